Background: an optimization exercise with open tools, aiming at small area. Do not read the settings as production practice. At most, simulation tests tie the RTL to the original design; equivalence was not proved. Order is by start time. A run may have started before the one above it ended, and the first run may already hold edits. Some runs may be left out. An edit can pass the tests and still lose a function that they never use. Only the layout flow was run in runs 4 and 5; the RTL was not checked for function there. No activity file was given, so power comes from the tool's default toggle rates.

File: design/flow/design.v
package als_pkg;
   localparam int LEVEL_W = 10;
   typedef enum logic [2:0] {
      CSR_ALPHA_UP        = 3'd0,
      CSR_ALPHA_DOWN      = 3'd1,
      CSR_CURVE_MIDPOINT  = 3'd2,
      CSR_HYSTERESIS_BAND = 3'd3,
      CSR_RAMP_SHIFT      = 3'd4,
      CSR_MIN_LEVEL       = 3'd5,
      CSR_MAX_LEVEL       = 3'd6
   } als_csr_type;
   localparam logic [7:0]  ALPHA_UP_RST   = 8'd77;
   localparam logic [7:0]  ALPHA_DOWN_RST = 8'd20;
   localparam logic [9:0]  MIDPOINT_RST   = 10'd50;
   localparam logic [5:0]  BAND_RST       = 6'd6;
   localparam logic [2:0]  SHIFT_RST      = 3'd3;
   localparam logic [9:0]  MIN_LEVEL_RST  = 10'd2;
   localparam logic [9:0]  MAX_LEVEL_RST  = 10'd510;
   localparam logic [7:0]  SLIDER_RST     = 8'd128;
   localparam logic [7:0]  SLIDER_FULL    = 8'd255;
   typedef struct packed {
      logic wr_en;
      logic clear;
      logic start;
   } als_win_ctl_type;
   function automatic logic [LEVEL_W-1:0] als_clamp(input logic signed [12:0] v,
                                                    input logic [LEVEL_W-1:0] lo,
                                                    input logic [LEVEL_W-1:0] hi);
      logic [LEVEL_W-1:0] r;
      if (v < $signed({3'b000, lo})) begin
         r = lo;
      end else if (v > $signed({3'b000, hi})) begin
         r = hi;
      end else begin
         r = v[LEVEL_W-1:0];
      end
      als_clamp = r;
   endfunction
endpackage
module ambient_light_backlight_controller #(
   parameter int WINDOW_SIZE = 5,
   parameter int LUX_BITS    = 16
) (
   input  logic       clock,
   input  logic       reset,
   input  logic        req_valid,
   output logic        req_ready,
   input  logic        req_kind,
   input  logic [15:0] req_lux_sample,
   input  logic        req_auto_mode,
   input  logic        req_slider_valid,
   input  logic [7:0]  req_slider_level,
   output logic        rsp_valid,
   input  logic        rsp_ready,
   output logic [9:0]  rsp_backlight_level,
   output logic        rsp_level_written,
   output logic [9:0]  rsp_target_level,
   output logic [15:0] rsp_filtered_lux,
   input  logic       csr_wr_en,
   input  logic [2:0] csr_index,
   input  logic [9:0] csr_wr_data
);
   typedef enum logic [4:0] {
      S_IDLE, S_SAMP, S_MEDC, S_FLOAD, S_CMP, S_EMA, S_SPAN, S_D255, S_SMAP,
      S_DIV, S_OFFC, S_TGT, S_TGT2, S_GUPD, S_DIST, S_PREROT, S_RAMP, S_MSMAP,
      S_ACC
   } st_t;
   logic [7:0]  alpha_up_ff, alpha_down_ff;
   logic [9:0]  midpoint_ff;
   logic [5:0]  band_ff;
   logic [2:0]  shift_ff;
   logic [9:0]  min_ff, max_ff;
   st_t         state_ff;
   logic [3:0]  ph_ff;         
   logic [5:0]  cnt_ff;        
   logic [3:0]  pass_ff;       
   logic [2:0]  count_ff;      
   logic        lm_ff, lmv_ff;
   logic        lsv_ff;
   logic [7:0]  lsl_ff;
   logic [7:0]  man_ff;
   logic        cv_ff;
   logic        wr_ff;
   logic        rspv_ff;
   logic [15:0] w0, w1, w2, w3, w4;
   logic [23:0] f_ff;
   logic [17:0] r_ff;
   logic [9:0]  q_ff;
   logic [10:0] off_ff;
   logic [9:0]  goal_ff;
   logic [9:0]  cur_ff;
   logic [7:0]  acc_ff;
   logic g01, g02, g03, g04, g12, g13, g14, g23, g24, g34;
   logic mcar_ff;
   logic k1, k2, k3, k4, k5, k6, k7;
   logic [1:0] d_ff;
   logic up_ff, neg_ff, lt_ff, ltm_ff, gtm_ff, nz_ff, gtc_ff, eqc_ff;
   logic auto_m, mc, capture;
   logic [7:0] sw;
   assign auto_m  = req_auto_mode;
   assign mc      = !lmv_ff || (req_auto_mode != lm_ff);
   assign capture = req_auto_mode && req_slider_valid && lsv_ff && !mc &&
                    (req_slider_level != lsl_ff);
   assign sw      = req_slider_valid ? req_slider_level : man_ff;
   logic [5:0] bi;
   logic [3:0] mi;
   logic [15:0] min_x, max_x, mid_x, band_x;
   logic min_b, max_b, mid_b, band_b, maxd_b;
   assign bi     = (state_ff == S_DIV) ? (cnt_ff - 6'd8) : cnt_ff;
   assign mi     = 4'd9 - pass_ff;
   assign min_x  = {6'd0, min_ff};
   assign max_x  = {6'd0, max_ff};
   assign mid_x  = {6'd0, midpoint_ff};
   assign band_x = {10'd0, band_ff};
   assign min_b  = (bi[5:4] == 2'b00) && min_x[bi[3:0]];
   assign max_b  = (bi[5:4] == 2'b00) && max_x[bi[3:0]];
   assign mid_b  = (bi[5:4] == 2'b00) && mid_x[bi[3:0]];
   assign band_b = (bi[5:4] == 2'b00) && band_x[bi[3:0]];
   assign maxd_b = max_x[mi];
   logic [2:0] ceff;
   logic [4:0] vld;
   logic [2:0] rk0, rk1, rk2, rk3, rk4;
   logic [2:0] klo, khi;
   logic [4:0] taps, sel_lo, sel_hi;
   logic lo_b, hi_b, med_b, m_b;
   assign ceff = mc ? 3'd0 : count_ff;
   assign vld  = {ceff > 3'd4, ceff > 3'd3, ceff > 3'd2, ceff > 3'd1, ceff > 3'd0};
   assign rk0 = 3'(vld[1] & g01) + 3'(vld[2] & g02) + 3'(vld[3] & g03) + 3'(vld[4] & g04);
   assign rk1 = 3'(vld[0] & !g01) + 3'(vld[2] & g12) + 3'(vld[3] & g13) + 3'(vld[4] & g14);
   assign rk2 = 3'(vld[0] & !g02) + 3'(vld[1] & !g12) + 3'(vld[3] & g23) + 3'(vld[4] & g24);
   assign rk3 = 3'(vld[0] & !g03) + 3'(vld[1] & !g13) + 3'(vld[2] & !g23) + 3'(vld[4] & g34);
   assign rk4 = 3'(vld[0] & !g04) + 3'(vld[1] & !g14) + 3'(vld[2] & !g24) + 3'(vld[3] & !g34);
   assign klo = (ceff - 3'd1) >> 1;
   assign khi = ceff >> 1;
   assign sel_lo = vld & {rk4 == klo, rk3 == klo, rk2 == klo, rk1 == klo, rk0 == klo};
   assign sel_hi = vld & {rk4 == khi, rk3 == khi, rk2 == khi, rk1 == khi, rk0 == khi};
   assign taps   = {w4[0], w3[0], w2[0], w1[0], w0[0]};
   assign lo_b   = |(sel_lo & taps);
   assign hi_b   = |(sel_hi & taps);
   assign med_b  = (ph_ff == 4'd0) ? mcar_ff : (lo_b ^ hi_b ^ mcar_ff);
   assign m_b    = (cnt_ff < 6'd8) ? (cnt_ff == 6'd7) : med_b;
   logic [7:0] mul_p;
   logic [7:0] acc_e;
   logic       mul_s;
   logic [8:0] mul_sum;
   assign mul_p   = (state_ff == S_EMA) ? (up_ff ? alpha_up_ff : alpha_down_ff) : sw;
   assign acc_e   = (cnt_ff == 6'd0) ? ((state_ff == S_SPAN) ? 8'd1 : 8'd0) : acc_ff;
   assign mul_sum = {1'b0, acc_e} + (mul_s ? {1'b0, mul_p} : 9'd0);
   logic first;        
   logic active;       
   logic last;         
   logic f_sh, r_sh, q_sh, off_sh, goal_sh, cur_sh;
   logic f23_in, f15_in, r_in, q_in, off_in, goal_in, cur_in;
   logic nk1, nk2, nk3, nk4, nk5, nk6, nk7;
   logic [1:0] nd;
   logic nup, nneg, nlt, nltm, ngtm, nnz, ngtc, neqc;
   logic k1e, k2e;
   logic ph9_state;
   assign ph9_state = (state_ff == S_FLOAD) || (state_ff == S_CMP) || (state_ff == S_EMA);
   assign first     = (cnt_ff == 6'd0);
   assign active    = !ph9_state || !first || (ph_ff == 4'd9);
   assign k1e = first ? 1'b0 : k1;
   assign k2e = first ? 1'b0 : k2;
   function automatic logic maj(input logic a, input logic b, input logic c);
      maj = (a & b) | (a & c) | (b & c);
   endfunction
   function automatic logic bor(input logic a, input logic b, input logic c);
      bor = (!a & b) | (!a & c) | (b & c);
   endfunction
   logic a_x, b_x, s_x, t_x, g_x, c_x, st_x, au_x, ox_x;
   logic fl, d2x, dD, sD, rr, xx, xd, aa, tt, qd, dbit, nq;
   logic [2:0] tot;
   logic [5:0] rem_i;
   logic z8;
   assign z8 = (cnt_ff == 6'd8);
   always_comb begin
      f_sh = 1'b0; r_sh = 1'b0; q_sh = 1'b0; off_sh = 1'b0; goal_sh = 1'b0; cur_sh = 1'b0;
      f23_in  = f_ff[0];
      f15_in  = f_ff[16];
      r_in    = r_ff[0];
      q_in    = q_ff[0];
      off_in  = off_ff[0];
      goal_in = goal_ff[0];
      cur_in  = cur_ff[0];
      nk1 = k1; nk2 = k2; nk3 = k3; nk4 = k4; nk5 = k5; nk6 = k6; nk7 = k7;
      nd = d_ff;
      nup = up_ff; nneg = neg_ff; nlt = lt_ff; nltm = ltm_ff; ngtm = gtm_ff;
      nnz = nz_ff; ngtc = gtc_ff; neqc = eqc_ff;
      mul_s = 1'b0;
      a_x = 1'b0; b_x = 1'b0; s_x = 1'b0; t_x = 1'b0; g_x = 1'b0; c_x = 1'b0;
      st_x = 1'b0; au_x = 1'b0; ox_x = 1'b0;
      fl = 1'b0; d2x = 1'b0; dD = 1'b0; sD = 1'b0; rr = 1'b0; xx = 1'b0; xd = 1'b0;
      aa = 1'b0; tt = 1'b0; qd = 1'b0; dbit = 1'b0; nq = 1'b0;
      tot = 3'd0;
      rem_i = 6'd0;
      last = 1'b0;
      unique case (state_ff)
         S_MEDC: begin
            if (max_b != min_b) nneg = min_b;
            else if (first)     nneg = 1'b0;
            last = (cnt_ff == 6'd15);
         end
         S_FLOAD: begin
            if (active) begin
               f_sh   = 1'b1;
               f23_in = m_b;
            end
            last = (cnt_ff == 6'd23);
         end
         S_CMP: begin
            if (active) begin
               f_sh = 1'b1;
               if (m_b != f_ff[0]) nup = m_b;
               else if (first)     nup = 1'b0;
            end
            last = (cnt_ff == 6'd23);
         end
         S_EMA: begin
            if (active) begin
               f_sh = 1'b1;
               a_x  = up_ff ? m_b : f_ff[0];
               b_x  = up_ff ? f_ff[0] : m_b;
               s_x  = a_x ^ b_x ^ k1e;
               nk1  = bor(a_x, b_x, k1e);
               mul_s = (cnt_ff < 6'd24) && s_x;
               if (cnt_ff >= 6'd8 && cnt_ff < 6'd32) begin
                  c_x    = (cnt_ff == 6'd8) ? 1'b0 : k2;
                  f15_in = f_ff[16] ^ mul_sum[0] ^ c_x;
                  nk2    = up_ff ? maj(f_ff[16], mul_sum[0], c_x)
                                 : bor(f_ff[16], mul_sum[0], c_x);
               end
            end
            last = (cnt_ff == 6'd47);
         end
         S_SPAN: begin
            a_x   = neg_ff ? min_b : max_b;
            b_x   = neg_ff ? max_b : min_b;
            s_x   = a_x ^ b_x ^ k1e;
            nk1   = bor(a_x, b_x, k1e);
            mul_s = (cnt_ff < 6'd10) && s_x;
            r_sh  = 1'b1;
            r_in  = mul_sum[0];
            last  = (cnt_ff == 6'd17);
         end
         S_D255: begin
            r_sh = 1'b1;
            tot  = 3'((cnt_ff < 6'd18) && r_ff[0]) +
                   3'((cnt_ff >= 6'd8) && (cnt_ff < 6'd26) && r_ff[10]) +
                   3'((cnt_ff >= 6'd16) && r_ff[2]) +
                   (first ? 3'd0 : {1'b0, k2, k1});
            nk1  = tot[1];
            nk2  = tot[2];
            if (cnt_ff >= 6'd24) begin
               q_sh = 1'b1;
               q_in = tot[0];
            end
            last = (cnt_ff == 6'd33);
         end
         S_SMAP, S_MSMAP: begin
            q_sh = (cnt_ff < 6'd10);
            a_x  = (cnt_ff < 6'd10) && q_ff[0];
            s_x  = min_b ^ a_x ^ k1e;
            nk1  = neg_ff ? bor(min_b, a_x, k1e) : maj(min_b, a_x, k1e);
            if (state_ff == S_SMAP) begin
               off_sh = 1'b1;
               off_in = (cnt_ff < 6'd10) && s_x;
               last   = (cnt_ff == 6'd10);
            end else begin
               cur_sh  = 1'b1;
               goal_sh = 1'b1;
               cur_in  = s_x;
               goal_in = s_x;
               neqc    = (first ? 1'b1 : eqc_ff) & (s_x == cur_ff[0]);
               last    = (cnt_ff == 6'd9);
            end
         end
         S_DIV: begin
            f_sh = (cnt_ff < 6'd24);
            if (cnt_ff >= 6'd8) begin
               r_sh = 1'b1;
               fl   = (cnt_ff < 6'd24) && f_ff[0];
               dD   = fl ^ mid_b ^ (z8 ? 1'b0 : k1);
               nk1  = maj(fl, mid_b, (z8 ? 1'b0 : k1));
               d2x   = (cnt_ff == 6'd8) ? 1'b0 : k2;    
               nk2  = dD;
               sD   = (pass_ff == 4'd0) ? 1'b0 : (d_ff == 2'd1) ? dD : (d_ff == 2'd2) ? d2x : 1'b0;
               rr   = (pass_ff != 4'd0) && r_ff[0];
               xx   = rr ^ sD ^ (z8 ? 1'b0 : k3);
               nk3  = bor(rr, sD, (z8 ? 1'b0 : k3));
               xd   = (cnt_ff == 6'd8) ? 1'b0 : k4;    
               nk4  = xx;
               aa   = maxd_b && fl && (pass_ff != 4'd10);
               tt   = xd ^ aa ^ (z8 ? 1'b0 : k5);
               nk5  = maj(xd, aa, (z8 ? 1'b0 : k5));
               r_in = tt;
               if (tt != dD)               nup  = tt;
               else if (cnt_ff == 6'd8)    nup  = 1'b1;
               if (tt != d2x)               nneg = tt;    
               else if (cnt_ff == 6'd8)    nneg = 1'b1;
            end
            if (cnt_ff >= 6'd8 && cnt_ff < 6'd18) begin
               q_sh = 1'b1;
               qd   = (cnt_ff == 6'd8) ? 1'b0 : k6;
               nk6  = q_ff[0];
               dbit = (cnt_ff == 6'd8) ? d_ff[0] : (cnt_ff == 6'd9) ? d_ff[1] : 1'b0;
               nq   = (pass_ff != 4'd0) && (qd ^ dbit ^ (z8 ? 1'b0 : k7));
               nk7  = maj(qd, dbit, (z8 ? 1'b0 : k7));
               q_in = nq;
               if (nq != min_b)            nlt = min_b;
               else if (cnt_ff == 6'd8)    nlt = 1'b0;
            end
            if (cnt_ff == 6'd25) begin
               nd = (f_ff[23:8] == 16'd0) ? 2'd0 : nneg ? 2'd2 : nup ? 2'd1 : 2'd0;
            end
            last = (cnt_ff == 6'd25) && (pass_ff == 4'd10);
         end
         S_OFFC: begin
            q_sh   = (cnt_ff < 6'd10);
            au_x   = (cnt_ff < 6'd10) && (lt_ff ? min_b : q_ff[0]);
            off_sh = 1'b1;
            off_in = off_ff[0] ^ au_x ^ k1e;
            nk1    = bor(off_ff[0], au_x, k1e);
            last   = (cnt_ff == 6'd10);
         end
         S_TGT: begin
            q_sh   = (cnt_ff < 6'd10);
            au_x   = (cnt_ff < 6'd10) && (lt_ff ? min_b : q_ff[0]);
            off_sh = (cnt_ff < 6'd11);
            off_in = !mc && off_ff[0];
            ox_x   = (cnt_ff < 6'd11) ? (!mc && off_ff[0]) : off_ff[10];
            s_x    = au_x ^ ox_x ^ k1e;
            nk1    = maj(au_x, ox_x, k1e);
            q_in   = s_x;
            if (cnt_ff == 6'd11) begin
               nltm = s_x | ltm_ff;
               ngtm = !s_x & gtm_ff;
            end else begin
               if (s_x != min_b)  nltm = min_b;
               else if (first)    nltm = 1'b0;
               if (s_x != max_b)  ngtm = s_x;
               else if (first)    ngtm = 1'b0;
            end
            last = (cnt_ff == 6'd11);
         end
         S_TGT2: begin
            q_sh    = (cnt_ff < 6'd10);
            goal_sh = (cnt_ff < 6'd10);
            t_x     = (cnt_ff < 6'd10) && (ltm_ff ? min_b : gtm_ff ? max_b : q_ff[0]);
            g_x     = (cnt_ff < 6'd10) && goal_ff[0];
            a_x     = g_x ^ band_b ^ k1e;            
            nk1     = maj(g_x, band_b, k1e);
            b_x     = t_x ^ band_b ^ k2e;            
            nk2     = maj(t_x, band_b, k2e);
            if (t_x != a_x)  nnz = t_x;
            else if (first)  nnz = 1'b0;
            if (g_x != b_x)  ngtc = g_x;
            else if (first)  ngtc = 1'b0;
            last = (cnt_ff == 6'd10);
         end
         S_GUPD: begin
            q_sh    = 1'b1;
            goal_sh = 1'b1;
            cur_sh  = 1'b1;
            t_x     = ltm_ff ? min_b : gtm_ff ? max_b : q_ff[0];
            g_x     = (mc || nz_ff || gtc_ff) ? t_x : goal_ff[0];
            goal_in = g_x;
            c_x     = cur_ff[0];
            if (g_x != c_x)  nup = g_x;
            else if (first)  nup = 1'b0;
            neqc = (first ? 1'b1 : eqc_ff) & (g_x == c_x);
            last = (cnt_ff == 6'd9);
         end
         S_DIST: begin
            goal_sh = 1'b1;
            cur_sh  = 1'b1;
            q_sh    = 1'b1;
            a_x     = up_ff ? goal_ff[0] : cur_ff[0];
            b_x     = up_ff ? cur_ff[0] : goal_ff[0];
            s_x     = a_x ^ b_x ^ k1e;
            nk1     = bor(a_x, b_x, k1e);
            q_in    = s_x;
            nnz     = (first ? 1'b0 : nz_ff) | (s_x && (cnt_ff[3:0] >= {1'b0, shift_ff}));
            last    = (cnt_ff == 6'd9);
         end
         S_PREROT: begin
            q_sh = (cnt_ff[2:0] != shift_ff);
         end
         S_RAMP: begin
            q_sh    = 1'b1;
            goal_sh = 1'b1;
            cur_sh  = 1'b1;
            rem_i   = cnt_ff + {3'd0, shift_ff};
            st_x    = nz_ff ? ((rem_i < 6'd10) && q_ff[0]) : first;
            c_x     = cur_ff[0];
            s_x     = c_x ^ st_x ^ k1e;
            nk1     = up_ff ? maj(c_x, st_x, k1e) : bor(c_x, st_x, k1e);
            cur_in  = !cv_ff ? goal_ff[0] : eqc_ff ? c_x : s_x;
            last    = (cnt_ff == 6'd9);
         end
         default: begin
         end
      endcase
   end
   assign req_ready = ((state_ff == S_SAMP) && (ph_ff == 4'd15)) || (state_ff == S_ACC);
   always_ff @(posedge clock) begin
      if (reset) begin
         alpha_up_ff   <= als_pkg::ALPHA_UP_RST;
         alpha_down_ff <= als_pkg::ALPHA_DOWN_RST;
         midpoint_ff   <= als_pkg::MIDPOINT_RST;
         band_ff       <= als_pkg::BAND_RST;
         shift_ff      <= als_pkg::SHIFT_RST;
         min_ff        <= als_pkg::MIN_LEVEL_RST;
         max_ff        <= als_pkg::MAX_LEVEL_RST;
      end else if (csr_wr_en) begin
         unique case (csr_index)
            als_pkg::CSR_ALPHA_UP:        alpha_up_ff   <= csr_wr_data[7:0];
            als_pkg::CSR_ALPHA_DOWN:      alpha_down_ff <= csr_wr_data[7:0];
            als_pkg::CSR_CURVE_MIDPOINT:  midpoint_ff   <= csr_wr_data;
            als_pkg::CSR_HYSTERESIS_BAND: band_ff       <= csr_wr_data[5:0];
            als_pkg::CSR_RAMP_SHIFT:      shift_ff      <= csr_wr_data[2:0];
            als_pkg::CSR_MIN_LEVEL:       min_ff        <= csr_wr_data;
            als_pkg::CSR_MAX_LEVEL:       max_ff        <= csr_wr_data;
            default: begin
            end
         endcase
      end
   end
   logic ins;
   assign ins = (state_ff == S_SAMP);
   always_ff @(posedge clock) begin
      w0 <= {ins ? req_lux_sample[ph_ff] : w0[0], w0[15:1]};
      w1 <= {ins ? w0[0] : w1[0], w1[15:1]};
      w2 <= {ins ? w1[0] : w2[0], w2[15:1]};
      w3 <= {ins ? w2[0] : w3[0], w3[15:1]};
      w4 <= {ins ? w3[0] : w4[0], w4[15:1]};
      mcar_ff <= (lo_b & hi_b) | ((lo_b ^ hi_b) & (ph_ff != 4'd0) & mcar_ff);
   end
   function automatic logic cmp_step(input logic a, input logic b, input logic g,
                                     input logic f);
      cmp_step = (a != b) ? a : (f ? 1'b0 : g);
   endfunction
   always_ff @(posedge clock) begin
      if (state_ff == S_MEDC) begin
         g01 <= cmp_step(w0[0], w1[0], g01, first);
         g02 <= cmp_step(w0[0], w2[0], g02, first);
         g03 <= cmp_step(w0[0], w3[0], g03, first);
         g04 <= cmp_step(w0[0], w4[0], g04, first);
         g12 <= cmp_step(w1[0], w2[0], g12, first);
         g13 <= cmp_step(w1[0], w3[0], g13, first);
         g14 <= cmp_step(w1[0], w4[0], g14, first);
         g23 <= cmp_step(w2[0], w3[0], g23, first);
         g24 <= cmp_step(w2[0], w4[0], g24, first);
         g34 <= cmp_step(w3[0], w4[0], g34, first);
      end
   end
   always_ff @(posedge clock) begin
      if (f_sh)    f_ff    <= {f23_in, f_ff[23:17], f15_in, f_ff[15:1]};
      if (r_sh)    r_ff    <= {r_in, r_ff[17:1]};
      if (q_sh)    q_ff    <= {q_in, q_ff[9:1]};
      if (off_sh)  off_ff  <= {off_in, off_ff[10:1]};
      if (goal_sh) goal_ff <= {goal_in, goal_ff[9:1]};
      if (cur_sh)  cur_ff  <= {cur_in, cur_ff[9:1]};
      if ((state_ff == S_EMA && active) || state_ff == S_SPAN) acc_ff <= mul_sum[8:1];
      k1 <= nk1; k2 <= nk2; k3 <= nk3; k4 <= nk4; k5 <= nk5; k6 <= nk6; k7 <= nk7;
      d_ff   <= nd;
      up_ff  <= nup;
      neg_ff <= nneg;
      lt_ff  <= nlt;
      ltm_ff <= nltm;
      gtm_ff <= ngtm;
      nz_ff  <= nnz;
      gtc_ff <= ngtc;
      eqc_ff <= neqc;
   end
   always_ff @(posedge clock) begin
      if (reset) begin
         state_ff <= S_IDLE;
         ph_ff    <= 4'd0;
         cnt_ff   <= 6'd0;
         pass_ff  <= 4'd0;
         count_ff <= 3'd0;
         lmv_ff   <= 1'b0;
         lsv_ff   <= 1'b0;
         man_ff   <= als_pkg::SLIDER_RST;
         cv_ff    <= 1'b0;
         rspv_ff  <= 1'b0;
      end else begin
         ph_ff <= ph_ff + 4'd1;
         if (rspv_ff && rsp_ready) rspv_ff <= 1'b0;
         if (active) cnt_ff <= cnt_ff + 6'd1;
         if (last) cnt_ff <= 6'd0;
         unique case (state_ff)
            S_IDLE: begin
               cnt_ff <= 6'd0;
               if ((ph_ff == 4'd15) && req_valid) begin
                  if (!req_kind) state_ff <= S_SAMP;
                  else if (!rspv_ff) state_ff <= S_MEDC;
               end
            end
            S_SAMP: begin
               if (ph_ff == 4'd15) begin
                  state_ff <= S_IDLE;
                  if (count_ff != 3'd5) count_ff <= count_ff + 3'd1;
               end
            end
            S_MEDC: begin
               if (last) state_ff <= mc ? S_FLOAD : auto_m ? S_CMP : S_SPAN;
            end
            S_FLOAD: begin
               if (last) state_ff <= auto_m ? S_DIV : S_SPAN;
               pass_ff <= 4'd0;
            end
            S_CMP: begin
               if (last) state_ff <= S_EMA;
            end
            S_EMA: begin
               if (last) state_ff <= capture ? S_SPAN : S_DIV;
               pass_ff <= 4'd0;
            end
            S_SPAN: begin
               if (last) state_ff <= S_D255;
            end
            S_D255: begin
               if (last) state_ff <= auto_m ? S_SMAP : S_MSMAP;
            end
            S_SMAP: begin
               if (last) state_ff <= S_DIV;
               pass_ff <= 4'd0;
            end
            S_DIV: begin
               if (cnt_ff == 6'd25) begin
                  cnt_ff  <= 6'd0;
                  pass_ff <= pass_ff + 4'd1;
               end
               if (last) state_ff <= capture ? S_OFFC : S_TGT;
            end
            S_OFFC: begin
               if (last) state_ff <= S_TGT;
            end
            S_TGT: begin
               if (last) state_ff <= S_TGT2;
            end
            S_TGT2: begin
               if (last) state_ff <= S_GUPD;
            end
            S_GUPD: begin
               if (last) state_ff <= S_DIST;
            end
            S_DIST: begin
               if (last) state_ff <= S_PREROT;
            end
            S_PREROT: begin
               if (cnt_ff[2:0] == shift_ff) begin
                  state_ff <= S_RAMP;
                  cnt_ff   <= 6'd0;
               end
            end
            S_RAMP: begin
               if (last) begin
                  state_ff <= S_ACC;
                  wr_ff    <= !cv_ff || !eqc_ff;
               end
            end
            S_MSMAP: begin
               if (last) begin
                  state_ff <= S_ACC;
                  wr_ff    <= !cv_ff || !neqc;
               end
            end
            S_ACC: begin
               state_ff <= S_IDLE;
               rspv_ff  <= 1'b1;
               cv_ff    <= 1'b1;
               lm_ff    <= req_auto_mode;
               lmv_ff   <= 1'b1;
               if (mc) count_ff <= 3'd0;
               lsv_ff   <= req_auto_mode && (req_slider_valid || (lsv_ff && !mc));
               if (req_auto_mode && req_slider_valid) lsl_ff <= req_slider_level;
               if (!req_auto_mode && req_slider_valid) man_ff <= req_slider_level;
            end
            default: begin
               state_ff <= S_IDLE;
            end
         endcase
      end
   end
   assign rsp_valid           = rspv_ff;
   assign rsp_backlight_level = cur_ff;
   assign rsp_level_written   = wr_ff;
   assign rsp_target_level    = goal_ff;
   assign rsp_filtered_lux    = f_ff[23:8];
endmodule
File: design/flow/run.sh
#!/bin/bash
# synth_recipe.tcl (not shown) runs the flow's synth.tcl, then flattens the netlist and writes it again
# the make line also repeats each setting of config.mk as NAME=value (left out here)
make -C /OpenROAD-flow-scripts/flow DESIGN_CONFIG=/design/flow/config.mk WORK_HOME=/design/flow/orfs CLKGATE_MAP_FILE= SYNTH_SCRIPT=/design/flow/synth_recipe.tcl finish
File: design/flow/config.mk
export PLATFORM = sky130hd
export DESIGN_NAME = ambient_light_backlight_controller
export DESIGN_NICKNAME = ambient_light_backlight_controller
export VERILOG_FILES = /design/flow/design.v
export SDC_FILE = /design/flow/constraint.sdc
export NUM_CORES = 4
export LEC_CHECK = 0
export CAP_MARGIN = 20
export CORE_MARGIN = 2
export CORE_UTILIZATION = 40
export SLEW_MARGIN = 20
File: design/flow/constraint.sdc
create_clock -name core_clock -period 10.0 [get_ports {clock}]
set_input_delay 2.0000 -clock core_clock [delete_from_list [all_inputs] [get_ports {clock}]]
set_output_delay 2.0000 -clock core_clock [all_outputs]
set_load 0.01 [all_outputs]
==> results_dict.tcl, run 1 <==
set metrics [dict create \
    cts.sinks 297 \
    syn_area_um2 14440 \
    synth.distinct_cells 80 \
    slowest_delay_ns 0.57 \
    finalHoldViolCount 0 \
    synth-main-ff-cell "dfxtp_1" \
    synth_edf_count 127 \
    fillCellCount 3338 \
    detailedPlace.worstSlack_ns 0.2893 \
    leakage_nw 6.305 \
    track_usage 0.1895 \
    drt_iter0_markers 997 \
    regArea_um2 7217 \
    crit_top_cell "ha_1" \
    cts_resized 0 \
    reg2reg_depth 33 \
    crit_type "in -> reg" \
    cts_buffer_depth 3 \
    layout-drive-gt1-share 0.08057 \
    powerDensity_nw_per_um2 228.5 \
    required_ns 10.28 \
    fin_skew_ns 0.01948 \
    worstSkewPairLatency_ns 0.53 \
    remaining_drc_errors 0 \
    clk_pin_slew_ns 0.06 \
    root_buffer "clkbuf_16" \
    tightest_slew_ns 1.096 \
    wirelength_um 35590 \
    drv_slew 0 \
    hold_path_depth 0 \
    synthMuxAreaShare 0.05441 \
    rsz0062_at_grt "no" \
    vdd_drop_max_mv 0.1481 \
    grt_max_degree 79 \
    grt_pass1_wl_um 57090 \
    nets 1570 \
    final.setup.tns_ns 0 \
    drt-pass1-iter-count 7 \
    setup_ws_ns 0.8765 \
    routed_via_density 5.443 \
    synth_xor_area_frac 0.03639 \
    io_pins 84 \
    vias 10549 \
    coreArea_um2 35570 \
    antenna_left 0 \
    synth_comb_area_leader "simple AND/OR/NAND/NOR gates" \
    dp_hpwl_um 25290 \
    cp-end-kind "register" \
    dieHeight_um 194 \
    ys_warn_count 1 \
    numCtsBuffers 34 \
    avgSynthCellArea_um2 10.28 \
    holdCritPathClass "reg -> reg" \
    yosys.area_share.simple 0.1671 \
    diodes 0 \
    synth_compound_area_frac 0.1256 \
    syn_to_final_growth_pct 15.62 \
    drv_cap 0 \
    synthAdderAreaFrac 0.07296 \
    dieArea_um2 37640 \
    relSlewSlack 0.2695 \
    post_cts.repair.setup_buffers 0 \
    async_flop_share 0 \
    io_buffers 83 \
    fmax_ghz 0.1096 \
    routabilityCongestion 0.9121 \
    final_cell_mix "dfxtp_1, nand2_1, edfxtp_1" \
    grt_overflow 0 \
    ys_ff_latch 297 \
    rows 69 \
    finalCriticalPeriod_ns 9.124 \
    syn_nets 1522 \
    die_w_um 194 \
    cts_hold_buf 0 \
    final_common_cell "dfxtp_1" \
    start_util 0.4060 \
    path_max_fanout 8 \
    status "timing/DRC/antenna clean" \
    post-route-period-util 0.9124 \
    grt_pass1_vias 10154 \
    netlist_instances 1405 \
    finalSetupViolations 0 \
    crit_arrival_ns 9.40 \
    wl_per_cell_um 18.36 \
    cts_tree "done" \
    dp_cells 1876 \
    ys_seq_area_frac 0.4998 \
    antenna_found_initial 0 \
    cp_slowest_cell "fa_1" \
    fin_cells 1938 \
    multiInputGateArea_um2 6616 \
    htree_levels 2 \
    crit_path_start_kind "input port" \
]
==> cells in the mapped netlist (all sizes together) (14+ instances only) <==
master,count,area share
clkbuf,50,0.013
ha,53,0.046
nor2,114,0.030
edfxtp,127,0.26
a21oi,96,0.034
o21ai,54,0.019
xor2,27,0.016
nor3,27,0.0097
xnor2,33,0.020
mux2i,38,0.026
nand2b,22,0.0095
and2,28,0.012
fa,19,0.026
nor2b,45,0.019
nand3,34,0.012
nand2,151,0.039
inv,50,0.013
buf,40,0.018
mux2,14,0.011
a211oi,27,0.014
dfxtp,170,0.24
==> cell families after synthesis <==
| family | count (synthesis) |
|---|---|
| xor gates and xnor gates | 60 |
| buffers and inverters | 141 |
| and+or+nand+nor | 490 |
| DFF | 297 |
| AOI/OAI and AO/OA | 281 |
| adders and majority gates | 73 |
| muxes | 63 |
==> metal layers <==
metal | up-vias | GRT usage | routed length (um)
li1 | 5059 | - | -
met1 | 5018 | 0.2691 | 16190
met2 | 391 | 0.2875 | 15790
met3 | 81 | 0.03322 | 2385
met4 | 0 | 0.07492 | 1228
met5 | - | 0 | 0
==> final timing paths <==
path / endpoint / slack (ns) / start
worst min register to register: w1[1]$_DFF_P_ / 0.32 / w1[2]$_DFF_P_
worst max-delay path: acc_ff[7]$_DFFE_PP_ / 0.88 / req_auto_mode
worst max register to register: acc_ff[7]$_DFFE_PP_ / 2.38 / lm_ff$_DFFE_PP_
worst min-delay path: w1[1]$_DFF_P_ / 0.32 / w1[2]$_DFF_P_
==> critical path, delay by kind of cell <==
| kind | cells | cell delay [ns] |
|---|---|---|
| compound gates | 13 | 2.35 |
| xor+xnor | 3 | 0.59 |
| fa+ha+maj | 8 | 2.92 |
| buf+inv | 2 | 0.49 |
| simple gates | 8 | 1.03 |
==> power breakdown <==
group	total (W)	switching, W	internal (W)
Sequential	0.00158	0.000114	0.00146
Clock	0.00123	0.000496	0.000736
Combinational	0.00101	0.000610	0.000395
Total	0.00381	0.00122	0.00260
==> layout make-up <==
class / count / share of cell area
timing repair buffer: 102 / 0.05830
multi-input combinational: 967 / 0.3963
sequential: 297 / 0.4323
clock buffer: 44 / 0.05755
tap: 461 / 0.03455
clock inverter: 16 / 0.009592
inverter: 51 / 0.01147
==> per-stage QoR <==
stage          hold slack (ns)  area [um^2]    util  total power [W]
2_1_floorplan           0.3096        14440       -         0.002245
5_1_grt                 0.3278        16700  0.4694         0.004017
6_report                0.3230        16700  0.4694         0.003815
3_5_place_dp            0.3121        15550  0.4372         0.002585
4_1_cts                 0.3258        16670  0.4687         0.003835
3_3_place_gp            0.3102        15550  0.4371         0.002569
==> state kept, by name, indices dropped and copies added, names as in the netlist, 10 cells and up <==
signal,count
w3,16
q_ff,10
midpoint_ff,10
w1,16
cur_ff,10
w4,16
min_ff,10
w2,16
r_ff,18
off_ff,11
f_ff,24
w0,16
goal_ff,10
max_ff,10
==> run 2, diff against run 1 <==
--- a/design/flow/design.v
+++ b/design/flow/design.v
@@ -90,7 +90,8 @@
    logic [9:0]  goal_ff;
    logic [9:0]  cur_ff;
    logic [7:0]  acc_ff;
-   logic g01, g02, g03, g04, g12, g13, g14, g23, g24, g34;
+   logic [4:0] blw_ff;
+   logic [2:0] lo_idx_ff, hi_idx_ff;
    logic mcar_ff;
    logic k1, k2, k3, k4, k5, k6, k7;
    logic [1:0] d_ff;
@@ -105,38 +106,42 @@
    logic [5:0] bi;
    logic [3:0] mi;
    logic [15:0] min_x, max_x, mid_x, band_x;
+   logic [9:0]  max_r;    
    logic min_b, max_b, mid_b, band_b, maxd_b;
-   assign bi     = (state_ff == S_DIV) ? (cnt_ff - 6'd8) : cnt_ff;
-   assign mi     = 4'd9 - pass_ff;
+   assign bi     = cnt_ff;
+   assign mi     = pass_ff;
    assign min_x  = {6'd0, min_ff};
    assign max_x  = {6'd0, max_ff};
+   always_comb for (int j = 0; j < 10; j++) max_r[j] = max_ff[9-j];
    assign mid_x  = {6'd0, midpoint_ff};
    assign band_x = {10'd0, band_ff};
    assign min_b  = (bi[5:4] == 2'b00) && min_x[bi[3:0]];
    assign max_b  = (bi[5:4] == 2'b00) && max_x[bi[3:0]];
    assign mid_b  = (bi[5:4] == 2'b00) && mid_x[bi[3:0]];
    assign band_b = (bi[5:4] == 2'b00) && band_x[bi[3:0]];
-   assign maxd_b = max_x[mi];
+   assign maxd_b = (mi < 4'd10) && max_r[mi];
    logic [2:0] ceff;
    logic [4:0] vld;
-   logic [2:0] rk0, rk1, rk2, rk3, rk4;
-   logic [2:0] klo, khi;
-   logic [4:0] taps, sel_lo, sel_hi;
-   logic lo_b, hi_b, med_b, m_b;
+   logic [2:0] klo, khi, rank;
+   logic [4:0] taps, blw_nx, tie;
+   logic cand, lo_b, hi_b, med_b, m_b;
    assign ceff = mc ? 3'd0 : count_ff;
    assign vld  = {ceff > 3'd4, ceff > 3'd3, ceff > 3'd2, ceff > 3'd1, ceff > 3'd0};
-   assign rk0 = 3'(vld[1] & g01) + 3'(vld[2] & g02) + 3'(vld[3] & g03) + 3'(vld[4] & g04);
-   assign rk1 = 3'(vld[0] & !g01) + 3'(vld[2] & g12) + 3'(vld[3] & g13) + 3'(vld[4] & g14);
-   assign rk2 = 3'(vld[0] & !g02) + 3'(vld[1] & !g12) + 3'(vld[3] & g23) + 3'(vld[4] & g24);
-   assign rk3 = 3'(vld[0] & !g03) + 3'(vld[1] & !g13) + 3'(vld[2] & !g23) + 3'(vld[4] & g34);
-   assign rk4 = 3'(vld[0] & !g04) + 3'(vld[1] & !g14) + 3'(vld[2] & !g24) + 3'(vld[3] & !g34);
-   assign klo = (ceff - 3'd1) >> 1;
-   assign khi = ceff >> 1;
-   assign sel_lo = vld & {rk4 == klo, rk3 == klo, rk2 == klo, rk1 == klo, rk0 == klo};
-   assign sel_hi = vld & {rk4 == khi, rk3 == khi, rk2 == khi, rk1 == khi, rk0 == khi};
-   assign taps   = {w4[0], w3[0], w2[0], w1[0], w0[0]};
-   assign lo_b   = |(sel_lo & taps);
-   assign hi_b   = |(sel_hi & taps);
+   assign klo  = (ceff - 3'd1) >> 1;
+   assign khi  = ceff >> 1;
+   assign taps = {w4[0], w3[0], w2[0], w1[0], w0[0]};
+   assign cand = taps[pass_ff[2:0]];
+   assign tie  = {pass_ff[2:0] > 3'd4, pass_ff[2:0] > 3'd3, pass_ff[2:0] > 3'd2,
+                  pass_ff[2:0] > 3'd1, pass_ff[2:0] > 3'd0};
+   always_comb begin
+      for (int j = 0; j < 5; j++) begin
+         blw_nx[j] = (taps[j] != cand) ? cand : ((ph_ff == 4'd0) ? tie[j] : blw_ff[j]);
+      end
+   end
+   assign rank = 3'(blw_nx[0] & vld[0]) + 3'(blw_nx[1] & vld[1]) + 3'(blw_nx[2] & vld[2]) +
+                 3'(blw_nx[3] & vld[3]) + 3'(blw_nx[4] & vld[4]);
+   assign lo_b = (ceff != 3'd0) && taps[lo_idx_ff];
+   assign hi_b = (ceff != 3'd0) && taps[hi_idx_ff];
    assign med_b  = (ph_ff == 4'd0) ? mcar_ff : (lo_b ^ hi_b ^ mcar_ff);
    assign m_b    = (cnt_ff < 6'd8) ? (cnt_ff == 6'd7) : med_b;
    logic [7:0] mul_p;
@@ -149,7 +154,7 @@
    logic first;        
    logic active;       
    logic last;         
-   logic f_sh, r_sh, q_sh, off_sh, goal_sh, cur_sh;
+   logic f_sh, q_sh, off_sh, goal_sh, cur_sh;
    logic f23_in, f15_in, r_in, q_in, off_in, goal_in, cur_in;
    logic nk1, nk2, nk3, nk4, nk5, nk6, nk7;
    logic [1:0] nd;
@@ -171,10 +176,8 @@
    logic fl, d2x, dD, sD, rr, xx, xd, aa, tt, qd, dbit, nq;
    logic [2:0] tot;
    logic [5:0] rem_i;
-   logic z8;
-   assign z8 = (cnt_ff == 6'd8);
    always_comb begin
-      f_sh = 1'b0; r_sh = 1'b0; q_sh = 1'b0; off_sh = 1'b0; goal_sh = 1'b0; cur_sh = 1'b0;
+      f_sh = 1'b0; q_sh = 1'b0; off_sh = 1'b0; goal_sh = 1'b0; cur_sh = 1'b0;
       f23_in  = f_ff[0];
       f15_in  = f_ff[16];
       r_in    = r_ff[0];
@@ -198,7 +201,7 @@
          S_MEDC: begin
             if (max_b != min_b) nneg = min_b;
             else if (first)     nneg = 1'b0;
-            last = (cnt_ff == 6'd15);
+            last = (ph_ff == 4'd15) && (pass_ff == 4'd4);
          end
          S_FLOAD: begin
             if (active) begin
@@ -238,23 +241,21 @@
             s_x   = a_x ^ b_x ^ k1e;
             nk1   = bor(a_x, b_x, k1e);
             mul_s = (cnt_ff < 6'd10) && s_x;
-            r_sh  = 1'b1;
             r_in  = mul_sum[0];
             last  = (cnt_ff == 6'd17);
          end
          S_D255: begin
-            r_sh = 1'b1;
             tot  = 3'((cnt_ff < 6'd18) && r_ff[0]) +
                    3'((cnt_ff >= 6'd8) && (cnt_ff < 6'd26) && r_ff[10]) +
                    3'((cnt_ff >= 6'd16) && r_ff[2]) +
                    (first ? 3'd0 : {1'b0, k2, k1});
             nk1  = tot[1];
             nk2  = tot[2];
-            if (cnt_ff >= 6'd24) begin
+            if (cnt_ff >= 6'd24 && cnt_ff < 6'd34) begin
                q_sh = 1'b1;
                q_in = tot[0];
             end
-            last = (cnt_ff == 6'd33);
+            last = (cnt_ff == 6'd35);
          end
          S_SMAP, S_MSMAP: begin
             q_sh = (cnt_ff < 6'd10);
@@ -276,43 +277,43 @@
          end
          S_DIV: begin
             f_sh = (cnt_ff < 6'd24);
-            if (cnt_ff >= 6'd8) begin
-               r_sh = 1'b1;
-               fl   = (cnt_ff < 6'd24) && f_ff[0];
-               dD   = fl ^ mid_b ^ (z8 ? 1'b0 : k1);
-               nk1  = maj(fl, mid_b, (z8 ? 1'b0 : k1));
-               d2x   = (cnt_ff == 6'd8) ? 1'b0 : k2;    
+            if (cnt_ff < 6'd18) begin
+               fl   = (cnt_ff < 6'd16) && f_ff[8];
+               dD   = fl ^ mid_b ^ k1e;
+               nk1  = maj(fl, mid_b, k1e);
+               d2x  = k2e;                              
                nk2  = dD;
                sD   = (pass_ff == 4'd0) ? 1'b0 : (d_ff == 2'd1) ? dD : (d_ff == 2'd2) ? d2x : 1'b0;
                rr   = (pass_ff != 4'd0) && r_ff[0];
-               xx   = rr ^ sD ^ (z8 ? 1'b0 : k3);
-               nk3  = bor(rr, sD, (z8 ? 1'b0 : k3));
-               xd   = (cnt_ff == 6'd8) ? 1'b0 : k4;    
+               xx   = rr ^ sD ^ (first ? 1'b0 : k3);
+               nk3  = bor(rr, sD, (first ? 1'b0 : k3));
+               xd   = first ? 1'b0 : k4;                
                nk4  = xx;
-               aa   = maxd_b && fl && (pass_ff != 4'd10);
-               tt   = xd ^ aa ^ (z8 ? 1'b0 : k5);
-               nk5  = maj(xd, aa, (z8 ? 1'b0 : k5));
+               aa   = maxd_b && fl;
+               tt   = xd ^ aa ^ (first ? 1'b0 : k5);
+               nk5  = maj(xd, aa, (first ? 1'b0 : k5));
                r_in = tt;
-               if (tt != dD)               nup  = tt;
-               else if (cnt_ff == 6'd8)    nup  = 1'b1;
-               if (tt != d2x)               nneg = tt;    
-               else if (cnt_ff == 6'd8)    nneg = 1'b1;
+               if (tt != dD)   nup  = tt;
+               else if (first) nup  = 1'b1;
+               if (tt != d2x)  nneg = tt;               
+               else if (first) nneg = 1'b1;
+               nnz = (first ? 1'b0 : nz_ff) | fl;       
             end
-            if (cnt_ff >= 6'd8 && cnt_ff < 6'd18) begin
+            if (cnt_ff < 6'd10) begin
                q_sh = 1'b1;
-               qd   = (cnt_ff == 6'd8) ? 1'b0 : k6;
+               qd   = first ? 1'b0 : k6;
                nk6  = q_ff[0];
-               dbit = (cnt_ff == 6'd8) ? d_ff[0] : (cnt_ff == 6'd9) ? d_ff[1] : 1'b0;
-               nq   = (pass_ff != 4'd0) && (qd ^ dbit ^ (z8 ? 1'b0 : k7));
-               nk7  = maj(qd, dbit, (z8 ? 1'b0 : k7));
+               dbit = (cnt_ff == 6'd0) ? d_ff[0] : (cnt_ff == 6'd1) ? d_ff[1] : 1'b0;
+               nq   = (pass_ff != 4'd0) && (qd ^ dbit ^ (first ? 1'b0 : k7));
+               nk7  = maj(qd, dbit, (first ? 1'b0 : k7));
                q_in = nq;
-               if (nq != min_b)            nlt = min_b;
-               else if (cnt_ff == 6'd8)    nlt = 1'b0;
+               if (nq != min_b)  nlt = min_b;
+               else if (first)   nlt = 1'b0;
             end
-            if (cnt_ff == 6'd25) begin
-               nd = (f_ff[23:8] == 16'd0) ? 2'd0 : nneg ? 2'd2 : nup ? 2'd1 : 2'd0;
+            if (cnt_ff == 6'd17) begin
+               nd = !nnz ? 2'd0 : nneg ? 2'd2 : nup ? 2'd1 : 2'd0;
             end
-            last = (cnt_ff == 6'd25) && (pass_ff == 4'd10);
+            last = (cnt_ff == 6'd35) && (pass_ff == 4'd10);
          end
          S_OFFC: begin
             q_sh   = (cnt_ff < 6'd10);
@@ -435,32 +436,21 @@
       w4 <= {ins ? w3[0] : w4[0], w4[15:1]};
       mcar_ff <= (lo_b & hi_b) | ((lo_b ^ hi_b) & (ph_ff != 4'd0) & mcar_ff);
    end
-   function automatic logic cmp_step(input logic a, input logic b, input logic g,
-                                     input logic f);
-      cmp_step = (a != b) ? a : (f ? 1'b0 : g);
-   endfunction
    always_ff @(posedge clock) begin
-      if (state_ff == S_MEDC) begin
-         g01 <= cmp_step(w0[0], w1[0], g01, first);
-         g02 <= cmp_step(w0[0], w2[0], g02, first);
-         g03 <= cmp_step(w0[0], w3[0], g03, first);
-         g04 <= cmp_step(w0[0], w4[0], g04, first);
-         g12 <= cmp_step(w1[0], w2[0], g12, first);
-         g13 <= cmp_step(w1[0], w3[0], g13, first);
-         g14 <= cmp_step(w1[0], w4[0], g14, first);
-         g23 <= cmp_step(w2[0], w3[0], g23, first);
-         g24 <= cmp_step(w2[0], w4[0], g24, first);
-         g34 <= cmp_step(w3[0], w4[0], g34, first);
+      blw_ff <= blw_nx;
+      if ((state_ff == S_MEDC) && (ph_ff == 4'd15) && vld[pass_ff[2:0]]) begin
+         if (rank == klo) lo_idx_ff <= pass_ff[2:0];
+         if (rank == khi) hi_idx_ff <= pass_ff[2:0];
       end
    end
    always_ff @(posedge clock) begin
       if (f_sh)    f_ff    <= {f23_in, f_ff[23:17], f15_in, f_ff[15:1]};
-      if (r_sh)    r_ff    <= {r_in, r_ff[17:1]};
+      r_ff <= {r_in, r_ff[17:1]};
       if (q_sh)    q_ff    <= {q_in, q_ff[9:1]};
       if (off_sh)  off_ff  <= {off_in, off_ff[10:1]};
       if (goal_sh) goal_ff <= {goal_in, goal_ff[9:1]};
       if (cur_sh)  cur_ff  <= {cur_in, cur_ff[9:1]};
-      if ((state_ff == S_EMA && active) || state_ff == S_SPAN) acc_ff <= mul_sum[8:1];
+      acc_ff <= mul_sum[8:1];
       k1 <= nk1; k2 <= nk2; k3 <= nk3; k4 <= nk4; k5 <= nk5; k6 <= nk6; k7 <= nk7;
       d_ff   <= nd;
       up_ff  <= nup;
@@ -491,7 +481,8 @@
          if (last) cnt_ff <= 6'd0;
          unique case (state_ff)
             S_IDLE: begin
-               cnt_ff <= 6'd0;
+               cnt_ff  <= 6'd0;
+               pass_ff <= 4'd0;
                if ((ph_ff == 4'd15) && req_valid) begin
                   if (!req_kind) state_ff <= S_SAMP;
                   else if (!rspv_ff) state_ff <= S_MEDC;
@@ -504,6 +495,7 @@
                end
             end
             S_MEDC: begin
+               if (ph_ff == 4'd15) pass_ff <= pass_ff + 4'd1;
                if (last) state_ff <= mc ? S_FLOAD : auto_m ? S_CMP : S_SPAN;
             end
             S_FLOAD: begin
@@ -528,7 +520,7 @@
                pass_ff <= 4'd0;
             end
             S_DIV: begin
-               if (cnt_ff == 6'd25) begin
+               if (cnt_ff == 6'd35) begin
                   cnt_ff  <= 6'd0;
                   pass_ff <= pass_ff + 4'd1;
                end
--- a/design/flow/config.mk
+++ b/design/flow/config.mk
@@ -5,6 +5,7 @@
 export SDC_FILE = /design/flow/constraint.sdc
 export NUM_CORES = 4
 export LEC_CHECK = 0
+export ABC_AREA = 1
 export CAP_MARGIN = 20
 export CORE_MARGIN = 2
 export CORE_UTILIZATION = 40
==> run 2 against run 1 <==
Final area decreased by 6.2%. Clock power increased by 9.8%. Setup slack gained 2.1 ns. Area after synthesis decreased by 8.4%. Register-to-register slack improved by 2.4 ns. Highest routed layer unchanged.
==> results_dict.tcl, run 2 <==
set metrics [dict create \
    crit_top_cell "a21oi_1" \
    postLayoutCellArea_um2 15660 \
    top_register "f_ff" \
    reg2reg_to "acc_ff[6]$_DFF_P_" \
    largest_reg_flops 24 \
    reg_top3 "f_ff: 24 flops, r_ff: 18 flops" \
    remaining_drc_errors 0 \
    final_common_cell "nand2_1" \
    antenna_left 0 \
    rsz0062_at_grt "no" \
    reg2reg_depth 30 \
    antenna_found_initial 0 \
    dieHeight_um 185.8 \
    fillCellCount 3159 \
    finalHoldViolCount 0 \
    hold_slack_ns 0.3141 \
    regToRegSetupSlack_ns 4.76 \
    wl_per_cell_um 16.47 \
    ys_ff_latch 298 \
    drt_iter0_markers 717 \
    synth.distinct_cells 59 \
    grt_pass1_vias 9894 \
    synth_top_area_frac 0.3043 \
    slowest_delay_ns 0.64 \
    clk_pin_slew_ns 0.06 \
    cts_buffer_depth 3 \
    cp-end-kind "register" \
    crit_type "in -> reg" \
    setup_ws_ns 2.946 \
    htree_levels 2 \
    fin_skew_ns 0.02560 \
    tightest_slew_ns 1.033 \
    routabilityCongestion 0.9553 \
    post_cts.repair.setup_buffers 0 \
    relSlewSlack 0.3076 \
    wirelength_um 33560 \
    dieArea_um2 34530 \
    coreArea_um2 32540 \
    synth_edf_count 97 \
    synth-main-ff-cell "dfxtp_1" \
    synth_area_leaders "dfxtp_1, edfxtp_1, nand2_1" \
    cp_slowest_cell "clkdlybuf4s50_1" \
    syn_nets 1597 \
    r2r_start "lm_ff$_DFFE_PP_" \
    finalSetupViolations 0 \
    synth_area_leader_cell "dfxtp_1" \
    ys_seq_area_frac 0.5245 \
    powerDensity_nw_per_um2 269.6 \
    diodes 0 \
    io_buffers 83 \
    syn_area_um2 13230 \
    avgSynthCellArea_um2 8.858 \
    vdd_drop_max_mv 0.1428 \
    nets 1675 \
    netlist_instances 1493 \
    hold_path_depth 0 \
    ys_warn_count 1 \
    cts_resized 0 \
    cts_hold_buf 0 \
    layout-drive-gt1-share 0.08521 \
    drv_cap 0 \
    routed_via_density 5.064 \
    track_usage 0.1971 \
    min-delay-start "w0[1]$_DFF_P_" \
    holdCritPathClass "reg -> reg" \
    cts_tree "done" \
    grt_overflow 0 \
    root_buffer "clkbuf_16" \
    crit_arrival_ns 7.50 \
    finalCriticalPeriod_ns 7.054 \
    final_cell_mix "nand2_1, nor2_1, dfxtp_1" \
    ys_top_cells_by_count "nand2_1, nor2_1, dfxtp_1" \
    numCtsBuffers 35 \
    syn_to_final_growth_pct 18.42 \
    io_pins 84 \
    worstSkewPairLatency_ns 0.52 \
    die_w_um 185.8 \
    drt-pass1-iter-count 5 \
    vias 10321 \
    grt_max_degree 74 \
    rows 66 \
    crit_path_start_kind "input port" \
    synth.most_common_cell "nand2_1" \
    start_util 0.4065 \
    dp_hpwl_um 24670 \
    drv_slew 0 \
    min_to "w0[0]$_DFF_P_" \
    dpl_cell_area_um2 14410 \
    final.setup.tns_ns 0 \
    async_flop_share 0 \
    leakage_nw 6.618 \
    post-route-period-util 0.7054 \
    path_max_fanout 8 \
    status "timing/DRC/antenna clean" \
    grt_pass1_wl_um 53140 \
    fmax_ghz 0.1418 \
    required_ns 10.44 \
    cts.sinks 298 \
    detailedPlace.worstSlack_ns 2.474 \
]
==> run 2: cell types whose count changed after synthesis, sizes merged, moves of 37 or more <==
cell | previous run | this run
mux2i | 38 | 1
nand2 | 151 | 233
inv | 50 | 181
nor2 | 114 | 225
o21ai | 54 | 126
nor2b | 45 | 0
==> run 2: layer usage <==
metal / global-route usage / vias to the layer above / part of all wire
met3: 0.03796 / 65 / 0.064
met2: 0.3094 / 312 / 0.44
met5: 0 / - / 0
li1: - / 5119 / -
met1: 0.2728 / 4825 / 0.46
met4: 0.06551 / 0 / 0.028
==> run 2: critical path, delay by kind of cell <==
family / cells / cell delay [ns]
simple gates: 9 / 1.02
fa+ha+maj: 5 / 1.48
compound gates: 10 / 1.57
xor+xnor: 1 / 0.15
buf+inv: 7 / 1.22
==> run 2: worst max-delay path by stage <==
stage | start | to | slack [ns]
6_report | req_auto_mode | acc_ff[6]$_DFF_P_ | 2.95
3_3_place_gp | req_auto_mode | acc_ff[6]$_DFF_P_ | 2.65
3_5_place_dp | req_auto_mode | acc_ff[6]$_DFF_P_ | 2.47
4_1_cts | req_auto_mode | acc_ff[6]$_DFF_P_ | 2.97
5_1_grt | req_auto_mode | acc_ff[6]$_DFF_P_ | 2.32
2_1_floorplan | req_auto_mode | acc_ff[6]$_DFF_P_ | 3.89
==> run 2: cell families after synthesis <==
kind of cell | Yosys count | share of synthesized area
simple gates | 592 | 0.1933
flops | 298 | 0.5245
compound gates | 280 | 0.1251
buf+inv | 235 | 0.07228
fa+ha+maj | 60 | 0.06566
xor+xnor | 27 | 0.01845
mux | 1 | 0.0007569
==> run 2: cell type report <==
type                       instances  area (um^2)  share of cell area
sequential                       298         6937              0.4429
clock inverter                    17        241.5             0.01542
inverter                         186        698.2             0.04458
timing repair buffer              90        883.3             0.05640
multi-input combinational        960         5343              0.3411
tap                              442        553.0             0.03531
clock buffer                      45         1006             0.06423
==> run 2: report_power, final <==
part / switching [W] / internal [W]
registers: 0.000147 / 0.00157
clock network: 0.000503 / 0.000846
logic: 0.000771 / 0.000387
total: 0.00142 / 0.00280
==> run 2: metrics by stage <==
stage / util / power [W] / cells
after floorplan: - / 0.002476 / 1493
after global placement: 0.4429 / 0.002875 / 1976
after detailed placement: 0.4429 / 0.002889 / 1976
after CTS: 0.4812 / 0.004255 / 2038
after global routing: 0.4813 / 0.004481 / 2038
final: 0.4813 / 0.004222 / 2038
==> run 3, diff against run 2 <==
--- a/design/flow/config.mk
+++ b/design/flow/config.mk
@@ -9,4 +9,6 @@
 export CAP_MARGIN = 20
 export CORE_MARGIN = 2
 export CORE_UTILIZATION = 40
+export CTS_BUF_LIST = sky130_fd_sc_hd__clkbuf_4
+export CTS_CLUSTER_SIZE = 30
 export SLEW_MARGIN = 20
==> run 3 against run 2 <==
Total power down 6.8%. Die area unchanged. Register-to-register slack worse by 0.03 ns. Wire length up 2.4%. Via count up 2.7%. Critical path type unchanged. Largest cell class unchanged.
==> results_dict.tcl, run 3 <==
set metrics [dict create \
    status "timing/DRC/antenna clean" \
    cp_slowest_cell "clkdlybuf4s50_1" \
    cts_tree "done" \
    crit_type "in -> reg" \
    fmax_ghz 0.1451 \
    synth.most_common_cell "nand2_1" \
    leakage_nw 6.592 \
    dieHeight_um 185.8 \
    grt_pass1_wl_um 54420 \
    io_pins 84 \
    numCtsBuffers 80 \
    netlist_instances 1493 \
    avgSynthCellArea_um2 8.858 \
    routed_via_density 4.998 \
    synth_area_leaders "dfxtp_1, edfxtp_1, nand2_1" \
    final.setup.tns_ns 0 \
    dp_hpwl_um 24670 \
    syn_to_final_growth_pct 16.63 \
    cp-end-kind "register" \
    track_usage 0.2028 \
    hold_path_depth 0 \
    drv_slew 0 \
    largest_reg_flops 24 \
    ys_ff_latch 298 \
    drv_cap 0 \
    start_util 0.4065 \
    vias 10600 \
    min-delay-start "w0[4]$_DFF_P_" \
    fillCellCount 3247 \
    synth-main-ff-cell "dfxtp_1" \
    slowest_delay_ns 0.64 \
    min_to "w0[3]$_DFF_P_" \
    drt_iter0_markers 804 \
    nets 1720 \
    ys_seq_area_frac 0.5245 \
    power_w 0.003934 \
    reg2reg_depth 30 \
    final_common_cell "nand2_1" \
    finalCriticalPeriod_ns 6.891 \
    top_register "f_ff" \
    routabilityCongestion 0.9553 \
    relSlewSlack 0.3519 \
    post_cts.repair.setup_buffers 0 \
    cts_resized 0 \
    cts_hold_buf 0 \
    post-route-period-util 0.6891 \
    io_buffers 83 \
    crit_path_start_kind "input port" \
    finalHoldViolCount 0 \
    crit_top_cell "a21oi_1" \
    layout-drive-gt1-share 0.1216 \
    tightest_slew_ns 0.9669 \
    cts.sinks 298 \
    wl_per_cell_um 16.20 \
    path_max_fanout 8 \
    worstPathBufferInverterCount 7 \
    synth_area_leader_cell "dfxtp_1" \
    htree_levels 3 \
    synth.distinct_cells 59 \
    synth_edf_count 97 \
    async_flop_share 0 \
    wirelength_um 34370 \
    reg2reg_to "acc_ff[6]$_DFF_P_" \
    grt_max_degree 74 \
    coreArea_um2 32540 \
    syn_area_um2 13230 \
    clk_pin_slew_ns 0.06 \
    root_buffer "clkbuf_4" \
    syn_nets 1597 \
    ys_top_cells_by_count "nand2_1, nor2_1, dfxtp_1" \
    regToRegSetupSlack_ns 4.73 \
    required_ns 10.63 \
    rows 66 \
    finalSetupViolations 0 \
    remaining_drc_errors 0 \
    powerDensity_nw_per_um2 255.0 \
    fin_skew_ns 0.05488 \
    cts_buffer_depth 3 \
    die_w_um 185.8 \
    grt_pass1_vias 10315 \
    synth_top_area_frac 0.3043 \
    grt_overflow 0 \
    holdCritPathClass "reg -> reg" \
    r2r_start "lm_ff$_DFFE_PP_" \
    dieArea_um2 34530 \
    antenna_found_initial 1 \
    vdd_drop_max_mv 0.08979 \
    final_cell_mix "nand2_1, nor2_1, dfxtp_1" \
    critPathTopFamily "compound AO/OA/AOI/OAI gates" \
    ys_warn_count 1 \
    drt-pass1-iter-count 6 \
    crit_arrival_ns 7.52 \
    worstSkewPairLatency_ns 0.74 \
    antenna_left 0 \
    hold_slack_ns 0.3067 \
    rsz0062_at_grt "no" \
    detailedPlace.worstSlack_ns 2.474 \
    setup_ws_ns 3.109 \
    reg_top3 "f_ff: 24 flops, r_ff: 18 flops" \
]
==> run 3: cell counts after synthesis <==
No cell type changed its count.
==> run 3: logic make-up after synthesis <==
group | Yosys count | share of synthesized area
buffers and inverters | 235 | 0.07228
flip-flops | 298 | 0.5245
adder cells (fa/ha/maj) | 60 | 0.06566
AO/OA/AOI/OAI | 280 | 0.1251
AND/OR/NAND/NOR | 592 | 0.1933
XOR/XNOR | 27 | 0.01845
multiplexers | 1 | 0.0007569
==> run 3: worst max-delay path by stage <==
stage | start | to | cells after the start
global placement | req_auto_mode | acc_ff[6]$_DFF_P_ | 32
detailed placement | req_auto_mode | acc_ff[6]$_DFF_P_ | 32
global route | req_auto_mode | acc_ff[6]$_DFF_P_ | 32
CTS | req_auto_mode | acc_ff[6]$_DFF_P_ | 32
finish | req_auto_mode | acc_ff[6]$_DFF_P_ | 32
floorplan | req_auto_mode | acc_ff[6]$_DFF_P_ | 31
==> run 3: area by class of cell <==
class | count | area (um^2) | area share
Multi-Input combinational cell | 960 | 5343 | 0.3464
Timing Repair Buffer | 90 | 883.3 | 0.05727
Tap cell | 442 | 553.0 | 0.03585
Sequential cell | 298 | 6937 | 0.4497
Antenna cell | 1 | 2.502 | 0.0001622
Clock buffer | 115 | 863.3 | 0.05597
Clock inverter | 29 | 145.1 | 0.009409
Inverter | 186 | 698.2 | 0.04526
==> run 3: worst reg2reg max path: cells and delay by family, from the launching register on <==
family	cells	cell delay, ns
DFF	1	0.40
buffers and inverters	5	0.50
AOI/OAI and AO/OA	10	1.59
xor gates and xnor gates	1	0.15
adders and majority gates	5	1.50
and+or+nand+nor	9	1.06
==> run 3: report_power, final <==
part | switching [W] | internal [W]
clock | 0.000523 | 0.000536
combinational | 0.000772 | 0.000387
sequential | 0.000148 | 0.00157
total | 0.00144 | 0.00249
==> run 3: per-stage QoR <==
step                std cells    util  area [um^2]
finish                   2121  0.4741        15420
global placement         1976  0.4429        14410
floorplan                1493       -        13230
global route             2121  0.4741        15420
CTS                      2120  0.4739        15420
detailed placement       1976  0.4429        14410
==> run 3: routing by layer <==
| metal | vias up | GRT usage | routed length, um |
|---|---|---|---|
| met2 | 371 | 0.3157 | 15340 |
| met1 | 4896 | 0.2733 | 15760 |
| met4 | 0 | 0.08567 | 1023 |
| met5 | - | 0 | 0 |
| met3 | 76 | 0.04324 | 2242 |
| li1 | 5257 | - | - |
==> run 4, diff against run 3 <==
--- a/design/flow/design.v
+++ b/design/flow/design.v
@@ -175,7 +175,6 @@
    logic a_x, b_x, s_x, t_x, g_x, c_x, st_x, au_x, ox_x;
    logic fl, d2x, dD, sD, rr, xx, xd, aa, tt, qd, dbit, nq;
    logic [2:0] tot;
-   logic [5:0] rem_i;
    always_comb begin
       f_sh = 1'b0; q_sh = 1'b0; off_sh = 1'b0; goal_sh = 1'b0; cur_sh = 1'b0;
       f23_in  = f_ff[0];
@@ -195,7 +194,6 @@
       fl = 1'b0; d2x = 1'b0; dD = 1'b0; sD = 1'b0; rr = 1'b0; xx = 1'b0; xd = 1'b0;
       aa = 1'b0; tt = 1'b0; qd = 1'b0; dbit = 1'b0; nq = 1'b0;
       tot = 3'd0;
-      rem_i = 6'd0;
       last = 1'b0;
       unique case (state_ff)
          S_MEDC: begin
@@ -380,18 +378,17 @@
             s_x     = a_x ^ b_x ^ k1e;
             nk1     = bor(a_x, b_x, k1e);
             q_in    = s_x;
-            nnz     = (first ? 1'b0 : nz_ff) | (s_x && (cnt_ff[3:0] >= {1'b0, shift_ff}));
             last    = (cnt_ff == 6'd9);
          end
          S_PREROT: begin
             q_sh = (cnt_ff[2:0] != shift_ff);
+            q_in = 1'b0;
          end
          S_RAMP: begin
             q_sh    = 1'b1;
             goal_sh = 1'b1;
             cur_sh  = 1'b1;
-            rem_i   = cnt_ff + {3'd0, shift_ff};
-            st_x    = nz_ff ? ((rem_i < 6'd10) && q_ff[0]) : first;
+            st_x    = q_ff[0] | (first & (q_ff == 10'd0));
             c_x     = cur_ff[0];
             s_x     = c_x ^ st_x ^ k1e;
             nk1     = up_ff ? maj(c_x, st_x, k1e) : bor(c_x, st_x, k1e);
==> design/flow/flow/run.sh (new file) <==
#!/bin/bash
cp standard.sh standard_sh.log
cp config.mk config_mk.log
export BUFFER_PORTS_ARGS="-buffer_cell sky130_fd_sc_hd__buf_1"
export CTS_ARGS="-sink_clustering_enable -repair_clock_nets -dont_use_dummy_load -buf_list sky130_fd_sc_hd__clkbuf_4"
bash standard.sh > standard.log 2>&1
==> design/flow/standard.sh (new file) <==
#!/bin/bash
# synth_recipe.tcl (not shown) runs the flow's synth.tcl, then flattens the netlist and writes it again
# the make line also repeats each setting of config.mk as NAME=value (left out here)
make -C /OpenROAD-flow-scripts/flow DESIGN_CONFIG=/design/flow/config.mk WORK_HOME=/design/flow/orfs CLKGATE_MAP_FILE= SYNTH_SCRIPT=/design/flow/synth_recipe.tcl "${@:-finish}"
--- a/design/flow/config.mk
+++ b/design/flow/config.mk
@@ -9,6 +9,4 @@
 export CAP_MARGIN = 20
 export CORE_MARGIN = 2
 export CORE_UTILIZATION = 40
-export CTS_BUF_LIST = sky130_fd_sc_hd__clkbuf_4
-export CTS_CLUSTER_SIZE = 30
 export SLEW_MARGIN = 20
removed: design/flow/run.sh
==> run 4 against run 3 <==
Final cell count is 5.1% lower. Flip-flop and latch count stayed put. Area after synthesis is 0.96% lower. Setup slack better by 0.14 ns. Clock skew is 0.028 ns higher. Clock power is 25% lower. First-iteration DRC count is 12% lower. Largest cell class unchanged.
==> results_dict.tcl, run 4 <==
set metrics [dict create \
    status "timing/DRC/antenna clean" \
    holdCritPathClass "reg -> reg" \
    synth-main-ff-cell "dfxtp_1" \
    ys_ff_latch 298 \
    routed_via_density 5.067 \
    synth_top_area_frac 0.3072 \
    htree_levels 3 \
    critPathTopFamily "compound AO/OA/AOI/OAI gates" \
    wirelength_um 33200 \
    antenna_found_initial 2 \
    finalHoldViolCount 0 \
    hold_slack_ns 0.3100 \
    track_usage 0.1998 \
    cts_hold_buf 0 \
    reg_top3 "f_ff: 24 flops, r_ff: 18 flops" \
    crit_arrival_ns 7.35 \
    clk_pin_slew_ns 0.06 \
    vdd_drop_max_mv 0.07805 \
    numCtsBuffers 80 \
    ys_seq_area_frac 0.5296 \
    synth.distinct_cells 61 \
    remaining_drc_errors 0 \
    relSlewSlack 0.2631 \
    synth_area_leader_cell "dfxtp_1" \
    dieArea_um2 34210 \
    dp_hpwl_um 24210 \
    powerDensity_nw_per_um2 247.4 \
    final_cell_mix "nor2_1, nand2_1, dfxtp_1" \
    grt_pass1_wl_um 52740 \
    dieHeight_um 185.0 \
    io_buffers 83 \
    antenna_left 0 \
    grtUsageMet3 0.04562 \
    netlist_instances 1448 \
    fmax_ghz 0.1481 \
    worstPathBufferInverterCount 8 \
    post_cts.repair.setup_buffers 0 \
    wl_per_cell_um 16.49 \
    cts_tree "done" \
    die_w_um 185.0 \
    busiest_layer "met2" \
    syn_to_final_growth_pct 9.647 \
    cp_slowest_cell "fa_1" \
    root_buffer "clkbuf_4" \
    drt_iter0_markers 711 \
    final.setup.tns_ns 0 \
    worstSkewPairLatency_ns 0.74 \
    grt_max_degree 69 \
    vias 10200 \
    synth_edf_count 97 \
    avgSynthCellArea_um2 9.046 \
    crit_path_start_kind "input port" \
    slowest_delay_ns 0.46 \
    cts.sinks 298 \
    rsz0062_at_grt "no" \
    grt_overflow 0 \
    start_util 0.4046 \
    async_flop_share 0 \
    crit_type "in -> reg" \
    required_ns 10.60 \
    ys_top_cells_by_count "nand2_1, nor2_1, dfxtp_1" \
    path_max_fanout 10 \
    finalSetupViolations 0 \
    use_met1 0.2743 \
    met2_usage 0.3001 \
    cts_resized 0 \
    post-route-period-util 0.6750 \
    tightest_slew_ns 1.101 \
    syn_nets 1545 \
    largest_reg_flops 24 \
    top_register "f_ff" \
    routabilityCongestion 0.9443 \
    layout-drive-gt1-share 0.1122 \
    drv_slew 0 \
    finalCriticalPeriod_ns 6.750 \
    grt_pass1_vias 9913 \
    rows 66 \
    drv_cap 0 \
    nets 1667 \
    final_core_utilization 0.4437 \
    io_pins 84 \
    coreArea_um2 32370 \
    cp-end-kind "register" \
    drt-pass1-iter-count 5 \
    cts_buffer_depth 3 \
    ys_warn_count 1 \
    leakage_nw 6.017 \
    synth_area_leaders "dfxtp_1, edfxtp_1, nand2_1" \
    syn_area_um2 13100 \
    fin_skew_ns 0.08245 \
]
==> run 4: cell count changes in the layout (fill, tap and decap cells not counted), sizes merged, moves of 5 or more <==
cell / before / now
nand2: 233 / 219
nor3: 29 / 24
clkinv: 30 / 6
clkbuf: 115 / 81
inv: 181 / 165
ha: 43 / 37
buf: 7 / 88
o211ai: 40 / 35
clkdlybuf4s50: 83 / 0
nor2: 225 / 232
==> run 4: path summary, 6_finish.rpt <==
path                                            from                end  slack [ns]  cells past startpoint
worst max register to register  cnt_ff[0]$_SDFF_PP0_  acc_ff[6]$_DFF_P_        4.50                     25
worst min register to register         w4[8]$_DFF_P_      w4[7]$_DFF_P_        0.31                      0
worst min-delay path                   w4[8]$_DFF_P_      w4[7]$_DFF_P_        0.31                      0
worst max-delay path                   req_auto_mode  acc_ff[6]$_DFF_P_        3.25                     34
==> run 4: power breakdown <==
part / switching (W) / internal [W]
combinational: 0.000726 / 0.000325
clock: 0.000430 / 0.000362
sequential: 0.000146 / 0.00156
total: 0.00130 / 0.00225
==> run 4: kinds of logic (layout without fill, tap and decap cells) <==
group | after synthesis | in the layout | synth area share
muxes | 2 | 2 | 0.001624
other | 0 | 3 | 0
AOI/OAI and AO/OA | 274 | 274 | 0.1263
buffers and inverters | 220 | 340 | 0.06925
DFF | 298 | 298 | 0.5296
adders and majority gates | 56 | 56 | 0.06132
xor gates and xnor gates | 27 | 27 | 0.01805
and+or+nand+nor | 571 | 571 | 0.1939
==> run 4: layer usage <==
metal	routed length, um	part of all wire
met2	14520	0.44
met1	15810	0.48
met5	0	0
met3	1791	0.054
met4	1078	0.032
==> run 4: final cells by class <==
class | instances | area (um^2)
fill | 3270 | 18010
inverter | 171 | 646.9
antenna | 3 | 7.507
timing repair buffer | 89 | 356.6
sequential | 298 | 6937
clock buffer | 80 | 600.6
multi-input combinational | 930 | 5261
tap | 442 | 553.0
==> run 4: worst reg2reg max path, cell delays in order (launching register included) <==
cell	delay [ns]
dfxtp_1	0.89
inv_1	0.60
o21ai_0	0.30
nand2_1	0.08
nand2_1	0.06
nand2_1	0.08
nand2_1	0.10
nand2_1	0.24
inv_1	0.20
nand2_1	0.09
o21ai_0	0.13
fa_1	0.44
o31ai_1	0.38
inv_2	0.15
a21oi_1	0.18
ha_1	0.30
a21oi_1	0.16
nand2_1	0.09
a21oi_1	0.13
inv_1	0.05
a21oi_1	0.20
inv_1	0.06
a21oi_1	0.13
nor2_1	0.05
nor2_1	0.11
xor2_1	0.14
==> run 4: stage by stage <==
stage	area [um^2]	instances	setup slack [ns]	total power [W]
after floorplan	13100	1448	3.640	0.002439
after global placement	13750	1929	2.856	0.002770
after detailed placement	13750	1929	2.691	0.002775
after CTS	14350	2009	3.396	0.003594
after global routing	14360	2013	2.832	0.003810
final	14360	2013	3.250	0.003553
==> run 5, diff against run 4 <==
--- a/design/flow/design.v
+++ b/design/flow/design.v
@@ -61,7 +61,7 @@
    input  logic [9:0] csr_wr_data
 );
    typedef enum logic [4:0] {
-      S_IDLE, S_SAMP, S_MEDC, S_FLOAD, S_CMP, S_EMA, S_SPAN, S_D255, S_SMAP,
+      S_IDLE, S_SAMP, S_MEDC, S_FLOAD, S_CMP, S_EMA, S_DIVS, S_SMAP,
       S_DIV, S_OFFC, S_TGT, S_TGT2, S_GUPD, S_DIST, S_PREROT, S_RAMP, S_MSMAP,
       S_ACC
    } st_t;
@@ -106,20 +106,27 @@
    logic [5:0] bi;
    logic [3:0] mi;
    logic [15:0] min_x, max_x, mid_x, band_x;
-   logic [9:0]  max_r;    
+   logic [15:0] bsel;     
    logic min_b, max_b, mid_b, band_b, maxd_b;
    assign bi     = cnt_ff;
    assign mi     = pass_ff;
    assign min_x  = {6'd0, min_ff};
    assign max_x  = {6'd0, max_ff};
-   always_comb for (int j = 0; j < 10; j++) max_r[j] = max_ff[9-j];
+   always_comb begin
+      bsel = 16'd0;
+      for (int j = 0; j < 10; j++) bsel[j + 1] = max_ff[9 - j];
+      if (state_ff == S_DIVS) begin
+         bsel = 16'd0;
+         for (int j = 0; j < 8; j++) bsel[j] = sw[7 - j];
+      end
+   end
    assign mid_x  = {6'd0, midpoint_ff};
    assign band_x = {10'd0, band_ff};
    assign min_b  = (bi[5:4] == 2'b00) && min_x[bi[3:0]];
    assign max_b  = (bi[5:4] == 2'b00) && max_x[bi[3:0]];
    assign mid_b  = (bi[5:4] == 2'b00) && mid_x[bi[3:0]];
    assign band_b = (bi[5:4] == 2'b00) && band_x[bi[3:0]];
-   assign maxd_b = (mi < 4'd10) && max_r[mi];
+   assign maxd_b = bsel[mi];
    logic [2:0] ceff;
    logic [4:0] vld;
    logic [2:0] klo, khi, rank;
@@ -148,8 +155,8 @@
    logic [7:0] acc_e;
    logic       mul_s;
    logic [8:0] mul_sum;
-   assign mul_p   = (state_ff == S_EMA) ? (up_ff ? alpha_up_ff : alpha_down_ff) : sw;
-   assign acc_e   = (cnt_ff == 6'd0) ? ((state_ff == S_SPAN) ? 8'd1 : 8'd0) : acc_ff;
+   assign mul_p   = up_ff ? alpha_up_ff : alpha_down_ff;
+   assign acc_e   = (cnt_ff == 6'd0) ? 8'd0 : acc_ff;
    assign mul_sum = {1'b0, acc_e} + (mul_s ? {1'b0, mul_p} : 9'd0);
    logic first;        
    logic active;       
@@ -174,7 +181,6 @@
    endfunction
    logic a_x, b_x, s_x, t_x, g_x, c_x, st_x, au_x, ox_x;
    logic fl, d2x, dD, sD, rr, xx, xd, aa, tt, qd, dbit, nq;
-   logic [2:0] tot;
    always_comb begin
       f_sh = 1'b0; q_sh = 1'b0; off_sh = 1'b0; goal_sh = 1'b0; cur_sh = 1'b0;
       f23_in  = f_ff[0];
@@ -193,7 +199,6 @@
       st_x = 1'b0; au_x = 1'b0; ox_x = 1'b0;
       fl = 1'b0; d2x = 1'b0; dD = 1'b0; sD = 1'b0; rr = 1'b0; xx = 1'b0; xd = 1'b0;
       aa = 1'b0; tt = 1'b0; qd = 1'b0; dbit = 1'b0; nq = 1'b0;
-      tot = 3'd0;
       last = 1'b0;
       unique case (state_ff)
          S_MEDC: begin
@@ -233,28 +238,6 @@
             end
             last = (cnt_ff == 6'd47);
          end
-         S_SPAN: begin
-            a_x   = neg_ff ? min_b : max_b;
-            b_x   = neg_ff ? max_b : min_b;
-            s_x   = a_x ^ b_x ^ k1e;
-            nk1   = bor(a_x, b_x, k1e);
-            mul_s = (cnt_ff < 6'd10) && s_x;
-            r_in  = mul_sum[0];
-            last  = (cnt_ff == 6'd17);
-         end
-         S_D255: begin
-            tot  = 3'((cnt_ff < 6'd18) && r_ff[0]) +
-                   3'((cnt_ff >= 6'd8) && (cnt_ff < 6'd26) && r_ff[10]) +
-                   3'((cnt_ff >= 6'd16) && r_ff[2]) +
-                   (first ? 3'd0 : {1'b0, k2, k1});
-            nk1  = tot[1];
-            nk2  = tot[2];
-            if (cnt_ff >= 6'd24 && cnt_ff < 6'd34) begin
-               q_sh = 1'b1;
-               q_in = tot[0];
-            end
-            last = (cnt_ff == 6'd35);
-         end
          S_SMAP, S_MSMAP: begin
             q_sh = (cnt_ff < 6'd10);
             a_x  = (cnt_ff < 6'd10) && q_ff[0];
@@ -273,12 +256,22 @@
                last    = (cnt_ff == 6'd9);
             end
          end
-         S_DIV: begin
-            f_sh = (cnt_ff < 6'd24);
+         S_DIV, S_DIVS: begin
+            f_sh = (cnt_ff < 6'd24) && (state_ff == S_DIV);
             if (cnt_ff < 6'd18) begin
                fl   = (cnt_ff < 6'd16) && f_ff[8];
-               dD   = fl ^ mid_b ^ k1e;
-               nk1  = maj(fl, mid_b, k1e);
+               a_x  = neg_ff ? min_b : max_b;
+               b_x  = neg_ff ? max_b : min_b;
+               s_x  = a_x ^ b_x ^ k1e;                  
+               if (state_ff == S_DIV) begin
+                  aa  = fl;
+                  dD  = fl ^ mid_b ^ k1e;
+                  nk1 = maj(fl, mid_b, k1e);
+               end else begin
+                  aa  = s_x;
+                  dD  = (cnt_ff >= 6'd3) && (cnt_ff <= 6'd10);
+                  nk1 = bor(a_x, b_x, k1e);
+               end
                d2x  = k2e;                              
                nk2  = dD;
                sD   = (pass_ff == 4'd0) ? 1'b0 : (d_ff == 2'd1) ? dD : (d_ff == 2'd2) ? d2x : 1'b0;
@@ -287,14 +280,14 @@
                nk3  = bor(rr, sD, (first ? 1'b0 : k3));
                xd   = first ? 1'b0 : k4;                
                nk4  = xx;
-               aa   = maxd_b && fl;
+               aa   = maxd_b && aa;
                tt   = xd ^ aa ^ (first ? 1'b0 : k5);
                nk5  = maj(xd, aa, (first ? 1'b0 : k5));
                r_in = tt;
-               if (tt != dD)   nup  = tt;
-               else if (first) nup  = 1'b1;
-               if (tt != d2x)  nneg = tt;               
-               else if (first) nneg = 1'b1;
+               if (tt != dD)   nltm = tt;               
+               else if (first) nltm = 1'b1;
+               if (tt != d2x)  ngtm = tt;               
+               else if (first) ngtm = 1'b1;
                nnz = (first ? 1'b0 : nz_ff) | fl;       
             end
             if (cnt_ff < 6'd10) begin
@@ -309,9 +302,9 @@
                else if (first)   nlt = 1'b0;
             end
             if (cnt_ff == 6'd17) begin
-               nd = !nnz ? 2'd0 : nneg ? 2'd2 : nup ? 2'd1 : 2'd0;
+               nd = (!nnz && (state_ff == S_DIV)) ? 2'd0 : ngtm ? 2'd2 : nltm ? 2'd1 : 2'd0;
             end
-            last = (cnt_ff == 6'd35) && (pass_ff == 4'd10);
+            last = (cnt_ff == 6'd35) && (pass_ff == 4'd11);
          end
          S_OFFC: begin
             q_sh   = (cnt_ff < 6'd10);
@@ -493,23 +486,27 @@
             end
             S_MEDC: begin
                if (ph_ff == 4'd15) pass_ff <= pass_ff + 4'd1;
-               if (last) state_ff <= mc ? S_FLOAD : auto_m ? S_CMP : S_SPAN;
+               if (last) begin
+                  state_ff <= mc ? S_FLOAD : auto_m ? S_CMP : S_DIVS;
+                  pass_ff  <= 4'd0;
+               end
             end
             S_FLOAD: begin
-               if (last) state_ff <= auto_m ? S_DIV : S_SPAN;
+               if (last) state_ff <= auto_m ? S_DIV : S_DIVS;
                pass_ff <= 4'd0;
             end
             S_CMP: begin
                if (last) state_ff <= S_EMA;
             end
             S_EMA: begin
-               if (last) state_ff <= capture ? S_SPAN : S_DIV;
+               if (last) state_ff <= capture ? S_DIVS : S_DIV;
                pass_ff <= 4'd0;
             end
-            S_SPAN: begin
-               if (last) state_ff <= S_D255;
-            end
-            S_D255: begin
+            S_DIVS: begin
+               if (cnt_ff == 6'd35) begin
+                  cnt_ff  <= 6'd0;
+                  pass_ff <= pass_ff + 4'd1;
+               end
                if (last) state_ff <= auto_m ? S_SMAP : S_MSMAP;
             end
             S_SMAP: begin
==> design/flow/flow/run.sh (replaced) <==
#!/bin/bash
export BUFFER_PORTS_ARGS="-buffer_cell sky130_fd_sc_hd__buf_1"
export CTS_ARGS="-sink_clustering_enable -repair_clock_nets -dont_use_dummy_load -buf_list sky130_fd_sc_hd__clkbuf_4 -sink_clustering_size 10 -sink_clustering_max_diameter 60"
bash standard.sh > standard.log 2>&1
==> run 5 against run 4 <==
Still clean. Clock power down 29%. Via count down 0.64%. Critical path depth down 3. First-iteration DRC count down 2.1%. Synthesized cell count up 0.41%. Flip-flop and latch count unchanged. Non-clock buffer count up 1. Sequential share of layout area up 2.1 points. Count of clock-buffer cells in the layout down 41. Wire length up 0.58%.
==> results_dict.tcl, run 5 <==
set metrics [dict create \
    dpl_cell_area_um2 13460 \
    final_cell_mix "nand2_1, nor2_1, dfxtp_1" \
    crit_top_cell "inv_1" \
    coreArea_um2 31560 \
    grt_overflow 0 \
    p_int_w 0.002070 \
    cp_slowest_cell "fa_1" \
    netlist_instances 1454 \
    cts_tree "done" \
    top_register "f_ff" \
    final_core_utilization 0.4362 \
    post_cts.repair.setup_buffers 0 \
    pwr-share-comb 0.305 \
    antenna_found_initial 1 \
    cts.sinks 298 \
    clkPwrFrac 0.171 \
    finalSetupViolations 0 \
    layout-drive-gt1-share 0.05332 \
    clk_pin_slew_ns 0.11 \
    syn_nets 1548 \
    synth_top_area_frac 0.3135 \
    synth.distinct_cells 53 \
    reg_top3 "f_ff: 24 flops, r_ff: 18 flops" \
    required_ns 10.64 \
    relSlewSlack 0.3467 \
    ys_top_cells_by_count "nand2_1, nor2_1, dfxtp_1" \
    largest_reg_flops 24 \
    syn_to_final_growth_pct 7.212 \
    final_common_cell "nand2_1" \
    io_buffers 83 \
    swShare 0.3703 \
    dieArea_um2 33540 \
    leakage_nw 5.821 \
    path_max_fanout 9 \
    ys_warn_count 1 \
    synth_area_leaders "dfxtp_1, edfxtp_1, nand2_1" \
    postLayoutCellArea_um2 13760 \
    grt_pass1_wl_um 53460 \
    nets 1634 \
    grt_pass1_vias 9802 \
    synth_area_leader_cell "dfxtp_1" \
    finalHoldViolCount 0 \
    io_pins 84 \
    rsz0062_at_grt "no" \
    post-route-period-util 0.6888 \
    setup_ws_ns 3.112 \
    cts_resized 0 \
    tightest_slew_ns 0.9756 \
    vias 10135 \
    dp_hpwl_um 24110 \
    crit_arrival_ns 7.53 \
    remaining_drc_errors 0 \
    async_flop_share 0 \
    cts_buffer_depth 3 \
    vdd_drop_max_mv 0.08724 \
    holdCritPathClass "reg -> reg" \
    rows 65 \
    root_buffer "clkbuf_4" \
    crit_path_start_kind "input port" \
    fin_skew_ns 0.05679 \
    wirelength_um 33390 \
    start_util 0.4068 \
    track_usage 0.2026 \
    met1Wirelength_um 15660 \
    finalCriticalPeriod_ns 6.888 \
    htree_levels 2 \
    numCtsBuffers 39 \
    drv_slew 0 \
    routed_via_density 5.222 \
    dr_wl_met3_um 1982 \
    status "timing/DRC/antenna clean" \
    powerDensity_nw_per_um2 238.8 \
    wl_met2_um 14760 \
    detailedPlace.worstSlack_ns 2.533 \
    synth.most_common_cell "nand2_1" \
    slowest_delay_ns 0.45 \
    drv_cap 0 \
    switchingPower_w 0.001217 \
    grt_max_degree 75 \
    final.setup.tns_ns 0 \
    ys_seq_area_frac 0.5404 \
    synth_edf_count 97 \
    avgSynthCellArea_um2 8.829 \
    drt-pass1-iter-count 7 \
    cp-end-kind "register" \
    worstSkewPairLatency_ns 0.68 \
    cts_hold_buf 0 \
    antenna_left 0 \
    syn_area_um2 12840 \
    dieHeight_um 183.1 \
    wl_per_cell_um 17.20 \
    die_w_um 183.1 \
    synth-main-ff-cell "dfxtp_1" \
    fmax_ghz 0.1452 \
    power_w 0.003286 \
    highest_layer "met4" \
    ys_ff_latch 298 \
    crit_type "in -> reg" \
    routabilityCongestion 0.9630 \
    drt_iter0_markers 696 \
    p_seq_frac 0.524 \
]
-- run 5: layout make-up --
cell class                      count  area (um^2)
Fill cell                        3194        17790
Sequential cell                   298         6937
Multi-Input combinational cell    942         5030
Inverter                          169        634.4
Tap cell                          402        503.0
Timing Repair Buffer               90        364.1
Clock buffer                       39        292.8
Antenna cell                        1        2.502
-- run 5: critical path, delay by kind of cell --
family	cells	cell delay, ns
adder cells (fa/ha/maj)	6	1.67
AO/OA/AOI/OAI	9	1.56
AND/OR/NAND/NOR	10	1.45
buffers and inverters	6	0.84
-- run 5: cells by family (layout without fill, tap and decap cells) --
| kind of cell | after synthesis | after routing | synth area share |
|---|---|---|---|
| adders and majority gates | 54 | 54 | 0.05984 |
| and+or+nand+nor | 600 | 600 | 0.1962 |
| xor gates and xnor gates | 27 | 27 | 0.01842 |
| other | 0 | 1 | 0 |
| AOI/OAI and AO/OA | 261 | 261 | 0.1169 |
| buffers and inverters | 214 | 298 | 0.06832 |
| DFF | 298 | 298 | 0.5404 |
-- run 5: power by group through the flow --
stage / clock network (W) / registers [W] / logic [W]
after global routing: 0.000644 / 0.00175 / 0.00113
after CTS: 0.000594 / 0.00173 / 0.000995
final: 0.000563 / 0.00172 / 0.00100
after floorplan: 0 / 0.00169 / 0.000715
after detailed placement: 0 / 0.00175 / 0.000988
after global placement: 0 / 0.00175 / 0.000980
-- run 5: final timing paths --
check | cells after the start | end | slack, ns | startpoint
worst min register to register | 0 | w4[4]$_DFF_P_ | 0.33 | w4[5]$_DFF_P_
worst min-delay path | 0 | w4[4]$_DFF_P_ | 0.33 | w4[5]$_DFF_P_
worst max register to register | 29 | acc_ff[7]$_DFF_P_ | 4.50 | lm_ff$_DFFE_PP_
worst max-delay path | 31 | acc_ff[7]$_DFF_P_ | 3.11 | req_auto_mode
-- run 5: through the flow --
step / cells / hold slack [ns]
finish: 1941 / 0.3271
floorplan: 1454 / 0.3096
global placement: 1900 / 0.3103
global route: 1941 / 0.3273
CTS: 1939 / 0.3324
detailed placement: 1900 / 0.3121
-- run 5: routing by layer --
metal,track usage,vias up
met4,0.07520,0
met3,0.03892,72
met2,0.3173,320
met1,0.2795,4779
li1,-,4964
met5,0,-
==> run 6, diff against run 5 <==
--- a/design/flow/design.v
+++ b/design/flow/design.v
@@ -156,7 +156,7 @@
    logic       mul_s;
    logic [8:0] mul_sum;
    assign mul_p   = up_ff ? alpha_up_ff : alpha_down_ff;
-   assign acc_e   = (cnt_ff == 6'd0) ? 8'd0 : acc_ff;
+   assign acc_e   = acc_ff;
    assign mul_sum = {1'b0, acc_e} + (mul_s ? {1'b0, mul_p} : 9'd0);
    logic first;        
    logic active;       
==> design/flow/flow/run.sh (replaced) <==
#!/bin/bash
export BUFFER_PORTS_ARGS="-buffer_cell sky130_fd_sc_hd__buf_1"
export CTS_ARGS="-sink_clustering_enable -repair_clock_nets -dont_use_dummy_load -buf_list sky130_fd_sc_hd__clkbuf_4 -sink_clustering_size 8 -sink_clustering_max_diameter 50"
bash standard.sh > standard.log 2>&1
==> run 6 against run 5 <==
Hold slack got worse by 0.047 ns. Register-to-register slack worse by 0.23 ns. Clock power rose by 8.9%. Still clean on timing, DRC and antenna. Sequential power fell by 5%.
==> results_dict.tcl, run 6 <==
set metrics [dict create \
    status "timing/DRC/antenna clean" \
    final_cell_mix "nand2_1, dfxtp_1, nor2_1" \
    dieHeight_um 182.8 \
    fmax_ghz 0.1434 \
    remaining_drc_errors 0 \
    wirelength_um 31260 \
    drt_iter0_markers 618 \
    synthMuxAreaShare 0 \
    crit_path_start_kind "input port" \
    vias 9840 \
    drv_cap 0 \
    hold_slack_ns 0.2801 \
    cts_tree "done" \
    synth.distinct_cells 58 \
    dieArea_um2 33420 \
    cts_buffer_depth 3 \
    cp_slowest_cell "fa_1" \
    required_ns 10.56 \
    rsz0062_at_grt "no" \
    synth_top_area_frac 0.3146 \
    die_w_um 182.8 \
    ys_ff_latch 298 \
    crit_top_cell "nor2_1" \
    start_util 0.4053 \
    synth_area_leaders "dfxtp_1, edfxtp_1, nand2_1" \
    r2r_start "lmv_ff$_SDFFE_PP0P_" \
    leakage_nw 5.692 \
    holdCritPathClass "reg -> reg" \
    nets 1604 \
    syn_area_um2 12790 \
    avgSynthCellArea_um2 9.044 \
    io_pins 84 \
    synth_edf_count 97 \
    cp-endpoint "acc_ff[7]$_DFF_P_" \
    synth.most_common_cell "nand2_1" \
    coreArea_um2 31560 \
    tightest_slew_ns 0.8303 \
    cts_resized 0 \
    finalHoldViolCount 0 \
    routabilityCongestion 0.9207 \
    root_buffer "clkbuf_4" \
    crit_arrival_ns 7.53 \
    largest_reg_flops 24 \
    finalSetupViolations 0 \
    synth-main-ff-cell "dfxtp_1" \
    slowest_delay_ns 0.47 \
    grt_overflow 0 \
    synth_xor_area_frac 0.01438 \
    vdd_drop_max_mv 0.08907 \
    finalCriticalPeriod_ns 6.972 \
    regToRegSetupSlack_ns 4.27 \
    powerDensity_nw_per_um2 228.8 \
    setup_ws_ns 3.028 \
    detailedPlace.worstSlack_ns 2.449 \
    antenna_found_initial 2 \
    final_core_utilization 0.4372 \
    clk_pin_slew_ns 0.08 \
    yosys.area_share.simple 0.1876 \
    netlist_instances 1414 \
    worstSkewPairLatency_ns 0.69 \
    postLayoutCellArea_um2 13800 \
    grt_pass1_vias 9524 \
    track_usage 0.1890 \
    fin_skew_ns 0.07961 \
    routed_via_density 5.144 \
    final_common_cell "nand2_1" \
    relSlewSlack 0.4445 \
    dpl_cell_area_um2 13410 \
    antenna_left 0 \
    min-delay-start "w4[7]$_DFF_P_" \
    top_register "f_ff" \
    post-route-period-util 0.6972 \
    syn_nets 1507 \
    synthAdderAreaFrac 0.05988 \
    ys_top_cells_by_count "nand2_1, dfxtp_1, nor2_1" \
    layout-drive-gt1-share 0.07488 \
    crit_type "in -> reg" \
    dp_hpwl_um 22320 \
    rows 65 \
    reg2reg_depth 27 \
    io_buffers 83 \
    syn_to_final_growth_pct 7.886 \
    post_cts.repair.setup_buffers 0 \
    drv_slew 0 \
    reg2reg_to "acc_ff[7]$_DFF_P_" \
    final.setup.tns_ns 0 \
    synth_compound_area_frac 0.1299 \
    htree_levels 2 \
    grt_max_degree 72 \
    async_flop_share 0 \
    drt-pass1-iter-count 8 \
    ys_warn_count 1 \
    synth_area_leader_cell "dfxtp_1" \
    grt_pass1_wl_um 50470 \
    cts.sinks 298 \
    synth_comb_area_leader "simple AND/OR/NAND/NOR gates" \
    ys_seq_area_frac 0.5424 \
    reg_top3 "f_ff: 24 flops, r_ff: 18 flops" \
    wl_per_cell_um 16.34 \
    numCtsBuffers 49 \
    cts_hold_buf 0 \
    cp-end-kind "register" \
    path_max_fanout 7 \
    crit_start "req_auto_mode" \
]
## run 6: cell count changes after synthesis, moves of 4 or more
cell	before	now
nand3_1	67	49
nor2_1	207	187
xnor2_1	15	9
nor2_4	1	7
o21ai_0	133	140
o211ai_1	22	28
o2111ai_1	6	2
nor3_1	16	23
a21oi_1	56	67
nand2_2	2	6
inv_2	5	13
nand2_1	265	237
inv_1	159	141
## run 6: worst max-delay path, delay by kind of cell
family,cells,cell delay (ns)
AOI/OAI and AO/OA,8,1.42
adders and majority gates,6,1.69
buffers and inverters,6,0.79
and+or+nand+nor,9,1.60
## run 6: kinds of logic after synthesis
group                    after synthesis
XOR/XNOR                              21
adder cells (fa/ha/maj)               54
AND/OR/NAND/NOR                      551
buffers and inverters                204
AO/OA/AOI/OAI                        286
flip-flops                           298
## run 6: cell type report
cell class | instances | area (um^2)
Fill cell | 3169 | 17760
Clock buffer | 49 | 367.9
Antenna cell | 2 | 5.005
Sequential cell | 298 | 6937
Timing Repair Buffer | 91 | 371.6
Multi-Input combinational cell | 912 | 5014
Inverter | 159 | 599.3
Tap cell | 402 | 503.0
## run 6: worst min path at each step
stage / slack [ns] / depth (start not counted) / to
4_1_cts: 0.26 / 0 / w4[6]$_DFF_P_
6_report: 0.28 / 0 / w4[6]$_DFF_P_
3_3_place_gp: 0.31 / 0 / w2[0]$_DFF_P_
3_5_place_dp: 0.31 / 0 / w0[11]$_DFF_P_
2_1_floorplan: 0.31 / 0 / r_ff[0]$_DFF_P_
5_1_grt: 0.25 / 0 / w4[6]$_DFF_P_
## run 6: metal layers
metal | wire [um] | track usage
met1 | 14620 | 0.2599
met2 | 13870 | 0.3002
met3 | 1858 | 0.03415
met4 | 901 | 0.06720
met5 | 0 | 0
## run 6: where the power goes
group	internal, W	switching, W
clock network	0.000224	0.000389
registers	0.00152	0.000110
logic	0.000285	0.000632
## run 6: per-stage QoR
step / instances / total power, W
2_1_floorplan: 1414 / 0.002258
3_3_place_gp: 1860 / 0.002548
3_5_place_dp: 1860 / 0.002553
4_1_cts: 1909 / 0.003180
5_1_grt: 1913 / 0.003374
6_report: 1913 / 0.003157
==> run 7, diff against run 6 <==
==> design/flow/flow/run.sh (replaced) <==
#!/bin/bash
export BUFFER_PORTS_ARGS="-buffer_cell sky130_fd_sc_hd__buf_1"
export CTS_ARGS="-sink_clustering_enable -repair_clock_nets -dont_use_dummy_load -buf_list {sky130_fd_sc_hd__clkbuf_4 sky130_fd_sc_hd__clkbuf_8} -sink_clustering_size 10 -sink_clustering_max_diameter 60"
bash standard.sh > standard.log 2>&1
==> run 7 against run 6 <==
Largest power group unchanged. Critical path type unchanged. Hold slack about the same. Total power increased by 3.9%. Utilization increased by 0.48 points. Final cell count decreased by 0.68%. Flip-flop and latch count unchanged. Critical path depth unchanged. Global-route usage about the same. Wire length decreased by 0.20%. Setup slack got worse by 0.067 ns. Synthesized cell count unchanged.
==> results_dict.tcl, run 7 <==
set metrics [dict create \
    final_common_cell "nand2_1" \
    dieHeight_um 182.8 \
    drv_cap 0 \
    final_cell_mix "nand2_1, dfxtp_1, nor2_1" \
    finalSetupViolations 0 \
    cts_buffer_depth 3 \
    min-delay-start "w0[11]$_DFF_P_" \
    synthMuxAreaShare 0 \
    synth.distinct_cells 58 \
    postLayoutCellArea_um2 13950 \
    slowest_delay_ns 0.47 \
    yosys.area_share.simple 0.1876 \
    dp_hpwl_um 22320 \
    finalCriticalPeriod_ns 7.040 \
    remaining_drc_errors 0 \
    relSlewSlack 0.4443 \
    routed_via_density 5.179 \
    grt_pass1_wl_um 50340 \
    reg2reg_to "acc_ff[7]$_DFF_P_" \
    drt_iter0_markers 615 \
    synth_area_leader_cell "dfxtp_1" \
    synth_xor_area_frac 0.01438 \
    io_pins 84 \
    finalHoldViolCount 0 \
    powerDensity_nw_per_um2 235.2 \
    root_buffer "clkbuf_8" \
    antenna_left 0 \
    crit_arrival_ns 7.52 \
    antenna_found_initial 0 \
    r2r_start "lmv_ff$_SDFFE_PP0P_" \
    synthAdderAreaFrac 0.05988 \
    routabilityCongestion 0.9207 \
    synth_compound_area_frac 0.1299 \
    io_buffers 83 \
    tightest_slew_ns 0.8324 \
    drt-pass1-iter-count 6 \
    grt_overflow 0 \
    synth-main-ff-cell "dfxtp_1" \
    setup_ws_ns 2.960 \
    cp_slowest_cell "fa_1" \
    fin_skew_ns 0.06833 \
    min_to "w0[10]$_DFF_P_" \
    regArea_um2 6937 \
    synth_area_leaders "dfxtp_1, edfxtp_1, nand2_1" \
    cts.sinks 298 \
    post-route-period-util 0.7040 \
    vias 9840 \
    holdCritPathClass "reg -> reg" \
    cts_tree "done" \
    syn_to_final_growth_pct 9.060 \
    wl_per_cell_um 16.42 \
    async_flop_share 0 \
    final.setup.tns_ns 0 \
    synth.most_common_cell "nand2_1" \
    path_max_fanout 7 \
    worstSkewPairLatency_ns 0.55 \
    htree_levels 2 \
    drv_slew 0 \
    status "timing/DRC/antenna clean" \
    layout-drive-gt1-share 0.06809 \
    avgSynthCellArea_um2 9.044 \
    crit_path_start_kind "input port" \
    fmax_ghz 0.1421 \
    netlist_instances 1414 \
    dpl_cell_area_um2 13410 \
    nets 1593 \
    ys_top_cells_by_count "nand2_1, dfxtp_1, nor2_1" \
    cts_resized 0 \
    cp-end-kind "register" \
    die_w_um 182.8 \
    hold_slack_ns 0.2802 \
    grt_pass1_vias 9466 \
    diodes 0 \
    ys_seq_area_frac 0.5424 \
    crit_top_cell "nor2_1" \
    reg_top3 "f_ff: 24 flops, r_ff: 18 flops" \
    multiInputGateArea_um2 5014 \
    vdd_drop_max_mv 0.1053 \
    cts_hold_buf 0 \
    dieArea_um2 33420 \
    required_ns 10.48 \
    leakage_nw 5.740 \
    synth_edf_count 97 \
    ys_ff_latch 298 \
    ys_warn_count 1 \
    worstPathBufferInverterCount 6 \
    synth_comb_area_leader "simple AND/OR/NAND/NOR gates" \
    synth_top_area_frac 0.3146 \
    grt_max_degree 72 \
    critPathTopFamily "adder cells" \
    start_util 0.4053 \
    coreArea_um2 31560 \
    numCtsBuffers 38 \
    reg2reg_depth 27 \
    track_usage 0.1886 \
    wirelength_um 31200 \
    crit_type "in -> reg" \
    syn_area_um2 12790 \
    post_cts.repair.setup_buffers 0 \
    hold_path_depth 0 \
    final_core_utilization 0.4420 \
    crit_cells 29 \
    regToRegSetupSlack_ns 4.37 \
    rsz0062_at_grt "no" \
    rows 65 \
    top_register "f_ff" \
    fillCellCount 3147 \
    syn_nets 1507 \
    clk_pin_slew_ns 0.07 \
    detailedPlace.worstSlack_ns 2.449 \
    largest_reg_flops 24 \
]
[run 7: worst max path at each step]
| stage | start | endpoint | slack (ns) |
|---|---|---|---|
| global route | req_auto_mode | acc_ff[7]$_DFF_P_ | 2.40 |
| CTS | req_auto_mode | acc_ff[7]$_DFF_P_ | 2.97 |
| floorplan | req_auto_mode | acc_ff[7]$_DFF_P_ | 3.55 |
| detailed placement | req_auto_mode | acc_ff[7]$_DFF_P_ | 2.45 |
| finish | req_auto_mode | acc_ff[7]$_DFF_P_ | 2.96 |
| global placement | req_auto_mode | acc_ff[7]$_DFF_P_ | 2.74 |
[run 7: per-stage QoR]
step	power, W	cells
6_report	0.003281	1900
5_1_grt	0.003496	1900
4_1_cts	0.003307	1898
3_5_place_dp	0.002553	1860
3_3_place_gp	0.002548	1860
2_1_floorplan	0.002258	1414
[run 7: cells by family after synthesis]
group	after synthesis
buffers and inverters	204
AOI/OAI and AO/OA	286
DFF	298
adders and majority gates	54
and+or+nand+nor	551
xor gates and xnor gates	21
[run 7: power by group]
part / switching [W] / internal (W) / leakage [nW]
clock: 0.000400 / 0.000338 / 0.273
combinational: 0.000630 / 0.000286 / 2.93
sequential: 0.000110 / 0.00152 / 2.53
[run 7: area by class of cell]
cell class | instances | share of cell area
sequential | 298 | 0.4974
clock buffer | 38 | 0.03750
tap | 402 | 0.03606
inverter | 159 | 0.04297
multi-input combinational | 912 | 0.3595
timing repair buffer | 91 | 0.02664
[run 7: metal layers]
layer	track usage	up-vias	wire length, um
li1	-	4855	-
met1	0.2614	4610	14650
met4	0.06304	0	973
met2	0.2999	302	13710
met5	0	-	0
met3	0.03336	73	1853
==> run 8, diff against run 7 <==
==> design/flow/flow/run.sh (replaced) <==
#!/bin/bash
# The standard layout (standard.sh with synth_recipe.tcl, both unchanged),
# with three changes:
#  - ABC maps the logic for area with flow/abc_area.script (used by ORFS when
#    ABC_AREA=1) in place of ORFS's own; the registers come from dfflibmap,
#    which runs before ABC, so they are the standard synthesis's;
#  - the port buffers use the smallest buffer cell;
#  - clock tree synthesis uses clkbuf_4 leaf clusters of up to 8 sinks
#    within 50 um, without dummy loads.
# ORFS writes each step's log under orfs/logs; make's output goes to standard.log.
set -e
here=$(pwd)
rm -rf "$here/orfs_scripts"
cp -r "$FLOW_HOME/scripts" "$here/orfs_scripts"
cp "$here/flow/abc_area.script" "$here/orfs_scripts/abc_area.script"
export SCRIPTS_DIR="$here/orfs_scripts"
export BUFFER_PORTS_ARGS="-buffer_cell sky130_fd_sc_hd__buf_1"
export CTS_ARGS="-sink_clustering_enable -repair_clock_nets -dont_use_dummy_load -buf_list sky130_fd_sc_hd__clkbuf_4 -sink_clustering_size 8 -sink_clustering_max_diameter 50"
bash standard.sh > standard.log 2>&1
==> design/flow/flow/abc_area.script (new file) <==
strash
balance -l
resub -K 6 -l
rewrite -l
resub -K 6 -N 2 -l
refactor -l
resub -K 8 -l
balance -l
resub -K 8 -N 2 -l
rewrite -l
resub -K 10 -l
rewrite -z -l
resub -K 10 -N 2 -l
balance -l
resub -K 12 -l
refactor -z -l
resub -K 12 -N 2 -l
rewrite -z -l
balance -l
dch -f
amap -m -F 4 -A 4
topo
stime -c
==> run 8 against run 7 <==
Via count down 5.2%. Hold slack better by 0.038 ns. Global-route usage about the same. Count of clock-buffer cells in the layout up 7. Area after synthesis down 6.4%. Combinational power up 4.9%. Flip-flop and latch count unchanged. Critical path type unchanged. Sequential share of layout area up 3.2 points. Wire length down 5.5%. Clock skew up 0.019 ns. Largest power group unchanged. Largest cell class unchanged.
==> results_dict.tcl, run 8 <==
set metrics [dict create \
    status "timing/DRC/antenna clean" \
    synth.distinct_cells 51 \
    cts_buffer_depth 3 \
    crit_cells 31 \
    largest_reg_flops 24 \
    slowest_delay_ns 0.51 \
    min_to "w1[13]$_DFF_P_" \
    min-delay-start "w1[14]$_DFF_P_" \
    relSlewSlack 0.3393 \
    routabilityCongestion 0.9179 \
    cts.sinks 298 \
    synth-main-ff-cell "dfxtp_1" \
    post-route-period-util 0.7640 \
    die_w_um 176.9 \
    busiest_layer "met2" \
    antenna_left 0 \
    synth_top_area_frac 0.3363 \
    nets 1382 \
    top_register "f_ff" \
    syn_area_um2 11960 \
    routed_via_density 5.561 \
    synth_area_leaders "dfxtp_1, edfxtp_1, clkinv_1" \
    grt_overflow 0 \
    hold_path_depth 0 \
    holdCritPathClass "reg -> reg" \
    htree_levels 2 \
    use_met1 0.2690 \
    final.setup.tns_ns 0 \
    dieHeight_um 176.9 \
    rsz0062_at_grt "no" \
    grt_pass1_wl_um 46510 \
    ys_ff_latch 298 \
    grt_pass1_vias 8733 \
    crit_path_start_kind "input port" \
    ys_seq_area_frac 0.5798 \
    power_w 0.003249 \
    finalHoldViolCount 0 \
    numCtsBuffers 45 \
    io_buffers 83 \
    async_flop_share 0 \
    final_common_cell "dfxtp_1" \
    wirelength_um 29490 \
    cts_hold_buf 0 \
    crit_top_cell "nor2_1" \
    grtUsageMet3 0.03522 \
    hold_slack_ns 0.3181 \
    syn_nets 1253 \
    vdd_drop_max_mv 0.1259 \
    dp_cells 1632 \
    crit_arrival_ns 8.19 \
    synth_edf_count 97 \
    worstPathBufferInverterCount 6 \
    r2r_start "lmv_ff$_SDFFE_PP0P_" \
    final_core_utilization 0.4433 \
    vias 9332 \
    cp_slowest_cell "o32ai_1" \
    grt_max_degree 61 \
    clk_pin_slew_ns 0.08 \
    crit_start "req_auto_mode" \
    path_max_fanout 8 \
    rows 63 \
    met2_usage 0.2837 \
    reg2reg_to "acc_ff[7]$_DFF_P_" \
    ys_warn_count 1 \
    worstSkewPairLatency_ns 0.66 \
    ys_top_cells_by_count "dfxtp_1, clkinv_1, nor2_1" \
    io_pins 84 \
    dp_hpwl_um 21330 \
    post_cts.repair.setup_buffers 0 \
    critPathTopFamily "simple AND/OR/NAND/NOR gates" \
    finalSetupViolations 0 \
    finalCriticalPeriod_ns 7.640 \
    layout-drive-gt1-share 0.04740 \
    crit_type "in -> reg" \
    fin_cells 1678 \
    drv_slew 0 \
    remaining_drc_errors 0 \
    fin_skew_ns 0.08731 \
    tightest_slew_ns 0.9835 \
    drt-pass1-iter-count 6 \
    coreArea_um2 29560 \
    drt_iter0_markers 767 \
    cp-end-kind "register" \
    syn_to_final_growth_pct 9.527 \
    regToRegSetupSlack_ns 3.61 \
    root_buffer "clkbuf_4" \
    fmax_ghz 0.1309 \
    synth.most_common_cell "dfxtp_1" \
    drv_cap 0 \
    antenna_found_initial 1 \
    required_ns 10.55 \
    powerDensity_nw_per_um2 248.0 \
    leakage_nw 4.497 \
    dieArea_um2 31310 \
    track_usage 0.1883 \
    start_util 0.4047 \
    wl_per_cell_um 17.57 \
    reg2reg_depth 30 \
    netlist_instances 1160 \
    synth_area_leader_cell "dfxtp_1" \
    cts_tree "done" \
    reg_top3 "f_ff: 24 flops, r_ff: 18 flops" \
    avgSynthCellArea_um2 10.31 \
    cts_resized 0 \
    final_cell_mix "dfxtp_1, clkinv_1, nor2_1" \
]
## run 8: final cells by class
class	count	area, um^2
multi-input cells	696	4352
inverters	150	563.0
flip-flops and latches	298	6937
well taps	390	488.0
diodes	1	2.502
repair buffers	98	424.2
clock buffers	45	337.8
fillers	2856	16460
## run 8: per-layer routing
metal / vias up / wire, um / share of wire
li1: 4542 / - / -
met1: 4411 / 13920 / 0.47
met2: 313 / 12830 / 0.44
met3: 66 / 1931 / 0.065
met4: 0 / 809 / 0.027
met5: - / 0 / 0
## run 8: cells by family after synthesis
family,after synthesis,synth area share
adders and majority gates,48,0.05898
DFF,298,0.5798
buffers and inverters,166,0.05710
AOI/OAI and AO/OA,380,0.2077
and+or+nand+nor,268,0.09642
## run 8: where the power goes
part	switching, W	internal (W)	leakage (nW)
clock	0.000373	0.000207	0.207
combinational	0.000647	0.000314	1.75
sequential	0.000142	0.00157	2.54
total	0.00116	0.00209	4.50
## run 8: through the flow
| step | setup WS, ns | area, um^2 |
|---|---|---|
| 2_1_floorplan | 2.523 | 11960 |
| 3_3_place_gp | 2.149 | 12760 |
| 3_5_place_dp | 1.856 | 12760 |
| 4_1_cts | 2.478 | 13100 |
| 5_1_grt | 1.946 | 13100 |
| 6_report | 2.360 | 13100 |
## run 8: how the worst max path moves through the flow
stage,endpoint,slack (ns)
floorplan,acc_ff[7]$_DFF_P_,2.52
global placement,acc_ff[7]$_DFF_P_,2.15
detailed placement,acc_ff[7]$_DFF_P_,1.86
CTS,acc_ff[7]$_DFF_P_,2.48
global route,acc_ff[7]$_DFF_P_,1.95
finish,acc_ff[7]$_DFF_P_,2.36
==> run 9, diff against run 8 <==
--- a/design/flow/config.mk
+++ b/design/flow/config.mk
@@ -6,7 +6,8 @@
 export NUM_CORES = 4
 export LEC_CHECK = 0
 export ABC_AREA = 1
-export CAP_MARGIN = 20
+export CAP_MARGIN = 0
 export CORE_MARGIN = 2
 export CORE_UTILIZATION = 40
-export SLEW_MARGIN = 20
+export GPL_TIMING_DRIVEN = 0
+export SLEW_MARGIN = 0
==> run 9 against run 8 <==
Hold slack lost 0.053 ns. First-iteration DRC count rose by 0.78%. Setup slack worse by 0.94 ns. Sequential power about the same. Largest power group unchanged. Critical path type unchanged.
==> results_dict.tcl, run 9 <==
set metrics [dict create \
    required_ns 10.55 \
    path_max_fanout 8 \
    dpl_cell_area_um2 12810 \
    reg2reg_depth 23 \
    syn_to_final_growth_pct 10.04 \
    post_cts.repair.setup_buffers 0 \
    crit_type "in -> reg" \
    layout-drive-gt1-share 0.05508 \
    netlist_instances 1160 \
    coreArea_um2 29560 \
    io_buffers 83 \
    grt_overflow 0 \
    synth.distinct_cells 51 \
    synth_area_leader_cell "dfxtp_1" \
    fillCellCount 2829 \
    htree_levels 2 \
    final.setup.tns_ns 0 \
    final_common_cell "dfxtp_1" \
    synth_area_leaders "dfxtp_1, edfxtp_1, clkinv_1" \
    ys_top_cells_by_count "dfxtp_1, clkinv_1, nor2_1" \
    crit_path_start_kind "input port" \
    holdCritPathClass "reg -> reg" \
    slowest_delay_ns 0.82 \
    synth-main-ff-cell "dfxtp_1" \
    reg2reg_to "acc_ff[7]$_DFF_P_" \
    dp_hpwl_um 20680 \
    avgSynthCellArea_um2 10.31 \
    drt_iter0_markers 773 \
    remaining_drc_errors 0 \
    die_w_um 176.9 \
    synth_top_area_frac 0.3363 \
    regToRegSetupSlack_ns 2.32 \
    status "timing/DRC/antenna clean" \
    crit_arrival_ns 9.13 \
    fmax_ghz 0.1165 \
    clk_pin_slew_ns 0.08 \
    antenna_found_initial 1 \
    grt_pass1_wl_um 46440 \
    ys_ff_latch 298 \
    reg_top3 "f_ff: 24 flops, r_ff: 18 flops" \
    met2_usage 0.2755 \
    min_to "w0[11]$_DFF_P_" \
    cts_resized 0 \
    nets 1384 \
    rows 63 \
    r2r_start "cnt_ff[0]$_SDFF_PP0_" \
    vdd_drop_max_mv 0.1266 \
    syn_area_um2 11960 \
    cp-end-kind "register" \
    async_flop_share 0 \
    dieArea_um2 31310 \
    crit_start "req_auto_mode" \
    synth.most_common_cell "dfxtp_1" \
    ys_warn_count 1 \
    worstSkewPairLatency_ns 0.70 \
    drv_cap 0 \
    relSlewSlack 0.1273 \
    grt_pass1_vias 8820 \
    use_met1 0.2684 \
    crit_top_cell "nor2_1" \
    cts_hold_buf 0 \
    root_buffer "clkbuf_4" \
    fin_skew_ns 0.1128 \
    powerDensity_nw_per_um2 246.9 \
    synth_edf_count 97 \
    min-delay-start "w0[12]$_DFF_P_" \
    drt-pass1-iter-count 7 \
    busiest_layer "met2" \
    wl_per_cell_um 17.22 \
    routabilityCongestion 0.9345 \
    start_util 0.4047 \
    finalHoldViolCount 0 \
    numCtsBuffers 45 \
    finalSetupViolations 0 \
    routed_via_density 5.530 \
    cts.sinks 298 \
    post-route-period-util 0.8580 \
    cts_buffer_depth 3 \
    leakage_nw 4.515 \
    cp_slowest_cell "nor4_2" \
    wirelength_um 28920 \
    grt_max_degree 64 \
    largest_reg_flops 24 \
    top_register "f_ff" \
    cts_tree "done" \
    hold_path_depth 0 \
    final_cell_mix "dfxtp_1, clkinv_1, nor2_1" \
    grtUsageMet3 0.03329 \
    io_pins 84 \
    ys_seq_area_frac 0.5798 \
    drv_slew 0 \
    syn_nets 1253 \
    track_usage 0.1861 \
    rsz0062_at_grt "no" \
    finalCriticalPeriod_ns 8.580 \
    vias 9291 \
    dieHeight_um 176.9 \
    tightest_slew_ns 1.309 \
    postLayoutCellArea_um2 13170 \
    antenna_left 0 \
]
## run 9: per-layer routing
metal,wire length [um],vias up,share of wire
li1,-,4541,-
met1,13610,4370,0.47
met2,12490,311,0.43
met3,1959,69,0.068
met4,869,0,0.030
met5,0,-,0
## run 9: area by class of cell
class / instances / area, um^2 / area share
Antenna cell: 1 / 2.502 / 0.0001901
Buffer: 16 / 120.1 / 0.009124
Clock buffer: 45 / 337.8 / 0.02566
Inverter: 150 / 564.3 / 0.04286
Multi-Input combinational cell: 696 / 4389 / 0.3334
Sequential cell: 298 / 6937 / 0.5269
Tap cell: 390 / 488.0 / 0.03707
Timing Repair Buffer: 84 / 326.6 / 0.02481
## run 9: power breakdown
group	switching [W]	internal, W
logic	0.000640	0.000320
clock network	0.000378	0.000207
registers	0.000139	0.00157
total	0.00116	0.00209
## run 9: worst max-delay path, delay by kind of cell
| kind | cells | cell delay [ns] |
|---|---|---|
| simple gates | 13 | 2.25 |
| fa+ha+maj | 6 | 1.72 |
| buf+inv | 5 | 1.33 |
| compound gates | 6 | 1.83 |
## run 9: per-stage QoR
stage | total power (W) | setup WS, ns | instances | hold WS (ns) | utilization
CTS | 0.003276 | 1.563 | 1679 | 0.2647 | 0.4448
floorplan | 0.002344 | 2.523 | 1160 | 0.3096 | -
global route | 0.003472 | 0.7911 | 1680 | 0.2894 | 0.4454
finish | 0.003251 | 1.420 | 1680 | 0.2655 | 0.4454
global placement | 0.002656 | 0.3833 | 1633 | 0.3099 | 0.4318
detailed placement | 0.002678 | 0.8990 | 1634 | 0.3121 | 0.4334
## run 9: worst max-delay path by stage
stage / endpoint / slack [ns]
after floorplan: acc_ff[7]$_DFF_P_ / 2.52
after global placement: acc_ff[7]$_DFF_P_ / 0.38
after detailed placement: acc_ff[7]$_DFF_P_ / 0.90
after CTS: acc_ff[7]$_DFF_P_ / 1.56
after global routing: acc_ff[7]$_DFF_P_ / 0.79
final: acc_ff[7]$_DFF_P_ / 1.42
## run 9: logic make-up after synthesis
logic type | count (synthesis) | synth area share
flops | 298 | 0.5798
simple gates | 268 | 0.09642
fa+ha+maj | 48 | 0.05898
compound gates | 380 | 0.2077
buf+inv | 166 | 0.05710
==> run 10, diff against run 9 <==
--- a/design/flow/config.mk
+++ b/design/flow/config.mk
@@ -6,8 +6,7 @@
 export NUM_CORES = 4
 export LEC_CHECK = 0
 export ABC_AREA = 1
-export CAP_MARGIN = 0
+export CAP_MARGIN = 20
 export CORE_MARGIN = 2
-export CORE_UTILIZATION = 40
-export GPL_TIMING_DRIVEN = 0
-export SLEW_MARGIN = 0
+export CORE_UTILIZATION = 55
+export SLEW_MARGIN = 20
==> run 10 against run 9 <==
Wire length up 0.34%. Critical path depth is 1 higher. Hold slack improved by 0.023 ns. Non-clock buffer count fell by 2. Fmax up 13%. Clock skew decreased by 0.046 ns. Clock power down 2%. Register-to-register slack better by 1.3 ns. Final cell count down 7.0%. Setup slack better by 1.0 ns. Final area shrank 1.5%. Critical path type unchanged. Largest cell class unchanged. Highest routed layer unchanged.
==> results_dict.tcl, run 10 <==
set metrics [dict create \
    status "timing/DRC/antenna clean" \
    remaining_drc_errors 0 \
    cp-endpoint "acc_ff[7]$_DFF_P_" \
    htree_levels 2 \
    ys_ff_latch 298 \
    syn_to_final_growth_pct 8.356 \
    start_util 0.5656 \
    required_ns 10.56 \
    setup_ws_ns 2.433 \
    crit_cells 31 \
    synth_top_area_frac 0.3363 \
    met2_usage 0.3796 \
    path_max_fanout 8 \
    antenna_left 0 \
    post-route-period-util 0.7567 \
    final_common_cell "dfxtp_1" \
    r2r_start "lmv_ff$_SDFFE_PP0P_" \
    cp_slowest_cell "o32ai_1" \
    layout-drive-gt1-share 0.04817 \
    finalSetupViolations 0 \
    antenna_found_initial 1 \
    clk_pin_slew_ns 0.08 \
    use_met1 0.3748 \
    critPathTopFamily "adder cells" \
    synth_area_leader_cell "dfxtp_1" \
    top_register "f_ff" \
    powerDensity_nw_per_um2 251.2 \
    finalCriticalPeriod_ns 7.567 \
    crit_arrival_ns 8.13 \
    swShare 0.3591 \
    yosys.area_share.simple 0.09642 \
    synth.most_common_cell "dfxtp_1" \
    grt_pass1_wl_um 45700 \
    synth.distinct_cells 51 \
    crit_start "req_auto_mode" \
    crit_type "in -> reg" \
    dieHeight_um 151.5 \
    async_flop_share 0 \
    numCtsBuffers 45 \
    avgSynthCellArea_um2 10.31 \
    cts.sinks 298 \
    ys_top_cells_by_count "dfxtp_1, clkinv_1, nor2_1" \
    synth_compound_area_frac 0.2077 \
    io_buffers 83 \
    synth_edf_count 97 \
    slowest_delay_ns 0.48 \
    drt_iter0_markers 728 \
    leakage_nw 4.498 \
    crit_top_cell "nor2_1" \
    hold_path_depth 0 \
    rows 53 \
    grt_max_degree 57 \
    p_int_w 0.002087 \
    reg_top3 "f_ff: 24 flops, r_ff: 18 flops" \
    tightest_slew_ns 1.021 \
    p_seq_frac 0.525 \
    cts_buffer_depth 3 \
    crit_path_start_kind "input port" \
    grt_overflow 0 \
    final.setup.tns_ns 0 \
    fillCellCount 1840 \
    fin_skew_ns 0.06696 \
    drt-pass1-iter-count 6 \
    synth_comb_area_leader "compound AO/OA/AOI/OAI gates" \
    ys_warn_count 1 \
    worstSkewPairLatency_ns 0.68 \
    cts_resized 0 \
    vdd_drop_max_mv 0.1208 \
    holdCritPathClass "reg -> reg" \
    synth_area_leaders "dfxtp_1, edfxtp_1, clkinv_1" \
    track_usage 0.2565 \
    drv_slew 0 \
    vias 9366 \
    relSlewSlack 0.3161 \
    fin_cells 1563 \
    cts_tree "done" \
    finalHoldViolCount 0 \
    netlist_instances 1160 \
    busiest_layer "met2" \
    rsz0062_at_grt "no" \
    root_buffer "clkbuf_4" \
    ys_seq_area_frac 0.5798 \
    pwr-share-comb 0.298 \
    synthAdderAreaFrac 0.05898 \
    cp-end-kind "register" \
    die_w_um 151.5 \
    coreArea_um2 21150 \
    switchingPower_w 0.001169 \
    io_pins 84 \
    regToRegSetupSlack_ns 3.61 \
    wirelength_um 29020 \
    reg2reg_to "acc_ff[7]$_DFF_P_" \
    syn_area_um2 11960 \
    wl_per_cell_um 18.57 \
    grt_pass1_vias 8675 \
    drv_cap 0 \
    syn_nets 1253 \
    detailedPlace.worstSlack_ns 1.829 \
    routed_via_density 5.992 \
    nets 1382 \
    hold_slack_ns 0.2890 \
    final_cell_mix "dfxtp_1, clkinv_1, nor2_1" \
    largest_reg_flops 24 \
    dieArea_um2 22950 \
    synth-main-ff-cell "dfxtp_1" \
    post_cts.repair.setup_buffers 0 \
    dp_hpwl_um 21080 \
    dp_cells 1517 \
    reg2reg_depth 30 \
    clkPwrFrac 0.177 \
    routabilityCongestion 0.9520 \
    synthMuxAreaShare 0 \
    worstPathBufferInverterCount 6 \
    grtUsageMet3 0.04940 \
    synth_xor_area_frac 0 \
    cts_hold_buf 0 \
    fmax_ghz 0.1321 \
]
-- run 10: cell counts after synthesis --
No cell type changed its count.
-- run 10: worst min path at each step --
stage / slack (ns) / start / endpoint
after detailed placement: 0.31 / r_ff[8]$_DFF_P_ / r_ff[7]$_DFF_P_
after global routing: 0.28 / w1[15]$_DFF_P_ / w1[14]$_DFF_P_
after floorplan: 0.31 / r_ff[1]$_DFF_P_ / r_ff[0]$_DFF_P_
final: 0.29 / w1[15]$_DFF_P_ / w1[14]$_DFF_P_
after CTS: 0.29 / w1[15]$_DFF_P_ / w1[14]$_DFF_P_
after global placement: 0.31 / w1[11]$_DFF_P_ / w1[10]$_DFF_P_
-- run 10: per-stage QoR --
stage | cell area [um^2] | util | total power [W]
after floorplan | 11960 | - | 0.002344
after global placement | 12620 | 0.5967 | 0.002667
after detailed placement | 12620 | 0.5967 | 0.002680
after CTS | 12960 | 0.6127 | 0.003263
after global routing | 12960 | 0.6128 | 0.003459
final | 12960 | 0.6128 | 0.003256
-- run 10: power by group through the flow --
stage | Clock, W | Sequential (W) | Combinational, W
6_report | 0.000576 | 0.00171 | 0.000970
5_1_grt | 0.000646 | 0.00174 | 0.00107
4_1_cts | 0.000601 | 0.00171 | 0.000950
3_5_place_dp | 0 | 0.00173 | 0.000946
3_3_place_gp | 0 | 0.00173 | 0.000938
2_1_floorplan | 0 | 0.00169 | 0.000658
-- run 10: final cells by class --
class / instances / area (um^2) / area share
sequential: 298 / 6937 / 0.5351
inverter: 150 / 563.0 / 0.04343
clock buffer: 45 / 337.8 / 0.02606
antenna: 1 / 2.502 / 0.0001930
multi-input combinational: 696 / 4355 / 0.3360
tap: 275 / 344.1 / 0.02654
timing repair buffer: 98 / 424.2 / 0.03272
-- run 10: kinds of logic after synthesis --
| family | Yosys count |
|---|---|
| AOI/OAI and AO/OA | 380 |
| adders and majority gates | 48 |
| buffers and inverters | 166 |
| DFF | 298 |
| and+or+nand+nor | 268 |
-- run 10: routing by layer --
metal  share of wire  up-vias
li1                -     4537
met1            0.47     4376
met2            0.43      379
met3           0.073       74
met4           0.032        0
met5               0        -
==> run 11, diff against run 10 <==
--- a/design/flow/config.mk
+++ b/design/flow/config.mk
@@ -8,5 +8,6 @@
 export ABC_AREA = 1
 export CAP_MARGIN = 20
 export CORE_MARGIN = 2
-export CORE_UTILIZATION = 55
+export CORE_UTILIZATION = 40
+export GPL_TIMING_DRIVEN = 0
 export SLEW_MARGIN = 20
==> run 11 against run 10 <==
Still clean on timing, DRC and antenna. Clock skew rose by 0.050 ns. Wire length hardly changed. Utilization down 16 points. Synthesized cell count is the same. Hold slack better by 0.0048 ns. Non-clock buffer count rose by 8. Critical path depth unchanged. Fmax is 7.3% lower. Count of clock-buffer cells in the layout did not move. First-iteration DRC count fell by 0.41%. Clock power is 1% higher. Critical endpoint unchanged. Largest power group unchanged. Highest routed layer unchanged.
==> results_dict.tcl, run 11 <==
set metrics [dict create \
    path_max_fanout 8 \
    largest_reg_flops 24 \
    layout-drive-gt1-share 0.06178 \
    regArea_um2 6937 \
    final.setup.tns_ns 0 \
    holdCritPathClass "reg -> reg" \
    synth_area_leader_cell "dfxtp_1" \
    netlist_instances 1160 \
    crit_type "in -> reg" \
    cp-end-kind "register" \
    drt-pass1-iter-count 6 \
    root_buffer "clkbuf_4" \
    syn_area_um2 11960 \
    wl_per_cell_um 17.22 \
    finalCriticalPeriod_ns 8.163 \
    powerDensity_nw_per_um2 246.2 \
    required_ns 10.55 \
    die_w_um 176.9 \
    async_flop_share 0 \
    grt_pass1_wl_um 46400 \
    final_common_cell "dfxtp_1" \
    slowest_delay_ns 0.58 \
    synth_edf_count 97 \
    synth.most_common_cell "dfxtp_1" \
    remaining_drc_errors 0 \
    status "timing/DRC/antenna clean" \
    rows 63 \
    cp_slowest_cell "a21oi_1" \
    cts_hold_buf 0 \
    vias 9350 \
    ys_ff_latch 298 \
    syn_to_final_growth_pct 10.78 \
    start_util 0.4047 \
    htree_levels 2 \
    top_register "f_ff" \
    track_usage 0.1864 \
    wirelength_um 29030 \
    synth_top_area_frac 0.3363 \
    routabilityCongestion 0.9345 \
    antenna_found_initial 1 \
    avgSynthCellArea_um2 10.31 \
    reg_top3 "f_ff: 24 flops, r_ff: 18 flops" \
    vdd_drop_max_mv 0.1149 \
    numCtsBuffers 45 \
    cts.sinks 298 \
    post-route-period-util 0.8163 \
    grt_overflow 0 \
    drt_iter0_markers 725 \
    drv_cap 0 \
    synth_area_leaders "dfxtp_1, edfxtp_1, clkinv_1" \
    synth.distinct_cells 51 \
    coreArea_um2 29560 \
    ys_warn_count 1 \
    clk_pin_slew_ns 0.09 \
    dieArea_um2 31310 \
    grt_max_degree 57 \
    ys_top_cells_by_count "dfxtp_1, clkinv_1, nor2_1" \
    routed_via_density 5.546 \
    rsz0062_at_grt "no" \
    cts_buffer_depth 3 \
    grt_pass1_vias 8871 \
    crit_arrival_ns 8.72 \
    crit_path_start_kind "input port" \
    fin_skew_ns 0.1169 \
    post_cts.repair.setup_buffers 0 \
    cts_tree "done" \
    crit_top_cell "nor2_1" \
    ys_seq_area_frac 0.5798 \
    leakage_nw 4.558 \
    finalHoldViolCount 0 \
    final_cell_mix "dfxtp_1, clkinv_1, nor2_1" \
    finalSetupViolations 0 \
    tightest_slew_ns 1.076 \
    dieHeight_um 176.9 \
    syn_nets 1253 \
    relSlewSlack 0.2763 \
    drv_slew 0 \
    fillCellCount 2818 \
    multiInputGateArea_um2 4407 \
    worstSkewPairLatency_ns 0.70 \
    synth-main-ff-cell "dfxtp_1" \
    fmax_ghz 0.1225 \
    io_buffers 83 \
    dp_hpwl_um 20770 \
    io_pins 84 \
    antenna_left 0 \
    hold_slack_ns 0.2938 \
    nets 1390 \
    cts_resized 0 \
]
## run 11: cell counts after synthesis
No cell type changed its count.
## run 11: per-layer routing
metal | global-route usage | routed length (um) | vias to the layer above | part of all wire
met4 | 0.07748 | 942 | 0 | 0.032
li1 | - | - | 4563 | -
met3 | 0.03372 | 1940 | 74 | 0.067
met2 | 0.2823 | 12660 | 325 | 0.44
met5 | 0 | 0 | - | 0
met1 | 0.2624 | 13480 | 4388 | 0.46
## run 11: cell type report
type,count,share of cell area
Sequential cell,298,0.5234
Multi-Input combinational cell,696,0.3325
Inverter,150,0.04258
Tap cell,390,0.03682
Timing Repair Buffer,90,0.03002
Clock buffer,45,0.02549
Buffer,16,0.009063
Antenna cell,1,0.0001888
## run 11: cells by family (layout without fill, tap and decap cells)
family | count (synthesis) | in the layout | synth area share
other cells | 0 | 1 | 0
fa+ha+maj | 48 | 48 | 0.05898
buf+inv | 166 | 301 | 0.05710
compound gates | 380 | 380 | 0.2077
simple gates | 268 | 268 | 0.09642
flops | 298 | 298 | 0.5798
## run 11: path summary, 6_finish.rpt
path / startpoint / to / slack [ns] / depth (start not counted)
max: req_auto_mode / acc_ff[7]$_DFF_P_ / 1.84 / 31
min: r_ff[10]$_DFF_P_ / r_ff[9]$_DFF_P_ / 0.29 / 0
min reg2reg: r_ff[10]$_DFF_P_ / r_ff[9]$_DFF_P_ / 0.29 / 0
max reg2reg: cnt_ff[0]$_SDFF_PP0_ / acc_ff[7]$_DFF_P_ / 2.85 / 24
## run 11: per-stage QoR
step	cells	setup slack, ns	area (um^2)	utilization	total power, W
finish	1686	1.837	13250	0.4484	0.003263
global route	1686	1.331	13250	0.4484	0.003480
CTS	1684	1.991	13240	0.4480	0.003287
detailed placement	1639	1.332	12910	0.4366	0.002692
global placement	1633	0.3833	12760	0.4318	0.002656
floorplan	1160	2.523	11960	-	0.002344
## run 11: report_power, final
| group | total [W] | internal, W | switching [W] |
|---|---|---|---|
| Clock | 0.000583 | 0.000207 | 0.000377 |
| Combinational | 0.000976 | 0.000332 | 0.000644 |
| Sequential | 0.00170 | 0.00157 | 0.000137 |
| Total | 0.00326 | 0.00210 | 0.00116 |
## run 11: worst max-delay path: cells and delay by family
kind | cells | cell delay (ns)
AND/OR/NAND/NOR | 13 | 1.73
adder cells (fa/ha/maj) | 6 | 1.73
AO/OA/AOI/OAI | 6 | 1.66
buffers and inverters | 6 | 1.60
==> run 12, diff against run 11 <==
--- a/design/flow/design.v
+++ b/design/flow/design.v
@@ -74,7 +74,7 @@
    logic [3:0]  ph_ff;         
    logic [5:0]  cnt_ff;        
    logic [3:0]  pass_ff;       
-   logic [2:0]  count_ff;      
+   logic [4:0]  fill_ff;       
    logic        lm_ff, lmv_ff;
    logic        lsv_ff;
    logic [7:0]  lsl_ff;
@@ -127,15 +127,13 @@
    assign mid_b  = (bi[5:4] == 2'b00) && mid_x[bi[3:0]];
    assign band_b = (bi[5:4] == 2'b00) && band_x[bi[3:0]];
    assign maxd_b = bsel[mi];
-   logic [2:0] ceff;
    logic [4:0] vld;
    logic [2:0] klo, khi, rank;
    logic [4:0] taps, blw_nx, tie;
    logic cand, lo_b, hi_b, med_b, m_b;
-   assign ceff = mc ? 3'd0 : count_ff;
-   assign vld  = {ceff > 3'd4, ceff > 3'd3, ceff > 3'd2, ceff > 3'd1, ceff > 3'd0};
-   assign klo  = (ceff - 3'd1) >> 1;
-   assign khi  = ceff >> 1;
+   assign vld  = mc ? 5'd0 : fill_ff;
+   assign klo  = vld[4] ? 3'd2 : vld[2] ? 3'd1 : 3'd0;
+   assign khi  = vld[3] ? 3'd2 : vld[1] ? 3'd1 : 3'd0;
    assign taps = {w4[0], w3[0], w2[0], w1[0], w0[0]};
    assign cand = taps[pass_ff[2:0]];
    assign tie  = {pass_ff[2:0] > 3'd4, pass_ff[2:0] > 3'd3, pass_ff[2:0] > 3'd2,
@@ -147,8 +145,8 @@
    end
    assign rank = 3'(blw_nx[0] & vld[0]) + 3'(blw_nx[1] & vld[1]) + 3'(blw_nx[2] & vld[2]) +
                  3'(blw_nx[3] & vld[3]) + 3'(blw_nx[4] & vld[4]);
-   assign lo_b = (ceff != 3'd0) && taps[lo_idx_ff];
-   assign hi_b = (ceff != 3'd0) && taps[hi_idx_ff];
+   assign lo_b = vld[0] && taps[lo_idx_ff];
+   assign hi_b = vld[0] && taps[hi_idx_ff];
    assign med_b  = (ph_ff == 4'd0) ? mcar_ff : (lo_b ^ hi_b ^ mcar_ff);
    assign m_b    = (cnt_ff < 6'd8) ? (cnt_ff == 6'd7) : med_b;
    logic [7:0] mul_p;
@@ -204,6 +202,11 @@
          S_MEDC: begin
             if (max_b != min_b) nneg = min_b;
             else if (first)     nneg = 1'b0;
+            {nk7, nk6, nk5, nk4, nk3} = blw_nx;
+            if ((ph_ff == 4'd15) && vld[pass_ff[2:0]]) begin
+               if (rank == klo) {ngtm, nltm, nlt} = pass_ff[2:0];
+               if (rank == khi) {neqc, ngtc, nnz} = pass_ff[2:0];
+            end
             last = (ph_ff == 4'd15) && (pass_ff == 4'd4);
          end
          S_FLOAD: begin
@@ -426,13 +429,9 @@
       w4 <= {ins ? w3[0] : w4[0], w4[15:1]};
       mcar_ff <= (lo_b & hi_b) | ((lo_b ^ hi_b) & (ph_ff != 4'd0) & mcar_ff);
    end
-   always_ff @(posedge clock) begin
-      blw_ff <= blw_nx;
-      if ((state_ff == S_MEDC) && (ph_ff == 4'd15) && vld[pass_ff[2:0]]) begin
-         if (rank == klo) lo_idx_ff <= pass_ff[2:0];
-         if (rank == khi) hi_idx_ff <= pass_ff[2:0];
-      end
-   end
+   assign blw_ff    = {k7, k6, k5, k4, k3};
+   assign lo_idx_ff = {gtm_ff, ltm_ff, lt_ff};
+   assign hi_idx_ff = {eqc_ff, gtc_ff, nz_ff};
    always_ff @(posedge clock) begin
       if (f_sh)    f_ff    <= {f23_in, f_ff[23:17], f15_in, f_ff[15:1]};
       r_ff <= {r_in, r_ff[17:1]};
@@ -458,7 +457,7 @@
          ph_ff    <= 4'd0;
          cnt_ff   <= 6'd0;
          pass_ff  <= 4'd0;
-         count_ff <= 3'd0;
+         fill_ff  <= 5'd0;
          lmv_ff   <= 1'b0;
          lsv_ff   <= 1'b0;
          man_ff   <= als_pkg::SLIDER_RST;
@@ -481,7 +480,7 @@
             S_SAMP: begin
                if (ph_ff == 4'd15) begin
                   state_ff <= S_IDLE;
-                  if (count_ff != 3'd5) count_ff <= count_ff + 3'd1;
+                  fill_ff <= {fill_ff[3:0], 1'b1};
                end
             end
             S_MEDC: begin
@@ -559,7 +558,7 @@
                cv_ff    <= 1'b1;
                lm_ff    <= req_auto_mode;
                lmv_ff   <= 1'b1;
-               if (mc) count_ff <= 3'd0;
+               if (mc) fill_ff <= 5'd0;
                lsv_ff   <= req_auto_mode && (req_slider_valid || (lsv_ff && !mc));
                if (req_auto_mode && req_slider_valid) lsl_ff <= req_slider_level;
                if (!req_auto_mode && req_slider_valid) man_ff <= req_slider_level;
--- a/design/flow/config.mk
+++ b/design/flow/config.mk
@@ -9,5 +9,4 @@
 export CAP_MARGIN = 20
 export CORE_MARGIN = 2
 export CORE_UTILIZATION = 40
-export GPL_TIMING_DRIVEN = 0
 export SLEW_MARGIN = 20
==> run 12 against run 11 <==
First-iteration DRC count rose by 12%. Utilization rose by 0.25 points. Non-clock buffer count shrank 1. Still clean. Fmax rose by 5.1%. Flip-flop and latch count shrank 9. Critical path depth shrank 3. Register-to-register slack better by 0.41 ns. Clock power hardly changed. Via count up 2.8%. Clock skew down 0.025 ns. Final area shrank 1.6%.
==> results_dict.tcl, run 12 <==
set metrics [dict create \
    final_common_cell "dfxtp_1" \
    dp_hpwl_um 23400 \
    layout-drive-gt1-share 0.05471 \
    required_ns 10.58 \
    cp_slowest_cell "a21oi_1" \
    dieHeight_um 176.0 \
    coreArea_um2 28940 \
    numCtsBuffers 46 \
    grt_pass1_wl_um 50740 \
    cts_buffer_depth 3 \
    relSlewSlack 0.2898 \
    ys_seq_area_frac 0.5656 \
    finalHoldViolCount 0 \
    synth.distinct_cells 50 \
    io_buffers 83 \
    remaining_drc_errors 0 \
    crit_arrival_ns 8.34 \
    antenna_found_initial 1 \
    routabilityCongestion 0.9548 \
    rsz0062_at_grt "no" \
    synth_area_leader_cell "dfxtp_1" \
    grt_max_degree 61 \
    track_usage 0.2091 \
    async_flop_share 0 \
    ys_ff_latch 289 \
    start_util 0.4091 \
    wl_met2_um 13560 \
    min_to "r_ff[2]$_DFF_P_" \
    finalCriticalPeriod_ns 7.765 \
    post_cts.repair.setup_buffers 0 \
    antenna_left 0 \
    holdCritPathClass "reg -> reg" \
    nets 1407 \
    postLayoutCellArea_um2 13050 \
    status "timing/DRC/antenna clean" \
    cts_resized 0 \
    cts_tree "done" \
    r2r_start "lmv_ff$_SDFFE_PP0P_" \
    netlist_instances 1181 \
    powerDensity_nw_per_um2 252.1 \
    cts_hold_buf 0 \
    cts.sinks 289 \
    fillCellCount 2789 \
    met1Wirelength_um 15090 \
    htree_levels 2 \
    fin_skew_ns 0.09214 \
    clk_pin_slew_ns 0.08 \
    routed_via_density 5.653 \
    finalSetupViolations 0 \
    multiInputGateArea_um2 4469 \
    dr_wl_met3_um 2719 \
    syn_to_final_growth_pct 10.19 \
    root_buffer "clkbuf_4" \
    crit_top_cell "nor2_1" \
    min-delay-start "r_ff[3]$_DFF_P_" \
    dpl_cell_area_um2 12690 \
    grt_pass1_vias 9121 \
    crit_path_start_kind "input port" \
    final.setup.tns_ns 0 \
    reg2reg_depth 27 \
    synth_top_area_frac 0.3348 \
    drv_slew 0 \
    syn_nets 1270 \
    synth_area_leaders "dfxtp_1, edfxtp_1, clkinv_1" \
    synth-main-ff-cell "dfxtp_1" \
    synth.most_common_cell "dfxtp_1" \
    tightest_slew_ns 1.056 \
    hold_path_depth 0 \
    io_pins 84 \
    rows 62 \
    wirelength_um 32180 \
    synth_edf_count 91 \
    slowest_delay_ns 0.72 \
    drv_cap 0 \
    fmax_ghz 0.1288 \
    grt_overflow 0 \
    vdd_drop_max_mv 0.1109 \
    leakage_nw 4.524 \
    path_max_fanout 9 \
    drt_iter0_markers 814 \
    reg_top3 "f_ff: 24 flops, r_ff: 18 flops" \
    vias 9616 \
    wl_per_cell_um 18.92 \
    die_w_um 176.0 \
    drt-pass1-iter-count 5 \
    reg2reg_to "acc_ff[7]$_DFF_P_" \
    dieArea_um2 30990 \
    syn_area_um2 11840 \
    top_register "f_ff" \
    worstSkewPairLatency_ns 0.69 \
    highest_layer "met4" \
    regToRegSetupSlack_ns 3.26 \
    post-route-period-util 0.7765 \
    cp-end-kind "register" \
    crit_type "in -> reg" \
    final_cell_mix "dfxtp_1, clkinv_1, nor2_1" \
    ys_warn_count 1 \
    largest_reg_flops 24 \
    avgSynthCellArea_um2 10.02 \
    ys_top_cells_by_count "dfxtp_1, clkinv_1, nor2_1" \
    regArea_um2 6696 \
]
==> run 12: cell types whose count changed after synthesis, sizes merged, moves of 5 or more <==
cell,previous run,this run
nand3,10,15
o21ai,87,104
edfxtp,97,91
o221ai,29,21
o2111ai,0,5
a21oi,94,84
nor3,37,32
o21a,2,7
o22ai,57,65
nor2,130,144
==> run 12: critical path, delay by kind of cell <==
family          cells  cell delay, ns
buf+inv             5            1.06
compound gates      8            2.13
fa+ha+maj           4            1.25
simple gates       11            1.91
==> run 12: area by class of cell <==
| class | instances | area share |
|---|---|---|
| Sequential cell | 289 | 0.5133 |
| Antenna cell | 1 | 0.0001918 |
| Clock buffer | 46 | 0.02647 |
| Inverter | 153 | 0.04402 |
| Timing Repair Buffer | 105 | 0.03654 |
| Multi-Input combinational cell | 723 | 0.3426 |
| Tap cell | 384 | 0.03683 |
==> run 12: worst max path at each step <==
| stage | from | end |
|---|---|---|
| finish | req_auto_mode | acc_ff[7]$_DFF_P_ |
| global route | req_auto_mode | acc_ff[7]$_DFF_P_ |
| CTS | req_auto_mode | acc_ff[7]$_DFF_P_ |
| detailed placement | req_auto_mode | acc_ff[7]$_DFF_P_ |
| global placement | req_auto_mode | acc_ff[7]$_DFF_P_ |
| floorplan | req_auto_mode | acc_ff[7]$_DFF_P_ |
==> run 12: metrics by stage <==
step	worst slack (ns)	power, W	std cells	util	hold slack [ns]
after floorplan	2.960	0.002324	1181	-	0.3096
after global placement	1.625	0.002694	1654	0.4386	0.3097
after detailed placement	1.261	0.002701	1654	0.4386	0.3121
after CTS	1.935	0.003297	1700	0.4505	0.2865
after global routing	1.675	0.003506	1701	0.4508	0.2731
final	2.235	0.003288	1701	0.4508	0.2838
==> run 12: where the power goes <==
| group | leakage (nW) | switching (W) | internal (W) |
|---|---|---|---|
| Clock | 0.212 | 0.000370 | 0.000211 |
| Combinational | 1.85 | 0.000703 | 0.000341 |
| Sequential | 2.46 | 0.000142 | 0.00152 |
==> run 12: kinds of logic after synthesis <==
kind of cell,count (synthesis),share of synthesized area
buf+inv,169,0.05866
simple gates,280,0.1011
fa+ha+maj,44,0.05538
flops,289,0.5656
compound gates,398,0.2182
mux,1,0.0009511
==> run 12: per-layer routing <==
layer,global-route usage,vias up
met5,0,-
met4,0.06577,0
met3,0.05168,78
met2,0.3090,395
met1,0.3015,4523
li1,-,4620
==> run 13, diff against run 12 <==
--- a/design/flow/config.mk
+++ b/design/flow/config.mk
@@ -8,5 +8,5 @@
 export ABC_AREA = 1
 export CAP_MARGIN = 20
 export CORE_MARGIN = 2
-export CORE_UTILIZATION = 40
+export CORE_UTILIZATION = 55
 export SLEW_MARGIN = 20
==> run 13 against run 12 <==
Die area down 27%. Via count up 0.78%. Sequential share of layout area up 0.69 points. Global-route usage up 6.6 points. First-iteration DRC count up 41%. Sequential power about the same. Total power down 1.1%. Final area down 1.3%. Setup slack better by 0.84 ns. Critical endpoint unchanged. Largest power group unchanged.
==> results_dict.tcl, run 13 <==
set metrics [dict create \
    wirelength_um 31010 \
    worstSkewPairLatency_ns 0.65 \
    vdd_drop_max_mv 0.1547 \
    grt_pass1_vias 9042 \
    crit_arrival_ns 7.49 \
    synth.most_common_cell "dfxtp_1" \
    slowest_delay_ns 0.46 \
    dp_cells 1544 \
    ys_seq_area_frac 0.5656 \
    coreArea_um2 21090 \
    io_pins 84 \
    wl_per_cell_um 19.52 \
    routabilityCongestion 1.034 \
    leakage_nw 4.509 \
    remaining_drc_errors 0 \
    ys_top_cells_by_count "dfxtp_1, clkinv_1, nor2_1" \
    dieArea_um2 22720 \
    final.setup.tns_ns 0 \
    synth_area_leaders "dfxtp_1, edfxtp_1, clkinv_1" \
    synth-main-ff-cell "dfxtp_1" \
    finalHoldViolCount 0 \
    crit_top_cell "nor2_1" \
    post_cts.repair.setup_buffers 0 \
    cts_resized 0 \
    status "timing/DRC/antenna clean" \
    syn_nets 1270 \
    grt_max_degree 60 \
    rsz0062_at_grt "no" \
    layout-drive-gt1-share 0.05027 \
    holdCritPathClass "reg -> reg" \
    fin_cells 1589 \
    numCtsBuffers 44 \
    synth_area_leader_cell "dfxtp_1" \
    drv_slew 0 \
    relSlewSlack 0.3046 \
    rows 53 \
    cts.sinks 289 \
    drv_cap 0 \
    ys_warn_count 1 \
    vias 9691 \
    antenna_found_initial 2 \
    grt_overflow 0 \
    start_util 0.5614 \
    path_max_fanout 9 \
    fin_skew_ns 0.05902 \
    syn_area_um2 11840 \
    root_buffer "clkbuf_4" \
    fmax_ghz 0.1445 \
    top_register "f_ff" \
    reg_top3 "f_ff: 24 flops, r_ff: 18 flops" \
    powerDensity_nw_per_um2 252.6 \
    syn_to_final_growth_pct 8.719 \
    antenna_left 0 \
    avgSynthCellArea_um2 10.02 \
    grt_pass1_wl_um 48300 \
    required_ns 10.57 \
    dpl_cell_area_um2 12540 \
    drt-pass1-iter-count 7 \
    final_common_cell "dfxtp_1" \
    reg2reg_depth 25 \
    postLayoutCellArea_um2 12870 \
    netlist_instances 1181 \
    cts_buffer_depth 3 \
    cp_slowest_cell "fa_1" \
    synth_edf_count 91 \
    dieHeight_um 150.7 \
    ys_ff_latch 289 \
    final_core_utilization 0.6104 \
    nets 1404 \
    regToRegSetupSlack_ns 3.86 \
    io_buffers 83 \
    cts_tree "done" \
    post-route-period-util 0.6921 \
    hold_path_depth 0 \
    final_cell_mix "dfxtp_1, clkinv_1, nor2_1" \
    finalSetupViolations 0 \
    track_usage 0.2747 \
    die_w_um 150.7 \
    routed_via_density 6.099 \
    htree_levels 2 \
    async_flop_share 0 \
    crit_path_start_kind "input port" \
    synth.distinct_cells 50 \
    synth_top_area_frac 0.3348 \
    cp-end-kind "register" \
    tightest_slew_ns 1.036 \
    drt_iter0_markers 1144 \
    crit_type "in -> reg" \
    cts_hold_buf 0 \
    finalCriticalPeriod_ns 6.921 \
    largest_reg_flops 24 \
    clk_pin_slew_ns 0.09 \
    dp_hpwl_um 22490 \
]
-- run 13: worst paths after layout --
kind / end / startpoint
max: acc_ff[7]$_DFF_P_ / req_auto_mode
min: w2[6]$_DFF_P_ / w2[7]$_DFF_P_
max reg2reg: acc_ff[7]$_DFF_P_ / cnt_ff[0]$_SDFF_PP0_
min reg2reg: w2[6]$_DFF_P_ / w2[7]$_DFF_P_
-- run 13: power breakdown --
group	internal, W	switching, W	leakage, nW
Clock	0.000202	0.000358	0.202
Combinational	0.000330	0.000691	1.84
Sequential	0.00152	0.000148	2.46
Total	0.00205	0.00120	4.51
-- run 13: cell type report --
type | instances | area, um^2
antenna | 1 | 2.502
clock buffer | 44 | 330.3
fill | 1843 | 8217
inverter | 153 | 574.3
multi-input combinational | 723 | 4454
sequential | 289 | 6696
tap | 275 | 344.1
timing repair buffer | 104 | 469.2
-- run 13: worst max-delay path, delay by kind of cell --
kind / cells / cell delay (ns)
compound gates: 8 / 1.47
fa+ha+maj: 4 / 1.25
buf+inv: 7 / 1.24
simple gates: 11 / 1.52
-- run 13: per-stage QoR --
step                      setup WS, ns  hold slack [ns]  power, W
after floorplan                  2.960           0.3096  0.002324
after global placement           2.835           0.3097  0.002667
after detailed placement         2.521           0.3121  0.002685
after CTS                        3.151           0.3174  0.003254
after global routing             2.545           0.3104  0.003452
final                            3.079           0.2996  0.003252
-- run 13: logic make-up after synthesis --
family / count (synthesis) / synth area share
AOI/OAI and AO/OA: 398 / 0.2182
adders and majority gates: 44 / 0.05538
buffers and inverters: 169 / 0.05866
DFF: 289 / 0.5656
muxes: 1 / 0.0009511
and+or+nand+nor: 280 / 0.1011
-- run 13: metal layers --
metal | GRT usage | share of wire | up-vias
met2 | 0.4080 | 0.42 | 444
met5 | 0 | 0.00042 | -
li1 | - | - | 4613
met1 | 0.3995 | 0.46 | 4548
met3 | 0.05636 | 0.088 | 84
met4 | 0.09626 | 0.031 | 2
==> run 14, diff against run 13 <==
==> design/flow/flow/run.sh (replaced) <==
#!/bin/bash
# The standard layout (standard.sh with synth_recipe.tcl, both unchanged),
# with three changes:
#  - ABC maps the logic for area with flow/abc_area.script (used by ORFS when
#    ABC_AREA=1) in place of ORFS's own; the registers come from dfflibmap,
#    which runs before ABC, so they are the standard synthesis's;
#  - the port buffers use the smallest buffer cell;
#  - clock tree synthesis uses clkbuf_4 leaf clusters of up to 9 sinks
#    within 40 um, without dummy loads.
# ORFS writes each step's log under orfs/logs; make's output goes to standard.log.
set -e
here=$(pwd)
rm -rf "$here/orfs_scripts"
cp -r "$FLOW_HOME/scripts" "$here/orfs_scripts"
cp "$here/flow/abc_area.script" "$here/orfs_scripts/abc_area.script"
export SCRIPTS_DIR="$here/orfs_scripts"
export BUFFER_PORTS_ARGS="-buffer_cell sky130_fd_sc_hd__buf_1"
export CTS_ARGS="-sink_clustering_enable -repair_clock_nets -dont_use_dummy_load -buf_list sky130_fd_sc_hd__clkbuf_4 -sink_clustering_size 9 -sink_clustering_max_diameter 40"
bash standard.sh > standard.log 2>&1
==> run 14 against run 13 <==
Via count is 0.11% lower. Still clean. Count of clock-buffer cells in the layout stayed put. Hold slack better by 0.018 ns. Clock skew is 0.019 ns lower.
==> results_dict.tcl, run 14 <==
set metrics [dict create \
    die_w_um 150.7 \
    final_cell_mix "dfxtp_1, clkinv_1, nor2_1" \
    wl_per_cell_um 19.49 \
    nets 1404 \
    leakage_nw 4.509 \
    ys_top_cells_by_count "dfxtp_1, clkinv_1, nor2_1" \
    reg_top3 "f_ff: 24 flops, r_ff: 18 flops" \
    fin_skew_ns 0.04007 \
    wirelength_um 30960 \
    cts_tree "done" \
    cts_hold_buf 0 \
    netlist_instances 1181 \
    multiInputGateArea_um2 4454 \
    grt_pass1_wl_um 48110 \
    regArea_um2 6696 \
    cp_slowest_cell "fa_1" \
    finalSetupViolations 0 \
    finalCriticalPeriod_ns 6.896 \
    required_ns 10.57 \
    detailedPlace.worstSlack_ns 2.521 \
    ys_seq_area_frac 0.5656 \
    root_buffer "clkbuf_4" \
    path_max_fanout 9 \
    worstSkewPairLatency_ns 0.65 \
    status "timing/DRC/antenna clean" \
    dieHeight_um 150.7 \
    routed_via_density 6.092 \
    synth.distinct_cells 50 \
    numCtsBuffers 44 \
    ys_ff_latch 289 \
    synth_area_leaders "dfxtp_1, edfxtp_1, clkinv_1" \
    synth-main-ff-cell "dfxtp_1" \
    top_register "f_ff" \
    cts_resized 0 \
    hold_slack_ns 0.3181 \
    start_util 0.5614 \
    rows 53 \
    remaining_drc_errors 0 \
    ys_warn_count 1 \
    rsz0062_at_grt "no" \
    synth_top_area_frac 0.3348 \
    syn_area_um2 11840 \
    crit_path_start_kind "input port" \
    crit_type "in -> reg" \
    grt_pass1_vias 8983 \
    largest_reg_flops 24 \
    routabilityCongestion 1.034 \
    finalHoldViolCount 0 \
    syn_to_final_growth_pct 8.719 \
    cp-end-kind "register" \
    syn_nets 1270 \
    drt_iter0_markers 1135 \
    drv_cap 0 \
    busiest_layer "met2" \
    synth.most_common_cell "dfxtp_1" \
    grt_overflow 0 \
    met2_usage 0.4027 \
    tightest_slew_ns 1.025 \
    track_usage 0.2737 \
    crit_top_cell "nor2_1" \
    coreArea_um2 21090 \
    powerDensity_nw_per_um2 252.6 \
    synth_area_leader_cell "dfxtp_1" \
    grt_max_degree 60 \
    setup_ws_ns 3.104 \
    post_cts.repair.setup_buffers 0 \
    layout-drive-gt1-share 0.05027 \
    post-route-period-util 0.6896 \
    clk_pin_slew_ns 0.09 \
    final_common_cell "dfxtp_1" \
    vias 9680 \
    dp_hpwl_um 22490 \
    grtUsageMet3 0.05727 \
    io_pins 84 \
    htree_levels 2 \
    antenna_found_initial 2 \
    avgSynthCellArea_um2 10.02 \
    dpl_cell_area_um2 12540 \
    use_met1 0.4006 \
    synth_edf_count 91 \
    relSlewSlack 0.3122 \
    holdCritPathClass "reg -> reg" \
    slowest_delay_ns 0.47 \
    antenna_left 0 \
    final.setup.tns_ns 0 \
    postLayoutCellArea_um2 12870 \
    cts_buffer_depth 3 \
    fillCellCount 1843 \
    fmax_ghz 0.1450 \
    io_buffers 83 \
    async_flop_share 0 \
    crit_arrival_ns 7.46 \
    drv_slew 0 \
    dieArea_um2 22720 \
    cts.sinks 289 \
    drt-pass1-iter-count 10 \
    vdd_drop_max_mv 0.1608 \
]
## run 14: where the power goes
part / switching, W / internal, W
clock network: 0.000358 / 0.000202
registers: 0.000148 / 0.00152
logic: 0.000690 / 0.000330
## run 14: path summary, 6_finish.rpt
| kind | start | end | slack [ns] | depth (start not counted) |
|---|---|---|---|---|
| worst max-delay path | req_auto_mode | acc_ff[7]$_DFF_P_ | 3.10 | 30 |
| worst min-delay path | w2[7]$_DFF_P_ | w2[6]$_DFF_P_ | 0.32 | 0 |
| worst max register to register | cnt_ff[0]$_SDFF_PP0_ | acc_ff[7]$_DFF_P_ | 3.86 | 25 |
| worst min register to register | w2[7]$_DFF_P_ | w2[6]$_DFF_P_ | 0.32 | 0 |
## run 14: cell type report
cell class,instances,share of cell area
Tap cell,275,0.02673
Antenna cell,1,0.0001944
Sequential cell,289,0.5203
Inverter,153,0.04462
Multi-Input combinational cell,723,0.3461
Timing Repair Buffer,104,0.03645
Clock buffer,44,0.02566
## run 14: metal layers
layer | part of all wire | vias up
li1 | - | 4605
met1 | 0.46 | 4558
met2 | 0.42 | 435
met3 | 0.086 | 80
met4 | 0.031 | 2
met5 | 0.00042 | -
## run 14: per-stage QoR
stage | util | instances | power [W]
global route | 0.6104 | 1589 | 0.003449
detailed placement | 0.5946 | 1544 | 0.002685
global placement | 0.5946 | 1544 | 0.002667
CTS | 0.6102 | 1588 | 0.003251
floorplan | - | 1181 | 0.002324
finish | 0.6104 | 1589 | 0.003251
## run 14: logic make-up after synthesis
family	share of synthesized area
compound gates	0.2182
fa+ha+maj	0.05538
simple gates	0.1011
mux	0.0009511
flops	0.5656
buf+inv	0.05866
## run 14: worst max-delay path: cells and delay by family
family | cells | cell delay, ns
and+or+nand+nor | 11 | 1.52
AOI/OAI and AO/OA | 8 | 1.45
adders and majority gates | 4 | 1.26
buffers and inverters | 7 | 1.23
==> run 15, diff against run 14 <==
--- a/design/flow/design.v
+++ b/design/flow/design.v
@@ -61,9 +61,11 @@
    input  logic [9:0] csr_wr_data
 );
    typedef enum logic [4:0] {
-      S_IDLE, S_SAMP, S_MEDC, S_FLOAD, S_CMP, S_EMA, S_DIVS, S_SMAP,
-      S_DIV, S_OFFC, S_TGT, S_TGT2, S_GUPD, S_DIST, S_PREROT, S_RAMP, S_MSMAP,
-      S_ACC
+      S_IDLE = 5'd0, S_SAMP = 5'd1, S_ACC = 5'd2, S_MEDC = 5'd3,
+      S_FLOAD = 5'd4, S_CMP = 5'd5, S_EMA = 5'd6, S_PREROT = 5'd7,
+      S_DIV = 5'd8, S_DIVS = 5'd9,
+      S_SMAP = 5'd12, S_OFFC = 5'd13, S_TGT = 5'd14, S_TGT2 = 5'd15,
+      S_GUPD = 5'd16, S_DIST = 5'd17, S_RAMP = 5'd18, S_MSMAP = 5'd19
    } st_t;
    logic [7:0]  alpha_up_ff, alpha_down_ff;
    logic [9:0]  midpoint_ff;
==> design/flow/flow/run.sh (replaced) <==
#!/bin/bash
# The standard layout (standard.sh with synth_recipe.tcl, both unchanged),
# with three changes:
#  - ABC maps the logic for area with flow/abc_area.script (used by ORFS when
#    ABC_AREA=1) in place of ORFS's own; the registers come from dfflibmap,
#    which runs before ABC, so they are the standard synthesis's;
#  - the port buffers use the smallest buffer cell;
#  - clock tree synthesis uses clkbuf_4 leaf clusters of up to 8 sinks
#    within 50 um, without dummy loads.
# ORFS writes each step's log under orfs/logs; make's output goes to standard.log.
set -e
here=$(pwd)
rm -rf "$here/orfs_scripts"
cp -r "$FLOW_HOME/scripts" "$here/orfs_scripts"
cp "$here/flow/abc_area.script" "$here/orfs_scripts/abc_area.script"
export SCRIPTS_DIR="$here/orfs_scripts"
export BUFFER_PORTS_ARGS="-buffer_cell sky130_fd_sc_hd__buf_1"
export CTS_ARGS="-sink_clustering_enable -repair_clock_nets -dont_use_dummy_load -buf_list sky130_fd_sc_hd__clkbuf_4 -sink_clustering_size 8 -sink_clustering_max_diameter 50"
bash standard.sh > standard.log 2>&1
==> run 15 against run 14 <==
Still clean on timing, DRC and antenna. Sequential share of layout area grew 0.28 points. Clock power hardly changed. Final cell count is 1.3% lower. Total power grew 1.4%. Largest cell class unchanged. Largest power group unchanged. Highest routed layer unchanged.
==> results_dict.tcl, run 15 <==
set metrics [dict create \
    ys_seq_area_frac 0.5689 \
    ys_top_cells_by_count "dfxtp_1, clkinv_1, nor2_1" \
    wirelength_um 30260 \
    setup_ws_ns 2.614 \
    cp-end-kind "register" \
    crit_arrival_ns 7.95 \
    dieArea_um2 22590 \
    root_buffer "clkbuf_4" \
    reg2reg_depth 27 \
    grt_overflow 0 \
    synth_comb_area_leader "compound AO/OA/AOI/OAI gates" \
    hold_path_depth 0 \
    met2_usage 0.4107 \
    final_common_cell "dfxtp_1" \
    coreArea_um2 21020 \
    reg2reg_to "acc_ff[7]$_DFF_P_" \
    syn_area_um2 11770 \
    drt-pass1-iter-count 5 \
    cts_buffer_depth 3 \
    cp_slowest_cell "o221ai_1" \
    worstSkewPairLatency_ns 0.66 \
    start_util 0.5600 \
    synthAdderAreaFrac 0.05570 \
    final_cell_mix "dfxtp_1, clkinv_1, nor2_1" \
    slowest_delay_ns 0.71 \
    rsz0062_at_grt "no" \
    crit_type "in -> reg" \
    crit_start "req_auto_mode" \
    vdd_drop_max_mv 0.1774 \
    finalCriticalPeriod_ns 7.386 \
    regToRegSetupSlack_ns 3.82 \
    yosys.area_share.simple 0.1018 \
    antenna_left 0 \
    fmax_ghz 0.1354 \
    use_met1 0.3938 \
    crit_top_cell "nor2_1" \
    syn_nets 1251 \
    synth_area_leaders "dfxtp_1, edfxtp_1, clkinv_1" \
    async_flop_share 0 \
    finalSetupViolations 0 \
    path_max_fanout 9 \
    wl_per_cell_um 19.30 \
    io_pins 84 \
    synth.most_common_cell "dfxtp_1" \
    synth_top_area_frac 0.3367 \
    avgSynthCellArea_um2 10.13 \
    cts_tree "done" \
    drv_slew 0 \
    routabilityCongestion 1.027 \
    clk_pin_slew_ns 0.09 \
    synth_xor_area_frac 0.0007440 \
    post-route-period-util 0.7386 \
    post_cts.repair.setup_buffers 0 \
    vias 9443 \
    grt_pass1_vias 8817 \
    grt_pass1_wl_um 48010 \
    detailedPlace.worstSlack_ns 2.079 \
    layout-drive-gt1-share 0.05108 \
    grt_max_degree 60 \
    netlist_instances 1162 \
    ys_warn_count 1 \
    crit_path_start_kind "input port" \
    finalHoldViolCount 0 \
    relSlewSlack 0.4102 \
    synth_edf_count 91 \
    min-delay-start "r_ff[16]$_DFF_P_" \
    tightest_slew_ns 0.8814 \
    r2r_start "lmv_ff$_SDFFE_PP0P_" \
    grtUsageMet3 0.05758 \
    nets 1383 \
    dieHeight_um 150.3 \
    routed_via_density 6.022 \
    top_register "f_ff" \
    dp_hpwl_um 21850 \
    ys_ff_latch 289 \
    cts.sinks 289 \
    status "timing/DRC/antenna clean" \
    rows 53 \
    final.setup.tns_ns 0 \
    leakage_nw 4.488 \
    required_ns 10.57 \
    largest_reg_flops 24 \
    io_buffers 83 \
    final_core_utilization 0.6090 \
    cts_resized 0 \
    busiest_layer "met2" \
    power_w 0.003298 \
    drv_cap 0 \
    syn_to_final_growth_pct 8.759 \
    holdCritPathClass "reg -> reg" \
    hold_slack_ns 0.3240 \
    powerDensity_nw_per_um2 257.6 \
    synth_area_leader_cell "dfxtp_1" \
    synthMuxAreaShare 0 \
    synth.distinct_cells 51 \
    die_w_um 150.3 \
    fin_skew_ns 0.03943 \
    synth_compound_area_frac 0.2164 \
    numCtsBuffers 43 \
    synth-main-ff-cell "dfxtp_1" \
    track_usage 0.2740 \
    cts_hold_buf 0 \
    reg_top3 "f_ff: 24 flops, r_ff: 18 flops" \
    antenna_found_initial 1 \
    drt_iter0_markers 847 \
    htree_levels 2 \
    remaining_drc_errors 0 \
    min_to "r_ff[15]$_DFF_P_" \
]
## run 15: cell count changes in the layout (fill, tap and decap cells not counted), sizes merged, moves of 3 or more
cell | previous run | this run
a211oi | 6 | 3
a21oi | 84 | 79
a32oi | 3 | 0
clkinv | 153 | 145
nand2 | 56 | 65
nand4 | 5 | 2
nor2 | 144 | 140
nor3 | 32 | 26
nor4 | 6 | 11
o21ai | 104 | 90
o221ai | 21 | 34
## run 15: cell families (layout without fill, tap and decap cells)
logic type | Yosys count | count (layout)
simple gates | 281 | 281
fa+ha+maj | 44 | 44
flops | 289 | 289
compound gates | 386 | 386
buf+inv | 161 | 291
other cells | 0 | 1
xor+xnor | 1 | 1
## run 15: worst max path at each step
stage                             end  slack [ns]
floorplan           acc_ff[7]$_DFF_P_        3.10
global placement    acc_ff[7]$_DFF_P_        1.92
detailed placement  acc_ff[7]$_DFF_P_        2.08
CTS                 acc_ff[7]$_DFF_P_        2.75
global route        acc_ff[7]$_DFF_P_        2.06
finish              acc_ff[7]$_DFF_P_        2.61
## run 15: area by class of cell
cell class              instances  area [um^2]
inverters                     145        544.3
multi-input cells             712         4431
clock buffers                  43        322.8
repair buffers                103        461.7
diodes                          1        2.502
fillers                      1854         8219
flip-flops and latches        289         6696
well taps                     275        344.1
## run 15: power breakdown
group | internal, W | switching (W) | total [W]
Clock | 0.000198 | 0.000361 | 0.000559
Combinational | 0.000352 | 0.000731 | 0.00108
Sequential | 0.00151 | 0.000145 | 0.00166
Total | 0.00206 | 0.00124 | 0.00330
## run 15: worst max-delay path: cells and delay by family
family / cells / cell delay [ns]
AO/OA/AOI/OAI: 8 / 2.02
buffers and inverters: 5 / 0.90
AND/OR/NAND/NOR: 12 / 1.70
adder cells (fa/ha/maj): 4 / 1.34
## run 15: metal layers
| metal | up-vias | part of all wire |
|---|---|---|
| met5 | - | 0.0026 |
| met4 | 2 | 0.029 |
| met3 | 65 | 0.091 |
| met2 | 446 | 0.43 |
| met1 | 4367 | 0.45 |
| li1 | 4563 | - |
## run 15: metrics by stage
stage | std cells | cell area, um^2
2_1_floorplan | 1162 | 11770
3_3_place_gp | 1522 | 12450
3_5_place_dp | 1524 | 12460
4_1_cts | 1567 | 12790
5_1_grt | 1568 | 12800
6_report | 1568 | 12800
==> run 16, diff against run 15 <==
--- a/design/flow/config.mk
+++ b/design/flow/config.mk
@@ -8,5 +8,5 @@
 export ABC_AREA = 1
 export CAP_MARGIN = 20
 export CORE_MARGIN = 2
-export CORE_UTILIZATION = 55
+export CORE_UTILIZATION = 50
 export SLEW_MARGIN = 20
==> run 16 against run 15 <==
Still clean on timing, DRC and antenna. Area after synthesis is the same. Hold slack barely moved. Setup slack better by 0.022 ns. Critical path depth is the same. Largest cell class unchanged. Largest power group unchanged.
==> results_dict.tcl, run 16 <==
set metrics [dict create \
    status "timing/DRC/antenna clean" \
    cts.sinks 289 \
    start_util 0.5060 \
    finalHoldViolCount 0 \
    wl_per_cell_um 18.71 \
    remaining_drc_errors 0 \
    cts_resized 0 \
    grt_max_degree 53 \
    synth.distinct_cells 51 \
    reg_top3 "f_ff: 24 flops, r_ff: 18 flops" \
    cts_hold_buf 0 \
    slowest_delay_ns 0.68 \
    r2r_start "lmv_ff$_SDFFE_PP0P_" \
    tightest_slew_ns 0.9636 \
    holdCritPathClass "reg -> reg" \
    ys_warn_count 1 \
    clkPwrFrac 0.171 \
    relSlewSlack 0.3533 \
    synth.most_common_cell "dfxtp_1" \
    drv_cap 0 \
    synth-main-ff-cell "dfxtp_1" \
    io_pins 84 \
    dieArea_um2 24790 \
    ys_top_cells_by_count "dfxtp_1, clkinv_1, nor2_1" \
    rows 56 \
    crit_arrival_ns 7.91 \
    wirelength_um 30130 \
    worstSkewPairLatency_ns 0.66 \
    drv_slew 0 \
    final.setup.tns_ns 0 \
    top_register "f_ff" \
    finalCriticalPeriod_ns 7.364 \
    synth_top_area_frac 0.3367 \
    async_flop_share 0 \
    antenna_left 0 \
    fmax_ghz 0.1358 \
    dp_hpwl_um 21820 \
    post_cts.repair.setup_buffers 0 \
    p_int_w 0.002062 \
    powerDensity_nw_per_um2 256.7 \
    setup_ws_ns 2.636 \
    io_buffers 83 \
    ys_seq_area_frac 0.5689 \
    cp_slowest_cell "nor4_2" \
    htree_levels 2 \
    cts_tree "done" \
    crit_type "in -> reg" \
    grt_pass1_wl_um 47270 \
    synth_area_leader_cell "dfxtp_1" \
    synth_edf_count 91 \
    coreArea_um2 23260 \
    swShare 0.3749 \
    avgSynthCellArea_um2 10.13 \
    detailedPlace.worstSlack_ns 1.702 \
    leakage_nw 4.476 \
    post-route-period-util 0.7364 \
    reg2reg_to "acc_ff[7]$_DFF_P_" \
    track_usage 0.2466 \
    syn_nets 1251 \
    die_w_um 157.4 \
    switchingPower_w 0.001237 \
    grt_overflow 0 \
    root_buffer "clkbuf_4" \
    cts_buffer_depth 3 \
    final_common_cell "dfxtp_1" \
    crit_start "req_auto_mode" \
    ys_ff_latch 289 \
    syn_to_final_growth_pct 9.173 \
    p_seq_frac 0.501 \
    pwr-share-comb 0.328 \
    drt_iter0_markers 911 \
    clk_pin_slew_ns 0.08 \
    cp-end-kind "register" \
    layout-drive-gt1-share 0.05043 \
    grt_pass1_vias 8629 \
    dieHeight_um 157.4 \
    numCtsBuffers 44 \
    antenna_found_initial 1 \
    routed_via_density 5.825 \
    finalSetupViolations 0 \
    vias 9378 \
    nets 1380 \
    vdd_drop_max_mv 0.1512 \
    final_cell_mix "dfxtp_1, clkinv_1, nor2_1" \
    path_max_fanout 9 \
    routabilityCongestion 0.9670 \
    cp-endpoint "acc_ff[7]$_DFF_P_" \
    reg2reg_depth 27 \
    netlist_instances 1162 \
    required_ns 10.55 \
    crit_top_cell "nor2_1" \
    syn_area_um2 11770 \
    drt-pass1-iter-count 8 \
    regToRegSetupSlack_ns 3.85 \
    rsz0062_at_grt "no" \
    fin_skew_ns 0.05085 \
    crit_path_start_kind "input port" \
    synth_area_leaders "dfxtp_1, edfxtp_1, clkinv_1" \
    largest_reg_flops 24 \
]
## run 16: worst min path at each step
| stage | from | to | slack (ns) | depth (start not counted) |
|---|---|---|---|---|
| after CTS | w1[4]$_DFF_P_ | w1[3]$_DFF_P_ | 0.32 | 0 |
| after global routing | w2[7]$_DFF_P_ | w2[6]$_DFF_P_ | 0.33 | 0 |
| after global placement | w1[3]$_DFF_P_ | w1[2]$_DFF_P_ | 0.31 | 0 |
| final | w1[4]$_DFF_P_ | w1[3]$_DFF_P_ | 0.32 | 0 |
| after floorplan | r_ff[1]$_DFF_P_ | r_ff[0]$_DFF_P_ | 0.31 | 0 |
| after detailed placement | w2[7]$_DFF_P_ | w2[6]$_DFF_P_ | 0.31 | 0 |
## run 16: cell type report
type                            count  area [um^2]
Sequential cell                   289         6696
Inverter                          145        544.3
Timing Repair Buffer               99        431.7
Tap cell                          319        399.1
Clock buffer                       44        330.3
Antenna cell                        2        5.005
Multi-Input combinational cell    712         4444
Fill cell                        2167        10410
## run 16: logic make-up after synthesis
family	synth area share
AOI/OAI and AO/OA	0.2164
xor gates and xnor gates	0.0007442
adders and majority gates	0.05570
buffers and inverters	0.05644
DFF	0.5689
and+or+nand+nor	0.1018
## run 16: critical path, delay by kind of cell
| family | cells | cell delay, ns |
|---|---|---|
| and+or+nand+nor | 12 | 1.77 |
| adders and majority gates | 4 | 1.35 |
| buffers and inverters | 5 | 0.86 |
| AOI/OAI and AO/OA | 8 | 1.93 |
## run 16: power by group through the flow
stage,logic [W],clock network [W],registers [W]
CTS,0.00106,0.000592,0.00165
detailed placement,0.00105,0,0.00168
finish,0.00108,0.000564,0.00165
global placement,0.00104,0,0.00167
global route,0.00120,0.000637,0.00168
floorplan,0.000717,0,0.00163
## run 16: per-stage QoR
| stage | instance area (um^2) | total power, W | utilization | instances | hold WS, ns |
|---|---|---|---|---|---|
| detailed placement | 12500 | 0.002731 | 0.5372 | 1564 | 0.3121 |
| CTS | 12830 | 0.003306 | 0.5514 | 1608 | 0.3245 |
| global route | 12850 | 0.003521 | 0.5524 | 1610 | 0.3303 |
| global placement | 12490 | 0.002719 | 0.5368 | 1564 | 0.3098 |
| finish | 12850 | 0.003299 | 0.5524 | 1610 | 0.3240 |
| floorplan | 11770 | 0.002350 | - | 1162 | 0.3096 |
## run 16: per-layer routing
| layer | track usage | vias to the layer above | part of all wire |
|---|---|---|---|
| li1 | - | 4547 | - |
| met3 | 0.03882 | 66 | 0.070 |
| met1 | 0.3723 | 4377 | 0.49 |
| met4 | 0.09784 | 0 | 0.036 |
| met2 | 0.3525 | 388 | 0.41 |
| met5 | 0 | - | 0 |
==> run 17, diff against run 16 <==
--- a/design/flow/config.mk
+++ b/design/flow/config.mk
@@ -8,5 +8,5 @@
 export ABC_AREA = 1
 export CAP_MARGIN = 20
 export CORE_MARGIN = 2
-export CORE_UTILIZATION = 50
+export CORE_UTILIZATION = 62
 export SLEW_MARGIN = 20
==> run 17 against run 16 <==
Fmax fell by 0.56%. Critical path depth unchanged. Area after synthesis unchanged. Via count rose by 2.2%. Clock power about the same. Count of clock-buffer cells in the layout unchanged. Flip-flop and latch count unchanged. Combinational power about the same. Sequential power hardly changed. Setup slack lost 0.041 ns. Largest cell class unchanged. Highest routed layer unchanged.
==> results_dict.tcl, run 17 <==
set metrics [dict create \
    drt_iter0_markers 931 \
    pwr-share-comb 0.328 \
    ys_ff_latch 289 \
    syn_to_final_growth_pct 8.248 \
    swShare 0.3761 \
    finalCriticalPeriod_ns 7.405 \
    cts.sinks 289 \
    fmax_ghz 0.1350 \
    clk_pin_slew_ns 0.09 \
    cts_tree "done" \
    numCtsBuffers 44 \
    htree_levels 2 \
    cp_slowest_cell "o221ai_1" \
    start_util 0.6314 \
    synth_area_leader_cell "dfxtp_1" \
    p_seq_frac 0.501 \
    fillCellCount 1466 \
    hold_path_depth 0 \
    final_cell_mix "dfxtp_1, clkinv_1, nor2_1" \
    setup_ws_ns 2.595 \
    ys_top_cells_by_count "dfxtp_1, clkinv_1, nor2_1" \
    dieArea_um2 20100 \
    grt_overflow 0 \
    dieHeight_um 141.8 \
    ys_seq_area_frac 0.5689 \
    relSlewSlack 0.3587 \
    async_flop_share 0 \
    synth.most_common_cell "dfxtp_1" \
    final_common_cell "dfxtp_1" \
    worstSkewPairLatency_ns 0.67 \
    ys_warn_count 1 \
    crit_type "in -> reg" \
    drv_slew 0 \
    coreArea_um2 18640 \
    drt-pass1-iter-count 6 \
    crit_path_start_kind "input port" \
    path_max_fanout 9 \
    dpl_cell_area_um2 12390 \
    cts_buffer_depth 3 \
    required_ns 10.56 \
    wirelength_um 30030 \
    detailedPlace.worstSlack_ns 1.637 \
    io_pins 84 \
    die_w_um 141.8 \
    leakage_nw 4.481 \
    holdCritPathClass "reg -> reg" \
    largest_reg_flops 24 \
    synth_area_leaders "dfxtp_1, edfxtp_1, clkinv_1" \
    cts_hold_buf 0 \
    tightest_slew_ns 0.9547 \
    clkPwrFrac 0.171 \
    antenna_left 0 \
    vdd_drop_max_mv 0.1631 \
    cp-end-kind "register" \
    slowest_delay_ns 0.70 \
    fin_skew_ns 0.06814 \
    synth_top_area_frac 0.3367 \
    avgSynthCellArea_um2 10.13 \
    switchingPower_w 0.001245 \
    routabilityCongestion 1.019 \
    syn_area_um2 11770 \
    finalHoldViolCount 0 \
    root_buffer "clkbuf_4" \
    grt_pass1_wl_um 47550 \
    powerDensity_nw_per_um2 259.9 \
    remaining_drc_errors 0 \
    grt_max_degree 54 \
    post_cts.repair.setup_buffers 0 \
    grt_pass1_vias 8927 \
    io_buffers 83 \
    reg_top3 "f_ff: 24 flops, r_ff: 18 flops" \
    fin_cells 1526 \
    dp_hpwl_um 21820 \
    rows 50 \
    crit_arrival_ns 7.97 \
    synth_edf_count 91 \
    status "timing/DRC/antenna clean" \
    nets 1381 \
    synth-main-ff-cell "dfxtp_1" \
    netlist_instances 1162 \
    synth.distinct_cells 51 \
    rsz0062_at_grt "no" \
    routed_via_density 6.282 \
    vias 9586 \
    top_register "f_ff" \
    p_int_w 0.002066 \
    wl_per_cell_um 19.68 \
    postLayoutCellArea_um2 12740 \
    post-route-period-util 0.7405 \
    finalSetupViolations 0 \
    drv_cap 0 \
    layout-drive-gt1-share 0.05116 \
    final.setup.tns_ns 0 \
    dp_cells 1480 \
    syn_nets 1251 \
    cts_resized 0 \
    track_usage 0.3017 \
    antenna_found_initial 1 \
    reg2reg_depth 27 \
    crit_top_cell "nor2_1" \
]
-- run 17: power groups by stage --
stage,sequential [W],combinational [W],clock [W]
after floorplan,0.00163,0.000717,0
after global placement,0.00167,0.00103,0
after detailed placement,0.00168,0.00104,0
after CTS,0.00166,0.00105,0.000582
after global routing,0.00168,0.00119,0.000624
final,0.00166,0.00109,0.000566
-- run 17: final cells by class --
type / count / area (um^2) / area share
Antenna cell: 2 / 5.005 / 0.0003928
Clock buffer: 44 / 330.3 / 0.02592
Inverter: 145 / 544.3 / 0.04271
Multi-Input combinational cell: 712 / 4434 / 0.3480
Sequential cell: 289 / 6696 / 0.5255
Tap cell: 234 / 292.8 / 0.02298
Timing Repair Buffer: 100 / 439.2 / 0.03447
-- run 17: final timing paths --
check                           start  slack (ns)           endpoint
setup / recovery        req_auto_mode        2.59  acc_ff[7]$_DFF_P_
hold / removal          w0[2]$_DFF_P_        0.30      w0[1]$_DFF_P_
setup reg to reg  lmv_ff$_SDFFE_PP0P_        3.72  acc_ff[7]$_DFF_P_
hold reg to reg         w0[2]$_DFF_P_        0.30      w0[1]$_DFF_P_
-- run 17: per-stage QoR --
stage | util | power, W | hold WS [ns]
floorplan | - | 0.002350 | 0.3096
global placement | 0.6647 | 0.002703 | 0.3095
detailed placement | 0.6647 | 0.002724 | 0.3121
CTS | 0.6824 | 0.003291 | 0.3003
global route | 0.6835 | 0.003502 | 0.3129
finish | 0.6835 | 0.003311 | 0.3009
-- run 17: cells by family after synthesis --
group | after synthesis | synth area share
xor gates and xnor gates | 1 | 0.0007442
AOI/OAI and AO/OA | 386 | 0.2164
and+or+nand+nor | 281 | 0.1018
adders and majority gates | 44 | 0.05570
DFF | 289 | 0.5689
buffers and inverters | 161 | 0.05644
-- run 17: per-layer routing --
metal	track usage	vias to the layer above	routed length (um)
met5	0	-	0
met4	0.1268	0	1124
met3	0.05805	82	2710
met2	0.4474	499	12910
met1	0.4364	4451	13280
li1	-	4554	-
-- run 17: critical path: cells and delay by family --
kind,cells,cell delay (ns)
compound gates,8,2.01
buf+inv,5,0.81
simple gates,12,1.83
fa+ha+maj,4,1.33
==> run 18, diff against run 17 <==
--- a/design/flow/design.v
+++ b/design/flow/design.v
@@ -397,7 +397,7 @@
          end
       endcase
    end
-   assign req_ready = ((state_ff == S_SAMP) && (ph_ff == 4'd15)) || (state_ff == S_ACC);
+   assign req_ready = !reset && (((state_ff == S_SAMP) && (ph_ff == 4'd15)) || (state_ff == S_ACC));
    always_ff @(posedge clock) begin
       if (reset) begin
          alpha_up_ff   <= als_pkg::ALPHA_UP_RST;
--- a/design/flow/config.mk
+++ b/design/flow/config.mk
@@ -8,5 +8,5 @@
 export ABC_AREA = 1
 export CAP_MARGIN = 20
 export CORE_MARGIN = 2
-export CORE_UTILIZATION = 62
+export CORE_UTILIZATION = 55
 export SLEW_MARGIN = 20
==> run 18 against run 17 <==
Sequential share of layout area decreased by 0.32 points. Combinational power decreased by 6%. First-iteration DRC count decreased by 2.8%. Largest cell class unchanged. Final cell count increased by 3.1%. Hold slack improved by 0.020 ns. Total power decreased by 2.0%. Critical path depth increased by 2. Sequential power about the same. Wire length increased by 1.8%. Final area increased by 0.61%.
==> results_dict.tcl, run 18 <==
set metrics [dict create \
    holdCritPathClass "reg -> reg" \
    ys_top_cells_by_count "dfxtp_1, clkinv_1, nor2_1" \
    crit_arrival_ns 7.70 \
    crit_type "in -> reg" \
    antenna_left 0 \
    p_seq_frac 0.508 \
    remaining_drc_errors 0 \
    r2r_start "cnt_ff[1]$_SDFF_PP0_" \
    drv_slew 0 \
    root_buffer "clkbuf_4" \
    grt_pass1_vias 9038 \
    wirelength_um 30580 \
    start_util 0.5602 \
    cts_buffer_depth 3 \
    fin_skew_ns 0.08653 \
    crit_start "req_auto_mode" \
    vdd_drop_max_mv 0.1674 \
    synth_edf_count 91 \
    syn_area_um2 11780 \
    cp-endpoint "acc_ff[7]$_DFF_P_" \
    final_common_cell "dfxtp_1" \
    final.setup.tns_ns 0 \
    post_cts.repair.setup_buffers 0 \
    rows 53 \
    synth-main-ff-cell "dfxtp_1" \
    clk_pin_slew_ns 0.08 \
    dp_hpwl_um 21970 \
    detailedPlace.worstSlack_ns 1.850 \
    drt-pass1-iter-count 8 \
    path_max_fanout 9 \
    fmax_ghz 0.1405 \
    numCtsBuffers 45 \
    grt_pass1_wl_um 48100 \
    largest_reg_flops 24 \
    regToRegSetupSlack_ns 3.93 \
    reg2reg_depth 25 \
    dieArea_um2 22600 \
    met1Wirelength_um 13470 \
    slowest_delay_ns 0.70 \
    finalHoldViolCount 0 \
    routed_via_density 6.084 \
    cts.sinks 289 \
    p_int_w 0.002045 \
    reg_top3 "f_ff: 24 flops, r_ff: 18 flops" \
    synth.most_common_cell "dfxtp_1" \
    cts_hold_buf 0 \
    finalCriticalPeriod_ns 7.115 \
    wl_met2_um 12990 \
    grt_max_degree 61 \
    drv_cap 0 \
    setup_ws_ns 2.885 \
    coreArea_um2 21020 \
    avgSynthCellArea_um2 10.12 \
    switchingPower_w 0.001200 \
    synth.distinct_cells 46 \
    dieHeight_um 150.3 \
    syn_to_final_growth_pct 8.861 \
    top_register "f_ff" \
    cp-end-kind "register" \
    worstSkewPairLatency_ns 0.67 \
    final_cell_mix "dfxtp_1, clkinv_1, nor2_1" \
    routabilityCongestion 0.9922 \
    finalSetupViolations 0 \
    pwr-share-comb 0.316 \
    cts_resized 0 \
    synth_top_area_frac 0.3366 \
    io_pins 84 \
    hold_path_depth 0 \
    vias 9570 \
    required_ns 10.59 \
    drt_iter0_markers 905 \
    clkPwrFrac 0.176 \
    ys_seq_area_frac 0.5686 \
    track_usage 0.2744 \
    post-route-period-util 0.7115 \
    relSlewSlack 0.2986 \
    antenna_found_initial 2 \
    cts_tree "done" \
    wl_per_cell_um 19.44 \
    leakage_nw 4.492 \
    async_flop_share 0 \
    die_w_um 150.3 \
    syn_nets 1253 \
    rsz0062_at_grt "no" \
    highest_layer "met4" \
    reg2reg_to "acc_ff[7]$_DFF_P_" \
    synth_area_leaders "dfxtp_1, edfxtp_1, clkinv_1" \
    nets 1387 \
    crit_top_cell "nor2_1" \
    cp_slowest_cell "nor4_2" \
    tightest_slew_ns 1.051 \
    synth_area_leader_cell "dfxtp_1" \
    ys_ff_latch 289 \
    netlist_instances 1164 \
    htree_levels 2 \
    crit_path_start_kind "input port" \
    layout-drive-gt1-share 0.05247 \
    powerDensity_nw_per_um2 253.2 \
    io_buffers 83 \
    dr_wl_met3_um 2911 \
    grt_overflow 0 \
    ys_warn_count 1 \
    status "timing/DRC/antenna clean" \
    swShare 0.3697 \
]
## run 18: worst min-delay path by stage
stage / to / start / slack, ns
floorplan: r_ff[0]$_DFF_P_ / r_ff[1]$_DFF_P_ / 0.31
detailed placement: w0[9]$_DFF_P_ / w0[10]$_DFF_P_ / 0.31
finish: w3[9]$_DFF_P_ / w3[10]$_DFF_P_ / 0.32
global route: w3[9]$_DFF_P_ / w3[10]$_DFF_P_ / 0.33
global placement: w4[4]$_DFF_P_ / w4[5]$_DFF_P_ / 0.31
CTS: w3[9]$_DFF_P_ / w3[10]$_DFF_P_ / 0.33
## run 18: layout make-up
type                    count  area, um^2
diodes                      2       5.005
clock buffers              45       337.8
fillers                  1792        8202
inverters                 148       555.5
multi-input cells         711        4419
flip-flops and latches    289        6696
well taps                 275       344.1
repair buffers            103       461.7
## run 18: kinds of logic (layout without fill, tap and decap cells)
kind of cell	after synthesis	in the layout	synth area share
compound gates	390	390	0.2167
fa+ha+maj	44	44	0.05567
buf+inv	164	296	0.05737
flops	289	289	0.5686
mux	1	1	0.0009562
other cells	0	2	0
simple gates	276	276	0.1006
## run 18: critical path: cells and delay by family
kind	cells	cell delay [ns]
adders and majority gates	4	1.31
AOI/OAI and AO/OA	8	1.53
buffers and inverters	6	0.89
and+or+nand+nor	13	1.94
## run 18: metal layers
layer / track usage / vias to the layer above
met2: 0.4111 / 448
met1: 0.3800 / 4446
met5: 0 / -
li1: - / 4578
met4: 0.1175 / 0
met3: 0.06758 / 98
## run 18: power by group through the flow
stage | combinational [W] | clock, W | sequential [W]
after global placement | 0.000987 | 0 | 0.00166
after detailed placement | 0.000993 | 0 | 0.00167
after CTS | 0.00100 | 0.000594 | 0.00165
final | 0.00103 | 0.000572 | 0.00165
after floorplan | 0.000683 | 0 | 0.00163
after global routing | 0.00113 | 0.000637 | 0.00167
## run 18: through the flow
| step | util | total power [W] | instances | instance area (um^2) | hold WS, ns |
|---|---|---|---|---|---|
| 2_1_floorplan | - | 0.002310 | 1164 | 11780 | 0.3096 |
| 3_3_place_gp | 0.5931 | 0.002651 | 1526 | 12470 | 0.3105 |
| 3_5_place_dp | 0.5931 | 0.002666 | 1526 | 12470 | 0.3121 |
| 4_1_cts | 0.6092 | 0.003245 | 1571 | 12810 | 0.3268 |
| 5_1_grt | 0.6097 | 0.003443 | 1572 | 12820 | 0.3274 |
| 6_report | 0.6098 | 0.003245 | 1573 | 12820 | 0.3207 |
==> run 19, diff against run 18 <==
==> design/flow/flow/run.sh (replaced) <==
#!/bin/bash
# The standard layout (standard.sh with synth_recipe.tcl, both unchanged),
# with three changes:
#  - ABC maps the logic for area with flow/abc_area.script (used by ORFS when
#    ABC_AREA=1) in place of ORFS's own; the registers come from dfflibmap,
#    which runs before ABC, so they are the standard synthesis's;
#  - the port buffers use the smallest buffer cell;
#  - clock tree synthesis uses clkbuf_4 leaf clusters of up to 12 sinks
#    within 45 um, without dummy loads.
# ORFS writes each step's log under orfs/logs; make's output goes to standard.log.
set -e
here=$(pwd)
rm -rf "$here/orfs_scripts"
cp -r "$FLOW_HOME/scripts" "$here/orfs_scripts"
cp "$here/flow/abc_area.script" "$here/orfs_scripts/abc_area.script"
export SCRIPTS_DIR="$here/orfs_scripts"
export BUFFER_PORTS_ARGS="-buffer_cell sky130_fd_sc_hd__buf_1"
export CTS_ARGS="-sink_clustering_enable -repair_clock_nets -dont_use_dummy_load -buf_list sky130_fd_sc_hd__clkbuf_4 -sink_clustering_size 12 -sink_clustering_max_diameter 45"
bash standard.sh > standard.log 2>&1
--- a/design/flow/config.mk
+++ b/design/flow/config.mk
@@ -8,5 +8,5 @@
 export ABC_AREA = 1
 export CAP_MARGIN = 20
 export CORE_MARGIN = 2
-export CORE_UTILIZATION = 55
+export CORE_UTILIZATION = 62
 export SLEW_MARGIN = 20
==> run 19 against run 18 <==
Die area shrank 11%. Sequential share of layout area rose by 0.45 points. Register-to-register slack got worse by 0.35 ns. Largest power group unchanged. Clock skew decreased by 0.0066 ns. Highest routed layer unchanged.
==> results_dict.tcl, run 19 <==
set metrics [dict create \
    die_w_um 141.8 \
    post-route-period-util 0.7428 \
    largest_reg_flops 24 \
    coreArea_um2 18640 \
    avgSynthCellArea_um2 10.12 \
    dieHeight_um 141.8 \
    synth-main-ff-cell "dfxtp_1" \
    cts_buffer_depth 3 \
    grt_overflow 0 \
    wl_per_cell_um 19.66 \
    htree_levels 2 \
    drv_slew 0 \
    grt_pass1_vias 9020 \
    setup_ws_ns 2.572 \
    root_buffer "clkbuf_4" \
    layout-drive-gt1-share 0.04655 \
    ys_top_cells_by_count "dfxtp_1, clkinv_1, nor2_1" \
    tightest_slew_ns 0.9783 \
    cts.sinks 289 \
    crit_arrival_ns 8.03 \
    remaining_drc_errors 0 \
    slowest_delay_ns 0.71 \
    r2r_start "cnt_ff[0]$_SDFF_PP0_" \
    worstSkewPairLatency_ns 0.66 \
    synth_edf_count 91 \
    postLayoutCellArea_um2 12710 \
    multiInputGateArea_um2 4417 \
    netlist_instances 1164 \
    finalSetupViolations 0 \
    final_common_cell "dfxtp_1" \
    cp-end-kind "register" \
    min-delay-start "w1[2]$_DFF_P_" \
    fmax_ghz 0.1346 \
    path_max_fanout 9 \
    rows 50 \
    relSlewSlack 0.3472 \
    holdCritPathClass "reg -> reg" \
    crit_type "in -> reg" \
    status "timing/DRC/antenna clean" \
    start_util 0.6317 \
    reg2reg_depth 24 \
    synth_area_leader_cell "dfxtp_1" \
    min_to "w1[1]$_DFF_P_" \
    synth.most_common_cell "dfxtp_1" \
    leakage_nw 4.462 \
    top_register "f_ff" \
    crit_path_start_kind "input port" \
    track_usage 0.3036 \
    routed_via_density 6.346 \
    fin_skew_ns 0.07988 \
    reg_top3 "f_ff: 24 flops, r_ff: 18 flops" \
    post_cts.repair.setup_buffers 0 \
    rsz0062_at_grt "no" \
    dp_cells 1485 \
    antenna_found_initial 1 \
    cts_tree "done" \
    dpl_cell_area_um2 12420 \
    final_cell_mix "dfxtp_1, clkinv_1, nor2_1" \
    syn_nets 1253 \
    async_flop_share 0 \
    regArea_um2 6696 \
    io_buffers 83 \
    powerDensity_nw_per_um2 251.7 \
    required_ns 10.60 \
    crit_top_cell "nor2_1" \
    syn_to_final_growth_pct 7.936 \
    synth.distinct_cells 46 \
    regToRegSetupSlack_ns 3.58 \
    detailedPlace.worstSlack_ns 1.658 \
    fin_cells 1524 \
    final.setup.tns_ns 0 \
    routabilityCongestion 1.007 \
    drt-pass1-iter-count 8 \
    drv_cap 0 \
    finalHoldViolCount 0 \
    vdd_drop_max_mv 0.1740 \
    syn_area_um2 11780 \
    io_pins 84 \
    grt_pass1_wl_um 47720 \
    wirelength_um 29970 \
    clk_pin_slew_ns 0.12 \
    ys_ff_latch 289 \
    ys_seq_area_frac 0.5686 \
    grt_max_degree 61 \
    cts_hold_buf 0 \
    drt_iter0_markers 1183 \
    ys_warn_count 1 \
    vias 9672 \
    reg2reg_to "acc_ff[7]$_DFF_P_" \
    final_core_utilization 0.6818 \
    fillCellCount 1504 \
    hold_path_depth 0 \
    synth_area_leaders "dfxtp_1, edfxtp_1, clkinv_1" \
    synth_top_area_frac 0.3366 \
    cts_resized 0 \
    dieArea_um2 20110 \
    nets 1380 \
    antenna_left 0 \
    dp_hpwl_um 21700 \
    finalCriticalPeriod_ns 7.428 \
    cp_slowest_cell "nor4_2" \
    numCtsBuffers 38 \
]
run 19: cell counts after synthesis:
No cell type changed its count.
run 19: layer usage:
layer | track usage | vias up | wire length [um]
met1 | 0.4435 | 4498 | 13190
met3 | 0.04860 | 83 | 2748
met2 | 0.4622 | 523 | 13050
met4 | 0.1084 | 0 | 982
met5 | 0 | - | 0
li1 | - | 4568 | -
run 19: final cells by class:
cell class / instances / share of cell area
inverter: 148 / 0.04371
antenna: 1 / 0.0001969
timing repair buffer: 103 / 0.03632
multi-input combinational: 711 / 0.3475
sequential: 289 / 0.5268
tap: 234 / 0.02303
clock buffer: 38 / 0.02244
run 19: cell families (layout without fill, tap and decap cells):
logic type / after synthesis / after routing / synth area share
simple gates: 276 / 276 / 0.1006
other cells: 0 / 1 / 0
buf+inv: 164 / 289 / 0.05737
mux: 1 / 1 / 0.0009562
compound gates: 390 / 390 / 0.2167
flops: 289 / 289 / 0.5686
fa+ha+maj: 44 / 44 / 0.05567
run 19: how the worst max path moves through the flow:
stage                             start                end  slack, ns  cells past startpoint
after global placement    req_auto_mode  acc_ff[7]$_DFF_P_       2.06                     30
after detailed placement  req_auto_mode  acc_ff[7]$_DFF_P_       1.66                     30
after global routing      req_auto_mode  acc_ff[7]$_DFF_P_       2.05                     30
final                     req_auto_mode  acc_ff[7]$_DFF_P_       2.57                     30
after CTS                 req_auto_mode  acc_ff[7]$_DFF_P_       2.32                     30
after floorplan           req_auto_mode  acc_ff[7]$_DFF_P_       3.20                     29
run 19: power by group:
group | internal, W | switching (W) | total (W)
Clock | 0.000175 | 0.000350 | 0.000525
Combinational | 0.000332 | 0.000685 | 0.00102
Sequential | 0.00151 | 0.000149 | 0.00166
Total | 0.00201 | 0.00118 | 0.00320
run 19: through the flow:
| step | hold slack, ns | total power [W] |
|---|---|---|
| global placement | 0.3097 | 0.002649 |
| detailed placement | 0.3121 | 0.002664 |
| global route | 0.2775 | 0.003387 |
| floorplan | 0.3096 | 0.002310 |
| CTS | 0.2882 | 0.003185 |
| finish | 0.2916 | 0.003199 |
run 19: worst max-delay path, delay by kind of cell:
kind                       cells  cell delay (ns)
adders and majority gates      4             1.32
and+or+nand+nor               13             1.91
buffers and inverters          5             0.90
AOI/OAI and AO/OA              8             1.89
==> run 20, diff against run 19 <==
--- a/design/flow/design.v
+++ b/design/flow/design.v
@@ -190,7 +190,7 @@
       off_in  = off_ff[0];
       goal_in = goal_ff[0];
       cur_in  = cur_ff[0];
-      nk1 = k1; nk2 = k2; nk3 = k3; nk4 = k4; nk5 = k5; nk6 = k6; nk7 = k7;
+      nk1 = 1'b0; nk2 = 1'b0; nk3 = 1'b0; nk4 = 1'b0; nk5 = 1'b0; nk6 = 1'b0; nk7 = 1'b0;
       nd = d_ff;
       nup = up_ff; nneg = neg_ff; nlt = lt_ff; nltm = ltm_ff; ngtm = gtm_ff;
       nnz = nz_ff; ngtc = gtc_ff; neqc = eqc_ff;
==> design/flow/flow/run.sh (replaced) <==
#!/bin/bash
# The standard layout (standard.sh with synth_recipe.tcl, both unchanged),
# with three changes:
#  - ABC maps the logic for area with flow/abc_area.script (used by ORFS when
#    ABC_AREA=1) in place of ORFS's own; the registers come from dfflibmap,
#    which runs before ABC, so they are the standard synthesis's;
#  - the port buffers use the smallest buffer cell;
#  - clock tree synthesis uses clkbuf_4 leaf clusters of up to 8 sinks
#    within 50 um, without dummy loads.
# ORFS writes each step's log under orfs/logs; make's output goes to standard.log.
set -e
here=$(pwd)
rm -rf "$here/orfs_scripts"
cp -r "$FLOW_HOME/scripts" "$here/orfs_scripts"
cp "$here/flow/abc_area.script" "$here/orfs_scripts/abc_area.script"
export SCRIPTS_DIR="$here/orfs_scripts"
export BUFFER_PORTS_ARGS="-buffer_cell sky130_fd_sc_hd__buf_1"
export CTS_ARGS="-sink_clustering_enable -repair_clock_nets -dont_use_dummy_load -buf_list sky130_fd_sc_hd__clkbuf_4 -sink_clustering_size 8 -sink_clustering_max_diameter 50"
bash standard.sh > standard.log 2>&1
--- a/design/flow/config.mk
+++ b/design/flow/config.mk
@@ -8,5 +8,5 @@
 export ABC_AREA = 1
 export CAP_MARGIN = 20
 export CORE_MARGIN = 2
-export CORE_UTILIZATION = 62
+export CORE_UTILIZATION = 55
 export SLEW_MARGIN = 20
==> run 20 against run 19 <==
Clock power increased by 6.1%. Wire length up 0.19%. Hold slack gained 0.030 ns. Combinational power down 9%. Final cell count grew 3.1%. Register-to-register slack gained 0.43 ns. Flip-flop and latch count stayed put. Die area grew 11%. Global-route usage shrank 3.0 points. Largest cell class unchanged. Largest power group unchanged. Highest routed layer unchanged.
==> results_dict.tcl, run 20 <==
set metrics [dict create \
    status "timing/DRC/antenna clean" \
    min-delay-start "w2[3]$_DFF_P_" \
    cp_slowest_cell "o32ai_1" \
    dieHeight_um 149.6 \
    synth_comb_area_leader "compound AO/OA/AOI/OAI gates" \
    regToRegSetupSlack_ns 4.01 \
    finalSetupViolations 0 \
    reg_top3 "f_ff: 24 flops, r_ff: 18 flops" \
    tightest_slew_ns 1.085 \
    syn_nets 1252 \
    dieArea_um2 22390 \
    dp_hpwl_um 21550 \
    cts_buffer_depth 3 \
    crit_arrival_ns 6.99 \
    crit_top_cell "nor2_1" \
    rsz0062_at_grt "no" \
    die_w_um 149.6 \
    cp-end-kind "register" \
    wirelength_um 30020 \
    hold_path_depth 0 \
    netlist_instances 1163 \
    yosys.area_share.simple 0.1037 \
    grt_pass1_wl_um 47850 \
    io_pins 84 \
    fillCellCount 1848 \
    start_util 0.5584 \
    coreArea_um2 20890 \
    drv_cap 0 \
    fin_cells 1571 \
    ys_seq_area_frac 0.5681 \
    htree_levels 2 \
    holdCritPathClass "reg -> reg" \
    leakage_nw 4.523 \
    relSlewSlack 0.2766 \
    wl_per_cell_um 19.11 \
    syn_to_final_growth_pct 8.849 \
    final_core_utilization 0.6078 \
    ys_ff_latch 289 \
    vias 9498 \
    clk_pin_slew_ns 0.09 \
    detailedPlace.worstSlack_ns 2.949 \
    synth.distinct_cells 45 \
    synth_top_area_frac 0.3518 \
    vdd_drop_max_mv 0.1536 \
    fin_skew_ns 0.07203 \
    layout-drive-gt1-share 0.05097 \
    synthAdderAreaFrac 0.05621 \
    powerDensity_nw_per_um2 245.8 \
    final_cell_mix "dfxtp_1, clkinv_1, nor2_1" \
    required_ns 10.50 \
    reg2reg_to "wr_ff$_DFFE_PP_" \
    crit_type "in -> reg" \
    grt_max_degree 62 \
    post-route-period-util 0.6491 \
    synthMuxAreaShare 0 \
    worstPathBufferInverterCount 4 \
    numCtsBuffers 43 \
    crit_path_start_kind "input port" \
    dp_cells 1527 \
    synth_area_leader_cell "dfxtp_1" \
    synth_xor_area_frac 0 \
    min_to "w2[2]$_DFF_P_" \
    remaining_drc_errors 0 \
    r2r_start "pass_ff[0]$_SDFFE_PP0P_" \
    synth_area_leaders "dfxtp_1, edfxtp_1, clkinv_1" \
    top_register "f_ff" \
    cts_resized 0 \
    io_buffers 83 \
    cts_tree "done" \
    slowest_delay_ns 0.66 \
    antenna_found_initial 1 \
    hold_slack_ns 0.3221 \
    cts_hold_buf 0 \
    post_cts.repair.setup_buffers 0 \
    syn_area_um2 11660 \
    final_common_cell "dfxtp_1" \
    cts.sinks 289 \
    ys_top_cells_by_count "dfxtp_1, clkinv_1, nor2_1" \
    ys_warn_count 1 \
    drv_slew 0 \
    fmax_ghz 0.1541 \
    root_buffer "clkbuf_4" \
    reg2reg_depth 22 \
    nets 1386 \
    worstSkewPairLatency_ns 0.66 \
    routabilityCongestion 0.9617 \
    critPathTopFamily "compound AO/OA/AOI/OAI gates" \
    grt_pass1_vias 8857 \
    path_max_fanout 12 \
    grt_overflow 0 \
    drt-pass1-iter-count 5 \
    avgSynthCellArea_um2 10.03 \
    setup_ws_ns 3.509 \
    rows 53 \
    synth_edf_count 84 \
    finalCriticalPeriod_ns 6.491 \
    synth-main-ff-cell "dfxtp_1" \
    antenna_left 0 \
    drt_iter0_markers 801 \
    synth.most_common_cell "dfxtp_1" \
    async_flop_share 0 \
    largest_reg_flops 24 \
    final.setup.tns_ns 0 \
    finalHoldViolCount 0 \
    synth_compound_area_frac 0.2138 \
    routed_via_density 6.046 \
    track_usage 0.2736 \
]
## run 20: cell count changes after synthesis, sizes merged, moves of 6 or more
cell,before,now
nand2,63,72
dfxtp,198,205
edfxtp,91,84
o221ai,28,35
a21oi,87,81
nor4,14,8
## run 20: area by class of cell
type	count	area (um^2)	area share
multi-input combinational	709	4365	0.3438
clock buffer	43	322.8	0.02542
sequential	289	6626	0.5219
timing repair buffer	105	476.7	0.03754
inverter	149	559.3	0.04405
tap	275	344.1	0.02710
antenna	1	2.502	0.0001971
## run 20: per-layer routing
layer / up-vias / global-route usage / routed length [um]
li1: 4542 / - / -
met1: 4454 / 0.3975 / 13670
met2: 434 / 0.4076 / 12950
met3: 68 / 0.05305 / 2461
met4: 0 / 0.1010 / 937
met5: - / 0 / 0
## run 20: per-stage QoR
stage,power (W),area (um^2)
5_1_grt,0.003320,12700
4_1_cts,0.003125,12690
2_1_floorplan,0.002231,11660
6_report,0.003121,12700
3_3_place_gp,0.002551,12370
3_5_place_dp,0.002561,12370
## run 20: report_power, final
| part | internal (W) | switching, W |
|---|---|---|
| logic | 0.000294 | 0.000632 |
| registers | 0.00150 | 0.000139 |
| clock network | 0.000198 | 0.000359 |
## run 20: cells by family after synthesis
logic type / count (synthesis)
buf+inv: 165
simple gates: 284
compound gates: 381
fa+ha+maj: 44
flops: 289
## run 20: how the worst max path moves through the flow
stage	cells past startpoint	start	to
3_5_place_dp	26	req_auto_mode	acc_ff[6]$_DFF_P_
3_3_place_gp	26	req_auto_mode	acc_ff[6]$_DFF_P_
2_1_floorplan	25	req_auto_mode	acc_ff[7]$_DFF_P_
6_report	26	req_auto_mode	acc_ff[6]$_DFF_P_
4_1_cts	26	req_auto_mode	acc_ff[7]$_DFF_P_
5_1_grt	27	req_auto_mode	acc_ff[7]$_DFF_P_
==> run 21, diff against run 20 <==
--- a/design/flow/design.v
+++ b/design/flow/design.v
@@ -91,7 +91,6 @@
    logic [10:0] off_ff;
    logic [9:0]  goal_ff;
    logic [9:0]  cur_ff;
-   logic [7:0]  acc_ff;
    logic [4:0] blw_ff;
    logic [2:0] lo_idx_ff, hi_idx_ff;
    logic mcar_ff;
@@ -156,7 +155,7 @@
    logic       mul_s;
    logic [8:0] mul_sum;
    assign mul_p   = up_ff ? alpha_up_ff : alpha_down_ff;
-   assign acc_e   = acc_ff;
+   assign acc_e   = q_ff[7:0];
    assign mul_sum = {1'b0, acc_e} + (mul_s ? {1'b0, mul_p} : 9'd0);
    logic first;        
    logic active;       
@@ -224,6 +223,8 @@
                if (m_b != f_ff[0]) nup = m_b;
                else if (first)     nup = 1'b0;
             end
+            q_sh = 1'b1;
+            q_in = 1'b0;
             last = (cnt_ff == 6'd23);
          end
          S_EMA: begin
@@ -437,11 +438,11 @@
    always_ff @(posedge clock) begin
       if (f_sh)    f_ff    <= {f23_in, f_ff[23:17], f15_in, f_ff[15:1]};
       r_ff <= {r_in, r_ff[17:1]};
-      if (q_sh)    q_ff    <= {q_in, q_ff[9:1]};
+      if (state_ff == S_EMA)  q_ff[7:0] <= mul_sum[8:1];
+      else if (q_sh)          q_ff      <= {q_in, q_ff[9:1]};
       if (off_sh)  off_ff  <= {off_in, off_ff[10:1]};
       if (goal_sh) goal_ff <= {goal_in, goal_ff[9:1]};
       if (cur_sh)  cur_ff  <= {cur_in, cur_ff[9:1]};
-      acc_ff <= mul_sum[8:1];
       k1 <= nk1; k2 <= nk2; k3 <= nk3; k4 <= nk4; k5 <= nk5; k6 <= nk6; k7 <= nk7;
       d_ff   <= nd;
       up_ff  <= nup;
==> run 21 against run 20 <==
Hold slack worse by 0.0090 ns. Non-clock buffer count is 6 lower. Final area is 1.1% lower. Combinational power is 11% higher. Critical endpoint is now q_ff[7]$_DFFE_PP_.
==> results_dict.tcl, run 21 <==
set metrics [dict create \
    reg2reg_depth 18 \
    relSlewSlack 0.3599 \
    numCtsBuffers 42 \
    synth.distinct_cells 50 \
    start_util 0.5559 \
    regToRegSetupSlack_ns 3.55 \
    status "timing/DRC/antenna clean" \
    dieHeight_um 149.1 \
    drv_cap 0 \
    dp_hpwl_um 22040 \
    grt_pass1_wl_um 48620 \
    root_buffer "clkbuf_4" \
    rows 53 \
    routed_via_density 6.085 \
    cts_hold_buf 0 \
    ys_seq_area_frac 0.5586 \
    finalHoldViolCount 0 \
    worstSkewPairLatency_ns 0.65 \
    min-delay-start "w4[2]$_DFF_P_" \
    ys_ff_latch 281 \
    powerDensity_nw_per_um2 259.1 \
    synth_edf_count 84 \
    cts_buffer_depth 3 \
    hold_path_depth 0 \
    remaining_drc_errors 0 \
    grt_overflow 0 \
    syn_to_final_growth_pct 8.464 \
    clk_pin_slew_ns 0.10 \
    final_common_cell "dfxtp_1" \
    power_w 0.003253 \
    synth_area_leaders "dfxtp_1, edfxtp_1, clkinv_1" \
    cts_resized 0 \
    synth_comb_area_leader "compound AO/OA/AOI/OAI gates" \
    reg2reg_to "q_ff[7]$_DFFE_PP_" \
    synth_top_area_frac 0.3407 \
    cp-end-kind "register" \
    dieArea_um2 22220 \
    yosys.area_share.simple 0.1060 \
    tightest_slew_ns 0.9537 \
    ys_warn_count 1 \
    crit_type "in -> reg" \
    htree_levels 2 \
    ys_top_cells_by_count "dfxtp_1, clkinv_1, nor2_1" \
    wl_per_cell_um 19.71 \
    min_to "w4[1]$_DFF_P_" \
    syn_nets 1244 \
    r2r_start "cnt_ff[0]$_SDFF_PP0_" \
    holdCritPathClass "reg -> reg" \
    io_buffers 83 \
    cts_tree "done" \
    async_flop_share 0 \
    coreArea_um2 20820 \
    grt_max_degree 61 \
    reg_top3 "f_ff: 24 flops, r_ff: 18 flops" \
    drv_slew 0 \
    final_core_utilization 0.6029 \
    synthMuxAreaShare 0 \
    antenna_found_initial 1 \
    wirelength_um 30640 \
    grt_pass1_vias 8952 \
    drt_iter0_markers 793 \
    io_pins 84 \
    leakage_nw 4.393 \
    post_cts.repair.setup_buffers 0 \
    cts.sinks 281 \
    finalSetupViolations 0 \
    synth-main-ff-cell "dfxtp_1" \
    fin_skew_ns 0.07181 \
    required_ns 10.39 \
    nets 1371 \
    crit_path_start_kind "input port" \
    largest_reg_flops 24 \
    final_cell_mix "dfxtp_1, clkinv_1, nor2_1" \
    synthAdderAreaFrac 0.05772 \
    syn_area_um2 11570 \
    path_max_fanout 11 \
    vdd_drop_max_mv 0.1692 \
    dp_cells 1512 \
    vias 9462 \
    routabilityCongestion 0.9328 \
    rsz0062_at_grt "no" \
    synth.most_common_cell "dfxtp_1" \
    synth_xor_area_frac 0 \
    netlist_instances 1154 \
    drt-pass1-iter-count 5 \
    finalCriticalPeriod_ns 7.656 \
    die_w_um 149.1 \
    final.setup.tns_ns 0 \
    crit_arrival_ns 8.04 \
    avgSynthCellArea_um2 10.03 \
    fin_cells 1555 \
    post-route-period-util 0.7656 \
    antenna_left 0 \
    fmax_ghz 0.1306 \
    synth_compound_area_frac 0.2205 \
    track_usage 0.2821 \
    top_register "f_ff" \
    layout-drive-gt1-share 0.04613 \
    synth_area_leader_cell "dfxtp_1" \
]
==> run 21: cell count changes after synthesis, moves of 8 or more <==
cell / change
o21ai_0: -18
nor2_1: +10
a31oi_1: +9
o22a_1: +9
dfxtp_1: -8
nand2_1: -8
==> run 21: how the worst max path moves through the flow <==
stage	startpoint	to	slack (ns)	cells after the start
6_report	req_auto_mode	q_ff[7]$_DFFE_PP_	2.34	25
3_5_place_dp	req_auto_mode	q_ff[7]$_DFFE_PP_	1.79	25
2_1_floorplan	req_auto_mode	q_ff[7]$_DFFE_PP_	3.17	23
5_1_grt	req_auto_mode	q_ff[6]$_DFFE_PP_	1.84	28
3_3_place_gp	req_auto_mode	q_ff[7]$_DFFE_PP_	2.00	25
4_1_cts	req_auto_mode	q_ff[7]$_DFFE_PP_	2.43	25
==> run 21: cell families after synthesis <==
| family | Yosys count |
|---|---|
| buffers and inverters | 160 |
| AOI/OAI and AO/OA | 380 |
| and+or+nand+nor | 288 |
| adders and majority gates | 45 |
| DFF | 281 |
==> run 21: per-stage QoR <==
step                hold WS (ns)  setup slack [ns]  area (um^2)
floorplan                 0.3096             3.173        11570
global placement          0.3095             2.003        12240
detailed placement        0.3121             1.786        12240
CTS                       0.3191             2.429        12550
global route              0.3286             1.839        12550
finish                    0.3131             2.344        12550
==> run 21: worst max-delay path: stages <==
cell,delay (ns)
buf_1,0.24
clkinv_1,0.22
o221ai_1,0.56
clkinv_1,0.45
nand2_1,0.26
a311oi_1,0.08
ha_1,0.32
and3_1,0.16
nor3_1,0.29
a21oi_1,0.13
clkinv_1,0.11
o22ai_1,0.09
fa_1,0.51
nor3b_1,0.77
o221a_1,0.34
ha_1,0.27
a21o_1,0.17
a21oi_1,0.20
nor2_1,0.09
nor2_1,0.09
nor2_1,0.04
nor2_1,0.12
nor2_1,0.07
o21a_1,0.17
o32a_1,0.28
==> run 21: final cells by class <==
| cell class | count | area (um^2) |
|---|---|---|
| Clock buffer | 42 | 315.3 |
| Timing Repair Buffer | 99 | 431.7 |
| Tap cell | 275 | 344.1 |
| Antenna cell | 1 | 2.502 |
| Fill cell | 1900 | 8268 |
| Multi-Input combinational cell | 713 | 4454 |
| Inverter | 144 | 540.5 |
| Sequential cell | 281 | 6466 |
==> run 21: metal layers <==
layer	vias up	global-route usage	part of all wire
met5	-	0	0
met1	4405	0.4019	0.44
met2	438	0.4318	0.44
li1	4542	-	-
met4	0	0.1024	0.029
met3	77	0.05260	0.081
==> run 21: power by group <==
group,internal (W),switching [W]
Sequential,0.00151,0.000174
Combinational,0.000333,0.000693
Clock,0.000193,0.000353
==> run 22, diff against run 21 <==
--- a/design/flow/design.v
+++ b/design/flow/design.v
@@ -93,9 +93,9 @@
    logic [9:0]  cur_ff;
    logic [4:0] blw_ff;
    logic [2:0] lo_idx_ff, hi_idx_ff;
-   logic mcar_ff;
+   logic mcar_ff;      
    logic k1, k2, k3, k4, k5, k6, k7;
-   logic [1:0] d_ff;
+   logic [1:0] d_ff;   
    logic up_ff, neg_ff, lt_ff, ltm_ff, gtm_ff, nz_ff, gtc_ff, eqc_ff;
    logic auto_m, mc, capture;
    logic [7:0] sw;
@@ -163,7 +163,6 @@
    logic f_sh, q_sh, off_sh, goal_sh, cur_sh;
    logic f23_in, f15_in, r_in, q_in, off_in, goal_in, cur_in;
    logic nk1, nk2, nk3, nk4, nk5, nk6, nk7;
-   logic [1:0] nd;
    logic nup, nneg, nlt, nltm, ngtm, nnz, ngtc, neqc;
    logic k1e, k2e;
    logic ph9_state;
@@ -190,7 +189,6 @@
       goal_in = goal_ff[0];
       cur_in  = cur_ff[0];
       nk1 = 1'b0; nk2 = 1'b0; nk3 = 1'b0; nk4 = 1'b0; nk5 = 1'b0; nk6 = 1'b0; nk7 = 1'b0;
-      nd = d_ff;
       nup = up_ff; nneg = neg_ff; nlt = lt_ff; nltm = ltm_ff; ngtm = gtm_ff;
       nnz = nz_ff; ngtc = gtc_ff; neqc = eqc_ff;
       mul_s = 1'b0;
@@ -211,6 +209,7 @@
             last = (ph_ff == 4'd15) && (pass_ff == 4'd4);
          end
          S_FLOAD: begin
+            nk7 = (lo_b & hi_b) | ((lo_b ^ hi_b) & (ph_ff != 4'd0) & k7);    
             if (active) begin
                f_sh   = 1'b1;
                f23_in = m_b;
@@ -218,6 +217,7 @@
             last = (cnt_ff == 6'd23);
          end
          S_CMP: begin
+            nk7 = (lo_b & hi_b) | ((lo_b ^ hi_b) & (ph_ff != 4'd0) & k7);    
             if (active) begin
                f_sh = 1'b1;
                if (m_b != f_ff[0]) nup = m_b;
@@ -228,6 +228,7 @@
             last = (cnt_ff == 6'd23);
          end
          S_EMA: begin
+            nk7 = (lo_b & hi_b) | ((lo_b ^ hi_b) & (ph_ff != 4'd0) & k7);    
             if (active) begin
                f_sh = 1'b1;
                a_x  = up_ff ? m_b : f_ff[0];
@@ -308,7 +309,7 @@
                else if (first)   nlt = 1'b0;
             end
             if (cnt_ff == 6'd17) begin
-               nd = (!nnz && (state_ff == S_DIV)) ? 2'd0 : ngtm ? 2'd2 : nltm ? 2'd1 : 2'd0;
+               {neqc, ngtc} = (!nnz && (state_ff == S_DIV)) ? 2'd0 : ngtm ? 2'd2 : nltm ? 2'd1 : 2'd0;
             end
             last = (cnt_ff == 6'd35) && (pass_ff == 4'd11);
          end
@@ -430,9 +431,10 @@
       w2 <= {ins ? w1[0] : w2[0], w2[15:1]};
       w3 <= {ins ? w2[0] : w3[0], w3[15:1]};
       w4 <= {ins ? w3[0] : w4[0], w4[15:1]};
-      mcar_ff <= (lo_b & hi_b) | ((lo_b ^ hi_b) & (ph_ff != 4'd0) & mcar_ff);
    end
    assign blw_ff    = {k7, k6, k5, k4, k3};
+   assign mcar_ff   = k7;
+   assign d_ff      = {eqc_ff, gtc_ff};
    assign lo_idx_ff = {gtm_ff, ltm_ff, lt_ff};
    assign hi_idx_ff = {eqc_ff, gtc_ff, nz_ff};
    always_ff @(posedge clock) begin
@@ -444,7 +446,6 @@
       if (goal_sh) goal_ff <= {goal_in, goal_ff[9:1]};
       if (cur_sh)  cur_ff  <= {cur_in, cur_ff[9:1]};
       k1 <= nk1; k2 <= nk2; k3 <= nk3; k4 <= nk4; k5 <= nk5; k6 <= nk6; k7 <= nk7;
-      d_ff   <= nd;
       up_ff  <= nup;
       neg_ff <= nneg;
       lt_ff  <= nlt;
==> run 22 against run 21 <==
Synthesized cell count shrank 0.26%. Final area fell by 0.77%. Sequential share of layout area down 0.24 points. Register-to-register slack got worse by 0.11 ns. Final cell count decreased by 0.45%. Area after synthesis shrank 0.95%. Die area shrank 0.93%. Critical path type unchanged. Critical endpoint unchanged. Largest power group unchanged. Highest routed layer unchanged.
==> results_dict.tcl, run 22 <==
set metrics [dict create \
    grt_pass1_wl_um 47900 \
    postLayoutCellArea_um2 12460 \
    status "timing/DRC/antenna clean" \
    hold_slack_ns 0.3166 \
    grt_pass1_vias 8654 \
    fin_cells 1548 \
    vdd_drop_max_mv 0.1977 \
    powerDensity_nw_per_um2 259.7 \
    fmax_ghz 0.1363 \
    crit_top_cell "nor2_1" \
    wl_per_cell_um 19.86 \
    track_usage 0.2787 \
    syn_nets 1240 \
    synth_edf_count 82 \
    cts_resized 0 \
    path_max_fanout 10 \
    dp_cells 1506 \
    finalHoldViolCount 0 \
    worstSkewPairLatency_ns 0.64 \
    rows 52 \
    ys_warn_count 1 \
    synth.distinct_cells 49 \
    busiest_layer "met2" \
    vias 9515 \
    numCtsBuffers 41 \
    synth-main-ff-cell "dfxtp_1" \
    crit_path_start_kind "input port" \
    cts_hold_buf 0 \
    holdCritPathClass "reg -> reg" \
    ys_top_cells_by_count "dfxtp_1, clkinv_1, nor2_1" \
    ys_seq_area_frac 0.5570 \
    synth_area_leaders "dfxtp_1, edfxtp_1, clkinv_1" \
    nets 1368 \
    cp-end-kind "register" \
    routabilityCongestion 0.9949 \
    synth.most_common_cell "dfxtp_1" \
    rsz0062_at_grt "no" \
    finalCriticalPeriod_ns 7.337 \
    netlist_instances 1151 \
    cp_slowest_cell "nor3b_1" \
    drt-pass1-iter-count 6 \
    final_common_cell "dfxtp_1" \
    coreArea_um2 20360 \
    tightest_slew_ns 1.103 \
    io_pins 84 \
    grt_max_degree 62 \
    final_cell_mix "dfxtp_1, clkinv_1, nor2_1" \
    met2_usage 0.4176 \
    dp_hpwl_um 22200 \
    async_flop_share 0 \
    dpl_cell_area_um2 12140 \
    reg_top3 "f_ff: 24 flops, r_ff: 18 flops" \
    synth_top_area_frac 0.3422 \
    synth_area_leader_cell "dfxtp_1" \
    largest_reg_flops 24 \
    remaining_drc_errors 0 \
    grtUsageMet3 0.04755 \
    slowest_delay_ns 0.88 \
    clk_pin_slew_ns 0.10 \
    syn_to_final_growth_pct 8.665 \
    avgSynthCellArea_um2 9.961 \
    root_buffer "clkbuf_4" \
    dieHeight_um 148.4 \
    antenna_found_initial 2 \
    drv_cap 0 \
    multiInputGateArea_um2 4433 \
    dieArea_um2 22020 \
    crit_type "in -> reg" \
    regArea_um2 6386 \
    relSlewSlack 0.2628 \
    worstPathBufferInverterCount 5 \
    antenna_left 0 \
    ys_ff_latch 278 \
    finalSetupViolations 0 \
    die_w_um 148.4 \
    post_cts.repair.setup_buffers 0 \
    post-route-period-util 0.7337 \
    drv_slew 0 \
    fin_skew_ns 0.04994 \
    crit_arrival_ns 7.73 \
    layout-drive-gt1-share 0.04777 \
    final_core_utilization 0.6118 \
    critPathTopFamily "simple AND/OR/NAND/NOR gates" \
    grt_overflow 0 \
    cts.sinks 278 \
    fillCellCount 1796 \
    leakage_nw 4.374 \
    syn_area_um2 11460 \
    wirelength_um 30740 \
    io_buffers 83 \
    start_util 0.5630 \
    use_met1 0.4127 \
    top_register "f_ff" \
    final.setup.tns_ns 0 \
    drt_iter0_markers 962 \
    required_ns 10.39 \
    routed_via_density 6.147 \
    cts_tree "done" \
    htree_levels 2 \
    cts_buffer_depth 3 \
]
-- run 22: changes by cell type after synthesis, sizes merged, moves of 4 or more --
cell / before / now
o22ai: 61 / 70
nand3: 18 / 12
a2111oi: 5 / 1
o21ai: 75 / 83
a21oi: 78 / 73
-- run 22: area by class of cell --
type / count / share of cell area
Clock buffer: 41 / 0.02471
Antenna cell: 1 / 0.0002009
Inverter: 145 / 0.04369
Tap cell: 270 / 0.02712
Sequential cell: 278 / 0.5126
Timing Repair Buffer: 101 / 0.03585
Multi-Input combinational cell: 712 / 0.3558
-- run 22: per-stage QoR --
stage               power (W)  worst slack (ns)
floorplan            0.002306             3.340
global placement     0.002673             2.457
detailed placement   0.002686             2.157
CTS                  0.003224             2.797
global route         0.003426             2.312
finish               0.003235             2.663
-- run 22: cells by family after synthesis --
| kind of cell | share of synthesized area |
|---|---|
| AOI/OAI and AO/OA | 0.2210 |
| adders and majority gates | 0.05719 |
| buffers and inverters | 0.05795 |
| DFF | 0.5570 |
| and+or+nand+nor | 0.1068 |
-- run 22: path summary, 6_finish.rpt --
check                             from                end  slack, ns  cells after the start
setup / recovery         req_auto_mode  q_ff[7]$_DFFE_PP_       2.66                     27
hold / removal           w2[8]$_DFF_P_      w2[7]$_DFF_P_       0.32                      0
setup reg to reg  cnt_ff[0]$_SDFF_PP0_  q_ff[7]$_DFFE_PP_       3.44                     18
hold reg to reg          w2[8]$_DFF_P_      w2[7]$_DFF_P_       0.32                      0
-- run 22: per-layer routing --
metal  vias up  wire (um)
li1       4516          -
met1      4470      13910
met2       450      13250
met3        79       2596
met4         0        994
met5         -          0
-- run 22: power by group --
| group | leakage (nW) | internal (W) | switching [W] |
|---|---|---|---|
| Sequential | 2.36 | 0.00145 | 0.000160 |
| Clock | 0.189 | 0.000189 | 0.000348 |
| Combinational | 1.82 | 0.000343 | 0.000745 |
| Total | 4.37 | 0.00198 | 0.00125 |
==> run 23, diff against run 22 <==
==> design/flow/flow/run.sh (replaced) <==
#!/bin/bash
# The standard layout (standard.sh with synth_recipe.tcl, both unchanged),
# with three changes:
#  - ABC maps the logic for area with flow/abc_area.script (used by ORFS when
#    ABC_AREA=1) in place of ORFS's own; the registers come from dfflibmap,
#    which runs before ABC, so they are the standard synthesis's;
#  - the port buffers use the smallest buffer cell;
#  - clock tree synthesis uses clkbuf_4 leaf clusters of up to 6 sinks
#    within 40 um, without dummy loads.
# ORFS writes each step's log under orfs/logs; make's output goes to standard.log.
set -e
here=$(pwd)
rm -rf "$here/orfs_scripts"
cp -r "$FLOW_HOME/scripts" "$here/orfs_scripts"
cp "$here/flow/abc_area.script" "$here/orfs_scripts/abc_area.script"
export SCRIPTS_DIR="$here/orfs_scripts"
export BUFFER_PORTS_ARGS="-buffer_cell sky130_fd_sc_hd__buf_1"
export CTS_ARGS="-sink_clustering_enable -repair_clock_nets -dont_use_dummy_load -buf_list sky130_fd_sc_hd__clkbuf_4 -sink_clustering_size 6 -sink_clustering_max_diameter 40"
bash standard.sh > standard.log 2>&1
==> run 23 against run 22 <==
Still clean. Sequential share of layout area fell by 0.40 points. Clock skew rose by 0.0016 ns. Synthesized cell count stayed put. Clock power increased by 13%. Register-to-register slack hardly changed. Fmax grew 0.33%. Final cell count increased by 0.84%. Flip-flop and latch count is the same. Combinational power is essentially flat. Largest cell class unchanged.
==> results_dict.tcl, run 23 <==
set metrics [dict create \
    cts_hold_buf 0 \
    syn_nets 1240 \
    drv_slew 0 \
    required_ns 10.40 \
    dieHeight_um 148.4 \
    io_pins 84 \
    fmax_ghz 0.1367 \
    cp-end-kind "register" \
    vias 9528 \
    drv_cap 0 \
    cts.sinks 278 \
    synth-main-ff-cell "dfxtp_1" \
    htree_levels 2 \
    routed_via_density 6.104 \
    reg2reg_depth 18 \
    swShare 0.3836 \
    antenna_left 0 \
    async_flop_share 0 \
    die_w_um 148.4 \
    cts_tree "done" \
    dieArea_um2 22020 \
    slowest_delay_ns 0.87 \
    final_common_cell "dfxtp_1" \
    worstSkewPairLatency_ns 0.67 \
    wirelength_um 30890 \
    grt_max_degree 62 \
    track_usage 0.2800 \
    layout-drive-gt1-share 0.05736 \
    synth_area_leaders "dfxtp_1, edfxtp_1, clkinv_1" \
    numCtsBuffers 54 \
    switchingPower_w 0.001270 \
    root_buffer "clkbuf_4" \
    regToRegSetupSlack_ns 3.45 \
    holdCritPathClass "reg -> reg" \
    r2r_start "cnt_ff[0]$_SDFF_PP0_" \
    routabilityCongestion 0.9949 \
    status "timing/DRC/antenna clean" \
    start_util 0.5630 \
    vdd_drop_max_mv 0.1716 \
    crit_type "in -> reg" \
    final.setup.tns_ns 0 \
    post-route-period-util 0.7313 \
    finalCriticalPeriod_ns 7.313 \
    avgSynthCellArea_um2 9.961 \
    nets 1381 \
    coreArea_um2 20360 \
    critPathTopFamily "simple AND/OR/NAND/NOR gates" \
    synth_area_leader_cell "dfxtp_1" \
    syn_area_um2 11460 \
    finalSetupViolations 0 \
    synth.distinct_cells 49 \
    reg2reg_to "q_ff[7]$_DFFE_PP_" \
    clk_pin_slew_ns 0.08 \
    pwr-share-comb 0.329 \
    remaining_drc_errors 0 \
    wl_per_cell_um 19.79 \
    dp_hpwl_um 22200 \
    largest_reg_flops 24 \
    ys_warn_count 1 \
    ys_seq_area_frac 0.5570 \
    path_max_fanout 10 \
    syn_to_final_growth_pct 9.517 \
    crit_path_start_kind "input port" \
    synth_edf_count 82 \
    synth_top_area_frac 0.3422 \
    worstPathBufferInverterCount 5 \
    leakage_nw 4.434 \
    grt_pass1_wl_um 48180 \
    grt_overflow 0 \
    clkPwrFrac 0.184 \
    ys_top_cells_by_count "dfxtp_1, clkinv_1, nor2_1" \
    p_int_w 0.002040 \
    p_seq_frac 0.487 \
    rsz0062_at_grt "no" \
    reg_top3 "f_ff: 24 flops, r_ff: 18 flops" \
    crit_arrival_ns 7.71 \
    min-delay-start "r_ff[9]$_DFF_P_" \
    powerDensity_nw_per_um2 263.6 \
    final_cell_mix "dfxtp_1, clkinv_1, nor2_1" \
    finalHoldViolCount 0 \
    tightest_slew_ns 1.084 \
    netlist_instances 1151 \
    top_register "f_ff" \
    cp_slowest_cell "nor3b_1" \
    cts_resized 0 \
    rows 52 \
    cts_buffer_depth 3 \
    grt_pass1_vias 8834 \
    ys_ff_latch 278 \
    drt_iter0_markers 968 \
    relSlewSlack 0.2758 \
    post_cts.repair.setup_buffers 0 \
    io_buffers 83 \
    fin_skew_ns 0.05154 \
    hold_path_depth 0 \
    hold_slack_ns 0.3212 \
    drt-pass1-iter-count 5 \
    min_to "r_ff[8]$_DFF_P_" \
    antenna_found_initial 2 \
    synth.most_common_cell "dfxtp_1" \
    crit_top_cell "nor2_1" \
]
-- run 23: kinds of logic after synthesis --
kind of cell,share of synthesized area
AO/OA/AOI/OAI,0.2210
adder cells (fa/ha/maj),0.05719
buffers and inverters,0.05795
flip-flops,0.5570
AND/OR/NAND/NOR,0.1068
-- run 23: cell type report --
type	instances	area, um^2
Fill cell	1788	7809
Sequential cell	278	6386
Multi-Input combinational cell	712	4433
Inverter	145	544.3
Timing Repair Buffer	101	446.7
Clock buffer	54	405.4
Tap cell	270	337.8
Antenna cell	1	2.502
-- run 23: worst max-delay path by stage --
stage	from	end	cells after the start
global placement	req_auto_mode	q_ff[7]$_DFFE_PP_	27
CTS	req_auto_mode	q_ff[7]$_DFFE_PP_	27
global route	req_auto_mode	q_ff[6]$_DFFE_PP_	30
finish	req_auto_mode	q_ff[7]$_DFFE_PP_	27
detailed placement	req_auto_mode	q_ff[7]$_DFFE_PP_	27
floorplan	req_auto_mode	q_ff[7]$_DFFE_PP_	25
-- run 23: per-stage QoR --
step | utilization | cell area (um^2) | power, W | setup slack (ns) | std cells
after floorplan | - | 11460 | 0.002306 | 3.340 | 1151
after global placement | 0.5959 | 12140 | 0.002673 | 2.457 | 1506
after detailed placement | 0.5963 | 12140 | 0.002686 | 2.157 | 1506
after CTS | 0.6162 | 12550 | 0.003298 | 2.808 | 1560
after global routing | 0.6166 | 12560 | 0.003506 | 2.337 | 1561
final | 0.6166 | 12560 | 0.003310 | 2.687 | 1561
-- run 23: power by group through the flow --
stage | combinational, W | clock [W] | sequential, W
after floorplan | 0.000735 | 0 | 0.00157
after global placement | 0.00105 | 0 | 0.00163
after detailed placement | 0.00106 | 0 | 0.00163
after CTS | 0.00106 | 0.000627 | 0.00161
after global routing | 0.00119 | 0.000676 | 0.00164
final | 0.00109 | 0.000608 | 0.00161
-- run 23: routing by layer --
metal	routed length, um	track usage
met1	14090	0.4109
met2	13270	0.4181
met3	2557	0.05276
met4	948	0.09762
met5	13	0

## re-timing with driven ports
Ports are ideal in the flow. The routed layouts listed here were re-timed in OpenROAD. Step 1 (the two cells are an assumption about what drives the block):
set clk [get_ports {clock}]
set_driving_cell -lib_cell sky130_fd_sc_hd__clkbuf_16 $clk
set_driving_cell -lib_cell sky130_fd_sc_hd__buf_2 [delete_from_list [all_inputs] $clk]
Step 2 adds t to the input delays and takes it off the output delays; t is the mean of the earliest and latest rising clock arrival at the registers after step 1. Input paths then give back, and output paths get back, about the clock's delay inside the block. a / b / c = ideal ports / drivers / drivers and shift; a / b = the first two.
| run | shift t [ns] | slack for setup (ns) | clock arrival spread, ns |
|---|---|---|---|
| run 1 | 0.571 | 0.876 / 0.904 / 0.333 | 0.020 / 0.020 |
| run 2 | 0.556 | 2.946 / 2.959 / 2.403 | 0.026 / 0.026 |
| run 3 | 0.758 | 3.109 / 3.117 / 2.360 | 0.057 / 0.057 |
| run 4 | 0.746 | 3.250 / 3.240 / 2.494 | 0.085 / 0.085 |
| run 5 | 0.694 | 3.112 / 3.116 / 2.422 | 0.062 / 0.062 |
| run 6 | 0.695 | 3.028 / 3.020 / 2.325 | 0.082 / 0.082 |
| run 7 | 0.562 | 2.960 / 2.951 / 2.389 | 0.069 / 0.068 |
| run 8 | 0.663 | 2.360 / 2.369 / 1.705 | 0.093 / 0.093 |
| run 9 | 0.685 | 1.420 / 1.399 / 0.714 | 0.113 / 0.113 |
| run 10 | 0.688 | 2.433 / 2.441 / 1.753 | 0.067 / 0.067 |
| run 11 | 0.685 | 1.837 / 1.815 / 1.129 | 0.117 / 0.117 |
| run 12 | 0.682 | 2.235 / 2.257 / 1.575 | 0.104 / 0.104 |
| run 13 | 0.667 | 3.079 / 3.096 / 2.429 | 0.060 / 0.060 |
| run 14 | 0.669 | 3.104 / 3.123 / 2.454 | 0.040 / 0.040 |
| run 15 | 0.679 | 2.614 / 2.635 / 1.956 | 0.039 / 0.040 |
| run 16 | 0.684 | 2.636 / 2.654 / 1.970 | 0.052 / 0.052 |
| run 17 | 0.683 | 2.595 / 2.617 / 1.934 | 0.068 / 0.068 |
| run 18 | 0.669 | 2.885 / 2.904 / 2.235 | 0.090 / 0.090 |
| run 19 | 0.657 | 2.572 / 2.590 / 1.933 | 0.080 / 0.080 |
| run 20 | 0.669 | 3.509 / 3.529 / 2.860 | 0.072 / 0.072 |
| run 21 | 0.662 | 2.344 / 2.352 / 1.690 | 0.072 / 0.072 |
| run 22 | 0.658 | 2.663 / 2.662 / 2.004 | 0.050 / 0.050 |
| run 23 | 0.682 | 2.687 / 2.686 / 2.004 | 0.052 / 0.052 |
After both steps setup and hold are still met in every run listed. The setup slack of run 4, which loses most, moves by -0.010 ns with the drivers and by -0.756 ns with both steps.
